This is an optimization exercise on Yosys and OpenROAD, whose aim is small area and a short achievable clock period, not a production implementation. At most, simulation tests tie the RTL to the original design; equivalence was not proved. Runs are listed by start time; runs that overlapped did not see each other's results, and the first one shown may already differ from the original design. Some runs may be left out. An edit can pass the tests and still lose a function that they never use. No functional check of the RTL was part of runs 2 to 5, 12, 16 to 18 and 23. Power and IR drop assume default switching activity.

==> flow/design.v <==
module sys_matmul_stream #(
  parameter int N      = 3,
  parameter int DW     = 8,
  parameter int ACC_W  = 2*DW + $clog2(N),
  parameter int SIGNED = 0
) (
  input  logic             CLK,
  input  logic             rst_n,
  input  logic             vld_in,
  output logic             rdy_in,
  input  logic [DW-1:0]    a,
  input  logic [DW-1:0]    b,
  input  logic             keep,
  output logic             vld_out,
  input  logic             rdy_out,
  output logic [ACC_W-1:0] c,
  output logic             last_out,
  output logic             busy,
  output logic [1:0]       dbg_state
);
  localparam int IW = (N > 1) ? $clog2(N) : 1;
  localparam logic [IW-1:0] I_LAST = IW'(N-1);
  localparam logic [IW-1:0] I_ONE  = IW'(1);
  typedef enum logic [1:0] {S_LOAD = 2'd0, S_MAC = 2'd1, S_DRAIN = 2'd2} state_t;
  state_t           r_state;
  state_t           w_next;
  logic [IW-1:0]    r_i;
  logic [IW-1:0]    r_j;
  logic [IW-1:0]    r_row;
  logic [IW-1:0]    r_col;
  logic             r_keep;
  logic             r_busy;
  logic [DW-1:0]    r_col_buf [N];
  logic [DW-1:0]    r_row_buf [N];
  logic [ACC_W-1:0] r_c [N][N];
  logic w_in_hs;
  logic w_out_hs;
  logic w_last;
  logic w_clear;
  function automatic logic [ACC_W-1:0] ext(input logic [DW-1:0] x);
    if (SIGNED != 0) ext = {{(ACC_W-DW){x[DW-1]}}, x};
    else             ext = {{(ACC_W-DW){1'b0}}, x};
  endfunction
  assign rdy_in    = (r_state == S_LOAD);
  assign vld_out   = (r_state == S_DRAIN);
  assign w_last    = (r_row == I_LAST) && (r_col == I_LAST);
  assign last_out  = vld_out && w_last;
  assign c         = vld_out ? r_c[r_row][r_col] : '0;
  assign busy      = r_busy;
  assign dbg_state = r_state;
  assign w_in_hs   = vld_in && rdy_in;
  assign w_out_hs  = vld_out && rdy_out;
  assign w_clear   = (r_j == '0) && !r_keep;
  always_ff @(posedge CLK) begin
    if (!rst_n) r_state <= S_LOAD;
    else        r_state <= w_next;
  end
  always_comb begin
    w_next = r_state;
    case (r_state)
      S_LOAD:  if (w_in_hs && (r_i == I_LAST)) w_next = S_MAC;
      S_MAC:   w_next = (r_j == I_LAST) ? S_DRAIN : S_LOAD;
      S_DRAIN: if (w_out_hs && w_last) w_next = S_LOAD;
      default: w_next = S_LOAD;
    endcase
  end
  always_ff @(posedge CLK) begin
    if (!rst_n) begin
      r_i    <= '0;
      r_j    <= '0;
      r_row  <= '0;
      r_col  <= '0;
      r_keep <= 1'b0;
      r_busy <= 1'b0;
      for (int r = 0; r < N; r++) begin
        r_col_buf[r] <= '0;
        r_row_buf[r] <= '0;
        for (int s = 0; s < N; s++) r_c[r][s] <= '0;
      end
    end else begin
      if (w_in_hs) begin
        r_col_buf[r_i] <= a;
        r_row_buf[r_i] <= b;
        r_i            <= (r_i == I_LAST) ? '0 : r_i + I_ONE;
        r_busy         <= 1'b1;
        if ((r_i == '0) && (r_j == '0)) r_keep <= keep;
      end
      if (r_state == S_MAC) begin
        for (int r = 0; r < N; r++)
          for (int s = 0; s < N; s++)
            r_c[r][s] <= (w_clear ? '0 : r_c[r][s]) + ext(r_col_buf[r]) * ext(r_row_buf[s]);
        r_j <= (r_j == I_LAST) ? '0 : r_j + I_ONE;
      end
      if (w_out_hs) begin
        if (r_col == I_LAST) begin
          r_col <= '0;
          r_row <= (r_row == I_LAST) ? '0 : r_row + I_ONE;
        end else begin
          r_col <= r_col + I_ONE;
        end
        if (w_last) r_busy <= 1'b0;
      end
    end
  end
endmodule
==> flow/run.sh <==
#!/bin/bash
# synth_recipe.tcl (not shown) runs the flow's synth.tcl, then flattens the netlist and writes it again
# the make line also repeats each setting of config.mk as NAME=value (left out here)
make -C /OpenROAD-flow-scripts/flow DESIGN_CONFIG=/design/flow/config.mk WORK_HOME=/design/flow/orfs CLKGATE_MAP_FILE= SYNTH_SCRIPT=/design/flow/synth_recipe.tcl finish
==> flow/config.mk <==
export PLATFORM = sky130hd
export DESIGN_NAME = sys_matmul_stream
export DESIGN_NICKNAME = sys_matmul_stream
export VERILOG_FILES = /design/flow/design.v
export SDC_FILE = /design/flow/constraint.sdc
export NUM_CORES = 4
export LEC_CHECK = 0
export CAP_MARGIN = 20
export CORE_MARGIN = 2
export CORE_UTILIZATION = 40
export SLEW_MARGIN = 20
==> flow/constraint.sdc <==
create_clock -name core_clock -period 8.0 [get_ports {CLK}]
set_input_delay 1.6000 -clock core_clock [delete_from_list [all_inputs] [get_ports {CLK}]]
set_output_delay 1.6000 -clock core_clock [all_outputs]
set_load 0.01 [all_outputs]
==> results of run 1 <==
-- cells in the mapped netlist, drive strengths merged, types with 11 or more instances --
cell | instances | area (sq um)
nand4 | 11 | 68.82
o22ai | 18 | 112.6
nor2 | 121 | 454.2
xnor2 | 43 | 384.1
a22oi | 28 | 210.2
edfxtp | 48 | 1441
mux2i | 19 | 190.2
and3 | 17 | 106.4
a211o | 12 | 105.1
o21a | 21 | 157.7
a221oi | 18 | 157.7
a21oi | 209 | 1050
clkbuf | 186 | 719.4
dfxtp | 174 | 3483
inv | 943 | 3540
o31ai | 11 | 87.58
buf | 17 | 77.58
ha | 626 | 7833
o211ai | 20 | 150.1
fa | 452 | 9049
o21ai | 112 | 564.3
nand2 | 433 | 1625
mux2 | 23 | 259.0
xor2 | 24 | 210.2
nor2b | 19 | 118.9
a211oi | 37 | 297.8
a21o | 42 | 316.6
nand3 | 57 | 285.3
nand2b | 22 | 137.6
a31oi | 11 | 68.82
and2 | 601 | 3760
nor3 | 25 | 125.1
o21bai | 11 | 82.58
or3 | 22 | 142.6
-- power by group --
| part | switching (mW) | total [mW] | internal (mW) | leakage [nW] |
|---|---|---|---|---|
| logic | 0.963 | 1.64 | 0.675 | 18.6 |
| registers | 0.133 | 1.30 | 1.17 | 1.91 |
| clock network | 0.671 | 1.71 | 1.04 | 0.600 |
| total | 1.77 | 4.65 | 2.89 | 21.1 |
-- worst min-delay path by stage --
stage,startpoint,end,slack [ns],cells after the start
after floorplan,r_c[3][12]$_SDFFE_PN0P_,r_c[3][12]$_SDFFE_PN0P_,0.43,2
after global placement,r_c[5][2]$_SDFFE_PN0P_,r_c[5][2]$_SDFFE_PN0P_,0.45,2
after detailed placement,r_c[5][7]$_SDFFE_PN0P_,r_c[5][7]$_SDFFE_PN0P_,0.46,2
after CTS,r_c[5][7]$_SDFFE_PN0P_,r_c[5][7]$_SDFFE_PN0P_,0.47,2
after global routing,r_c[7][0]$_SDFFE_PN0P_,r_c[7][0]$_SDFFE_PN0P_,0.48,2
final,r_c[5][7]$_SDFFE_PN0P_,r_c[5][7]$_SDFFE_PN0P_,0.47,2
-- metal layers --
layer	share of wire [%]	global-route usage [%]	vias up
li1	-	-	14120
met1	44	31.78	14700
met2	45	37.69	773
met3	6.2	3.136	200
met4	5.1	10.18	0
met5	0	0	-
-- logic make-up (layout without fill, tap and decap cells) --
kind of cell             Yosys count  in the layout  share of synthesized area, %
other                              0              2                             0
flip-flops                       222            222                         12.88
buffers and inverters           1146           1079                         11.35
AO/OA/AOI/OAI                    606            606                         10.14
adder cells (fa/ha/maj)         1078           1078                         44.16
AND/OR/NAND/NOR                 1363           1363                         18.56
multiplexers                      44             44                         1.293
XOR/XNOR                          68             68                         1.614
-- tightest hold or removal path, stage by stage, from the launching register on --
cell	delay, ns
dfxtp_1	0.32
nand2_1	0.05
a21oi_1	0.05
-- cell usage in the layout, fill, tap and decap left out, types with 43 or more instances in the layout --
cell             count
nand3_1             57
inv_1              942
nor2_1             120
a21oi_1            208
o21ai_0            104
and2_1             601
edfxtp_1            48
dfxtp_1            174
ha_1               624
clkdlybuf4s50_1     43
fa_1               452
nand2_1            433
-- final cells by class --
cell class,instances,area (sq um),area share [%]
Inverter,943,3542,8.649
Clock inverter,18,232.7,0.5683
Antenna cell,2,5.005,0.01222
Tap cell,1265,1583,3.865
Sequential cell,222,4925,12.03
Clock buffer,45,994.7,2.429
Multi-Input combinational cell,3159,29010,70.83
Timing Repair Buffer,73,665.6,1.625
-- sequential cells by signal (all words and copies together), names as in the netlist --
register / count
r_keep: 1
r_col: 2
r_row: 2
r_i: 2
r_col_buf: 24
r_j: 2
r_state: 2
r_row_buf: 24
r_busy: 1
r_c: 162
-- stage by stage --
| stage | power [mW] | cells |
|---|---|---|
| floorplan | 2.512 | 4527 |
| global placement | 2.928 | 5662 |
| detailed placement | 2.939 | 5662 |
| CTS | 4.691 | 5725 |
| global route | 5.011 | 5726 |
| finish | 4.654 | 5727 |
==> summary.txt, run 1 <==
* Main synth FF type: dfxtp_1
* Final instance area at 0.04095 sq mm
* Worst hold-check slack at 0.4686 ns
* TritonCTS buffer count at 35
* Setup bufs post-CTS at 0
* Hold-fix buffers at CTS at 0
* Placer Congestion at 0.9727
* Crit path DAT at 4.86 ns
* IO Port Bufs at 44
* ANT nets after route at 0
* CTS tree: done
* Critical path endpoint: c[1]
* Crit path launch type: flop
* Critical Path Max Stage Delay at 1.01 ns
* VDD IR max at 0.1164 mV
* R2R Setup Slk at 1.96 ns
* DP Area at 0.03972 sq mm
* Warning count from the yosys run at 2
* Synth cell types at 81
* Endpoint class of the critical path: output pin
* CTS resizes at 0
* Leak pwr at 21.10 nW
* Maximum clock insertion buffer count at 3
* First-pass GRT wire length at 178,300 um
* Fin. Hold Viols at 0
* Chip Width at 313.1 um
* Dpl hpwl at 88,490 um
* Fillers at 9,462
* Total grt overflow at 0
* Status: finished clean
* Final setup margin at 1.541 ns
* Clk slew on worst S/H paths at 0.06 ns
* Worst-path cell chain: fa_1 -> ha_2 -> nand2b_1 -> nor2_1 -> xnor2_2 -> nand2_1 -> a41oi_1 -> clkdlybuf4s50_1
* Clock Latency Late Sink at 0.60 ns
* Core area at 0.09487 sq mm
* Final net count at 5,533
* Clock Skew at 0.03186 ns
* Reg2Reg Capture Point: r_c[5][17]$_SDFFE_PN0P_
* Share of synthesized registers carrying an async set or reset at 0%
* Worst path buffer plus inverter count at 1
* Avg Vias per Cell at 5.202
* Reg2reg start: r_row_buf[2][3]$_SDFFCE_PN0P_
* Least-Margin Pin Slew at 1.087 ns
* CTS H-tree lvls at 2
* Post-Synthesis Cells at 4,527
* Seq/Total Area, Yosys at 12.88%
* First-pass DRT Iterations at 7
* #FFs+latches synth at 222
* Chip height at 313.1 um
* Worst Reg2Reg Path Length in Cells at 19
* Wire per inst at 19.67 um
* Pwr per Cell Area at 113.6 mW/mm^2
* GRT Total Usage at 23.51%
* Drt first-iter violations at 2,166
* # rows at 113
* Avg Inst Size Synth at 8.444 sq um
* Period utilisation layout at 80.74%
* Worst Path Max Fanout at 31
* Fmax at 154.8 MHz
* Synthesized area at 0.03822 sq mm
* CTS root buf: clkbuf_16
* Fraction of layout cells with a size suffix above 1 at 3.229%
* Final Util at 43.17%
* Initial Util at 40.29%
* Endpoints failing setup at 0
* Die area at 0.09805 sq mm
* Hold crit path type: flop to flop
* Syn_nets at 5,626
* Drc violations at 0
* MaxCap Viol Count at 0
* RSZ-0062 raised after global routing: no
* Critical Path RT at 6.40 ns
* Crit path depth at 8
* Drt total wl at 112,600 um
* Pre-CTS WS at 2.110 ns
* Vias in the first global route at 29.94k
* Crit path launch: r_col[1]$_SDFFE_PN0P_
* Initial antenna violation count at 8
* Post-synth EDFFs at 48
* Final Max Slew Viols at 0
* Fin Setup TNS at 0 ns
* Crit path max-delay family: adder cells
* Clk sinks at 222
* I/O pin count at 45
* Fin crit period at 6.459 ns
* Largest net degree at the start of global routing at 90
* Layout area overhead at 7.139%
* DR vias at 29.79k
* Setup CP Type: flop to output pin
* Slew HR at 27.53%
* Critical path's slowest cell: ha_2
==> run 2: changes to the inputs <==
==> flow/design.v (replaced) <==
module sys_matmul_stream #(
  parameter int N      = 3,
  parameter int DW     = 8,
  parameter int ACC_W  = 2*DW + $clog2(N),
  parameter int SIGNED = 0
) (
  input  logic             CLK,
  input  logic             rst_n,
  input  logic             vld_in,
  output logic             rdy_in,
  input  logic [DW-1:0]    a,
  input  logic [DW-1:0]    b,
  input  logic             keep,
  output logic             vld_out,
  input  logic             rdy_out,
  output logic [ACC_W-1:0] c,
  output logic             last_out,
  output logic             busy,
  output logic [1:0]       dbg_state
);
  localparam logic [1:0] S_LOAD = 2'd0, S_MAC = 2'd1, S_DRAIN = 2'd2;
  logic [1:0]       r_state;
  logic [1:0]       r_i, r_j, r_row, r_col;
  logic             r_busy;
  logic             r_zero;      
  logic             r_clr;       
  logic             r_ph1, r_ph2, r_ph3;   
  logic [8:0]       r_osel;      
  logic [DW-1:0]    r_a [3];
  logic [DW-1:0]    r_b [3];
  logic [14:0]      r_ps [3];    
  logic [14:1]      r_pc [3];
  logic [ACC_W-1:0] r_c [3][3];
  logic w_in_hs, w_out_hs, w_last, w_mac, w_rot;
  assign w_mac     = (r_state == S_MAC);
  assign rdy_in    = (r_state == S_LOAD);
  assign vld_out   = (r_state == S_DRAIN);
  assign w_last    = (r_row == 2'd2) && (r_col == 2'd2);
  assign last_out  = r_osel[8];
  assign busy      = r_busy;
  assign dbg_state = r_state;
  assign w_in_hs   = vld_in && rdy_in;
  assign w_out_hs  = vld_out && rdy_out;
  always_comb begin
    c = '0;
    for (int k = 0; k < 9; k++)
      c = c | (r_c[k/3][k%3] & {ACC_W{r_osel[k]}});
  end
  logic [1:0] w_state_n, w_row_n, w_col_n, w_w0_n, w_pos_n;
  always_comb begin
    w_state_n = r_state;
    case (r_state)
      S_LOAD:  if (w_in_hs && (r_i == 2'd2)) w_state_n = S_MAC;
      S_MAC:   w_state_n = (r_j == 2'd2) ? S_DRAIN : S_LOAD;
      S_DRAIN: if (w_out_hs && w_last) w_state_n = S_LOAD;
      default: w_state_n = S_LOAD;
    endcase
    w_row_n = r_row;
    w_col_n = r_col;
    if (w_out_hs) begin
      if (r_col == 2'd2) begin
        w_col_n = 2'd0;
        w_row_n = (r_row == 2'd2) ? 2'd0 : r_row + 2'd1;
      end else begin
        w_col_n = r_col + 2'd1;
      end
    end
    w_w0_n  = w_mac ? 2'd1 : (r_ph1 ? 2'd2 : 2'd0);
    w_pos_n = w_col_n;
    if (w_row_n == 2'd0)
      case (w_w0_n)
        2'd1:    w_pos_n = (w_col_n == 2'd0) ? 2'd2 : w_col_n - 2'd1;
        2'd2:    w_pos_n = (w_col_n == 2'd2) ? 2'd0 : w_col_n + 2'd1;
        default: w_pos_n = w_col_n;
      endcase
  end
  always_ff @(posedge CLK) begin
    if (!rst_n) begin
      r_state <= S_LOAD;
      r_i     <= '0;
      r_j     <= '0;
      r_row   <= '0;
      r_col   <= '0;
      r_busy  <= 1'b0;
      r_zero  <= 1'b1;
      r_ph1   <= 1'b0;
      r_ph2   <= 1'b0;
      r_ph3   <= 1'b0;
      r_osel  <= '0;
    end else begin
      r_state <= w_state_n;
      r_row   <= w_row_n;
      r_col   <= w_col_n;
      r_ph1   <= w_mac;
      r_ph2   <= r_ph1;
      r_ph3   <= r_ph2;
      for (int k = 0; k < 9; k++)
        r_osel[k] <= (w_state_n == S_DRAIN) && (w_row_n == 2'(k/3)) && (w_pos_n == 2'(k%3));
      if (w_in_hs) begin
        r_i    <= (r_i == 2'd2) ? 2'd0 : r_i + 2'd1;
        r_busy <= 1'b1;
        if ((r_i == 2'd0) && (r_j == 2'd0)) r_zero <= 1'b0;
      end
      if (w_mac) r_j <= (r_j == 2'd2) ? 2'd0 : r_j + 2'd1;
      if (w_out_hs && w_last) r_busy <= 1'b0;
    end
  end
  assign w_rot = (w_in_hs && (r_i == 2'd2)) || w_mac || r_ph1;
  always_ff @(posedge CLK) begin
    if (w_in_hs && (r_i == 2'd0) && (r_j == 2'd0)) r_clr <= !keep || r_zero;
    for (int k = 0; k < 3; k++)
      if (w_in_hs && (r_i == 2'(k))) r_a[k] <= a;
    if (w_in_hs && (r_i == 2'd0)) r_b[0] <= b;
    else if (w_rot)               r_b[0] <= r_b[1];
    if (w_rot)                    r_b[1] <= (r_i == 2'd2 && w_in_hs) ? b : r_b[2];
    else if (w_in_hs && (r_i == 2'd1)) r_b[1] <= b;
    if (w_rot)                    r_b[2] <= r_b[0];
  end
  logic [15:0] w_ms [3], w_mc [3];
  mul8cs u_m0 (.x(r_a[0]), .y(r_b[0]), .s(w_ms[0]), .c(w_mc[0]));
  mul8cs u_m1 (.x(r_a[1]), .y(r_b[0]), .s(w_ms[1]), .c(w_mc[1]));
  mul8cs u_m2 (.x(r_a[2]), .y(r_b[2]), .s(w_ms[2]), .c(w_mc[2]));
  always_ff @(posedge CLK) begin
    for (int u = 0; u < 3; u++) begin
      r_ps[u] <= w_ms[u][14:0];
      r_pc[u] <= w_mc[u][14:1];
    end
  end
  logic w_en [3], w_g0 [3];
  assign w_en[0] = w_mac || r_ph1 || r_ph2;
  assign w_en[1] = w_en[0];
  assign w_en[2] = r_ph1 || r_ph2 || r_ph3;
  assign w_g0[0] = r_clr && (w_mac ? (r_j == 2'd0) : (r_j == 2'd1));
  assign w_g0[1] = w_g0[0];
  assign w_g0[2] = r_clr && (r_j == 2'd1);
  always_ff @(posedge CLK) begin
    for (int u = 0; u < 3; u++)
      if (w_en[u]) begin
        r_c[u][0] <= r_c[u][1];
        r_c[u][1] <= r_c[u][2];
        r_c[u][2] <= (w_g0[u] ? '0 : r_c[u][0]) + ACC_W'(r_ps[u]) + ACC_W'({r_pc[u], 1'b0});
      end
  end
endmodule
module mul8cs (input logic [7:0] x, input logic [7:0] y, output logic [15:0] s, output logic [15:0] c);
  wire pp0_0 = x[0] & y[0];
  wire pp0_1 = x[0] & y[1];
  wire pp0_2 = x[0] & y[2];
  wire pp0_3 = x[0] & y[3];
  wire pp0_4 = x[0] & y[4];
  wire pp0_5 = x[0] & y[5];
  wire pp0_6 = x[0] & y[6];
  wire pp0_7 = x[0] & y[7];
  wire pp1_0 = x[1] & y[0];
  wire pp1_1 = x[1] & y[1];
  wire pp1_2 = x[1] & y[2];
  wire pp1_3 = x[1] & y[3];
  wire pp1_4 = x[1] & y[4];
  wire pp1_5 = x[1] & y[5];
  wire pp1_6 = x[1] & y[6];
  wire pp1_7 = x[1] & y[7];
  wire pp2_0 = x[2] & y[0];
  wire pp2_1 = x[2] & y[1];
  wire pp2_2 = x[2] & y[2];
  wire pp2_3 = x[2] & y[3];
  wire pp2_4 = x[2] & y[4];
  wire pp2_5 = x[2] & y[5];
  wire pp2_6 = x[2] & y[6];
  wire pp2_7 = x[2] & y[7];
  wire pp3_0 = x[3] & y[0];
  wire pp3_1 = x[3] & y[1];
  wire pp3_2 = x[3] & y[2];
  wire pp3_3 = x[3] & y[3];
  wire pp3_4 = x[3] & y[4];
  wire pp3_5 = x[3] & y[5];
  wire pp3_6 = x[3] & y[6];
  wire pp3_7 = x[3] & y[7];
  wire pp4_0 = x[4] & y[0];
  wire pp4_1 = x[4] & y[1];
  wire pp4_2 = x[4] & y[2];
  wire pp4_3 = x[4] & y[3];
  wire pp4_4 = x[4] & y[4];
  wire pp4_5 = x[4] & y[5];
  wire pp4_6 = x[4] & y[6];
  wire pp4_7 = x[4] & y[7];
  wire pp5_0 = x[5] & y[0];
  wire pp5_1 = x[5] & y[1];
  wire pp5_2 = x[5] & y[2];
  wire pp5_3 = x[5] & y[3];
  wire pp5_4 = x[5] & y[4];
  wire pp5_5 = x[5] & y[5];
  wire pp5_6 = x[5] & y[6];
  wire pp5_7 = x[5] & y[7];
  wire pp6_0 = x[6] & y[0];
  wire pp6_1 = x[6] & y[1];
  wire pp6_2 = x[6] & y[2];
  wire pp6_3 = x[6] & y[3];
  wire pp6_4 = x[6] & y[4];
  wire pp6_5 = x[6] & y[5];
  wire pp6_6 = x[6] & y[6];
  wire pp6_7 = x[6] & y[7];
  wire pp7_0 = x[7] & y[0];
  wire pp7_1 = x[7] & y[1];
  wire pp7_2 = x[7] & y[2];
  wire pp7_3 = x[7] & y[3];
  wire pp7_4 = x[7] & y[4];
  wire pp7_5 = x[7] & y[5];
  wire pp7_6 = x[7] & y[6];
  wire pp7_7 = x[7] & y[7];
  wire hs0 = pp0_6 ^ pp1_5;
  wire hc0 = pp0_6 & pp1_5;
  wire fs1 = pp0_7 ^ pp1_6 ^ pp2_5;
  wire fc1 = (pp0_7 & pp1_6) | (pp0_7 & pp2_5) | (pp1_6 & pp2_5);
  wire hs2 = pp3_4 ^ pp4_3;
  wire hc2 = pp3_4 & pp4_3;
  wire fs3 = pp1_7 ^ pp2_6 ^ pp3_5;
  wire fc3 = (pp1_7 & pp2_6) | (pp1_7 & pp3_5) | (pp2_6 & pp3_5);
  wire hs4 = pp4_4 ^ pp5_3;
  wire hc4 = pp4_4 & pp5_3;
  wire fs5 = pp2_7 ^ pp3_6 ^ pp4_5;
  wire fc5 = (pp2_7 & pp3_6) | (pp2_7 & pp4_5) | (pp3_6 & pp4_5);
  wire hs6 = pp0_4 ^ pp1_3;
  wire hc6 = pp0_4 & pp1_3;
  wire fs7 = pp0_5 ^ pp1_4 ^ pp2_3;
  wire fc7 = (pp0_5 & pp1_4) | (pp0_5 & pp2_3) | (pp1_4 & pp2_3);
  wire hs8 = pp3_2 ^ pp4_1;
  wire hc8 = pp3_2 & pp4_1;
  wire fs9 = hs0 ^ pp2_4 ^ pp3_3;
  wire fc9 = (hs0 & pp2_4) | (hs0 & pp3_3) | (pp2_4 & pp3_3);
  wire fs10 = pp4_2 ^ pp5_1 ^ pp6_0;
  wire fc10 = (pp4_2 & pp5_1) | (pp4_2 & pp6_0) | (pp5_1 & pp6_0);
  wire fs11 = fs1 ^ hs2 ^ pp5_2;
  wire fc11 = (fs1 & hs2) | (fs1 & pp5_2) | (hs2 & pp5_2);
  wire fs12 = pp6_1 ^ pp7_0 ^ hc0;
  wire fc12 = (pp6_1 & pp7_0) | (pp6_1 & hc0) | (pp7_0 & hc0);
  wire fs13 = fs3 ^ hs4 ^ pp6_2;
  wire fc13 = (fs3 & hs4) | (fs3 & pp6_2) | (hs4 & pp6_2);
  wire fs14 = pp7_1 ^ fc1 ^ hc2;
  wire fc14 = (pp7_1 & fc1) | (pp7_1 & hc2) | (fc1 & hc2);
  wire fs15 = fs5 ^ pp5_4 ^ pp6_3;
  wire fc15 = (fs5 & pp5_4) | (fs5 & pp6_3) | (pp5_4 & pp6_3);
  wire fs16 = pp7_2 ^ fc3 ^ hc4;
  wire fc16 = (pp7_2 & fc3) | (pp7_2 & hc4) | (fc3 & hc4);
  wire fs17 = pp3_7 ^ pp4_6 ^ pp5_5;
  wire fc17 = (pp3_7 & pp4_6) | (pp3_7 & pp5_5) | (pp4_6 & pp5_5);
  wire fs18 = pp6_4 ^ pp7_3 ^ fc5;
  wire fc18 = (pp6_4 & pp7_3) | (pp6_4 & fc5) | (pp7_3 & fc5);
  wire fs19 = pp4_7 ^ pp5_6 ^ pp6_5;
  wire fc19 = (pp4_7 & pp5_6) | (pp4_7 & pp6_5) | (pp5_6 & pp6_5);
  wire hs20 = pp0_3 ^ pp1_2;
  wire hc20 = pp0_3 & pp1_2;
  wire fs21 = hs6 ^ pp2_2 ^ pp3_1;
  wire fc21 = (hs6 & pp2_2) | (hs6 & pp3_1) | (pp2_2 & pp3_1);
  wire fs22 = fs7 ^ hs8 ^ pp5_0;
  wire fc22 = (fs7 & hs8) | (fs7 & pp5_0) | (hs8 & pp5_0);
  wire fs23 = fs9 ^ fs10 ^ fc7;
  wire fc23 = (fs9 & fs10) | (fs9 & fc7) | (fs10 & fc7);
  wire fs24 = fs11 ^ fs12 ^ fc9;
  wire fc24 = (fs11 & fs12) | (fs11 & fc9) | (fs12 & fc9);
  wire fs25 = fs13 ^ fs14 ^ fc11;
  wire fc25 = (fs13 & fs14) | (fs13 & fc11) | (fs14 & fc11);
  wire fs26 = fs15 ^ fs16 ^ fc13;
  wire fc26 = (fs15 & fs16) | (fs15 & fc13) | (fs16 & fc13);
  wire fs27 = fs17 ^ fs18 ^ fc15;
  wire fc27 = (fs17 & fs18) | (fs17 & fc15) | (fs18 & fc15);
  wire fs28 = fs19 ^ pp7_4 ^ fc17;
  wire fc28 = (fs19 & pp7_4) | (fs19 & fc17) | (pp7_4 & fc17);
  wire fs29 = pp5_7 ^ pp6_6 ^ pp7_5;
  wire fc29 = (pp5_7 & pp6_6) | (pp5_7 & pp7_5) | (pp6_6 & pp7_5);
  wire hs30 = pp0_2 ^ pp1_1;
  wire hc30 = pp0_2 & pp1_1;
  wire fs31 = hs20 ^ pp2_1 ^ pp3_0;
  wire fc31 = (hs20 & pp2_1) | (hs20 & pp3_0) | (pp2_1 & pp3_0);
  wire fs32 = fs21 ^ pp4_0 ^ hc20;
  wire fc32 = (fs21 & pp4_0) | (fs21 & hc20) | (pp4_0 & hc20);
  wire fs33 = fs22 ^ hc6 ^ fc21;
  wire fc33 = (fs22 & hc6) | (fs22 & fc21) | (hc6 & fc21);
  wire fs34 = fs23 ^ hc8 ^ fc22;
  wire fc34 = (fs23 & hc8) | (fs23 & fc22) | (hc8 & fc22);
  wire fs35 = fs24 ^ fc10 ^ fc23;
  wire fc35 = (fs24 & fc10) | (fs24 & fc23) | (fc10 & fc23);
  wire fs36 = fs25 ^ fc12 ^ fc24;
  wire fc36 = (fs25 & fc12) | (fs25 & fc24) | (fc12 & fc24);
  wire fs37 = fs26 ^ fc14 ^ fc25;
  wire fc37 = (fs26 & fc14) | (fs26 & fc25) | (fc14 & fc25);
  wire fs38 = fs27 ^ fc16 ^ fc26;
  wire fc38 = (fs27 & fc16) | (fs27 & fc26) | (fc16 & fc26);
  wire fs39 = fs28 ^ fc18 ^ fc27;
  wire fc39 = (fs28 & fc18) | (fs28 & fc27) | (fc18 & fc27);
  wire fs40 = fs29 ^ fc19 ^ fc28;
  wire fc40 = (fs29 & fc19) | (fs29 & fc28) | (fc19 & fc28);
  wire fs41 = pp6_7 ^ pp7_6 ^ fc29;
  wire fc41 = (pp6_7 & pp7_6) | (pp6_7 & fc29) | (pp7_6 & fc29);
  assign s[0] = pp0_0;
  assign c[0] = 1'b0;
  assign s[1] = pp0_1;
  assign c[1] = pp1_0;
  assign s[2] = hs30;
  assign c[2] = pp2_0;
  assign s[3] = fs31;
  assign c[3] = hc30;
  assign s[4] = fs32;
  assign c[4] = fc31;
  assign s[5] = fs33;
  assign c[5] = fc32;
  assign s[6] = fs34;
  assign c[6] = fc33;
  assign s[7] = fs35;
  assign c[7] = fc34;
  assign s[8] = fs36;
  assign c[8] = fc35;
  assign s[9] = fs37;
  assign c[9] = fc36;
  assign s[10] = fs38;
  assign c[10] = fc37;
  assign s[11] = fs39;
  assign c[11] = fc38;
  assign s[12] = fs40;
  assign c[12] = fc39;
  assign s[13] = fs41;
  assign c[13] = fc40;
  assign s[14] = pp7_7;
  assign c[14] = fc41;
  assign s[15] = 1'b0;
  assign c[15] = 1'b0;
endmodule
==> run 2 against run 1 <==
  * Still clean on timing, DRC and antenna
  * Utilization is 2.7 points higher
  * Clock power rose by 2%
  * Fmax is 39% higher
  * Worst setup slack better by 1.8 ns
  * Global-route usage is 4.4 points lower
  * Die area decreased by 54%
  * Power grew 18%
  * Synthesized cell count down 69%
==> summary.txt, run 2 <==
* Fin. Hold Viols at 0
* CTS root buf: clkbuf_16
* Pwr per Cell Area at 276.4 mW/mm^2
* Synth top area share at 36.21%
* Drc violations at 0
* Setup CP Type: flop to flop
* Drt total wl at 42,370 um
* #FFs+latches synth at 322
* Clock Latency Late Sink at 0.54 ns
* Final net count at 1,707
* Vias in the first global route at 10.99k
* Chip height at 213.2 um
* Largest Register: r_c
* Commonest non-fill, non-tap cell in the layout: edfxtp_1
* Post-Synthesis Cells at 1,422
* Syn_nets at 1,665
* Fmax at 214.6 MHz
* Avg Vias per Cell at 5.247
* Pint at 3.784 mW
* Worst path buffer plus inverter count at 2
* Setup bufs post-CTS at 0
* Leading cell types in the layout, fill and taps excluded: 211 x edfxtp_1, 161 x and2_1, 150 x fa_1
* Met2 wire len at 19,850 um
* Clk pwr share at 32.0%
* I/O pin count at 45
* Main synth FF type: edfxtp_1
* Endpoints failing setup at 0
* Hold crit path type: flop to flop
* Layout area overhead at 13.18%
* Clk sinks at 322
* Net load switching power at 1.691 mW
* Final setup margin at 3.340 ns
* CTS tree: done
* Total grt overflow at 0
* Drt first-iter violations at 849
* Max layer used: met4
* Pre-CTS WS at 3.378 ns
* Slew HR at 25.76%
* Routed length on met3 at 2328 um
* Crit path max-delay family: compound AO/OA/AOI/OAI gates
* Chip Width at 213.2 um
* Critical path's slowest cell: dfxtp_1
* Number of flip-flops under the largest register name at 162
* Seq/Total Area, Yosys at 48.90%
* Fraction of layout cells with a size suffix above 1 at 6.229%
* Synth area leaders: edfxtp_1 36%, fa_1 17%, dfxtp_1 13%, and2_1 5.8%, ha_1 5.1%
* Placer Congestion at 0.8548
* VDD IR max at 0.1459 mV
* Most frequent cell after synthesis: edfxtp_1
* Status: finished clean
* Maximum clock insertion buffer count at 3
* ANT nets after route at 0
* Yosys top cell by area: edfxtp_1
* Switch share at 30.88%
* Share of synthesized registers carrying an async set or reset at 0%
* Worst Path Max Fanout at 38
* Largest net degree at the start of global routing at 78
* TritonCTS buffer count at 37
* Most frequent cells after synthesis: 211 x edfxtp_1, 161 x and2_1, 150 x fa_1
* Ant diodes at 0
* DR vias at 10.90k
* Total Power Consumption at 5.474 mW
* Core area at 0.04317 sq mm
* Clk slew on worst S/H paths at 0.06 ns
* IO Port Bufs at 44
* Initial antenna violation count at 0
* Critical Path Max Stage Delay at 0.59 ns
* RSZ-0062 raised after global routing: no
* Fin crit period at 4.660 ns
* Period utilisation layout at 58.25%
* Share of power burned in registers at 38.5%
* Critical Path RT at 8.27 ns
* Clock Skew at 0.01930 ns
* Avg Inst Size Synth at 12.31 sq um
* # rows at 76
* Die area at 0.04544 sq mm
* Least-Margin Pin Slew at 1.112 ns
* First-pass GRT wire length at 65,020 um
* Wire per inst at 20.39 um
* First-pass DRT Iterations at 7
* CTS resizes at 0
* Crit path launch type: flop
* CTS H-tree lvls at 2
* Warning count from the yosys run at 17
* Endpoint class of the critical path: flop
* Worst-path cell chain: and2b_1 -> xnor2_1 -> or3b_1 -> buf_4 -> nand2_1 -> fa_1 -> inv_1 -> ha_1 -> fa_1 -> a21oi_1 -> o21ai_0 -> a21oi_1 -> o21bai_1 -> a221oi_2 -> o311ai_1
* Register area at 0.008558 sq mm
* Final Max Slew Viols at 0
* Fillers at 3,969
* Comb pwr share at 29.5%
* Fin Setup TNS at 0 ns
* Synth cell types at 61
* Hold-fix buffers at CTS at 0
* Met1 WL at 19,140 um
* Crit path DAT at 4.93 ns
* Leak pwr at 7.861 nW
* GRT Total Usage at 19.11%
* Synthesized area at 0.01750 sq mm
* Initial Util at 40.54%
* Largest regs: r_c x162, r_ps x45, r_pc x42
* MaxCap Viol Count at 0
* Multi-input logic area at 0.008289 sq mm
* Dpl hpwl at 31,610 um
* Post-synth EDFFs at 211
run 2: cell types whose count changed in the layout (fill, tap and decap cells not counted), moves of 23 or more:
cell      previous run  this run
and2_1             601       161
a211oi_1            33        10
edfxtp_1            48       211
inv_1              942       128
a21o_1              41        12
nand2_1            433       122
nor2_1             120        44
nand3_1             57        29
ha_1               624        72
a21oi_1            208        48
dfxtp_1            174       111
buf_4               28         5
fa_1               452       150
o21ai_0            104        27
run 2: worst reg2reg max path, stage by stage, from the launching register on:
cell	delay (ns)
dfxtp_1	0.59
and2b_1	0.33
xnor2_1	0.22
or3b_1	0.14
buf_4	0.34
nand2_1	0.14
fa_1	0.49
inv_1	0.04
ha_1	0.20
fa_1	0.47
a21oi_1	0.25
o21ai_0	0.13
a21oi_1	0.37
o21bai_1	0.26
a221oi_2	0.30
o311ai_1	0.13
run 2: kinds of logic (layout without fill, tap and decap cells):
logic type	count (synthesis)	count (layout)	share of synthesized area (%)
compound gates	215	215	8.765
xor+xnor	37	37	1.852
fa+ha+maj	222	222	22.31
buf+inv	174	245	3.796
flops	322	322	48.90
mux	20	20	1.258
simple gates	432	432	13.12
run 2: routing by layer:
layer	up-vias	track usage (%)
met5	-	0
met4	0	6.226
met3	57	2.971
met2	335	30.71
met1	5485	26.59
li1	5027	-
run 2: metrics by stage:
step / instance area (sq um) / instances / utilization, % / hold slack, ns
after floorplan: 17500 / 1422 / - / 0.4260
after global placement: 18540 / 2010 / 42.94 / 0.4307
after detailed placement: 18540 / 2010 / 42.94 / 0.4343
after CTS: 19810 / 2078 / 45.88 / 0.4480
after global routing: 19810 / 2078 / 45.88 / 0.4548
final: 19810 / 2078 / 45.88 / 0.4474
run 2: area by class of cell:
| type | instances | area share [%] |
|---|---|---|
| Inverter | 128 | 2.426 |
| Timing Repair Buffer | 49 | 2.413 |
| Tap cell | 585 | 3.695 |
| Sequential cell | 322 | 43.21 |
| Clock inverter | 19 | 1.194 |
| Multi-Input combinational cell | 926 | 41.85 |
| Clock buffer | 49 | 5.218 |
run 2: power groups by stage:
| stage | clock network [mW] | registers, mW | logic [mW] |
|---|---|---|---|
| finish | 1.75 | 2.11 | 1.61 |
| CTS | 1.79 | 2.11 | 1.61 |
| global route | 1.85 | 2.12 | 1.83 |
| global placement | 0 | 2.14 | 1.57 |
| detailed placement | 0 | 2.15 | 1.61 |
| floorplan | 0 | 2.10 | 1.24 |
run 2: final timing paths:
| kind | from | end | slack, ns | cells past startpoint |
|---|---|---|---|---|
| max | r_state[1]$_SDFF_PN0_ | r_c[5][17]$_DFFE_PP_ | 3.34 | 15 |
| min | r_c[7][1]$_DFFE_PP_ | r_c[6][1]$_DFFE_PP_ | 0.45 | 0 |
| max reg2reg | r_state[1]$_SDFF_PN0_ | r_c[5][17]$_DFFE_PP_ | 3.34 | 15 |
| min reg2reg | r_c[7][1]$_DFFE_PP_ | r_c[6][1]$_DFFE_PP_ | 0.45 | 0 |
==> run 3: changes to the inputs <==
--- a/flow/config.mk
+++ b/flow/config.mk
@@ -10,2 +10,3 @@
 export CORE_UTILIZATION = 40
+export SETUP_SLACK_MARGIN = 5
 export SLEW_MARGIN = 20
==> run 3 against run 2 <==
  * Clock skew grew 0.016 ns
  * Register-to-register slack improved by 0.94 ns
  * Utilization increased by 6.3 points
  * Fmax is 25% higher
  * Clock power down 7%
  * First-iteration DRC count grew 25%
  * Global-route usage increased by 1.8 points
  * Design area is 14% higher
  * Cell count grew 6.7%
  * Flip-flop and latch count is the same
  * Combinational power is 66% higher
  * Critical path type unchanged
  * Highest routed layer unchanged
==> summary.txt, run 3 <==
* Placer Congestion at 0.8427
* Clock Latency Late Sink at 0.54 ns
* Avg Vias per Cell at 5.332
* Largest regs: r_c x162, r_ps x45, r_pc x42
* Met2 wire len at 22,310 um
* Ant diodes at 0
* Synthesized area at 0.01750 sq mm
* Chip height at 213.2 um
* Synth cell types at 61
* RSZ-0062 raised after global routing: yes
* TritonCTS buffer count at 36
* Fin. Hold Viols at 0
* DR vias at 11.83k
* IO Port Bufs at 44
* Reg2reg start: r_state[1]$_SDFF_PN0_
* Fmax at 268.7 MHz
* Clk slew on worst S/H paths at 0.06 ns
* Post-Synthesis Cells at 1,422
* Status: finished clean
* Crit path launch type: flop
* Slew HR at 44.10%
* Main synth FF type: edfxtp_1
* Met1 WL at 20,490 um
* Worst-path cell chain: and2b_2 -> xnor2_2 -> or3b_4 -> buf_12 -> buf_16 -> and2_4 -> fa_1 -> ha_4 -> a21o_1 -> a21oi_2 -> o21ai_2 -> buf_4 -> a221oi_2 -> o311ai_1
* Maximum clock insertion buffer count at 3
* Worst Path Max Fanout at 5
* Fillers at 3,737
* Syn_nets at 1,665
* Worst path buffer plus inverter count at 3
* Worst Reg2Reg Path Length in Cells at 14
* Avg Inst Size Synth at 12.31 sq um
* Post-synth EDFFs at 211
* Drt first-iter violations at 1,064
* Yosys top cell by area: edfxtp_1
* Wire per inst at 21.43 um
* Pwr per Cell Area at 283.2 mW/mm^2
* Crit path DAT at 3.99 ns
* CTS H-tree lvls at 2
* Endpoint class of the critical path: flop
* Initial Util at 40.54%
* GRT Total Usage at 20.87%
* Crit path launch: r_state[1]$_SDFF_PN0_
* Least-Margin Pin Slew at 0.8385 ns
* Vias in the first global route at 11.80k
* Fraction of layout cells with a size suffix above 1 at 27.31%
* Leading cell types in the layout, fill and taps excluded: 211 x edfxtp_1, 144 x and2_1, 144 x fa_1
* CTS root buf: clkbuf_16
* Initial antenna violation count at 0
* First-pass GRT wire length at 70,350 um
* Die area at 0.04544 sq mm
* Dpl hpwl at 31,130 um
* Crit path depth at 14
* Fin Setup TNS at 0 ns
* Final net count at 1,850
* Layout area overhead at 28.83%
* Period utilisation layout at 46.52%
* Hold crit path type: flop to flop
* Chip Width at 213.2 um
* Final Max Slew Viols at 0
* Hold path cells at 0
* # rows at 76
* Hold-fix buffers at CTS at 0
* Commonest non-fill, non-tap cell in the layout: edfxtp_1
* Crit path max-delay family: simple AND/OR/NAND/NOR gates
* Synth top area share at 36.21%
* Drc violations at 0
* Leak pwr at 9.046 nW
* Setup CP Type: flop to flop
* Worst hold-check slack at 0.4385 ns
* Core area at 0.04317 sq mm
* Drt total wl at 47,520 um
* Warning count from the yosys run at 17
* Critical path's slowest cell: fa_1
* Clk sinks at 322
* Largest Register: r_c
* VDD IR max at 0.1882 mV
* CTS tree: done
* Critical Path RT at 8.27 ns
* First-pass DRT Iterations at 8
* Largest net degree at the start of global routing at 63
* Synth area leaders: edfxtp_1 36%, fa_1 17%, dfxtp_1 13%, and2_1 5.8%, ha_1 5.1%
* I/O pin count at 45
* #FFs+latches synth at 322
* Max layer used: met4
* Seq/Total Area, Yosys at 48.90%
* Routed length on met3 at 3378 um
* Total grt overflow at 0
* MaxCap Viol Count at 0
* Clock Skew at 0.03510 ns
* Critical Path Max Stage Delay at 0.57 ns
* ANT nets after route at 0
* Fin crit period at 3.721 ns
* Number of flip-flops under the largest register name at 162
* Endpoints failing setup at 0
* Share of synthesized registers carrying an async set or reset at 0%
* Most frequent cells after synthesis: 211 x edfxtp_1, 161 x and2_1, 150 x fa_1
* Most frequent cell after synthesis: edfxtp_1
* Hold path start: r_c[1][9]$_DFFE_PP_
[run 3: layout make-up]
type	instances	area [sq um]	share of cell area [%]
Multi-Input combinational cell	926	9641	42.76
Sequential cell	322	8605	38.17
Timing Repair Buffer	193	1941	8.608
Clock buffer	45	987.2	4.379
Tap cell	585	732.0	3.247
Inverter	128	483.0	2.142
Clock inverter	19	157.7	0.6993
[run 3: stage by stage]
step	worst slack [ns]	power [mW]	instance area, sq um	std cells	util [%]
after floorplan	4.298	3.487	17850	1422	-
after global placement	3.971	3.831	18830	2011	43.61
after detailed placement	3.911	3.880	18830	2011	43.61
after CTS	4.294	5.946	21540	2161	49.90
after global routing	4.173	6.745	22550	2218	52.22
final	4.279	6.386	22550	2218	52.22
[run 3: worst paths after layout]
kind	end	slack (ns)
max	r_c[5][17]$_DFFE_PP_	4.28
min	r_c[0][9]$_DFFE_PP_	0.44
max reg2reg	r_c[5][17]$_DFFE_PP_	4.28
min reg2reg	r_c[0][9]$_DFFE_PP_	0.44
[run 3: worst reg2reg max path: cells and delay by family, from the launching register on]
family	cells	cell delay, ns
simple gates	3	0.87
compound gates	5	0.85
fa+ha+maj	2	0.80
buf+inv	3	0.46
flops	1	0.34
xor+xnor	1	0.14
[run 3: kinds of logic (layout without fill, tap and decap cells)]
logic type / Yosys count / in the layout / share of synthesized area, %
adder cells (fa/ha/maj): 222 / 222 / 22.31
XOR/XNOR: 37 / 37 / 1.852
AND/OR/NAND/NOR: 432 / 432 / 13.12
AO/OA/AOI/OAI: 215 / 215 / 8.765
flip-flops: 322 / 322 / 48.90
buffers and inverters: 174 / 385 / 3.796
multiplexers: 20 / 20 / 1.258
[run 3: power breakdown]
group	switching [mW]	internal (mW)	total, mW
combinational	1.35	1.33	2.68
clock	0.676	0.943	1.62
sequential	0.0954	1.99	2.09
[run 3: per-layer routing]
layer | vias to the layer above | global-route usage [%]
li1 | 5319 | -
met1 | 6027 | 29.60
met2 | 405 | 32.66
met3 | 76 | 3.545
met4 | 0 | 6.825
met5 | - | 0
[run 3: timing repair]
action                     4_1_cts  5_1_grt
pin swaps                       97      118
hold endpoints to repair         0        0
setup buffers                   81       56
setup endpoints to repair      103       93
cloned                           5        1
resized for setup              251      119
==> run 4: changes to the inputs <==
--- a/flow/design.v
+++ b/flow/design.v
@@ -21,20 +21,26 @@
   localparam logic [1:0] S_LOAD = 2'd0, S_MAC = 2'd1, S_DRAIN = 2'd2;
+  localparam int UD = 0, UY = 1, UZ = 2;
   logic [1:0]       r_state;
-  logic [1:0]       r_i, r_j, r_row, r_col;
+  logic [1:0]       r_i, r_j;
   logic             r_busy;
-  logic             r_zero;      
-  logic             r_clr;       
-  logic             r_ph1, r_ph2, r_ph3;   
-  logic [8:0]       r_osel;      
-  logic [DW-1:0]    r_a [3];
+  logic             r_zero;        
+  logic             r_clr;         
+  logic             r_ph1;         
+  logic             r_h1, r_h1i1;  
+  logic             r_enD, r_enYZ, r_clrD, r_clrYZ, r_cD1, r_cY1;
+  logic [2:0]       r_wD, r_wYZ;   
+  logic [9:0]       r_ld;          
+  logic [ACC_W-1:0] r_cout;
+  logic [DW-1:0]    r_a [3];       
   logic [DW-1:0]    r_b [3];
-  logic [14:0]      r_ps [3];    
+  logic [14:0]      r_ps [3];      
   logic [14:1]      r_pc [3];
   logic [ACC_W-1:0] r_c [3][3];
-  logic w_in_hs, w_out_hs, w_last, w_mac, w_rot;
-  assign w_mac     = (r_state == S_MAC);
+  logic w_in_hs, w_out_hs, w_mac, w_drain, w_ld;
+  assign w_mac     = r_state[0];
+  assign w_drain   = r_state[1];
   assign rdy_in    = (r_state == S_LOAD);
-  assign vld_out   = (r_state == S_DRAIN);
-  assign w_last    = (r_row == 2'd2) && (r_col == 2'd2);
-  assign last_out  = r_osel[8];
+  assign vld_out   = w_drain;
+  assign last_out  = r_ld[9];
+  assign c         = r_cout;
   assign busy      = r_busy;
@@ -42,36 +48,6 @@
   assign w_in_hs   = vld_in && rdy_in;
-  assign w_out_hs  = vld_out && rdy_out;
-  always_comb begin
-    c = '0;
-    for (int k = 0; k < 9; k++)
-      c = c | (r_c[k/3][k%3] & {ACC_W{r_osel[k]}});
-  end
-  logic [1:0] w_state_n, w_row_n, w_col_n, w_w0_n, w_pos_n;
-  always_comb begin
-    w_state_n = r_state;
-    case (r_state)
-      S_LOAD:  if (w_in_hs && (r_i == 2'd2)) w_state_n = S_MAC;
-      S_MAC:   w_state_n = (r_j == 2'd2) ? S_DRAIN : S_LOAD;
-      S_DRAIN: if (w_out_hs && w_last) w_state_n = S_LOAD;
-      default: w_state_n = S_LOAD;
-    endcase
-    w_row_n = r_row;
-    w_col_n = r_col;
-    if (w_out_hs) begin
-      if (r_col == 2'd2) begin
-        w_col_n = 2'd0;
-        w_row_n = (r_row == 2'd2) ? 2'd0 : r_row + 2'd1;
-      end else begin
-        w_col_n = r_col + 2'd1;
-      end
-    end
-    w_w0_n  = w_mac ? 2'd1 : (r_ph1 ? 2'd2 : 2'd0);
-    w_pos_n = w_col_n;
-    if (w_row_n == 2'd0)
-      case (w_w0_n)
-        2'd1:    w_pos_n = (w_col_n == 2'd0) ? 2'd2 : w_col_n - 2'd1;
-        2'd2:    w_pos_n = (w_col_n == 2'd2) ? 2'd0 : w_col_n + 2'd1;
-        default: w_pos_n = w_col_n;
-      endcase
-  end
+  assign w_out_hs  = w_drain && rdy_out;
+  assign w_ld      = (w_mac && (r_j == 2'd2)) || w_out_hs;
+  logic w_clr_now;
+  assign w_clr_now = ((r_i == 2'd0) && (r_j == 2'd0)) ? (!keep || r_zero) : r_clr;
   always_ff @(posedge CLK) begin
@@ -81,4 +57,2 @@
       r_j     <= '0;
-      r_row   <= '0;
-      r_col   <= '0;
       r_busy  <= 1'b0;
@@ -86,14 +60,23 @@
       r_ph1   <= 1'b0;
-      r_ph2   <= 1'b0;
-      r_ph3   <= 1'b0;
-      r_osel  <= '0;
+      r_h1    <= 1'b0;
+      r_h1i1  <= 1'b0;
+      r_enD   <= 1'b0;
+      r_enYZ  <= 1'b0;
+      r_wD    <= 3'b001;
+      r_wYZ   <= 3'b001;
+      r_ld    <= 10'd1;
+      r_cout  <= '0;
     end else begin
-      r_state <= w_state_n;
-      r_row   <= w_row_n;
-      r_col   <= w_col_n;
-      r_ph1   <= w_mac;
-      r_ph2   <= r_ph1;
-      r_ph3   <= r_ph2;
-      for (int k = 0; k < 9; k++)
-        r_osel[k] <= (w_state_n == S_DRAIN) && (w_row_n == 2'(k/3)) && (w_pos_n == 2'(k%3));
+      case (r_state)
+        S_LOAD:  if (w_in_hs && (r_i == 2'd2)) r_state <= S_MAC;
+        S_MAC:   r_state <= (r_j == 2'd2) ? S_DRAIN : S_LOAD;
+        default: if (w_out_hs && r_ld[9]) r_state <= S_LOAD;
+      endcase
+      r_ph1  <= w_mac;
+      r_h1   <= w_in_hs;
+      r_h1i1 <= w_in_hs && (r_i == 2'd1);
+      r_enD  <= r_h1;
+      r_enYZ <= r_h1i1 || w_mac || r_ph1;
+      if (r_enD)  r_wD  <= {r_wD[1:0], r_wD[2]};
+      if (r_enYZ) r_wYZ <= {r_wYZ[1:0], r_wYZ[2]};
       if (w_in_hs) begin
@@ -104,20 +87,45 @@
       if (w_mac) r_j <= (r_j == 2'd2) ? 2'd0 : r_j + 2'd1;
-      if (w_out_hs && w_last) r_busy <= 1'b0;
+      if (w_out_hs && r_ld[9]) r_busy <= 1'b0;
+      if (w_ld) begin
+        r_ld   <= {r_ld[8:0], r_ld[9]};
+        r_cout <= w_cnext;
+      end
     end
   end
-  assign w_rot = (w_in_hs && (r_i == 2'd2)) || w_mac || r_ph1;
   always_ff @(posedge CLK) begin
     if (w_in_hs && (r_i == 2'd0) && (r_j == 2'd0)) r_clr <= !keep || r_zero;
-    for (int k = 0; k < 3; k++)
-      if (w_in_hs && (r_i == 2'(k))) r_a[k] <= a;
-    if (w_in_hs && (r_i == 2'd0)) r_b[0] <= b;
-    else if (w_rot)               r_b[0] <= r_b[1];
-    if (w_rot)                    r_b[1] <= (r_i == 2'd2 && w_in_hs) ? b : r_b[2];
-    else if (w_in_hs && (r_i == 2'd1)) r_b[1] <= b;
-    if (w_rot)                    r_b[2] <= r_b[0];
+    r_cD1   <= w_in_hs && (r_j == 2'd0) && w_clr_now;
+    r_clrD  <= r_cD1;
+    r_cY1   <= w_in_hs && (r_i == 2'd1) && (r_j == 2'd0) && r_clr;
+    r_clrYZ <= r_cY1 || (r_clr && ((w_mac && (r_j == 2'd0)) || (r_ph1 && (r_j == 2'd1))));
+    if (w_in_hs) begin
+      r_a[0] <= a;      r_a[1] <= r_a[0]; r_a[2] <= r_a[1];
+      r_b[0] <= b;      r_b[1] <= r_b[0]; r_b[2] <= r_b[1];
+    end
+  end
+  logic [2:0] w_ks [3];    
+  logic [2:0] w_ps [3];    
+  logic [ACC_W-1:0] w_cnext;
+  always_comb begin
+    w_ks[UD] = {r_ld[8], r_ld[4], r_ld[0]};
+    w_ks[UY] = {r_ld[6], r_ld[7], r_ld[3]};
+    w_ks[UZ] = {r_ld[5], r_ld[2], r_ld[1]};
+    for (int u = 0; u < 3; u++) begin
+      logic [2:0] w;
+      w = (u == UD) ? r_wD : r_wYZ;
+      for (int p = 0; p < 3; p++)
+        w_ps[u][p] = (w[0] & w_ks[u][p]) | (w[1] & w_ks[u][(p+1)%3]) | (w[2] & w_ks[u][(p+2)%3]);
+    end
+    w_cnext = '0;
+    for (int u = 0; u < 3; u++)
+      for (int p = 0; p < 3; p++)
+        w_cnext = w_cnext | (r_c[u][p] & {ACC_W{w_ps[u][p]}});
   end
+  logic [DW-1:0] w_bY, w_aZ;
+  assign w_bY = r_ph1 ? r_b[2] : r_b[1];
+  assign w_aZ = w_mac ? r_a[2] : r_a[1];
   logic [15:0] w_ms [3], w_mc [3];
-  mul8cs u_m0 (.x(r_a[0]), .y(r_b[0]), .s(w_ms[0]), .c(w_mc[0]));
-  mul8cs u_m1 (.x(r_a[1]), .y(r_b[0]), .s(w_ms[1]), .c(w_mc[1]));
-  mul8cs u_m2 (.x(r_a[2]), .y(r_b[2]), .s(w_ms[2]), .c(w_mc[2]));
+  mul8cs u_mD (.x(r_a[0]), .y(r_b[0]), .s(w_ms[UD]), .c(w_mc[UD]));
+  mul8cs u_mY (.x(r_a[0]), .y(w_bY),   .s(w_ms[UY]), .c(w_mc[UY]));
+  mul8cs u_mZ (.x(w_aZ),   .y(r_b[0]), .s(w_ms[UZ]), .c(w_mc[UZ]));
   always_ff @(posedge CLK) begin
@@ -128,9 +136,9 @@
   end
-  logic w_en [3], w_g0 [3];
-  assign w_en[0] = w_mac || r_ph1 || r_ph2;
-  assign w_en[1] = w_en[0];
-  assign w_en[2] = r_ph1 || r_ph2 || r_ph3;
-  assign w_g0[0] = r_clr && (w_mac ? (r_j == 2'd0) : (r_j == 2'd1));
-  assign w_g0[1] = w_g0[0];
-  assign w_g0[2] = r_clr && (r_j == 2'd1);
+  logic w_en [3], w_cl [3];
+  assign w_en[UD] = r_enD;
+  assign w_en[UY] = r_enYZ;
+  assign w_en[UZ] = r_enYZ;
+  assign w_cl[UD] = r_clrD;
+  assign w_cl[UY] = r_clrYZ;
+  assign w_cl[UZ] = r_clrYZ;
   always_ff @(posedge CLK) begin
@@ -140,3 +148,3 @@
         r_c[u][1] <= r_c[u][2];
-        r_c[u][2] <= (w_g0[u] ? '0 : r_c[u][0]) + ACC_W'(r_ps[u]) + ACC_W'({r_pc[u], 1'b0});
+        r_c[u][2] <= (w_cl[u] ? '0 : r_c[u][0]) + ACC_W'(r_ps[u]) + ACC_W'({r_pc[u], 1'b0});
       end
--- a/flow/config.mk
+++ b/flow/config.mk
@@ -10,3 +10,2 @@
 export CORE_UTILIZATION = 40
-export SETUP_SLACK_MARGIN = 5
 export SLEW_MARGIN = 20
==> run 4 against run 3 <==
  * Still clean on timing, DRC and antenna
  * Fmax down 4.7%
  * Clock power up 7%
  * Design area down 8.3%
  * Flip-flop and latch count up 27
  * Critical path depth down 12
  * Worst setup slack worse by 0.18 ns
  * First-iteration DRC count down 16%
  * Global-route usage down 1.3 points
  * Clock skew down 0.0073 ns
  * Routed wire length down 4.5%
==> summary.txt, run 4 <==
* Status: finished clean
* Number of flip-flops under the largest register name at 162
* CTS tree: done
* GRT Total Usage at 19.54%
* Avg Inst Size Synth at 11.64 sq um
* Fin crit period at 3.906 ns
* #FFs+latches synth at 349
* Final setup margin at 4.094 ns
* Crit path launch: r_state[0]$_SDFFE_PN0P_
* Final net count at 1,864
* Chip height at 218.4 um
* Warning count from the yosys run at 21
* Clock Latency Late Sink at 0.56 ns
* Synth top area share at 34.46%
* CTS H-tree lvls at 2
* Fmax at 256.0 MHz
* Layout area overhead at 12.45%
* Least-Margin Pin Slew at 1.250 ns
* Total grt overflow at 0
* Pwr per Cell Area at 287.7 mW/mm^2
* Crit path launch type: flop
* Synth area leaders: edfxtp_1 34%, fa_1 16%, dfxtp_1 15%, nand2_1 5.5%, ha_1 4.7%
* Hold-fix buffers at CTS at 0
* Die area at 0.04770 sq mm
* Pre-CTS WS at 4.351 ns
* Leading cell types in the layout, fill and taps excluded: 269 x nand2_1, 211 x edfxtp_1, 150 x fa_1
* IO Port Bufs at 44
* Fin. Hold Viols at 0
* Final non-filler cell total at 2,255
* Drt first-iter violations at 890
* CTS resizes at 0
* Final Max Slew Viols at 0
* VDD IR max at 0.1444 mV
* Initial antenna violation count at 4
* Fraction of layout cells with a size suffix above 1 at 6.284%
* Slew HR at 14.50%
* I/O pin count at 45
* Drt total wl at 45,380 um
* Endpoint class of the critical path: output pin
* Core area at 0.04538 sq mm
* DR vias at 11.86k
* Chip Width at 218.4 um
* Period utilisation layout at 48.83%
* Leak pwr at 8.170 nW
* Worst Path Max Fanout at 16
* TritonCTS buffer count at 39
* Synthesized area at 0.01839 sq mm
* Vias in the first global route at 12.25k
* Largest Register: r_c
* Largest regs: r_c x162, r_ps x45, r_pc x42
* Main synth FF type: edfxtp_1
* Most frequent cells after synthesis: 269 x nand2_1, 211 x edfxtp_1, 150 x fa_1
* Reg2reg start: r_state[0]$_SDFFE_PN0P_
* ANT nets after route at 0
* Setup CP Type: flop to output pin
* Critical Path RT at 6.40 ns
* Placer Congestion at 0.8661
* Hold path start: r_cD1$_DFF_P_
* Largest net degree at the start of global routing at 67
* Hold crit path type: flop to flop
* Avg Vias per Cell at 5.259
* Wire per inst at 20.12 um
* Synth cell types at 62
* Ant diodes at 0
* Clk sinks at 349
* Drc violations at 0
* Post-Synthesis Cells at 1,580
* RSZ-0062 raised after global routing: no
* Post-synth EDFFs at 211
* Crit path DAT at 2.31 ns
* Total Power Consumption at 5.950 mW
* Seq/Total Area, Yosys at 49.48%
* Clk slew on worst S/H paths at 0.06 ns
* Syn_nets at 1,820
* CTS root buf: clkbuf_16
* Maximum clock insertion buffer count at 3
* Initial Util at 40.52%
* Share of synthesized registers carrying an async set or reset at 0%
* Clock Skew at 0.02779 ns
* Endpoints failing setup at 0
* First-pass GRT wire length at 70,390 um
* Most frequent cell after synthesis: nand2_1
* # rows at 78
* Yosys top cell by area: edfxtp_1
* Fin Setup TNS at 0 ns
* Dpl hpwl at 32,960 um
* Setup bufs post-CTS at 0
* Commonest non-fill, non-tap cell in the layout: nand2_1
* First-pass DRT Iterations at 5
* Placed cells at 2,183
* MaxCap Viol Count at 0
-- run 4: final timing paths --
path	slack, ns	end	cells past startpoint
setup / recovery	4.09	rdy_in	2
hold / removal	0.34	r_clrD$_DFF_P_	0
setup reg to reg	4.34	r_ps[2][7]$_DFF_P_	9
hold reg to reg	0.34	r_clrD$_DFF_P_	0
-- run 4: kinds of logic (layout without fill, tap and decap cells) --
family / count (synthesis) / after routing / synth area share, %
adders and majority gates: 219 / 219 / 21.02
AOI/OAI and AO/OA: 172 / 172 / 6.682
buffers and inverters: 177 / 252 / 3.763
muxes: 26 / 26 / 1.483
xor gates and xnor gates: 35 / 35 / 1.667
DFF: 349 / 349 / 49.48
and+or+nand+nor: 602 / 602 / 15.90
-- run 4: area by class of cell --
cell class | instances | area [sq um]
clock buffer | 52 | 1107
clock inverter | 20 | 128.9
inverter | 126 | 473.0
timing repair buffer | 54 | 515.5
tap | 600 | 750.7
fill | 4174 | 24700
sequential | 349 | 9104
multi-input combinational | 1054 | 8600
-- run 4: power breakdown --
part / leakage (nW) / internal (mW) / switching (mW)
sequential: 3.09 / 2.21 / 0.160
combinational: 4.46 / 0.798 / 1.04
clock: 0.615 / 0.984 / 0.755
-- run 4: per-layer routing --
layer | part of all wire (%) | track usage (%) | vias up
met5 | 0.19 | 1.354 | -
met4 | 2.8 | 6.757 | 2
met3 | 7.6 | 4.495 | 77
met2 | 44 | 30.02 | 405
met1 | 45 | 27.05 | 5956
li1 | - | - | 5419
-- run 4: worst max-delay path, stage by stage, from the launching register on --
cell and delay, ns:
dfxtp_1 0.56, nor2_1 0.55, clkdlybuf4s50_1 0.65
-- run 4: stage by stage --
stage	util, %	hold slack [ns]	cell area, sq um
2_1_floorplan	-	0.3096	18390
3_3_place_gp	42.84	0.3312	19440
3_5_place_dp	42.84	0.3200	19440
4_1_cts	45.57	0.3505	20680
5_1_grt	45.57	0.3504	20680
6_report	45.57	0.3395	20680
==> run 5: changes to the inputs <==
--- a/flow/config.mk
+++ b/flow/config.mk
@@ -10,2 +10,3 @@
 export CORE_UTILIZATION = 40
+export SETUP_SLACK_MARGIN = 5
 export SLEW_MARGIN = 20
==> run 5 against run 4 <==
  * Still clean on timing, DRC and antenna
  * Non-clock buffer count is 96 higher
  * Sequential share of layout area is 3.1 points lower
  * Die area stayed put
  * Synthesized cell count stayed put
  * Flip-flop and latch count stayed put
  * Combinational power is 24% higher
  * Routed wire length is 4.9% higher
  * Hold slack better by 0.094 ns
  * Register-to-register slack better by 0.40 ns
  * Clock-buffer cell count is 7 higher
  * Clock skew is 0.0048 ns lower
  * Critical path type is now flop to flop
==> summary.txt, run 5 <==
* Synthesized area at 0.01839 sq mm
* Synth cell types at 62
* MaxCap Viol Count at 0
* Status: finished clean
* IO Port Bufs at 44
* Maximum clock insertion buffer count at 3
* Critical Path Max Stage Delay at 0.47 ns
* Largest net degree at the start of global routing at 84
* Synth area leaders: edfxtp_1 34%, fa_1 16%, dfxtp_1 15%, nand2_1 5.5%, ha_1 4.7%
* Hold crit path type: flop to flop
* Most used cell along the critical path: fa_1
* Total grt overflow at 0
* Fmax at 306.5 MHz
* Worst-path cell chain: buf_12 -> mux2i_4 -> nand2b_4 -> fa_1 -> inv_2 -> fa_1 -> inv_1 -> fa_1 -> inv_1 -> fa_2
* Vias in the first global route at 12.26k
* Clk sinks at 349
* Fin Setup TNS at 0 ns
* Die area at 0.04770 sq mm
* GRT Total Usage at 19.84%
* Endpoint class of the critical path: flop
* Commonest non-fill, non-tap cell in the layout: nand2_1
* Chip height at 218.4 um
* Fin crit period at 3.263 ns
* Critical Path RT at 8.41 ns
* Chip Width at 218.4 um
* Ant diodes at 0
* Core area at 0.04538 sq mm
* Largest regs: r_c x162, r_ps x45, r_pc x42
* Met1 WL at 21,180 um
* Period utilisation layout at 40.78%
* TritonCTS buffer count at 39
* Total Power Consumption at 6.443 mW
* Avg Inst Size Synth at 11.64 sq um
* Critical path's slowest cell: dfxtp_4
* Crit path launch type: flop
* I/O pin count at 45
* Hold-fix buffers at CTS at 0
* Drc violations at 0
* DR vias at 12.20k
* Max layer used: met5
* Leak pwr at 8.957 nW
* Dpl hpwl at 31,990 um
* Least-Margin Pin Slew at 1.111 ns
* Clock Skew at 0.02299 ns
* First-pass GRT wire length at 71,660 um
* Routed length on met3 at 3175 um
* Fraction of layout cells with a size suffix above 1 at 19.31%
* Endpoints failing setup at 0
* Most frequent cell after synthesis: nand2_1
* Number of flip-flops under the largest register name at 162
* Initial Util at 40.52%
* Fin. Hold Viols at 0
* Placer Congestion at 0.8141
* First-pass DRT Iterations at 5
* Wire per inst at 20.25 um
* Crit path DAT at 3.68 ns
* ANT nets after route at 0
* Pwr per Cell Area at 288.8 mW/mm^2
* Initial antenna violation count at 2
* Avg Vias per Cell at 5.190
* CTS root buf: clkbuf_16
* Crit path max-delay family: adder cells
* Leading cell types in the layout, fill and taps excluded: 267 x nand2_1, 211 x edfxtp_1, 128 x fa_1
* Seq/Total Area, Yosys at 49.48%
* Main synth FF type: edfxtp_1
* Clock Latency Late Sink at 0.56 ns
* Most frequent cells after synthesis: 269 x nand2_1, 211 x edfxtp_1, 150 x fa_1
* #FFs+latches synth at 349
* Slew HR at 25.94%
* Drt total wl at 47,580 um
* Setup CP Type: flop to flop
* Clk slew on worst S/H paths at 0.06 ns
* Warning count from the yosys run at 21
* Worst path buffer plus inverter count at 4
* Synth top area share at 34.46%
* Share of synthesized registers carrying an async set or reset at 0%
* RSZ-0062 raised after global routing: yes
* Post-Synthesis Cells at 1,580
* Syn_nets at 1,820
* CTS H-tree lvls at 2
* Yosys top cell by area: edfxtp_1
* Drt first-iter violations at 1,120
* Post-synth EDFFs at 211
* Layout area overhead at 21.33%
* CTS tree: done
* Final Max Slew Viols at 0
* Final net count at 1,960
* Largest Register: r_c
* VDD IR max at 0.1387 mV
* Met2 wire len at 22,000 um
* Worst Path Max Fanout at 6
* # rows at 78
-- run 5: cell counts after synthesis --
No cell type changed its count.
-- run 5: cell type report --
type / instances / area, sq um
sequential: 349 / 9128
timing repair buffer: 150 / 1338
inverter: 126 / 475.5
clock inverter: 12 / 93.84
tap: 600 / 750.7
clock buffer: 59 / 1199
fill: 4022 / 23070
multi-input combinational: 1054 / 9328
-- run 5: worst paths after layout --
kind / from / end / slack [ns] / cells past startpoint
max: r_state[0]$_SDFFE_PN0P_ / r_ps[2][7]$_DFF_P_ / 4.74 / 10
min: r_c[4][10]$_DFFE_PP_ / r_c[3][10]$_DFFE_PP_ / 0.43 / 0
max reg2reg: r_state[0]$_SDFFE_PN0P_ / r_ps[2][7]$_DFF_P_ / 4.74 / 10
min reg2reg: r_c[4][10]$_DFFE_PP_ / r_c[3][10]$_DFFE_PP_ / 0.43 / 0
-- run 5: metal layers --
metal  vias up  global-route usage [%]
met5         -                       0
met4         2                   5.578
met3        84                   4.120
met2       377                   31.49
met1      6134                   27.54
li1       5600                       -
-- run 5: power by group --
| group | total [mW] | switching [mW] | internal (mW) |
|---|---|---|---|
| Clock | 1.81 | 0.737 | 1.07 |
| Sequential | 2.35 | 0.139 | 2.21 |
| Combinational | 2.29 | 1.26 | 1.03 |
-- run 5: repair_timing --
action	in CTS	in global routing
resized for setup	100	109
gates cloned	1	0
pin swaps	25	51
setup buffers	65	31
endpoints found under the setup margin	87	51
-- run 5: kinds of logic after synthesis --
logic type,after synthesis,share of synthesized area (%)
flip-flops,349,49.48
XOR/XNOR,35,1.667
multiplexers,26,1.483
adder cells (fa/ha/maj),219,21.02
AND/OR/NAND/NOR,602,15.90
buffers and inverters,177,3.763
AO/OA/AOI/OAI,172,6.682
-- run 5: stage by stage --
| stage | util, % | instance area, sq um | setup WS (ns) | hold WS, ns | cells |
|---|---|---|---|---|---|
| 2_1_floorplan | - | 18530 | 4.857 | 0.3096 | 1580 |
| 3_3_place_gp | 43.02 | 19520 | 4.313 | 0.4164 | 2182 |
| 3_5_place_dp | 43.02 | 19520 | 4.309 | 0.4162 | 2182 |
| 4_1_cts | 47.62 | 21610 | 4.813 | 0.4384 | 2319 |
| 5_1_grt | 49.16 | 22310 | 4.697 | 0.4479 | 2350 |
| 6_report | 49.16 | 22310 | 4.737 | 0.4338 | 2350 |
==> run 6: changes to the inputs <==
--- a/flow/design.v
+++ b/flow/design.v
@@ -33,4 +33,5 @@
   logic [ACC_W-1:0] r_cout;
-  logic [DW-1:0]    r_a [3];       
-  logic [DW-1:0]    r_b [3];
+  logic [DW-1:0]    r_a [2];       
+  logic [DW-1:0]    r_b [2];
+  logic [DW-1:0]    r_az, r_by;
   logic [14:0]      r_ps [3];      
@@ -101,4 +102,11 @@
     if (w_in_hs) begin
-      r_a[0] <= a;      r_a[1] <= r_a[0]; r_a[2] <= r_a[1];
-      r_b[0] <= b;      r_b[1] <= r_b[0]; r_b[2] <= r_b[1];
+      r_a[0] <= a;      r_a[1] <= r_a[0];
+      r_b[0] <= b;      r_b[1] <= r_b[0];
+    end
+    if (w_in_hs && (r_i == 2'd0)) begin
+      r_az <= a;
+      r_by <= b;
+    end else if (w_mac) begin
+      r_az <= r_a[1];
+      r_by <= r_b[1];
     end
@@ -110,3 +118,3 @@
     w_ks[UD] = {r_ld[8], r_ld[4], r_ld[0]};
-    w_ks[UY] = {r_ld[6], r_ld[7], r_ld[3]};
+    w_ks[UY] = {r_ld[7], r_ld[6], r_ld[3]};
     w_ks[UZ] = {r_ld[5], r_ld[2], r_ld[1]};
@@ -123,9 +131,6 @@
   end
-  logic [DW-1:0] w_bY, w_aZ;
-  assign w_bY = r_ph1 ? r_b[2] : r_b[1];
-  assign w_aZ = w_mac ? r_a[2] : r_a[1];
   logic [15:0] w_ms [3], w_mc [3];
   mul8cs u_mD (.x(r_a[0]), .y(r_b[0]), .s(w_ms[UD]), .c(w_mc[UD]));
-  mul8cs u_mY (.x(r_a[0]), .y(w_bY),   .s(w_ms[UY]), .c(w_mc[UY]));
-  mul8cs u_mZ (.x(w_aZ),   .y(r_b[0]), .s(w_ms[UZ]), .c(w_mc[UZ]));
+  mul8cs u_mY (.x(r_a[0]), .y(r_by),   .s(w_ms[UY]), .c(w_mc[UY]));
+  mul8cs u_mZ (.x(r_az),   .y(r_b[0]), .s(w_ms[UZ]), .c(w_mc[UZ]));
   always_ff @(posedge CLK) begin
==> run 6 against run 5 <==
  * Register-to-register slack better by 0.09 ns
  * Clock-buffer cell count up 3
  * Critical path type unchanged
  * Sequential share of layout area up 1.3 points
  * Clock skew up 0.0093 ns
  * Power up 1.3%
  * Still clean on timing, DRC and antenna
==> summary.txt, run 6 <==
* Slew HR at 32.80%
* Fmax at 315.0 MHz
* Status: finished clean
* DP Area at 0.01945 sq mm
* Initial antenna violation count at 1
* Post-synth EDFFs at 211
* Post-Synthesis Cells at 1,594
* Worst path buffer plus inverter count at 3
* Avg Vias per Cell at 5.230
* # rows at 78
* Most frequent cell after synthesis: nand2_1
* ANT nets after route at 0
* Dpl hpwl at 32,970 um
* CTS tree: done
* Drt total wl at 47,590 um
* Fin crit period at 3.174 ns
* Hold-fix buffers at CTS at 0
* Die area at 0.04778 sq mm
* Syn_nets at 1,834
* Number of flip-flops under the largest register name at 162
* DR vias at 12.15k
* Fin Setup TNS at 0 ns
* Worst Path Max Fanout at 11
* Least-Margin Pin Slew at 0.9826 ns
* First-pass DRT Iterations at 5
* Final Max Slew Viols at 0
* Final net count at 1,931
* Clock Skew at 0.03229 ns
* Fraction of layout cells with a size suffix above 1 at 13.42%
* Clk slew on worst S/H paths at 0.06 ns
* Drt first-iter violations at 1,264
* First-pass GRT wire length at 72,420 um
* CTS root buf: clkbuf_16
* Synth cell types at 62
* Commonest non-fill, non-tap cell in the layout: nand2_1
* Chip height at 218.6 um
* Synth area leaders: edfxtp_1 34%, fa_1 16%, dfxtp_1 15%, nand2_1 6.2%, ha_1 4.7%
* Pwr per Cell Area at 302.0 mW/mm^2
* Most frequent cells after synthesis: 305 x nand2_1, 211 x edfxtp_1, 150 x fa_1
* CTS H-tree lvls at 2
* Multi-input logic area at 0.009000 sq mm
* Final instance area at 0.02161 sq mm
* Warning count from the yosys run at 21
* #FFs+latches synth at 349
* Avg Inst Size Synth at 11.55 sq um
* Critical path's slowest cell: fa_1
* Largest net degree at the start of global routing at 82
* Initial Util at 40.58%
* Synthesized area at 0.01842 sq mm
* MaxCap Viol Count at 0
* Total grt overflow at 0
* Crit path max-delay family: adder cells
* Crit path DAT at 3.48 ns
* Fin. Hold Viols at 0
* Layout area overhead at 17.33%
* Placed cells at 2,190
* Seq/Total Area, Yosys at 49.40%
* Share of synthesized registers carrying an async set or reset at 0%
* TritonCTS buffer count at 39
* I/O pin count at 45
* Largest Register: r_c
* Register area at 0.009116 sq mm
* Most Crowded Layer GR: met2
* IO Port Bufs at 44
* Leading cell types in the layout, fill and taps excluded: 304 x nand2_1, 211 x edfxtp_1, 146 x fa_1
* Synth top area share at 34.40%
* Final non-filler cell total at 2,322
* Core area at 0.04538 sq mm
* Setup CP Type: flop to flop
* Crit path launch type: flop
* Main synth FF type: edfxtp_1
* Drc violations at 0
* Placer Congestion at 0.8822
* GRT Total Usage at 20.24%
* M2 GR Usage at 31.00%
* Global Route met1 Usage at 28.48%
* Maximum clock insertion buffer count at 3
* Fillers at 4,140
* Worst-path cell chain: buf_12 -> nand2b_4 -> fa_1 -> inv_1 -> ha_4 -> inv_2 -> fa_2 -> nor2b_4 -> o31a_1 -> o31ai_4 -> nand3_2 -> o221ai_2 -> mux2_4
* Endpoints failing setup at 0
* Period utilisation layout at 39.68%
* Clock Latency Late Sink at 0.56 ns
* Hold crit path type: flop to flop
* Yosys top cell by area: edfxtp_1
* Critical Path RT at 8.31 ns
* VDD IR max at 0.1518 mV
* Vias in the first global route at 12.27k
* Met3 Usage GRT at 4.315%
* Leak pwr at 8.696 nW
* Endpoint class of the critical path: flop
* Chip Width at 218.6 um
* Critical Path Max Stage Delay at 0.47 ns
* Wire per inst at 20.50 um
* Clk sinks at 349
* RSZ-0062 raised after global routing: yes
* Largest regs: r_c x162, r_ps x45, r_pc x42
==> run 6: cell count changes after synthesis, sizes merged, moves of 4 or more <==
| cell | previous run | this run |
|---|---|---|
| clkbuf | 37 | 33 |
| nand2 | 275 | 314 |
| nand2b | 25 | 13 |
| mux2 | 10 | 17 |
| buf | 14 | 20 |
| and2 | 64 | 85 |
| mux2i | 16 | 8 |
| inv | 126 | 131 |
| nor2b | 105 | 57 |
==> run 6: logic make-up after synthesis <==
| group | after synthesis | synth area share (%) |
|---|---|---|
| buffers and inverters | 184 | 4.185 |
| adders and majority gates | 219 | 20.99 |
| AOI/OAI and AO/OA | 175 | 6.535 |
| xor gates and xnor gates | 36 | 1.712 |
| DFF | 349 | 49.40 |
| muxes | 25 | 1.474 |
| and+or+nand+nor | 606 | 15.70 |
==> run 6: worst register-to-register path, delay by kind of cell, from the launching register on <==
family	cells	cell delay, ns
flops	1	0.35
buf+inv	3	0.26
fa+ha+maj	3	0.85
compound gates	3	0.80
mux	1	0.32
simple gates	3	0.38
==> run 6: routing by layer <==
layer | up-vias | routed length [um]
met5 | - | 0
met4 | 0 | 1402
met3 | 83 | 3484
met2 | 422 | 21330
met1 | 6109 | 21370
li1 | 5531 | -
==> run 6: path summary, 6_finish.rpt <==
check                                      from                   end  slack, ns  cells after the start
worst min-delay path              r_cD1$_DFF_P_        r_clrD$_DFF_P_       0.33                      0
worst max register to register  r_clrYZ$_DFF_P_  r_c[5][17]$_DFFE_PP_       4.83                     13
worst min register to register    r_cD1$_DFF_P_        r_clrD$_DFF_P_       0.33                      0
worst max-delay path            r_clrYZ$_DFF_P_  r_c[5][17]$_DFFE_PP_       4.83                     13
==> run 6: area by class of cell <==
type,instances,share of cell area [%]
multi-input combinational,1061,41.65
clock inverter,9,0.2837
timing repair buffer,108,4.481
sequential,349,42.19
antenna,1,0.01158
inverter,131,2.293
clock buffer,62,5.587
timing repair inverter,1,0.03474
tap,600,3.474
==> run 6: through the flow <==
stage	hold slack [ns]	power [mW]	utilization, %	setup WS, ns
floorplan	0.3096	3.938	-	4.840
global placement	0.3127	4.410	42.86	3.969
detailed placement	0.3121	4.459	42.86	3.878
CTS	0.3233	6.366	46.79	4.850
global route	0.3313	6.925	47.62	4.750
finish	0.3277	6.526	47.62	4.826
==> run 6: what timing repair did <==
item,in CTS,in global routing
pin swaps,15,17
resized for setup,66,49
setup endpoints to repair,116,43
setup buffers,40,17
cloned,2,0
==> run 6: power breakdown <==
part	switching, mW	internal, mW	total [mW]
Combinational	1.31	1.05	2.36
Clock	0.736	1.04	1.78
Sequential	0.154	2.23	2.39
Total	2.20	4.32	6.53
==> run 7: changes to the inputs <==
--- a/flow/config.mk
+++ b/flow/config.mk
@@ -7,2 +7,3 @@
 export LEC_CHECK = 0
+export ABC_CLOCK_PERIOD_IN_PS = 2500
 export CAP_MARGIN = 20
==> run 7 against run 6 <==
  * Highest routed layer unchanged
  * Hold slack is the same
  * Clock skew is the same
  * Non-clock buffer count is the same
  * Design area is the same
  * Flip-flop and latch count is the same
  * Clock-buffer cell count is the same
  * Worst setup slack is the same
  * Combinational power is essentially flat
  * Routed wire length is the same
  * Clock power is essentially flat
  * Fmax is the same
==> summary.txt, run 7 <==
* Drt total wl at 47,590 um
* Syn_nets at 1,834
* Pwr per Cell Area at 302.0 mW/mm^2
* TritonCTS buffer count at 39
* Clock Latency Late Sink at 0.56 ns
* Status: finished clean
* Final Util at 47.62%
* Total Power Consumption at 6.526 mW
* I/O pin count at 45
* Wire per inst at 20.50 um
* Comb pwr share at 36.2%
* CTS tree: done
* Net load switching power at 2.202 mW
* Core area at 0.04538 sq mm
* Crit path launch type: flop
* Fraction of layout cells with a size suffix above 1 at 13.42%
* Synth area leaders: edfxtp_1 34%, fa_1 16%, dfxtp_1 15%, nand2_1 6.2%, ha_1 4.7%
* Most frequent cells after synthesis: 305 x nand2_1, 211 x edfxtp_1, 150 x fa_1
* Register area at 0.009116 sq mm
* Maximum clock insertion buffer count at 3
* Vias in the first global route at 12.27k
* Avg Inst Size Synth at 11.55 sq um
* Setup CP Type: flop to flop
* Placer Congestion at 0.8822
* Synthesized area at 0.01842 sq mm
* IO Port Bufs at 44
* Worst-path cell chain: buf_12 -> nand2b_4 -> fa_1 -> inv_1 -> ha_4 -> inv_2 -> fa_2 -> nor2b_4 -> o31a_1 -> o31ai_4 -> nand3_2 -> o221ai_2 -> mux2_4
* Clk sinks at 349
* MaxCap Viol Count at 0
* Worst hold-check slack at 0.3277 ns
* Avg Vias per Cell at 5.230
* Chip height at 218.6 um
* VDD IR max at 0.1518 mV
* Clk pwr share at 27.2%
* Least-Margin Pin Slew at 0.9826 ns
* Hold-fix buffers at CTS at 0
* DR vias at 12.15k
* Final Max Slew Viols at 0
* Crit path max-delay family: adder cells
* Final net count at 1,931
* Warning count from the yosys run at 21
* Endpoint class of the critical path: flop
* Pint at 4.324 mW
* Number of flip-flops under the largest register name at 162
* Hold crit path type: flop to flop
* Initial antenna violation count at 1
* Commonest non-fill, non-tap cell in the layout: nand2_1
* Largest Register: r_c
* Period utilisation layout at 39.68%
* Multi-input logic area at 0.009000 sq mm
* Endpoints failing setup at 0
* # rows at 78
* Fin. Hold Viols at 0
* Leading cell types in the layout, fill and taps excluded: 304 x nand2_1, 211 x edfxtp_1, 146 x fa_1
* CTS H-tree lvls at 2
* Main synth FF type: edfxtp_1
* Layout area overhead at 17.33%
* Crit path DAT at 3.48 ns
* First-pass DRT Iterations at 5
* #FFs+latches synth at 349
* Slew HR at 32.80%
* Final non-filler cell total at 2,322
* Most frequent cell after synthesis: nand2_1
* Dpl hpwl at 32,970 um
* Die area at 0.04778 sq mm
* Total grt overflow at 0
* Fillers at 4,140
* Share of power burned in registers at 36.6%
* Largest net degree at the start of global routing at 82
* GRT Total Usage at 20.24%
* Synth cell types at 62
* Drc violations at 0
* Share of synthesized registers carrying an async set or reset at 0%
* Synth top area share at 34.40%
* Worst Path Max Fanout at 11
* Post-Synthesis Cells at 1,594
* Initial Util at 40.58%
* Fmax at 315.0 MHz
* Clock Skew at 0.03229 ns
* Critical Path RT at 8.31 ns
* Fin Setup TNS at 0 ns
* Critical Path Max Stage Delay at 0.47 ns
* First-pass GRT wire length at 72,420 um
* CTS root buf: clkbuf_16
* RSZ-0062 raised after global routing: yes
* Clk slew on worst S/H paths at 0.06 ns
* Critical path's slowest cell: fa_1
* Chip Width at 218.6 um
* Post-synth EDFFs at 211
* Placed cells at 2,190
* Seq/Total Area, Yosys at 49.40%
* Switch share at 33.74%
* Yosys top cell by area: edfxtp_1
* ANT nets after route at 0
* Worst path buffer plus inverter count at 3
* Largest regs: r_c x162, r_ps x45, r_pc x42
* Drt first-iter violations at 1,264
* Fin crit period at 3.174 ns
* Leak pwr at 8.696 nW
-- run 7: worst paths after layout --
kind / startpoint / cells after the start / to / slack, ns
setup / recovery: r_clrYZ$_DFF_P_ / 13 / r_c[5][17]$_DFFE_PP_ / 4.83
hold / removal: r_cD1$_DFF_P_ / 0 / r_clrD$_DFF_P_ / 0.33
setup reg to reg: r_clrYZ$_DFF_P_ / 13 / r_c[5][17]$_DFFE_PP_ / 4.83
hold reg to reg: r_cD1$_DFF_P_ / 0 / r_clrD$_DFF_P_ / 0.33
-- run 7: through the flow --
| step | area [sq um] | setup slack [ns] |
|---|---|---|
| floorplan | 18530 | 4.840 |
| global placement | 19450 | 3.969 |
| detailed placement | 19450 | 3.878 |
| CTS | 21230 | 4.850 |
| global route | 21610 | 4.750 |
| finish | 21610 | 4.826 |
-- run 7: area by class of cell --
type | count | area share [%]
Timing Repair Buffer | 108 | 4.481
Tap cell | 600 | 3.474
Timing Repair inverter | 1 | 0.03474
Antenna cell | 1 | 0.01158
Multi-Input combinational cell | 1061 | 41.65
Inverter | 131 | 2.293
Clock inverter | 9 | 0.2837
Sequential cell | 349 | 42.19
Clock buffer | 62 | 5.587
-- run 7: power groups by stage --
stage	Clock (mW)	Combinational [mW]	Sequential (mW)
finish	1.78	2.36	2.39
global route	1.88	2.64	2.41
CTS	1.80	2.17	2.40
detailed placement	0	2.01	2.45
global placement	0	1.97	2.44
floorplan	0	1.57	2.37
-- run 7: cells by family (layout without fill, tap and decap cells) --
logic type	Yosys count	count (layout)	synth area share [%]
xor gates and xnor gates	36	36	1.712
and+or+nand+nor	606	606	15.70
AOI/OAI and AO/OA	175	175	6.535
muxes	25	25	1.474
adders and majority gates	219	219	20.99
buffers and inverters	184	311	4.185
DFF	349	349	49.40
other	0	1	0
-- run 7: what timing repair did --
item / 4_1_cts / 5_1_grt
setup buffers: 40 / 17
setup endpoints to repair: 116 / 43
cloned: 2 / 0
pin swaps: 15 / 17
resized for setup: 66 / 49
-- run 7: worst reg2reg max path: cells and delay by family (launching register included) --
kind	cells	cell delay, ns
adder cells (fa/ha/maj)	3	0.85
AO/OA/AOI/OAI	3	0.80
AND/OR/NAND/NOR	3	0.38
flip-flops	1	0.35
multiplexers	1	0.32
buffers and inverters	3	0.26
-- run 7: per-layer routing --
layer  routed length, um  up-vias  part of all wire (%)  GRT usage [%]
met5                   0        -                     0              0
met4                1402        0                   2.9          6.893
met3                3484       83                   7.3          4.315
met2               21330      422                    45          31.00
met1               21370     6109                    45          28.48
li1                    -     5531                     -              -
==> run 8: changes to the inputs <==
--- a/flow/config.mk
+++ b/flow/config.mk
@@ -7,6 +7,7 @@
 export LEC_CHECK = 0
-export ABC_CLOCK_PERIOD_IN_PS = 2500
 export CAP_MARGIN = 20
 export CORE_MARGIN = 2
-export CORE_UTILIZATION = 40
+export CORE_UTILIZATION = 60
+export CTS_BUF_LIST = sky130_fd_sc_hd__clkbuf_4 sky130_fd_sc_hd__clkbuf_8
+export CTS_CLUSTER_SIZE = 20
 export SETUP_SLACK_MARGIN = 5
==> run 8 against run 7 <==
  * Still clean on timing, DRC and antenna
  * Global-route usage rose by 9.4 points
  * Cell count is 6.4% lower
  * Power rose by 2.5%
  * Fmax grew 0.55%
  * Utilization is 24 points higher
  * Sequential power about the same
  * Design area up 0.41%
  * Routed wire length shrank 2.0%
  * Critical path type unchanged
  * Critical endpoint unchanged
==> summary.txt, run 8 <==
* Critical Path RT at 8.37 ns
* Share of power burned in registers at 35.7%
* # rows at 64
* Fillers at 2,252
* Leak pwr at 8.912 nW
* Switch share at 35.03%
* R2R Setup Slk at 4.84 ns
* Final non-filler cell total at 2,174
* Clock Skew at 0.03010 ns
* WHS Endpoint: r_clrD$_DFF_P_
* IO Port Bufs at 44
* Clk slew on worst S/H paths at 0.07 ns
* Wire per inst at 21.45 um
* Syn_nets at 1,834
* CTS root buf: clkbuf_8
* Maximum clock insertion buffer count at 3
* Crit path launch type: flop
* Worst Reg2Reg Path Length in Cells at 13
* Reg2Reg Capture Point: r_c[5][17]$_DFFE_PP_
* Seq/Total Area, Yosys at 49.40%
* First-pass DRT Iterations at 5
* Worst-path cell chain: buf_12 -> nand2b_4 -> fa_1 -> inv_2 -> ha_4 -> inv_2 -> fa_2 -> nor2b_4 -> o31a_1 -> o31ai_2 -> nand3_2 -> o221ai_2 -> mux2_4
* CTS H-tree lvls at 2
* Worst hold-check slack at 0.3507 ns
* Chip Width at 179.2 um
* Synth top area share at 34.40%
* RSZ-0062 raised after global routing: yes
* Register area at 0.009119 sq mm
* Net load switching power at 2.343 mW
* Endpoint class of the critical path: flop
* CTS tree: done
* MaxCap Viol Count at 0
* Avg Inst Size Synth at 11.55 sq um
* Crit path DAT at 3.52 ns
* Ant diodes at 0
* Leading cell types in the layout, fill and taps excluded: 303 x nand2_1, 211 x edfxtp_1, 144 x fa_1
* Least-Margin Pin Slew at 1.070 ns
* Total grt overflow at 0
* Chip height at 179.2 um
* Critical Path Max Stage Delay at 0.49 ns
* Initial antenna violation count at 0
* Drc violations at 0
* Hold path cells at 0
* GRT Total Usage at 29.63%
* Slew HR at 28.65%
* First-pass GRT wire length at 70,350 um
* Hold path start: r_cD1$_DFF_P_
* Most frequent cells after synthesis: 305 x nand2_1, 211 x edfxtp_1, 150 x fa_1
* ANT nets after route at 0
* Layout area overhead at 17.81%
* Synth area leaders: edfxtp_1 34%, fa_1 16%, dfxtp_1 15%, nand2_1 6.2%, ha_1 4.7%
* Most used cell along the critical path: inv_2
* Fmax at 316.8 MHz
* Largest regs: r_c x162, r_ps x45, r_pc x42
* Worst Path Max Fanout at 6
* Endpoints failing setup at 0
* Placer Congestion at 0.8702
* Clk sinks at 349
* Synthesized area at 0.01842 sq mm
* Total Power Consumption at 6.688 mW
* I/O pin count at 45
* Synth cell types at 62
* Fin. Hold Viols at 0
* Warning count from the yosys run at 21
* Die area at 0.03211 sq mm
* Main synth FF type: edfxtp_1
* Setup CP Type: flop to flop
* Avg Vias per Cell at 5.682
* Hold crit path type: flop to flop
* Core area at 0.03043 sq mm
* Dpl hpwl at 31,410 um
* Pint at 4.345 mW
* Final Max Slew Viols at 0
* Final net count at 1,970
* Vias in the first global route at 12.29k
* Pwr per Cell Area at 308.2 mW/mm^2
* VDD IR max at 0.2133 mV
* #FFs+latches synth at 349
* Comb pwr share at 39.3%
* Largest Register: r_c
* Commonest non-fill, non-tap cell in the layout: nand2_1
* Final instance area at 0.02170 sq mm
* Yosys top cell by area: edfxtp_1
* Post-synth EDFFs at 211
* Clock Latency Late Sink at 0.62 ns
* Share of synthesized registers carrying an async set or reset at 0%
* Reg2reg start: r_clrYZ$_DFF_P_
* Fin crit period at 3.157 ns
* Drt first-iter violations at 988
* Most frequent cell after synthesis: nand2_1
* Fraction of layout cells with a size suffix above 1 at 18.39%
* Drt total wl at 46,640 um
* Hold-fix buffers at CTS at 0
* TritonCTS buffer count at 57
* Status: finished clean
* Largest net degree at the start of global routing at 81
* DP Area at 0.01920 sq mm
* Initial Util at 60.53%
* Post-Synthesis Cells at 1,594
* DR vias at 12.35k
* Fin Setup TNS at 0 ns
* Critical path's slowest cell: fa_1
* Period utilisation layout at 39.46%
* Clk pwr share at 25.0%
* Multi-input logic area at 0.009139 sq mm
* Placed cells at 1,986
* Number of flip-flops under the largest register name at 162
==> run 8: cell types whose count changed in the layout (fill, tap and decap cells not counted), moves of 7 or more <==
cell | before | now
clkbuf_8 | 6 | 63
clkbuf_16 | 43 | 0
clkbuf_4 | 0 | 16
clkbuf_1 | 13 | 0
buf_4 | 59 | 70
clkinv_1 | 1 | 9
clkinv_2 | 5 | 13
nor2b_1 | 45 | 38
==> run 8: worst max-delay path, delay by kind of cell (launching register included) <==
family          cells  cell delay [ns]
compound gates      3             0.76
simple gates        3             0.38
flops               1             0.37
mux                 1             0.32
buf+inv             3             0.23
fa+ha+maj           3             0.86
==> run 8: power by group through the flow <==
| stage | registers [mW] | clock network [mW] | logic, mW |
|---|---|---|---|
| global placement | 2.44 | 0 | 2.01 |
| floorplan | 2.37 | 0 | 1.57 |
| detailed placement | 2.45 | 0 | 2.07 |
| finish | 2.39 | 1.67 | 2.63 |
| global route | 2.41 | 1.78 | 2.90 |
| CTS | 2.39 | 1.69 | 2.31 |
==> run 8: stage by stage <==
step / util, % / worst slack [ns]
2_1_floorplan: - / 4.840
3_3_place_gp: 63.10 / 3.882
3_5_place_dp: 63.10 / 3.822
4_1_cts: 69.43 / 4.799
5_1_grt: 71.30 / 4.757
6_report: 71.30 / 4.843
==> run 8: layout make-up <==
class,instances,area share (%)
inverter,131,2.284
tap,396,2.284
multi-input combinational,1061,42.12
timing repair inverter,1,0.02307
clock buffer,79,4.550
timing repair buffer,129,5.611
sequential,349,42.03
clock inverter,28,1.101
==> run 8: cells by family after synthesis <==
logic type / after synthesis / synth area share [%]
buf+inv: 184 / 4.185
compound gates: 175 / 6.535
xor+xnor: 36 / 1.712
simple gates: 606 / 15.70
fa+ha+maj: 219 / 20.99
flops: 349 / 49.40
mux: 25 / 1.474
==> run 8: how the worst max path moves through the flow <==
stage	slack [ns]	start	to
after global placement	3.88	vld_in	r_by[3]$_DFFE_PP_
after detailed placement	3.82	vld_in	r_az[7]$_DFFE_PP_
after CTS	4.80	r_clrYZ$_DFF_P_	r_c[5][17]$_DFFE_PP_
final	4.84	r_clrYZ$_DFF_P_	r_c[5][17]$_DFFE_PP_
after floorplan	4.84	vld_in	r_az[0]$_DFFE_PP_
after global routing	4.76	r_clrYZ$_DFF_P_	r_c[5][17]$_DFFE_PP_
==> run 8: timing repair <==
item / CTS / global route
endpoints found under the setup margin: 114 / 30
pin swaps: 19 / 46
resized for setup: 89 / 73
cloned: 3 / 0
hold endpoints to repair: 0 / 0
setup buffers: 47 / 31
==> run 8: layer usage <==
layer / vias up / GRT usage (%) / wire length, um
li1: 5632 / - / -
met1: 6128 / 41.12 / 19900
met2: 492 / 46.68 / 21320
met3: 101 / 5.874 / 3422
met4: 0 / 10.89 / 1995
met5: - / 0 / 0
==> run 9: changes to the inputs <==
--- a/flow/config.mk
+++ b/flow/config.mk
@@ -9,5 +9,5 @@
 export CORE_MARGIN = 2
-export CORE_UTILIZATION = 60
-export CTS_BUF_LIST = sky130_fd_sc_hd__clkbuf_4 sky130_fd_sc_hd__clkbuf_8
-export CTS_CLUSTER_SIZE = 20
+export CORE_UTILIZATION = 40
+export CTS_BUF_LIST = sky130_fd_sc_hd__clkbuf_8
+export CTS_CLUSTER_SIZE = 30
 export SETUP_SLACK_MARGIN = 5
==> run 9 against run 8 <==
  * Sequential share of layout area about the same
  * Worst setup slack better by 0.023 ns
  * Fmax up 0.72%
  * Synthesized area unchanged
  * Design area about the same
  * Routed wire length up 3.2%
  * Clock skew up 0.019 ns
  * Power down 4.3%
==> summary.txt, run 9 <==
* Synth top area share at 34.40%
* Final Max Slew Viols at 0
* Critical Path RT at 8.42 ns
* Largest Register: r_c
* CTS root buf: clkbuf_8
* CTS H-tree lvls at 2
* Crit path DAT at 3.56 ns
* Total grt overflow at 0
* Routed length on met3 at 3604 um
* Drt first-iter violations at 917
* Core area at 0.04538 sq mm
* Dpl hpwl at 32,970 um
* Fin. Hold Viols at 0
* First-pass DRT Iterations at 6
* Fraction of layout cells with a size suffix above 1 at 16.46%
* Maximum clock insertion buffer count at 3
* Leak pwr at 8.865 nW
* Period utilisation layout at 39.18%
* Chip height at 218.6 um
* Avg Inst Size Synth at 11.55 sq um
* Leading cell types in the layout, fill and taps excluded: 304 x nand2_1, 211 x edfxtp_1, 144 x fa_1
* Chip Width at 218.6 um
* ANT nets after route at 0
* Hold crit path type: flop to flop
* Fillers at 4,136
* Main synth FF type: edfxtp_1
* Placer Congestion at 0.8822
* Yosys top cell by area: edfxtp_1
* Crit path launch type: flop
* Least-Margin Pin Slew at 1.112 ns
* Commonest non-fill, non-tap cell in the layout: nand2_1
* Number of flip-flops under the largest register name at 162
* GRT Total Usage at 20.38%
* Most frequent cell after synthesis: nand2_1
* # rows at 78
* I/O pin count at 45
* Largest regs: r_c x162, r_ps x45, r_pc x42
* Clock Skew at 0.04927 ns
* MaxCap Viol Count at 0
* Drc violations at 0
* Most frequent cells after synthesis: 305 x nand2_1, 211 x edfxtp_1, 150 x fa_1
* RSZ-0062 raised after global routing: yes
* Vias in the first global route at 12.54k
* Endpoints failing setup at 0
* Hold-fix buffers at CTS at 0
* Synthesized area at 0.01842 sq mm
* Share of synthesized registers carrying an async set or reset at 0%
* Seq/Total Area, Yosys at 49.40%
* Clock Latency Late Sink at 0.67 ns
* #FFs+latches synth at 349
* Met2 wire len at 21,700 um
* Initial antenna violation count at 2
* Syn_nets at 1,834
* Setup CP Type: flop to flop
* DR vias at 12.35k
* Fin Setup TNS at 0 ns
* Largest net degree at the start of global routing at 82
* Post-Synthesis Cells at 1,594
* Total Power Consumption at 6.398 mW
* Fmax at 319.0 MHz
* VDD IR max at 0.1454 mV
* R2R Setup Slk at 4.87 ns
* Slew HR at 23.93%
* Post-synth EDFFs at 211
* Fin crit period at 3.134 ns
* Met1 WL at 21,370 um
* Endpoint class of the critical path: flop
* Layout area overhead at 17.88%
* Wire per inst at 20.26 um
* Synth cell types at 62
* Clk sinks at 349
* Avg Vias per Cell at 5.199
* Max layer used: met4
* Final net count at 1,965
* CTS tree: done
* First-pass GRT wire length at 73,020 um
* Initial Util at 40.58%
* Die area at 0.04778 sq mm
* Warning count from the yosys run at 21
* Synth area leaders: edfxtp_1 34%, fa_1 16%, dfxtp_1 15%, nand2_1 6.2%, ha_1 4.7%
* Worst Path Max Fanout at 7
* Clk slew on worst S/H paths at 0.07 ns
* Drt total wl at 48,130 um
* Status: finished clean
* TritonCTS buffer count at 58
* Pwr per Cell Area at 294.7 mW/mm^2
* IO Port Bufs at 44
==> run 9: changes by cell type in the layout (fill, tap and decap cells not counted), moves of 5 or more <==
cell / change
ha_4: -7
clkbuf_8: +11
clkinv_1: -8
clkbuf_4: -15
buf_12: -5
inv_1: +15
nor2b_1: +8
==> run 9: per-layer routing <==
| metal | track usage (%) | vias up |
|---|---|---|
| met4 | 6.984 | 0 |
| li1 | - | 5622 |
| met5 | 0 | - |
| met1 | 28.38 | 6205 |
| met2 | 31.60 | 438 |
| met3 | 4.245 | 89 |
==> run 9: worst max-delay path: stages, from the launching register on <==
cell	delay, ns
dfxtp_4	0.37
buf_12	0.15
nand2b_4	0.14
fa_1	0.49
inv_2	0.05
ha_4	0.16
inv_2	0.05
fa_2	0.22
nor2b_4	0.05
o31a_1	0.28
o31ai_4	0.26
nand3_2	0.18
o221ai_2	0.20
mux2_4	0.32
==> run 9: area by class of cell <==
type	count	area, sq um	share of cell area (%)
Sequential cell	349	9120	42.01
Multi-Input combinational cell	1061	8955	41.25
Timing Repair Buffer	123	1110	5.112
Clock buffer	74	1018	4.691
Tap cell	600	750.7	3.458
Inverter	131	495.5	2.282
Clock inverter	35	251.5	1.158
Timing Repair inverter	1	5.005	0.02305
Antenna cell	2	5.005	0.02305
==> run 9: through the flow <==
step	cells	hold slack, ns	area [sq um]	utilization (%)	setup slack (ns)
2_1_floorplan	1594	0.3096	18530	-	4.840
3_3_place_gp	2190	0.3127	19450	42.86	3.969
3_5_place_dp	2190	0.3121	19450	42.86	3.878
4_1_cts	2344	0.3262	21340	47.02	4.816
5_1_grt	2375	0.3336	21710	47.84	4.797
6_report	2376	0.3305	21710	47.84	4.866
==> run 9: repair_timing <==
| action | 4_1_cts | 5_1_grt |
|---|---|---|
| setup buffers | 42 | 30 |
| endpoints found under the setup margin | 114 | 47 |
| pin swaps | 17 | 18 |
| gates cloned | 3 | 0 |
| resized for setup | 78 | 46 |
==> run 9: path summary, 6_finish.rpt <==
path,cells after the start,endpoint,start
max reg2reg,13,r_c[5][17]$_DFFE_PP_,r_clrYZ$_DFF_P_
max,13,r_c[5][17]$_DFFE_PP_,r_clrYZ$_DFF_P_
min reg2reg,0,r_clrD$_DFF_P_,r_cD1$_DFF_P_
min,0,r_clrD$_DFF_P_,r_cD1$_DFF_P_
==> run 9: where the power goes <==
part	leakage, nW	internal, mW	switching [mW]
clock network	0.716	0.936	0.757
registers	3.09	2.23	0.153
logic	5.06	1.02	1.30
total	8.86	4.19	2.21
==> run 9: kinds of logic after synthesis <==
family | after synthesis | synth area share, %
mux | 25 | 1.474
flops | 349 | 49.40
buf+inv | 184 | 4.185
simple gates | 606 | 15.70
xor+xnor | 36 | 1.712
compound gates | 175 | 6.535
fa+ha+maj | 219 | 20.99
==> run 10: changes to the inputs <==
--- a/flow/design.v
+++ b/flow/design.v
@@ -29,3 +29,3 @@
   logic             r_h1, r_h1i1;  
-  logic             r_enD, r_enYZ, r_clrD, r_clrYZ, r_cD1, r_cY1;
+  logic             r_enD, r_enYZ, r_clrD, r_clrYZ, r_cD1, r_cY1, r_pzD;
   logic [2:0]       r_wD, r_wYZ;   
@@ -98,2 +98,3 @@
     r_cD1   <= w_in_hs && (r_j == 2'd0) && w_clr_now;
+    r_pzD   <= w_in_hs && (r_i == 2'd0) && (r_j == 2'd0) && w_clr_now;
     r_clrD  <= r_cD1;
@@ -141,3 +142,3 @@
   end
-  logic w_en [3], w_cl [3];
+  logic w_en [3], w_rz [3], w_pz [3];
   assign w_en[UD] = r_enD;
@@ -145,5 +146,8 @@
   assign w_en[UZ] = r_enYZ;
-  assign w_cl[UD] = r_clrD;
-  assign w_cl[UY] = r_clrYZ;
-  assign w_cl[UZ] = r_clrYZ;
+  assign w_rz[UD] = r_clrD && !r_wD[2];
+  assign w_rz[UY] = r_clrYZ && !r_wYZ[2];
+  assign w_rz[UZ] = w_rz[UY];
+  assign w_pz[UD] = r_pzD;
+  assign w_pz[UY] = r_cY1;
+  assign w_pz[UZ] = r_cY1;
   always_ff @(posedge CLK) begin
@@ -151,5 +155,7 @@
       if (w_en[u]) begin
-        r_c[u][0] <= r_c[u][1];
+        r_c[u][0] <= w_rz[u] ? '0 : r_c[u][1];
         r_c[u][1] <= r_c[u][2];
-        r_c[u][2] <= (w_cl[u] ? '0 : r_c[u][0]) + ACC_W'(r_ps[u]) + ACC_W'({r_pc[u], 1'b0});
+        r_c[u][2] <= r_c[u][0] + ACC_W'(r_ps[u]) + ACC_W'({r_pc[u], 1'b0});
+      end else if (w_pz[u]) begin
+        r_c[u][0] <= '0;
       end
--- a/flow/config.mk
+++ b/flow/config.mk
@@ -7,3 +7,3 @@
 export LEC_CHECK = 0
-export CAP_MARGIN = 20
+export CAP_MARGIN = 5
 export CORE_MARGIN = 2
@@ -13,2 +13,2 @@
 export SETUP_SLACK_MARGIN = 5
-export SLEW_MARGIN = 20
+export SLEW_MARGIN = 5
==> run 10 against run 9 <==
  * First-iteration DRC count fell by 6.7%
  * Largest cell class unchanged
  * Hold slack got worse by 0.0042 ns
  * Power fell by 0.22%
  * Utilization fell by 1.1 points
  * Critical endpoint is now rdy_in
  * Synthesized area fell by 0.71%
  * Global-route usage fell by 0.59 points
  * Flip-flop and latch count rose by 1
  * Clock-buffer cell count rose by 2
  * Non-clock buffer count fell by 21
  * Register-to-register slack improved by 0.22 ns
  * Synthesized cell count fell by 0.69%
==> summary.txt, run 10 <==
* Clock Skew at 0.02589 ns
* Synth area leaders: edfxtp_1 35%, fa_1 16%, dfxtp_1 15%, nand2_1 6.3%, and2_1 4.7%
* Multi-input logic area at 0.008631 sq mm
* Layout area overhead at 15.81%
* Fin crit period at 2.925 ns
* Crit path launch type: flop
* Register area at 0.009134 sq mm
* Avg Vias per Cell at 5.109
* CTS root buf: clkbuf_8
* Largest regs: r_c x162, r_ps x45, r_pc x42
* #FFs+latches synth at 350
* Slew HR at 25.63%
* Worst Path Max Fanout at 3
* Pwr per Cell Area at 301.4 mW/mm^2
* I/O pin count at 45
* Setup CP Type: flop to output pin
* Yosys top cell by area: edfxtp_1
* Chip Width at 217.8 um
* IO Port Bufs at 44
* Drc violations at 0
* Chip height at 217.8 um
* Endpoint class of the critical path: output pin
* Post-synth EDFFs at 211
* Synthesized area at 0.01829 sq mm
* Least-Margin Pin Slew at 1.116 ns
* TritonCTS buffer count at 58
* Final Util at 46.77%
* Core area at 0.04528 sq mm
* Critical Path RT at 6.40 ns
* Most frequent cells after synthesis: 306 x nand2_1, 211 x edfxtp_1, 150 x fa_1
* Syn_nets at 1,823
* # rows at 78
* MaxCap Viol Count at 0
* Drt first-iter violations at 856
* VDD IR max at 0.1906 mV
* Share of synthesized registers carrying an async set or reset at 0%
* Post-Synthesis Cells at 1,583
* Maximum clock insertion buffer count at 3
* Fin. Hold Viols at 0
* Final net count at 1,935
* Worst-path cell chain: buf_4 -> nor2_4 -> buf_6
* Leading cell types in the layout, fill and taps excluded: 305 x nand2_1, 211 x edfxtp_1, 148 x inv_1
* Clk slew on worst S/H paths at 0.06 ns
* Initial antenna violation count at 0
* Final setup margin at 5.075 ns
* RSZ-0062 raised after global routing: yes
* Most frequent cell after synthesis: nand2_1
* ANT nets after route at 0
* Critical path's slowest cell: dfxtp_4
* Synth top area share at 34.65%
* Largest Register: r_c
* Pre-CTS WS at 3.553 ns
* Total grt overflow at 0
* Status: finished clean
* Fin Setup TNS at 0 ns
* Main synth FF type: edfxtp_1
* Dpl hpwl at 32,630 um
* Hold crit path type: flop to flop
* CTS H-tree lvls at 2
* DP Area at 0.01932 sq mm
* Initial Util at 40.38%
* Vias in the first global route at 12.24k
* Fraction of layout cells with a size suffix above 1 at 11.98%
* Drt total wl at 45,980 um
* Seq/Total Area, Yosys at 49.86%
* Crit path DAT at 1.32 ns
* Synth cell types at 60
* Critical Path Max Stage Delay at 0.34 ns
* GRT Total Usage at 19.79%
* Period utilisation layout at 36.56%
* First-pass GRT wire length at 70,900 um
* Leak pwr at 8.663 nW
* Fmax at 341.9 MHz
* Clock Latency Late Sink at 0.65 ns
* Clk sinks at 350
* Avg Inst Size Synth at 11.55 sq um
* Commonest non-fill, non-tap cell in the layout: nand2_1
* Die area at 0.04745 sq mm
* Wire per inst at 19.61 um
* Fillers at 4,157
* Final Max Slew Viols at 0
* DR vias at 11.98k
* Number of flip-flops under the largest register name at 162
* Final instance area at 0.02118 sq mm
* Largest net degree at the start of global routing at 78
* Warning count from the yosys run at 23
* Endpoints failing setup at 0
* First-pass DRT Iterations at 5
* Placer Congestion at 0.8606
* CTS tree: done
* Ant diodes at 0
## run 10: changes by cell type in the layout (fill, tap and decap cells not counted), sizes merged, moves of 6 or more
cell / before / now
nand2: 314 / 308
nor2b: 57 / 12
a21oi: 29 / 42
xnor2: 23 / 30
and2: 85 / 138
o21a: 9 / 3
nor2: 59 / 51
inv: 146 / 154
buf: 78 / 59
nand2b: 13 / 4
## run 10: path summary, 6_finish.rpt
path / from / to / slack, ns / depth (start not counted)
worst min register to register: r_cD1$_DFF_P_ / r_clrD$_DFF_P_ / 0.33 / 0
worst max-delay path: r_state[0]$_SDFFE_PN0P_ / rdy_in / 5.08 / 3
worst min-delay path: r_cD1$_DFF_P_ / r_clrD$_DFF_P_ / 0.33 / 0
worst max register to register: r_c[6][1]$_SDFFCE_PP0P_ / r_c[8][13]$_DFFE_PP_ / 5.09 / 11
## run 10: layer usage
metal	global-route usage (%)	up-vias	wire [um]
met3	3.459	91	2730
met5	0	-	0
li1	-	5559	-
met1	27.31	5974	20750
met4	8.889	0	1846
met2	30.59	356	20650
## run 10: layout make-up
class	count	area share (%)
clock buffers	76	4.939
multi-input cells	1047	40.75
inverters	136	2.434
repair buffers	102	4.135
clock inverters	34	1.069
well taps	600	3.545
flip-flops and latches	350	43.13
## run 10: cell families after synthesis
kind of cell / synth area share, %
mux: 1.423
fa+ha+maj: 21.14
flops: 49.86
buf+inv: 3.941
compound gates: 6.849
simple gates: 14.87
xor+xnor: 1.916
## run 10: worst max-delay path: cells and delay by family (launching register included)
kind                   cells  cell delay [ns]
flip-flops                 1             0.34
buffers and inverters      2             0.25
AND/OR/NAND/NOR            1             0.10
## run 10: per-stage QoR
step           hold WS (ns)  cells  power (mW)
2_1_floorplan        0.3096   1583       4.037
3_3_place_gp         0.3132   2181       4.518
3_5_place_dp         0.3143   2181       4.583
4_1_cts              0.3289   2325       6.352
5_1_grt              0.3471   2345       6.829
6_report             0.3263   2345       6.384
## run 10: what timing repair did
item / in CTS / in global routing
gates resized for setup: 49 / 25
setup endpoints to repair: 96 / 50
setup buffers: 34 / 20
endpoints found under the hold margin: 0 / 0
hold buffers: 0 / 0
pin swaps: 6 / 22
cloned: 0 / 0
## run 10: report_power, final
part / switching (mW) / internal (mW)
logic: 1.24 / 0.995
clock network: 0.743 / 0.947
registers: 0.191 / 2.27
==> run 11: changes to the inputs <==
--- a/flow/config.mk
+++ b/flow/config.mk
@@ -7,8 +7,9 @@
 export LEC_CHECK = 0
-export CAP_MARGIN = 5
+export CAP_MARGIN = 20
 export CORE_MARGIN = 2
-export CORE_UTILIZATION = 40
+export CORE_UTILIZATION = 55
 export CTS_BUF_LIST = sky130_fd_sc_hd__clkbuf_8
 export CTS_CLUSTER_SIZE = 30
+export PLACE_DENSITY = 0.7
 export SETUP_SLACK_MARGIN = 5
-export SLEW_MARGIN = 5
+export SLEW_MARGIN = 20
==> run 11 against run 10 <==
  * Still clean on timing, DRC and antenna
  * Synthesized cell count stayed put
  * Die area shrank 27%
  * Worst setup slack lost 0.066 ns
  * Register-to-register slack lost 0.08 ns
  * Fmax shrank 2.2%
  * Design area shrank 2.4%
  * Via count up 0.62%
  * Clock skew grew 0.0077 ns
  * Largest cell class unchanged
  * Largest power group unchanged
  * Highest routed layer unchanged
==> summary.txt, run 11 <==
* Status: finished clean
* Chip height at 186.3 um
* Seq/Total Area, Yosys at 49.86%
* Core area at 0.03262 sq mm
* I/O pin count at 45
* Clock Latency Late Sink at 0.61 ns
* Worst-path cell chain: inv_1 -> fa_1 -> inv_1 -> ha_1 -> fa_2 -> a211oi_4 -> o211ai_1 -> a221oi_2 -> buf_4 -> nor2_1 -> nor2_1 -> xnor2_1
* DR vias at 12.05k
* Most frequent cells after synthesis: 306 x nand2_1, 211 x edfxtp_1, 150 x fa_1
* Worst path buffer plus inverter count at 3
* Post-synth EDFFs at 211
* Synth area leaders: edfxtp_1 35%, fa_1 16%, dfxtp_1 15%, nand2_1 6.3%, and2_1 4.7%
* Avg Vias per Cell at 5.565
* VDD IR max at 0.1846 mV
* Die area at 0.03472 sq mm
* Warning count from the yosys run at 23
* Maximum clock insertion buffer count at 3
* CTS root buf: clkbuf_8
* First-pass DRT Iterations at 6
* Crit path DAT at 3.33 ns
* Drt total wl at 43,420 um
* Worst Path Max Fanout at 3
* Final Util at 63.38%
* Leak pwr at 8.552 nW
* RSZ-0062 raised after global routing: yes
* Final Max Slew Viols at 0
* Synth top area share at 34.65%
* Slew HR at 25.94%
* Post-Synthesis Cells at 1,583
* Placer Congestion at 0.8596
* #FFs+latches synth at 350
* Fin crit period at 2.991 ns
* Least-Margin Pin Slew at 1.111 ns
* Main synth FF type: edfxtp_1
* Initial antenna violation count at 0
* Avg Inst Size Synth at 11.55 sq um
* Fraction of layout cells with a size suffix above 1 at 10.50%
* Fmax at 334.3 MHz
* Leading cell types in the layout, fill and taps excluded: 306 x nand2_1, 211 x edfxtp_1, 157 x inv_1
* Total grt overflow at 0
* ANT nets after route at 0
* Fin. Hold Viols at 0
* Drc violations at 0
* Setup CP Type: flop to flop
* Number of flip-flops under the largest register name at 162
* Pre-CTS WS at 4.281 ns
* Hold crit path type: flop to flop
* CTS H-tree lvls at 2
* First-pass GRT wire length at 68,750 um
* Critical Path Max Stage Delay at 0.48 ns
* IO Port Bufs at 44
* Largest net degree at the start of global routing at 78
* Final setup margin at 5.009 ns
* Clk slew on worst S/H paths at 0.06 ns
* Commonest non-fill, non-tap cell in the layout: nand2_1
* Syn_nets at 1,823
* Total Power Consumption at 6.199 mW
* Final net count at 1,918
* Initial Util at 56.06%
* CTS tree: done
* Wire per inst at 20.04 um
* Endpoints failing setup at 0
* Final non-filler cell total at 2,166
* Synth cell types at 60
* Share of synthesized registers carrying an async set or reset at 0%
* # rows at 66
* Yosys top cell by area: edfxtp_1
* Dpl hpwl at 30,780 um
* Largest regs: r_c x162, r_ps x45, r_pc x42
* Critical Path RT at 8.34 ns
* Pwr per Cell Area at 299.9 mW/mm^2
* Chip Width at 186.3 um
* Drt first-iter violations at 1,159
* Endpoint class of the critical path: flop
* Clk sinks at 350
* Fin Setup TNS at 0 ns
* Clock Skew at 0.03360 ns
* MaxCap Viol Count at 0
* Synthesized area at 0.01829 sq mm
* Ant diodes at 0
* Period utilisation layout at 37.39%
* GRT Total Usage at 25.55%
* Crit path launch type: flop
* Layout area overhead at 13.04%
* Critical path's slowest cell: fa_1
* Vias in the first global route at 12.42k
* Largest Register: r_c
* Placed cells at 2,024
* Hold-fix buffers at CTS at 0
* Most frequent cell after synthesis: nand2_1
* TritonCTS buffer count at 55
* Crit path max-delay family: adder cells
run 11: cell counts after synthesis:
No cell type changed its count.
run 11: repair_timing:
action,in CTS,in global routing
setup buffers,31,8
gates resized for setup,43,18
setup endpoints to repair,74,26
pin swaps,6,11
run 11: final timing paths:
path,slack [ns],start,cells past startpoint,to
max,5.01,r_c[6][1]$_SDFFCE_PP0P_,12,r_c[8][15]$_DFFE_PP_
min,0.33,r_cD1$_DFF_P_,0,r_clrD$_DFF_P_
max reg2reg,5.01,r_c[6][1]$_SDFFCE_PP0P_,12,r_c[8][15]$_DFFE_PP_
min reg2reg,0.33,r_cD1$_DFF_P_,0,r_clrD$_DFF_P_
run 11: power by group:
part	internal [mW]	switching (mW)
Sequential	2.27	0.193
Combinational	0.963	1.21
Clock	0.864	0.698
run 11: final cells by class:
class,count,area [sq um]
clock inverter,35,227.7
multi-input combinational,1047,8556
fill,2570,11950
tap,442,553.0
clock buffer,68,935.9
inverter,136,518.0
timing repair buffer,88,749.5
sequential,350,9133
run 11: worst reg2reg max path: cells and delay by family (launching register included):
kind / cells / cell delay (ns)
compound gates: 3 / 0.75
xor+xnor: 1 / 0.07
fa+ha+maj: 3 / 1.10
buf+inv: 3 / 0.29
flops: 1 / 0.36
simple gates: 2 / 0.15
run 11: kinds of logic after synthesis:
logic type	count (synthesis)	synth area share, %
xor+xnor	40	1.916
fa+ha+maj	219	21.14
buf+inv	186	3.941
simple gates	581	14.87
compound gates	183	6.849
flops	350	49.86
mux	24	1.423
run 11: per-layer routing:
| metal | wire, um | track usage [%] |
|---|---|---|
| met1 | 18060 | 34.71 |
| met2 | 20020 | 40.63 |
| met3 | 3328 | 4.307 |
| met4 | 2009 | 11.63 |
| met5 | 0 | 0 |
run 11: through the flow:
step	hold WS, ns	cell area (sq um)
2_1_floorplan	0.3096	18290
3_3_place_gp	0.3118	19120
3_5_place_dp	0.3146	19120
4_1_cts	0.3292	20560
5_1_grt	0.3308	20670
6_report	0.3269	20670
==> run 12: changes to the inputs <==
--- a/flow/design.v
+++ b/flow/design.v
@@ -164,84 +164,84 @@
 module mul8cs (input logic [7:0] x, input logic [7:0] y, output logic [15:0] s, output logic [15:0] c);
-  wire pp0_0 = x[0] & y[0];
-  wire pp0_1 = x[0] & y[1];
-  wire pp0_2 = x[0] & y[2];
-  wire pp0_3 = x[0] & y[3];
-  wire pp0_4 = x[0] & y[4];
-  wire pp0_5 = x[0] & y[5];
-  wire pp0_6 = x[0] & y[6];
-  wire pp0_7 = x[0] & y[7];
-  wire pp1_0 = x[1] & y[0];
-  wire pp1_1 = x[1] & y[1];
-  wire pp1_2 = x[1] & y[2];
-  wire pp1_3 = x[1] & y[3];
-  wire pp1_4 = x[1] & y[4];
-  wire pp1_5 = x[1] & y[5];
-  wire pp1_6 = x[1] & y[6];
-  wire pp1_7 = x[1] & y[7];
-  wire pp2_0 = x[2] & y[0];
-  wire pp2_1 = x[2] & y[1];
-  wire pp2_2 = x[2] & y[2];
-  wire pp2_3 = x[2] & y[3];
-  wire pp2_4 = x[2] & y[4];
-  wire pp2_5 = x[2] & y[5];
-  wire pp2_6 = x[2] & y[6];
-  wire pp2_7 = x[2] & y[7];
-  wire pp3_0 = x[3] & y[0];
-  wire pp3_1 = x[3] & y[1];
-  wire pp3_2 = x[3] & y[2];
-  wire pp3_3 = x[3] & y[3];
-  wire pp3_4 = x[3] & y[4];
-  wire pp3_5 = x[3] & y[5];
-  wire pp3_6 = x[3] & y[6];
-  wire pp3_7 = x[3] & y[7];
-  wire pp4_0 = x[4] & y[0];
-  wire pp4_1 = x[4] & y[1];
-  wire pp4_2 = x[4] & y[2];
-  wire pp4_3 = x[4] & y[3];
-  wire pp4_4 = x[4] & y[4];
-  wire pp4_5 = x[4] & y[5];
-  wire pp4_6 = x[4] & y[6];
-  wire pp4_7 = x[4] & y[7];
-  wire pp5_0 = x[5] & y[0];
-  wire pp5_1 = x[5] & y[1];
-  wire pp5_2 = x[5] & y[2];
-  wire pp5_3 = x[5] & y[3];
-  wire pp5_4 = x[5] & y[4];
-  wire pp5_5 = x[5] & y[5];
-  wire pp5_6 = x[5] & y[6];
-  wire pp5_7 = x[5] & y[7];
-  wire pp6_0 = x[6] & y[0];
-  wire pp6_1 = x[6] & y[1];
-  wire pp6_2 = x[6] & y[2];
-  wire pp6_3 = x[6] & y[3];
-  wire pp6_4 = x[6] & y[4];
-  wire pp6_5 = x[6] & y[5];
-  wire pp6_6 = x[6] & y[6];
-  wire pp6_7 = x[6] & y[7];
-  wire pp7_0 = x[7] & y[0];
-  wire pp7_1 = x[7] & y[1];
-  wire pp7_2 = x[7] & y[2];
-  wire pp7_3 = x[7] & y[3];
-  wire pp7_4 = x[7] & y[4];
-  wire pp7_5 = x[7] & y[5];
-  wire pp7_6 = x[7] & y[6];
-  wire pp7_7 = x[7] & y[7];
-  wire hs0 = pp0_6 ^ pp1_5;
-  wire hc0 = pp0_6 & pp1_5;
+  wire pp0_0 = ~(x[0] & y[0]);
+  wire pp0_1 = ~(x[0] & y[1]);
+  wire pp0_2 = ~(x[0] & y[2]);
+  wire pp0_3 = ~(x[0] & y[3]);
+  wire pp0_4 = ~(x[0] & y[4]);
+  wire pp0_5 = ~(x[0] & y[5]);
+  wire pp0_6 = ~(x[0] & y[6]);
+  wire pp0_7 = ~(x[0] & y[7]);
+  wire pp1_0 = ~(x[1] & y[0]);
+  wire pp1_1 = ~(x[1] & y[1]);
+  wire pp1_2 = ~(x[1] & y[2]);
+  wire pp1_3 = ~(x[1] & y[3]);
+  wire pp1_4 = ~(x[1] & y[4]);
+  wire pp1_5 = ~(x[1] & y[5]);
+  wire pp1_6 = ~(x[1] & y[6]);
+  wire pp1_7 = ~(x[1] & y[7]);
+  wire pp2_0 = ~(x[2] & y[0]);
+  wire pp2_1 = ~(x[2] & y[1]);
+  wire pp2_2 = ~(x[2] & y[2]);
+  wire pp2_3 = ~(x[2] & y[3]);
+  wire pp2_4 = ~(x[2] & y[4]);
+  wire pp2_5 = ~(x[2] & y[5]);
+  wire pp2_6 = ~(x[2] & y[6]);
+  wire pp2_7 = ~(x[2] & y[7]);
+  wire pp3_0 = ~(x[3] & y[0]);
+  wire pp3_1 = ~(x[3] & y[1]);
+  wire pp3_2 = ~(x[3] & y[2]);
+  wire pp3_3 = ~(x[3] & y[3]);
+  wire pp3_4 = ~(x[3] & y[4]);
+  wire pp3_5 = ~(x[3] & y[5]);
+  wire pp3_6 = ~(x[3] & y[6]);
+  wire pp3_7 = ~(x[3] & y[7]);
+  wire pp4_0 = ~(x[4] & y[0]);
+  wire pp4_1 = ~(x[4] & y[1]);
+  wire pp4_2 = ~(x[4] & y[2]);
+  wire pp4_3 = ~(x[4] & y[3]);
+  wire pp4_4 = ~(x[4] & y[4]);
+  wire pp4_5 = ~(x[4] & y[5]);
+  wire pp4_6 = ~(x[4] & y[6]);
+  wire pp4_7 = ~(x[4] & y[7]);
+  wire pp5_0 = ~(x[5] & y[0]);
+  wire pp5_1 = ~(x[5] & y[1]);
+  wire pp5_2 = ~(x[5] & y[2]);
+  wire pp5_3 = ~(x[5] & y[3]);
+  wire pp5_4 = ~(x[5] & y[4]);
+  wire pp5_5 = ~(x[5] & y[5]);
+  wire pp5_6 = ~(x[5] & y[6]);
+  wire pp5_7 = ~(x[5] & y[7]);
+  wire pp6_0 = ~(x[6] & y[0]);
+  wire pp6_1 = ~(x[6] & y[1]);
+  wire pp6_2 = ~(x[6] & y[2]);
+  wire pp6_3 = ~(x[6] & y[3]);
+  wire pp6_4 = ~(x[6] & y[4]);
+  wire pp6_5 = ~(x[6] & y[5]);
+  wire pp6_6 = ~(x[6] & y[6]);
+  wire pp6_7 = ~(x[6] & y[7]);
+  wire pp7_0 = ~(x[7] & y[0]);
+  wire pp7_1 = ~(x[7] & y[1]);
+  wire pp7_2 = ~(x[7] & y[2]);
+  wire pp7_3 = ~(x[7] & y[3]);
+  wire pp7_4 = ~(x[7] & y[4]);
+  wire pp7_5 = ~(x[7] & y[5]);
+  wire pp7_6 = ~(x[7] & y[6]);
+  wire pp7_7 = ~(x[7] & y[7]);
+  wire hs0 = ~(pp0_6 ^ pp1_5);
+  wire hc0 = pp0_6 | pp1_5;
   wire fs1 = pp0_7 ^ pp1_6 ^ pp2_5;
   wire fc1 = (pp0_7 & pp1_6) | (pp0_7 & pp2_5) | (pp1_6 & pp2_5);
-  wire hs2 = pp3_4 ^ pp4_3;
-  wire hc2 = pp3_4 & pp4_3;
+  wire hs2 = ~(pp3_4 ^ pp4_3);
+  wire hc2 = pp3_4 | pp4_3;
   wire fs3 = pp1_7 ^ pp2_6 ^ pp3_5;
   wire fc3 = (pp1_7 & pp2_6) | (pp1_7 & pp3_5) | (pp2_6 & pp3_5);
-  wire hs4 = pp4_4 ^ pp5_3;
-  wire hc4 = pp4_4 & pp5_3;
+  wire hs4 = ~(pp4_4 ^ pp5_3);
+  wire hc4 = pp4_4 | pp5_3;
   wire fs5 = pp2_7 ^ pp3_6 ^ pp4_5;
   wire fc5 = (pp2_7 & pp3_6) | (pp2_7 & pp4_5) | (pp3_6 & pp4_5);
-  wire hs6 = pp0_4 ^ pp1_3;
-  wire hc6 = pp0_4 & pp1_3;
+  wire hs6 = ~(pp0_4 ^ pp1_3);
+  wire hc6 = pp0_4 | pp1_3;
   wire fs7 = pp0_5 ^ pp1_4 ^ pp2_3;
   wire fc7 = (pp0_5 & pp1_4) | (pp0_5 & pp2_3) | (pp1_4 & pp2_3);
-  wire hs8 = pp3_2 ^ pp4_1;
-  wire hc8 = pp3_2 & pp4_1;
+  wire hs8 = ~(pp3_2 ^ pp4_1);
+  wire hc8 = pp3_2 | pp4_1;
   wire fs9 = hs0 ^ pp2_4 ^ pp3_3;
@@ -268,4 +268,4 @@
   wire fc19 = (pp4_7 & pp5_6) | (pp4_7 & pp6_5) | (pp5_6 & pp6_5);
-  wire hs20 = pp0_3 ^ pp1_2;
-  wire hc20 = pp0_3 & pp1_2;
+  wire hs20 = ~(pp0_3 ^ pp1_2);
+  wire hc20 = pp0_3 | pp1_2;
   wire fs21 = hs6 ^ pp2_2 ^ pp3_1;
@@ -288,4 +288,4 @@
   wire fc29 = (pp5_7 & pp6_6) | (pp5_7 & pp7_5) | (pp6_6 & pp7_5);
-  wire hs30 = pp0_2 ^ pp1_1;
-  wire hc30 = pp0_2 & pp1_1;
+  wire hs30 = ~(pp0_2 ^ pp1_1);
+  wire hc30 = pp0_2 | pp1_1;
   wire fs31 = hs20 ^ pp2_1 ^ pp3_0;
@@ -312,32 +312,32 @@
   wire fc41 = (pp6_7 & pp7_6) | (pp6_7 & fc29) | (pp7_6 & fc29);
-  assign s[0] = pp0_0;
+  assign s[0] = ~pp0_0;
   assign c[0] = 1'b0;
-  assign s[1] = pp0_1;
-  assign c[1] = pp1_0;
-  assign s[2] = hs30;
-  assign c[2] = pp2_0;
-  assign s[3] = fs31;
-  assign c[3] = hc30;
-  assign s[4] = fs32;
-  assign c[4] = fc31;
-  assign s[5] = fs33;
-  assign c[5] = fc32;
-  assign s[6] = fs34;
-  assign c[6] = fc33;
-  assign s[7] = fs35;
-  assign c[7] = fc34;
-  assign s[8] = fs36;
-  assign c[8] = fc35;
-  assign s[9] = fs37;
-  assign c[9] = fc36;
-  assign s[10] = fs38;
-  assign c[10] = fc37;
-  assign s[11] = fs39;
-  assign c[11] = fc38;
-  assign s[12] = fs40;
-  assign c[12] = fc39;
-  assign s[13] = fs41;
-  assign c[13] = fc40;
-  assign s[14] = pp7_7;
-  assign c[14] = fc41;
+  assign s[1] = ~pp0_1;
+  assign c[1] = ~pp1_0;
+  assign s[2] = ~hs30;
+  assign c[2] = ~pp2_0;
+  assign s[3] = ~fs31;
+  assign c[3] = ~hc30;
+  assign s[4] = ~fs32;
+  assign c[4] = ~fc31;
+  assign s[5] = ~fs33;
+  assign c[5] = ~fc32;
+  assign s[6] = ~fs34;
+  assign c[6] = ~fc33;
+  assign s[7] = ~fs35;
+  assign c[7] = ~fc34;
+  assign s[8] = ~fs36;
+  assign c[8] = ~fc35;
+  assign s[9] = ~fs37;
+  assign c[9] = ~fc36;
+  assign s[10] = ~fs38;
+  assign c[10] = ~fc37;
+  assign s[11] = ~fs39;
+  assign c[11] = ~fc38;
+  assign s[12] = ~fs40;
+  assign c[12] = ~fc39;
+  assign s[13] = ~fs41;
+  assign c[13] = ~fc40;
+  assign s[14] = ~pp7_7;
+  assign c[14] = ~fc41;
   assign s[15] = 1'b0;
--- a/flow/config.mk
+++ b/flow/config.mk
@@ -9,6 +9,5 @@
 export CORE_MARGIN = 2
-export CORE_UTILIZATION = 55
+export CORE_UTILIZATION = 40
 export CTS_BUF_LIST = sky130_fd_sc_hd__clkbuf_8
 export CTS_CLUSTER_SIZE = 30
-export PLACE_DENSITY = 0.7
 export SETUP_SLACK_MARGIN = 5
==> run 12 against run 11 <==
  * Still clean
  * Critical path depth fell by 9
  * Via count fell by 0.29%
  * Hold slack barely moved
  * Register-to-register slack improved by 0.07 ns
  * Clock power barely moved
  * Cell count rose by 6.5%
  * Clock-buffer cell count fell by 7
  * Sequential share of layout area fell by 1.1 points
  * Flip-flop and latch count did not move
  * Combinational power rose by about 10%
  * Critical path type is now flop to output pin
  * Critical endpoint is now rdy_in
  * Largest cell class unchanged
==> summary.txt, run 12 <==
* Status: finished clean
* Drt first-iter violations at 1,083
* Layout area overhead at 14.46%
* Initial antenna violation count at 0
* Total grt overflow at 0
* Most frequent cell after synthesis: nand2_1
* Final setup margin at 4.909 ns
* Synth top area share at 34.20%
* Avg Inst Size Synth at 11.91 sq um
* Wire per inst at 20.83 um
* Most frequent cells after synthesis: 234 x nand2_1, 211 x edfxtp_1, 199 x and2_1
* Ant diodes at 0
* Clk sinks at 350
* Drc violations at 0
* DR vias at 12.02k
* Dpl hpwl at 33,450 um
* Share of synthesized registers carrying an async set or reset at 0%
* Fmax at 323.6 MHz
* RSZ-0062 raised after global routing: yes
* Crit path launch type: flop
* Period utilisation layout at 38.63%
* Placed cells at 2,152
* Largest Register: r_c
* Fraction of layout cells with a size suffix above 1 at 11.72%
* Fillers at 4,187
* # rows at 78
* Post-Synthesis Cells at 1,556
* Least-Margin Pin Slew at 1.137 ns
* Register area at 0.009135 sq mm
* Drt total wl at 48,020 um
* First-pass DRT Iterations at 5
* Hold crit path type: flop to flop
* TritonCTS buffer count at 56
* Synth area leaders: edfxtp_1 34%, fa_1 16%, dfxtp_1 15%, and2_1 6.7%, nand2_1 4.7%
* Syn_nets at 1,796
* CTS root buf: clkbuf_8
* MaxCap Viol Count at 0
* Seq/Total Area, Yosys at 49.21%
* Leak pwr at 8.622 nW
* Fin Setup TNS at 0 ns
* Worst Path Max Fanout at 3
* Clock Skew at 0.03007 ns
* #FFs+latches synth at 350
* Fin. Hold Viols at 0
* Vias in the first global route at 12.15k
* CTS tree: done
* Largest net degree at the start of global routing at 60
* Die area at 0.04806 sq mm
* Pwr per Cell Area at 302.6 mW/mm^2
* Largest regs: r_c x162, r_ps x45, r_pc x42
* Worst hold-check slack at 0.3269 ns
* Synth cell types at 71
* Post-synth EDFFs at 211
* Hold-fix buffers at CTS at 0
* Clock Latency Late Sink at 0.65 ns
* Commonest non-fill, non-tap cell in the layout: nand2_1
* IO Port Bufs at 44
* GRT Total Usage at 20.37%
* Maximum clock insertion buffer count at 3
* First-pass GRT wire length at 73,220 um
* Final net count at 1,900
* Warning count from the yosys run at 23
* Yosys top cell by area: edfxtp_1
* Setup CP Type: flop to output pin
* Core area at 0.04558 sq mm
* Main synth FF type: edfxtp_1
* Final Util at 46.53%
* Critical Path RT at 6.40 ns
* Initial Util at 40.66%
* Endpoint class of the critical path: output pin
* Final Max Slew Viols at 0
* ANT nets after route at 0
* Synthesized area at 0.01853 sq mm
* Chip Width at 219.2 um
* CTS H-tree lvls at 2
* I/O pin count at 45
* Chip height at 219.2 um
* Placer Congestion at 0.8721
* Crit path DAT at 1.49 ns
* Leading cell types in the layout, fill and taps excluded: 233 x nand2_1, 211 x edfxtp_1, 199 x and2_1
* Slew HR at 24.18%
* Fin crit period at 3.091 ns
* Endpoints failing setup at 0
* Multi-input logic area at 0.008952 sq mm
* Avg Vias per Cell at 5.212
* VDD IR max at 0.1352 mV
* Clk slew on worst S/H paths at 0.06 ns
* Pre-CTS WS at 4.027 ns
* Number of flip-flops under the largest register name at 162
* Final non-filler cell total at 2,306
==> run 12: cell count changes after synthesis, sizes merged, moves of 3 or more <==
| cell | change |
|---|---|
| nand2 | -66 |
| and2 | +61 |
| inv | -38 |
| nor2 | -13 |
| o21a | +6 |
| nand3 | -5 |
| a211o | +4 |
| a21oi | -4 |
| and3 | +4 |
| nor3b | +4 |
| nor3 | +3 |
| or3 | +3 |
==> run 12: path summary, 6_finish.rpt <==
path                                               from                  end  slack (ns)  cells after the start
worst min register to register            r_cD1$_DFF_P_       r_clrD$_DFF_P_        0.33                      0
worst max register to register      r_b[0][6]$_DFFE_PP_  r_ps[0][10]$_DFF_P_        5.08                      6
worst min-delay path                      r_cD1$_DFF_P_       r_clrD$_DFF_P_        0.33                      0
worst max-delay path            r_state[0]$_SDFFE_PN0P_               rdy_in        4.91                      3
==> run 12: area by class of cell <==
| class | instances | area share (%) |
|---|---|---|
| Sequential cell | 350 | 43.07 |
| Timing Repair Buffer | 99 | 4.136 |
| Multi-Input combinational cell | 1055 | 42.21 |
| Tap cell | 600 | 3.540 |
| Clock buffer | 61 | 3.959 |
| Clock inverter | 43 | 1.345 |
| Inverter | 98 | 1.735 |
==> run 12: cells by family after synthesis <==
group,share of synthesized area [%]
AOI/OAI and AO/OA,7.604
xor gates and xnor gates,1.796
adders and majority gates,20.87
buffers and inverters,3.275
DFF,49.21
muxes,1.459
and+or+nand+nor,15.79
==> run 12: worst max-delay path: stages (launching register included) <==
cell and delay (ns):
dfxtp_4 0.34, buf_4 0.14, nor2_4 0.13, clkdlybuf4s15_2 0.23
==> run 12: repair_timing <==
| item | 4_1_cts | 5_1_grt |
|---|---|---|
| setup buffers | 35 | 15 |
| pin swaps | 8 | 20 |
| resized for setup | 44 | 22 |
| setup endpoints to repair | 95 | 21 |
| endpoints found under the hold margin | 0 | 0 |
==> run 12: power by group <==
group | switching (mW) | internal [mW] | leakage, nW | total (mW)
clock network | 0.731 | 0.832 | 0.668 | 1.56
logic | 1.32 | 1.08 | 4.84 | 2.40
registers | 0.182 | 2.27 | 3.12 | 2.45
total | 2.23 | 4.18 | 8.62 | 6.42
==> run 12: stage by stage <==
stage / cell area, sq um / power (mW)
4_1_cts: 21000 / 6.362
5_1_grt: 21210 / 6.838
3_5_place_dp: 19540 / 4.723
6_report: 21210 / 6.418
3_3_place_gp: 19540 / 4.666
2_1_floorplan: 18530 / 4.116
==> run 12: layer usage <==
metal	GRT usage, %	wire length, um	up-vias
met3	4.629	3336	82
met1	27.83	21610	6035
li1	-	-	5535
met4	7.185	1340	0
met5	0	0	-
met2	31.88	21730	367
==> run 13: changes to the inputs <==
==> flow/design.v: back to that of run 10 <==
==> run 13 against run 12 <==
  * Global-route usage is 0.58 points lower
  * Critical path depth stayed put
  * Utilization is 0.24 points higher
  * Via count is 0.32% lower
==> summary.txt, run 13 <==
* Status: finished clean
* Number of flip-flops under the largest register name at 162
* Synthesized area at 0.01829 sq mm
* Die area at 0.04745 sq mm
* Total grt overflow at 0
* Final net count at 1,935
* Clk sinks at 350
* Fin crit period at 2.925 ns
* Drc violations at 0
* Worst path buffer plus inverter count at 2
* Initial Util at 40.38%
* Initial antenna violation count at 0
* Register area at 0.009134 sq mm
* Clock Skew at 0.02589 ns
* Least-Margin Pin Slew at 1.116 ns
* Setup CP Type: flop to output pin
* Vias in the first global route at 12.24k
* Most frequent cells after synthesis: 306 x nand2_1, 211 x edfxtp_1, 150 x fa_1
* Endpoint class of the critical path: output pin
* Final setup margin at 5.075 ns
* Avg Vias per Cell at 5.109
* Largest net degree at the start of global routing at 78
* Core area at 0.04528 sq mm
* TritonCTS buffer count at 58
* Yosys top cell by area: edfxtp_1
* Commonest non-fill, non-tap cell in the layout: nand2_1
* DR vias at 11.98k
* VDD IR max at 0.1906 mV
* Fraction of layout cells with a size suffix above 1 at 11.98%
* Leak pwr at 8.663 nW
* Chip Width at 217.8 um
* Most frequent cell after synthesis: nand2_1
* Synth cell types at 60
* Crit path max-delay family: flip-flops
* Period utilisation layout at 36.56%
* Dpl hpwl at 32,630 um
* Final Util at 46.77%
* Maximum clock insertion buffer count at 3
* Hold crit path type: flop to flop
* Seq/Total Area, Yosys at 49.86%
* Post-synth EDFFs at 211
* Largest Register: r_c
* Fmax at 341.9 MHz
* Share of synthesized registers carrying an async set or reset at 0%
* Clock Latency Late Sink at 0.65 ns
* Layout area overhead at 15.81%
* Chip height at 217.8 um
* Largest regs: r_c x162, r_ps x45, r_pc x42
* R2R Setup Slk at 5.09 ns
* CTS root buf: clkbuf_8
* Critical Path RT at 6.40 ns
* CTS tree: done
* Pre-CTS WS at 3.553 ns
* ANT nets after route at 0
* Ant diodes at 0
* Placer Congestion at 0.8606
* RSZ-0062 raised after global routing: yes
* Leading cell types in the layout, fill and taps excluded: 305 x nand2_1, 211 x edfxtp_1, 148 x inv_1
* IO Port Bufs at 44
* Wire per inst at 19.61 um
* Endpoints failing setup at 0
* Multi-input logic area at 0.008631 sq mm
* Critical path's slowest cell: dfxtp_4
* Worst-path cell chain: buf_4 -> nor2_4 -> buf_6
* Crit path DAT at 1.32 ns
* Clk slew on worst S/H paths at 0.06 ns
* Main synth FF type: edfxtp_1
* Fin Setup TNS at 0 ns
* Hold-fix buffers at CTS at 0
* Final Max Slew Viols at 0
* Fillers at 4,157
* Critical Path Max Stage Delay at 0.34 ns
* GRT Total Usage at 19.79%
* Crit path launch type: flop
* CTS H-tree lvls at 2
* Avg Inst Size Synth at 11.55 sq um
* Pwr per Cell Area at 301.4 mW/mm^2
* MaxCap Viol Count at 0
* # rows at 78
* First-pass DRT Iterations at 5
* Total Power Consumption at 6.384 mW
* Drt first-iter violations at 856
* Warning count from the yosys run at 23
* Synth top area share at 34.65%
* Synth area leaders: edfxtp_1 35%, fa_1 16%, dfxtp_1 15%, nand2_1 6.3%, and2_1 4.7%
* Syn_nets at 1,823
* I/O pin count at 45
* Post-Synthesis Cells at 1,583
* Slew HR at 25.63%
* Fin. Hold Viols at 0
* First-pass GRT wire length at 70,900 um
* #FFs+latches synth at 350
* Drt total wl at 45,980 um
* Worst Path Max Fanout at 3
## run 13: cell types whose count changed in the layout (fill, tap and decap cells not counted), moves of 8 or more
cell      before  now
nand2_1      233  305
and2_1       199  138
clkbuf_8      61   76
mux2_1         8    0
inv_1        119  148
mux2_2         8   16
nor2_1        36   48
## run 13: layout make-up
cell class / count / share of cell area, %
inverters: 136 / 2.434
flip-flops and latches: 350 / 43.13
repair buffers: 102 / 4.135
multi-input cells: 1047 / 40.75
clock buffers: 76 / 4.939
clock inverters: 34 / 1.069
well taps: 600 / 3.545
## run 13: what timing repair did
action                                  CTS  global route
pin swaps                                 6            22
endpoints found under the hold margin     0             0
endpoints found under the setup margin   96            50
resized for setup                        49            25
setup buffers                            34            20
## run 13: worst reg2reg max path, delay by kind of cell (launching register included)
kind	cells	cell delay (ns)
AOI/OAI and AO/OA	3	0.83
xor gates and xnor gates	1	0.11
adders and majority gates	3	1.00
buffers and inverters	2	0.13
DFF	1	0.38
and+or+nand+nor	2	0.22
## run 13: path summary, 6_finish.rpt
check                               start              endpoint  cells after the start
setup / recovery  r_state[0]$_SDFFE_PN0P_                rdy_in                      3
hold / removal              r_cD1$_DFF_P_        r_clrD$_DFF_P_                      0
hold reg to reg             r_cD1$_DFF_P_        r_clrD$_DFF_P_                      0
setup reg to reg  r_c[6][1]$_SDFFCE_PP0P_  r_c[8][13]$_DFFE_PP_                     11
## run 13: kinds of logic (layout without fill, tap and decap cells)
family                     Yosys count  after routing  synth area share, %
and+or+nand+nor                    581            581                14.87
adders and majority gates          219            219                21.14
muxes                               24             24                1.423
AOI/OAI and AO/OA                  183            183                6.849
xor gates and xnor gates            40             40                1.916
DFF                                350            350                49.86
buffers and inverters              186            348                3.941
## run 13: per-layer routing
metal	wire, um	vias to the layer above	GRT usage, %
met4	1846	0	8.889
met3	2730	91	3.459
met5	0	-	0
met2	20650	356	30.59
met1	20750	5974	27.31
li1	-	5559	-
## run 13: per-stage QoR
| step | area (sq um) | instances | hold slack (ns) |
|---|---|---|---|
| CTS | 20910 | 2325 | 0.3289 |
| detailed placement | 19320 | 2181 | 0.3143 |
| global placement | 19320 | 2181 | 0.3132 |
| floorplan | 18290 | 1583 | 0.3096 |
| finish | 21180 | 2345 | 0.3263 |
| global route | 21180 | 2345 | 0.3471 |
## run 13: power breakdown
part           internal (mW)  switching [mW]
sequential              2.27           0.191
clock                  0.947           0.743
combinational          0.995            1.24
total                   4.21            2.18
==> run 14: changes to the inputs <==
--- a/flow/config.mk
+++ b/flow/config.mk
@@ -10,4 +10,4 @@
 export CORE_UTILIZATION = 40
-export CTS_BUF_LIST = sky130_fd_sc_hd__clkbuf_8
-export CTS_CLUSTER_SIZE = 30
+export CTS_CLUSTER_DIAMETER = 250
+export CTS_CLUSTER_SIZE = 22
 export SETUP_SLACK_MARGIN = 5
==> run 14 against run 13 <==
  * Design area down 3.7%
  * Worst setup slack worse by 0.024 ns
  * Synthesized area unchanged
  * Non-clock buffer count down 6
  * Clock skew down 0.013 ns
  * Hold slack better by 0.0058 ns
  * Power down 10%
  * Synthesized cell count unchanged
  * Register-to-register slack worse by 0.03 ns
  * Clock-buffer cell count down 43
  * Sequential power about the same
  * Combinational power about the same
  * Largest cell class unchanged
==> summary.txt, run 14 <==
* Crit path launch type: primary input
* Largest Register: r_c
* GRT Total Usage at 19.35%
* Main synth FF type: edfxtp_1
* Critical path's slowest cell: a2111oi_0
* Layout area overhead at 11.50%
* Largest net degree at the start of global routing at 78
* Pint at 3.711 mW
* Drc violations at 0
* Critical Path RT at 8.40 ns
* Synth top area share at 34.65%
* Clk sinks at 350
* Clock Skew at 0.01278 ns
* IO Port Bufs at 44
* ANT nets after route at 0
* Final non-filler cell total at 2,262
* Fraction of layout cells with a size suffix above 1 at 8.063%
* Hold crit path type: flop to flop
* Register area at 0.009133 sq mm
* Fillers at 4,238
* Worst-path cell chain: clkdlybuf4s50_1 -> a22oi_2 -> buf_4 -> a2111oi_0 -> nor2_1
* Share of power burned in registers at 42.9%
* DR vias at 11.78k
* Pwr per Cell Area at 280.6 mW/mm^2
* Comb pwr share at 38.9%
* Clk slew on worst S/H paths at 0.09 ns
* Ant diodes at 0
* Status: finished clean
* Endpoint class of the critical path: flop
* Yosys top cell by area: edfxtp_1
* Crit path max-delay family: compound AO/OA/AOI/OAI gates
* Wire per inst at 20.00 um
* Synth area leaders: edfxtp_1 35%, fa_1 16%, dfxtp_1 15%, nand2_1 6.3%, and2_1 4.7%
* First-pass GRT wire length at 69,890 um
* Avg Inst Size Synth at 11.55 sq um
* Avg Vias per Cell at 5.210
* Hold-fix buffers at CTS at 0
* Drt total wl at 45,240 um
* Final net count at 1,890
* RSZ-0062 raised after global routing: yes
* Worst path buffer plus inverter count at 2
* Most frequent cells after synthesis: 306 x nand2_1, 211 x edfxtp_1, 150 x fa_1
* Seq/Total Area, Yosys at 49.86%
* Crit path DAT at 3.35 ns
* Placer Congestion at 0.8606
* Initial Util at 40.38%
* VDD IR max at 0.1483 mV
* Reg2reg start: r_a[0][4]$_DFFE_PP_
* Final Max Slew Viols at 0
* Number of flip-flops under the largest register name at 162
* # rows at 78
* #FFs+latches synth at 350
* Core area at 0.04528 sq mm
* Largest regs: r_c x162, r_ps x45, r_pc x42
* CTS H-tree lvls at 1
* Chip height at 217.8 um
* Period utilisation layout at 36.86%
* Worst Path Max Fanout at 28
* Leading cell types in the layout, fill and taps excluded: 305 x nand2_1, 211 x edfxtp_1, 147 x fa_1
* Syn_nets at 1,823
* Warning count from the yosys run at 23
* Most frequent cell after synthesis: nand2_1
* Fmax at 339.1 MHz
* Multi-input logic area at 0.008620 sq mm
* Synthesized area at 0.01829 sq mm
* Die area at 0.04745 sq mm
* Post-Synthesis Cells at 1,583
* Total grt overflow at 0
* TritonCTS buffer count at 19
* Switch share at 35.14%
* Fin crit period at 2.949 ns
* I/O pin count at 45
* Net load switching power at 2.011 mW
* Initial antenna violation count at 0
* Critical Path Max Stage Delay at 0.76 ns
* Placed cells at 2,181
* Crit path launch: rdy_out
* Endpoints failing setup at 0
* Chip Width at 217.8 um
* Post-synth EDFFs at 211
* Maximum clock insertion buffer count at 3
* Commonest non-fill, non-tap cell in the layout: nand2_1
* Setup CP Type: primary input to flop
* CTS tree: done
* Drt first-iter violations at 1,005
* Dpl hpwl at 32,630 um
* Clk pwr share at 18.2%
* Synth cell types at 60
* Leak pwr at 8.172 nW
* MaxCap Viol Count at 0
* Fin. Hold Viols at 0
* CTS root buf: clkbuf_16
* First-pass DRT Iterations at 5
* Clock Latency Late Sink at 0.53 ns
* Slew HR at 25.72%
* Least-Margin Pin Slew at 1.114 ns
* Hold path start: r_cD1$_DFF_P_
* Share of synthesized registers carrying an async set or reset at 0%
* Vias in the first global route at 11.80k
* Fin Setup TNS at 0 ns
## run 14: final timing paths
kind,endpoint,slack (ns),depth (start not counted)
worst max-delay path,r_cout[5]$_SDFFE_PN0P_,5.05,5
worst min-delay path,r_clrD$_DFF_P_,0.33,0
worst max register to register,r_ps[1][10]$_DFF_P_,5.06,7
worst min register to register,r_clrD$_DFF_P_,0.33,0
## run 14: layer usage
| metal | routed length [um] | track usage (%) |
|---|---|---|
| met5 | 0 | 0 |
| met4 | 1590 | 6.395 |
| met3 | 2497 | 2.259 |
| met2 | 20850 | 30.64 |
| met1 | 20300 | 27.75 |
## run 14: cells by family (layout without fill, tap and decap cells)
logic type	count (synthesis)	count (layout)	synth area share [%]
and+or+nand+nor	581	581	14.87
muxes	24	24	1.423
xor gates and xnor gates	40	40	1.916
adders and majority gates	219	219	21.14
buffers and inverters	186	265	3.941
AOI/OAI and AO/OA	183	183	6.849
DFF	350	350	49.86
## run 14: area by class of cell
cell class              count  share of cell area [%]
clock buffers              33                   2.639
inverters                 136                   2.571
multi-input cells        1047                   42.27
flip-flops and latches    350                   44.79
well taps                 600                   3.682
repair buffers             96                   4.050
## run 14: power groups by stage
stage / Combinational (mW) / Sequential (mW) / Clock (mW)
2_1_floorplan: 1.63 / 2.41 / 0
5_1_grt: 2.52 / 2.48 / 1.13
3_3_place_gp: 2.01 / 2.51 / 0
6_report: 2.22 / 2.45 / 1.04
4_1_cts: 2.16 / 2.46 / 1.07
3_5_place_dp: 2.07 / 2.52 / 0
## run 14: per-stage QoR
stage / total power [mW] / utilization (%) / worst slack (ns) / area, sq um / hold slack (ns)
after floorplan: 4.037 / - / 5.144 / 18290 / 0.3096
after global placement: 4.518 / 42.66 / 3.665 / 19320 / 0.3132
after detailed placement: 4.583 / 42.66 / 3.553 / 19320 / 0.3143
after CTS: 5.687 / 44.51 / 5.029 / 20150 / 0.3357
after global routing: 6.133 / 45.03 / 4.979 / 20390 / 0.3516
final: 5.721 / 45.03 / 5.051 / 20390 / 0.3322
## run 14: timing repair
| item | 4_1_cts | 5_1_grt |
|---|---|---|
| endpoints found under the hold margin | 0 | 0 |
| gates resized for setup | 47 | 24 |
| cloned | 0 | 0 |
| setup buffers | 31 | 17 |
| pin swaps | 9 | 17 |
| endpoints found under the setup margin | 96 | 44 |
==> run 15: changes to the inputs <==
--- a/flow/config.mk
+++ b/flow/config.mk
@@ -11,3 +11,3 @@
 export CTS_CLUSTER_DIAMETER = 250
-export CTS_CLUSTER_SIZE = 22
+export CTS_CLUSTER_SIZE = 28
 export SETUP_SLACK_MARGIN = 5
==> run 15 against run 14 <==
  * Die area unchanged
  * Clock skew up 0.011 ns
  * Hold slack better by 0.0061 ns
  * Critical path type is now flop to flop
  * Largest cell class unchanged
  * Largest power group unchanged
==> summary.txt, run 15 <==
* Number of flip-flops under the largest register name at 162
* Most Crowded Layer GR: met2
* Fin. Hold Viols at 0
* CTS H-tree lvls at 1
* Avg Vias per Cell at 5.153
* Avg Inst Size Synth at 11.55 sq um
* Maximum clock insertion buffer count at 3
* Warning count from the yosys run at 23
* Clk slew on worst S/H paths at 0.11 ns
* Drt first-iter violations at 955
* Worst Path Max Fanout at 3
* GRT Total Usage at 19.33%
* ANT nets after route at 0
* Initial antenna violation count at 0
* Clk sinks at 350
* Hold path cells at 0
* Worst path buffer plus inverter count at 2
* Post-synth EDFFs at 211
* Chip height at 217.8 um
* Reg2Reg Capture Point: r_c[8][13]$_DFFE_PP_
* MaxCap Viol Count at 0
* R2R Setup Slk at 5.05 ns
* Final non-filler cell total at 2,258
* Global Route met1 Usage at 28.20%
* Leak pwr at 8.145 nW
* IO Port Bufs at 44
* Slew HR at 26.30%
* Pwr per Cell Area at 279.3 mW/mm^2
* Dpl hpwl at 32,630 um
* Total Power Consumption at 5.676 mW
* #FFs+latches synth at 350
* RSZ-0062 raised after global routing: yes
* Placed cells at 2,181
* Wire per inst at 20.02 um
* Endpoints failing setup at 0
* Most frequent cells after synthesis: 306 x nand2_1, 211 x edfxtp_1, 150 x fa_1
* Hold crit path type: flop to flop
* TritonCTS buffer count at 16
* Least-Margin Pin Slew at 1.106 ns
* Endpoint class of the critical path: flop
* # rows at 78
* Yosys top cell by area: edfxtp_1
* Seq/Total Area, Yosys at 49.86%
* Synth area leaders: edfxtp_1 35%, fa_1 16%, dfxtp_1 15%, nand2_1 6.3%, and2_1 4.7%
* Met3 Usage GRT at 1.520%
* Critical Path RT at 8.27 ns
* Share of synthesized registers carrying an async set or reset at 0%
* Worst Reg2Reg Path Length in Cells at 11
* Hold path start: r_cD1$_DFF_P_
* First-pass DRT Iterations at 5
* Clock Latency Late Sink at 0.52 ns
* Most frequent cell after synthesis: nand2_1
* Fin Setup TNS at 0 ns
* Fmax at 338.7 MHz
* First-pass GRT wire length at 70,120 um
* Critical path's slowest cell: fa_1
* Vias in the first global route at 11.76k
* Final Util at 44.89%
* M2 GR Usage at 31.10%
* Largest regs: r_c x162, r_ps x45, r_pc x42
* Commonest non-fill, non-tap cell in the layout: nand2_1
* Synth cell types at 60
* CTS tree: done
* Largest Register: r_c
* Drc violations at 0
* Largest net degree at the start of global routing at 78
* Ant diodes at 0
* Drt total wl at 45,210 um
* Die area at 0.04745 sq mm
* Fraction of layout cells with a size suffix above 1 at 8.142%
* Layout area overhead at 11.15%
* Crit path max-delay family: adder cells
* Chip Width at 217.8 um
* Crit path DAT at 3.23 ns
* Main synth FF type: edfxtp_1
* CTS root buf: clkbuf_16
* Crit path launch: r_c[6][1]$_SDFFCE_PP0P_
* Critical Path Max Stage Delay at 0.49 ns
* Placer Congestion at 0.8606
* Synthesized area at 0.01829 sq mm
* Synth top area share at 34.65%
* Final Max Slew Viols at 0
* Worst-path cell chain: inv_1 -> fa_1 -> inv_2 -> ha_4 -> fa_2 -> a211oi_2 -> o211ai_1 -> a221oi_2 -> nor2b_1 -> nor2_1 -> xnor2_1
* Initial Util at 40.38%
* WHS Endpoint: r_clrD$_DFF_P_
* Clock Skew at 0.02415 ns
* Core area at 0.04528 sq mm
* Crit path launch type: flop
* Leading cell types in the layout, fill and taps excluded: 305 x nand2_1, 211 x edfxtp_1, 147 x fa_1
* Post-Synthesis Cells at 1,583
* Fin crit period at 2.953 ns
* Reg2reg start: r_c[6][1]$_SDFFCE_PP0P_
* Final net count at 1,888
* DR vias at 11.64k
* Setup CP Type: flop to flop
* Total grt overflow at 0
* Period utilisation layout at 36.91%
* I/O pin count at 45
* VDD IR max at 0.1365 mV
* Status: finished clean
* Syn_nets at 1,823
## run 15: cell counts after synthesis
Identical to the previous run, type by type.
## run 15: cells by family after synthesis
kind of cell    count (synthesis)  synth area share [%]
xor+xnor                       40                 1.916
compound gates                183                 6.849
fa+ha+maj                     219                 21.14
flops                         350                 49.86
simple gates                  581                 14.87
buf+inv                       186                 3.941
mux                            24                 1.423
## run 15: worst register-to-register path: cells and delay by family, from the launching register on
kind,cells,cell delay [ns]
xor+xnor,1,0.11
fa+ha+maj,3,1.03
flops,1,0.40
buf+inv,2,0.12
compound gates,3,0.82
simple gates,2,0.23
## run 15: worst max-delay path by stage
stage / to / cells past startpoint / slack (ns)
after detailed placement: r_by[0]$_DFFE_PP_ / 5 / 3.55
after global routing: r_c[8][13]$_DFFE_PP_ / 11 / 4.99
after global placement: r_by[0]$_DFFE_PP_ / 5 / 3.67
after CTS: r_by[2]$_DFFE_PP_ / 5 / 5.01
final: r_c[8][13]$_DFFE_PP_ / 11 / 5.05
after floorplan: r_c[5][17]$_DFFE_PP_ / 12 / 5.14
## run 15: layout make-up
class                           instances  area [sq um]
Tap cell                              600         750.7
Clock inverter                          1         16.27
Multi-Input combinational cell       1047          8620
Inverter                              136         524.3
Fill cell                            4242         24960
Timing Repair Buffer                   97         817.0
Sequential cell                       350          9135
Clock buffer                           27         462.9
## run 15: per-layer routing
metal	part of all wire (%)	wire length, um	vias up
li1	-	-	5427
met2	46	20880	303
met3	4.6	2063	50
met1	47	21090	5856
met4	2.6	1187	0
met5	0	0	-
## run 15: report_power, final
group	leakage, nW	switching [mW]	internal [mW]
sequential	3.12	0.192	2.26
combinational	4.80	1.24	0.992
clock	0.229	0.577	0.409
total	8.15	2.01	3.66
## run 15: timing repair
| item | 4_1_cts | 5_1_grt |
|---|---|---|
| pin swaps | 9 | 20 |
| resized for setup | 48 | 24 |
| setup buffers | 32 | 17 |
| hold buffers | 0 | 0 |
| hold endpoints to repair | 0 | 0 |
| endpoints found under the setup margin | 95 | 46 |
## run 15: metrics by stage
step / instance area, sq um / setup WS, ns / hold WS (ns)
finish: 20330 / 5.047 / 0.3383
CTS: 20100 / 5.014 / 0.3410
floorplan: 18290 / 5.144 / 0.3096
detailed placement: 19320 / 3.553 / 0.3143
global route: 20330 / 4.990 / 0.3552
global placement: 19320 / 3.665 / 0.3132
==> run 16: changes to the inputs <==
--- a/flow/design.v
+++ b/flow/design.v
@@ -23,2 +23,3 @@
   logic [1:0]       r_state;
+  logic             r_rdy;         
   logic [1:0]       r_i, r_j;
@@ -42,3 +43,3 @@
   assign w_drain   = r_state[1];
-  assign rdy_in    = (r_state == S_LOAD);
+  assign rdy_in    = r_rdy;
   assign vld_out   = w_drain;
@@ -56,2 +57,3 @@
       r_state <= S_LOAD;
+      r_rdy   <= 1'b1;
       r_i     <= '0;
@@ -71,5 +73,6 @@
       case (r_state)
-        S_LOAD:  if (w_in_hs && (r_i == 2'd2)) r_state <= S_MAC;
-        S_MAC:   r_state <= (r_j == 2'd2) ? S_DRAIN : S_LOAD;
-        default: if (w_out_hs && r_ld[9]) r_state <= S_LOAD;
+        S_LOAD:  if (w_in_hs && (r_i == 2'd2)) begin r_state <= S_MAC; r_rdy <= 1'b0; end
+        S_MAC:   if (r_j == 2'd2) r_state <= S_DRAIN;
+                 else begin r_state <= S_LOAD; r_rdy <= 1'b1; end
+        default: if (w_out_hs && r_ld[9]) begin r_state <= S_LOAD; r_rdy <= 1'b1; end
       endcase
@@ -164,84 +167,84 @@
 module mul8cs (input logic [7:0] x, input logic [7:0] y, output logic [15:0] s, output logic [15:0] c);
-  wire pp0_0 = x[0] & y[0];
-  wire pp0_1 = x[0] & y[1];
-  wire pp0_2 = x[0] & y[2];
-  wire pp0_3 = x[0] & y[3];
-  wire pp0_4 = x[0] & y[4];
-  wire pp0_5 = x[0] & y[5];
-  wire pp0_6 = x[0] & y[6];
-  wire pp0_7 = x[0] & y[7];
-  wire pp1_0 = x[1] & y[0];
-  wire pp1_1 = x[1] & y[1];
-  wire pp1_2 = x[1] & y[2];
-  wire pp1_3 = x[1] & y[3];
-  wire pp1_4 = x[1] & y[4];
-  wire pp1_5 = x[1] & y[5];
-  wire pp1_6 = x[1] & y[6];
-  wire pp1_7 = x[1] & y[7];
-  wire pp2_0 = x[2] & y[0];
-  wire pp2_1 = x[2] & y[1];
-  wire pp2_2 = x[2] & y[2];
-  wire pp2_3 = x[2] & y[3];
-  wire pp2_4 = x[2] & y[4];
-  wire pp2_5 = x[2] & y[5];
-  wire pp2_6 = x[2] & y[6];
-  wire pp2_7 = x[2] & y[7];
-  wire pp3_0 = x[3] & y[0];
-  wire pp3_1 = x[3] & y[1];
-  wire pp3_2 = x[3] & y[2];
-  wire pp3_3 = x[3] & y[3];
-  wire pp3_4 = x[3] & y[4];
-  wire pp3_5 = x[3] & y[5];
-  wire pp3_6 = x[3] & y[6];
-  wire pp3_7 = x[3] & y[7];
-  wire pp4_0 = x[4] & y[0];
-  wire pp4_1 = x[4] & y[1];
-  wire pp4_2 = x[4] & y[2];
-  wire pp4_3 = x[4] & y[3];
-  wire pp4_4 = x[4] & y[4];
-  wire pp4_5 = x[4] & y[5];
-  wire pp4_6 = x[4] & y[6];
-  wire pp4_7 = x[4] & y[7];
-  wire pp5_0 = x[5] & y[0];
-  wire pp5_1 = x[5] & y[1];
-  wire pp5_2 = x[5] & y[2];
-  wire pp5_3 = x[5] & y[3];
-  wire pp5_4 = x[5] & y[4];
-  wire pp5_5 = x[5] & y[5];
-  wire pp5_6 = x[5] & y[6];
-  wire pp5_7 = x[5] & y[7];
-  wire pp6_0 = x[6] & y[0];
-  wire pp6_1 = x[6] & y[1];
-  wire pp6_2 = x[6] & y[2];
-  wire pp6_3 = x[6] & y[3];
-  wire pp6_4 = x[6] & y[4];
-  wire pp6_5 = x[6] & y[5];
-  wire pp6_6 = x[6] & y[6];
-  wire pp6_7 = x[6] & y[7];
-  wire pp7_0 = x[7] & y[0];
-  wire pp7_1 = x[7] & y[1];
-  wire pp7_2 = x[7] & y[2];
-  wire pp7_3 = x[7] & y[3];
-  wire pp7_4 = x[7] & y[4];
-  wire pp7_5 = x[7] & y[5];
-  wire pp7_6 = x[7] & y[6];
-  wire pp7_7 = x[7] & y[7];
-  wire hs0 = pp0_6 ^ pp1_5;
-  wire hc0 = pp0_6 & pp1_5;
+  wire pp0_0 = ~(x[0] & y[0]);
+  wire pp0_1 = ~(x[0] & y[1]);
+  wire pp0_2 = ~(x[0] & y[2]);
+  wire pp0_3 = ~(x[0] & y[3]);
+  wire pp0_4 = ~(x[0] & y[4]);
+  wire pp0_5 = ~(x[0] & y[5]);
+  wire pp0_6 = ~(x[0] & y[6]);
+  wire pp0_7 = ~(x[0] & y[7]);
+  wire pp1_0 = ~(x[1] & y[0]);
+  wire pp1_1 = ~(x[1] & y[1]);
+  wire pp1_2 = ~(x[1] & y[2]);
+  wire pp1_3 = ~(x[1] & y[3]);
+  wire pp1_4 = ~(x[1] & y[4]);
+  wire pp1_5 = ~(x[1] & y[5]);
+  wire pp1_6 = ~(x[1] & y[6]);
+  wire pp1_7 = ~(x[1] & y[7]);
+  wire pp2_0 = ~(x[2] & y[0]);
+  wire pp2_1 = ~(x[2] & y[1]);
+  wire pp2_2 = ~(x[2] & y[2]);
+  wire pp2_3 = ~(x[2] & y[3]);
+  wire pp2_4 = ~(x[2] & y[4]);
+  wire pp2_5 = ~(x[2] & y[5]);
+  wire pp2_6 = ~(x[2] & y[6]);
+  wire pp2_7 = ~(x[2] & y[7]);
+  wire pp3_0 = ~(x[3] & y[0]);
+  wire pp3_1 = ~(x[3] & y[1]);
+  wire pp3_2 = ~(x[3] & y[2]);
+  wire pp3_3 = ~(x[3] & y[3]);
+  wire pp3_4 = ~(x[3] & y[4]);
+  wire pp3_5 = ~(x[3] & y[5]);
+  wire pp3_6 = ~(x[3] & y[6]);
+  wire pp3_7 = ~(x[3] & y[7]);
+  wire pp4_0 = ~(x[4] & y[0]);
+  wire pp4_1 = ~(x[4] & y[1]);
+  wire pp4_2 = ~(x[4] & y[2]);
+  wire pp4_3 = ~(x[4] & y[3]);
+  wire pp4_4 = ~(x[4] & y[4]);
+  wire pp4_5 = ~(x[4] & y[5]);
+  wire pp4_6 = ~(x[4] & y[6]);
+  wire pp4_7 = ~(x[4] & y[7]);
+  wire pp5_0 = ~(x[5] & y[0]);
+  wire pp5_1 = ~(x[5] & y[1]);
+  wire pp5_2 = ~(x[5] & y[2]);
+  wire pp5_3 = ~(x[5] & y[3]);
+  wire pp5_4 = ~(x[5] & y[4]);
+  wire pp5_5 = ~(x[5] & y[5]);
+  wire pp5_6 = ~(x[5] & y[6]);
+  wire pp5_7 = ~(x[5] & y[7]);
+  wire pp6_0 = ~(x[6] & y[0]);
+  wire pp6_1 = ~(x[6] & y[1]);
+  wire pp6_2 = ~(x[6] & y[2]);
+  wire pp6_3 = ~(x[6] & y[3]);
+  wire pp6_4 = ~(x[6] & y[4]);
+  wire pp6_5 = ~(x[6] & y[5]);
+  wire pp6_6 = ~(x[6] & y[6]);
+  wire pp6_7 = ~(x[6] & y[7]);
+  wire pp7_0 = ~(x[7] & y[0]);
+  wire pp7_1 = ~(x[7] & y[1]);
+  wire pp7_2 = ~(x[7] & y[2]);
+  wire pp7_3 = ~(x[7] & y[3]);
+  wire pp7_4 = ~(x[7] & y[4]);
+  wire pp7_5 = ~(x[7] & y[5]);
+  wire pp7_6 = ~(x[7] & y[6]);
+  wire pp7_7 = ~(x[7] & y[7]);
+  wire hs0 = ~(pp0_6 ^ pp1_5);
+  wire hc0 = pp0_6 | pp1_5;
   wire fs1 = pp0_7 ^ pp1_6 ^ pp2_5;
   wire fc1 = (pp0_7 & pp1_6) | (pp0_7 & pp2_5) | (pp1_6 & pp2_5);
-  wire hs2 = pp3_4 ^ pp4_3;
-  wire hc2 = pp3_4 & pp4_3;
+  wire hs2 = ~(pp3_4 ^ pp4_3);
+  wire hc2 = pp3_4 | pp4_3;
   wire fs3 = pp1_7 ^ pp2_6 ^ pp3_5;
   wire fc3 = (pp1_7 & pp2_6) | (pp1_7 & pp3_5) | (pp2_6 & pp3_5);
-  wire hs4 = pp4_4 ^ pp5_3;
-  wire hc4 = pp4_4 & pp5_3;
+  wire hs4 = ~(pp4_4 ^ pp5_3);
+  wire hc4 = pp4_4 | pp5_3;
   wire fs5 = pp2_7 ^ pp3_6 ^ pp4_5;
   wire fc5 = (pp2_7 & pp3_6) | (pp2_7 & pp4_5) | (pp3_6 & pp4_5);
-  wire hs6 = pp0_4 ^ pp1_3;
-  wire hc6 = pp0_4 & pp1_3;
+  wire hs6 = ~(pp0_4 ^ pp1_3);
+  wire hc6 = pp0_4 | pp1_3;
   wire fs7 = pp0_5 ^ pp1_4 ^ pp2_3;
   wire fc7 = (pp0_5 & pp1_4) | (pp0_5 & pp2_3) | (pp1_4 & pp2_3);
-  wire hs8 = pp3_2 ^ pp4_1;
-  wire hc8 = pp3_2 & pp4_1;
+  wire hs8 = ~(pp3_2 ^ pp4_1);
+  wire hc8 = pp3_2 | pp4_1;
   wire fs9 = hs0 ^ pp2_4 ^ pp3_3;
@@ -268,4 +271,4 @@
   wire fc19 = (pp4_7 & pp5_6) | (pp4_7 & pp6_5) | (pp5_6 & pp6_5);
-  wire hs20 = pp0_3 ^ pp1_2;
-  wire hc20 = pp0_3 & pp1_2;
+  wire hs20 = ~(pp0_3 ^ pp1_2);
+  wire hc20 = pp0_3 | pp1_2;
   wire fs21 = hs6 ^ pp2_2 ^ pp3_1;
@@ -288,4 +291,4 @@
   wire fc29 = (pp5_7 & pp6_6) | (pp5_7 & pp7_5) | (pp6_6 & pp7_5);
-  wire hs30 = pp0_2 ^ pp1_1;
-  wire hc30 = pp0_2 & pp1_1;
+  wire hs30 = ~(pp0_2 ^ pp1_1);
+  wire hc30 = pp0_2 | pp1_1;
   wire fs31 = hs20 ^ pp2_1 ^ pp3_0;
@@ -312,32 +315,32 @@
   wire fc41 = (pp6_7 & pp7_6) | (pp6_7 & fc29) | (pp7_6 & fc29);
-  assign s[0] = pp0_0;
+  assign s[0] = ~pp0_0;
   assign c[0] = 1'b0;
-  assign s[1] = pp0_1;
-  assign c[1] = pp1_0;
-  assign s[2] = hs30;
-  assign c[2] = pp2_0;
-  assign s[3] = fs31;
-  assign c[3] = hc30;
-  assign s[4] = fs32;
-  assign c[4] = fc31;
-  assign s[5] = fs33;
-  assign c[5] = fc32;
-  assign s[6] = fs34;
-  assign c[6] = fc33;
-  assign s[7] = fs35;
-  assign c[7] = fc34;
-  assign s[8] = fs36;
-  assign c[8] = fc35;
-  assign s[9] = fs37;
-  assign c[9] = fc36;
-  assign s[10] = fs38;
-  assign c[10] = fc37;
-  assign s[11] = fs39;
-  assign c[11] = fc38;
-  assign s[12] = fs40;
-  assign c[12] = fc39;
-  assign s[13] = fs41;
-  assign c[13] = fc40;
-  assign s[14] = pp7_7;
-  assign c[14] = fc41;
+  assign s[1] = ~pp0_1;
+  assign c[1] = ~pp1_0;
+  assign s[2] = ~hs30;
+  assign c[2] = ~pp2_0;
+  assign s[3] = ~fs31;
+  assign c[3] = ~hc30;
+  assign s[4] = ~fs32;
+  assign c[4] = ~fc31;
+  assign s[5] = ~fs33;
+  assign c[5] = ~fc32;
+  assign s[6] = ~fs34;
+  assign c[6] = ~fc33;
+  assign s[7] = ~fs35;
+  assign c[7] = ~fc34;
+  assign s[8] = ~fs36;
+  assign c[8] = ~fc35;
+  assign s[9] = ~fs37;
+  assign c[9] = ~fc36;
+  assign s[10] = ~fs38;
+  assign c[10] = ~fc37;
+  assign s[11] = ~fs39;
+  assign c[11] = ~fc38;
+  assign s[12] = ~fs40;
+  assign c[12] = ~fc39;
+  assign s[13] = ~fs41;
+  assign c[13] = ~fc40;
+  assign s[14] = ~pp7_7;
+  assign c[14] = ~fc41;
   assign s[15] = 1'b0;
==> run 16 against run 15 <==
  * Die area rose by 0.59%
  * Synthesized area rose by 0.60%
  * Combinational power rose by 3%
  * Cell count fell by 1.9%
  * Design area rose by 1.1%
  * Routed wire length rose by 3.9%
  * Hold slack barely moved
  * First-iteration DRC count rose by 5.1%
  * Clock skew fell by 0.0040 ns
  * Fmax fell by 4.0%
  * Sequential power barely moved
  * Register-to-register slack got worse by 0.12 ns
  * Largest power group unchanged
==> summary.txt, run 16 <==
* Most frequent cell after synthesis: nand2_1
* Drt first-iter violations at 1,004
* Initial antenna violation count at 1
* TritonCTS buffer count at 16
* Drc violations at 0
* Largest net degree at the start of global routing at 68
* DP Area at 0.01945 sq mm
* Post-Synthesis Cells at 1,535
* Fraction of layout cells with a size suffix above 1 at 10.35%
* Layout area overhead at 11.74%
* Vias in the first global route at 11.99k
* Leak pwr at 8.250 nW
* Met3 Usage GRT at 2.825%
* Largest Register: r_c
* Synth cell types at 63
* Least-Margin Pin Slew at 1.142 ns
* Reg2reg start: r_c[0][1]$_SDFFCE_PP0P_
* Main synth FF type: edfxtp_1
* Critical Path Max Stage Delay at 0.49 ns
* Critical path's slowest cell: fa_1
* Synthesized area at 0.01840 sq mm
* Die area at 0.04772 sq mm
* Fmax at 325.0 MHz
* Chip height at 218.5 um
* Syn_nets at 1,775
* Critical Path RT at 8.29 ns
* Final net count at 1,844
* Yosys top cell by area: edfxtp_1
* DR vias at 11.81k
* First-pass DRT Iterations at 6
* Number of flip-flops under the largest register name at 162
* # rows at 78
* ANT nets after route at 0
* Final instance area at 0.02056 sq mm
* Most frequent cells after synthesis: 236 x nand2_1, 211 x edfxtp_1, 201 x and2_1
* Leading cell types in the layout, fill and taps excluded: 234 x nand2_1, 211 x edfxtp_1, 200 x and2_1
* Avg Vias per Cell at 5.336
* Clk sinks at 351
* Fin crit period at 3.077 ns
* Core area at 0.04538 sq mm
* Drt total wl at 47,000 um
* Crit path DAT at 3.36 ns
* Share of synthesized registers carrying an async set or reset at 0%
* Post-synth EDFFs at 211
* Wire per inst at 21.23 um
* Most Crowded Layer GR: met2
* Pre-CTS WS at 4.445 ns
* Synth area leaders: edfxtp_1 34%, fa_1 16%, dfxtp_1 15%, and2_1 6.8%, nand2_1 4.8%
* Global Route met1 Usage at 28.03%
* Worst Path Max Fanout at 2
* VDD IR max at 0.1390 mV
* Crit path launch type: flop
* Chip Width at 218.5 um
* Avg Inst Size Synth at 11.99 sq um
* Total grt overflow at 0
* Seq/Total Area, Yosys at 49.67%
* Hold crit path type: flop to flop
* Final Max Slew Viols at 0
* I/O pin count at 45
* Placer Congestion at 0.8722
* Critical path endpoint: r_c[2][17]$_DFFE_PP_
* Clock Latency Late Sink at 0.54 ns
* MaxCap Viol Count at 0
* Dpl hpwl at 33,120 um
* #FFs+latches synth at 351
* Synth top area share at 34.44%
* Largest regs: r_c x162, r_ps x45, r_pc x42
* Crit path max-delay family: adder cells
* CTS H-tree lvls at 1
* Clk slew on worst S/H paths at 0.11 ns
* Setup CP Type: flop to flop
* Fin Setup TNS at 0 ns
* Slew HR at 23.42%
* Final setup margin at 4.923 ns
* Maximum clock insertion buffer count at 3
* Worst-path cell chain: inv_1 -> fa_1 -> inv_2 -> ha_4 -> fa_2 -> a21o_1 -> a221o_1 -> nand4_1 -> nand3_2 -> a41o_1 -> xor2_1
* IO Port Bufs at 44
* Pwr per Cell Area at 278.7 mW/mm^2
* First-pass GRT wire length at 71,930 um
* Worst path buffer plus inverter count at 2
* CTS root buf: clkbuf_16
* Endpoint class of the critical path: flop
* M2 GR Usage at 31.59%
* GRT Total Usage at 19.97%
* Warning count from the yosys run at 23
* Fin. Hold Viols at 0
* Crit path depth at 11
* R2R Setup Slk at 4.92 ns
* Clock Skew at 0.02015 ns
* Status: finished clean
* Endpoints failing setup at 0
* Crit path launch: r_c[0][1]$_SDFFCE_PP0P_
* Hold-fix buffers at CTS at 0
* CTS tree: done
* Ant diodes at 0
* Reg2Reg Capture Point: r_c[2][17]$_DFFE_PP_
* Period utilisation layout at 38.46%
* Commonest non-fill, non-tap cell in the layout: nand2_1
* Worst Reg2Reg Path Length in Cells at 11
* RSZ-0062 raised after global routing: yes
* Initial Util at 40.54%
[run 16: cell count changes in the layout (fill, tap and decap cells not counted), moves of 6 or more]
cell	delta
and2_1	+62
dfxtp_2	+7
o21a_1	+9
nor2_1	-11
nand2_1	-71
a21boi_1	-9
a21boi_0	+6
and3_1	+6
inv_1	-43
a21oi_1	-8
dfxtp_1	-6
[run 16: cells by family (layout without fill, tap and decap cells)]
kind of cell             after synthesis  in the layout  share of synthesized area [%]
AND/OR/NAND/NOR                      567            567                          15.53
flip-flops                           351            351                          49.67
adder cells (fa/ha/maj)              219            219                          21.01
AO/OA/AOI/OAI                        190            190                          7.291
buffers and inverters                141            220                          3.020
XOR/XNOR                              43             43                          2.047
multiplexers                          24             24                          1.421
[run 16: worst min path at each step]
stage / from / endpoint / slack [ns] / depth (start not counted)
after floorplan: r_cD1$_DFF_P_ / r_clrD$_DFF_P_ / 0.31 / 0
after CTS: r_cD1$_DFF_P_ / r_clrD$_DFF_P_ / 0.34 / 0
after global routing: r_cD1$_DFF_P_ / r_clrD$_DFF_P_ / 0.36 / 0
after global placement: r_cD1$_DFF_P_ / r_clrD$_DFF_P_ / 0.32 / 0
final: r_cD1$_DFF_P_ / r_clrD$_DFF_P_ / 0.34 / 0
after detailed placement: r_cD1$_DFF_P_ / r_clrD$_DFF_P_ / 0.32 / 0
[run 16: per-stage QoR]
stage	hold WS [ns]	power [mW]	util (%)	std cells
3_5_place_dp	0.3171	4.572	42.86	2138
4_1_cts	0.3415	5.602	44.63	2199
5_1_grt	0.3562	6.130	45.30	2214
6_report	0.3384	5.729	45.30	2214
3_3_place_gp	0.3173	4.508	42.86	2138
2_1_floorplan	0.3096	3.990	-	1535
[run 16: power by group]
part           switching (mW)  internal [mW]  total [mW]  leakage (nW)
registers               0.173           2.26        2.43          3.15
clock network           0.575          0.409       0.985         0.229
logic                    1.29           1.02        2.31          4.88
[run 16: per-layer routing]
layer  up-vias  wire, um  share of wire (%)
li1       5329         -                  -
met1      5994     20820                 44
met2       412     21430                 46
met3        79      2968                6.3
met4         0      1785                3.8
met5         -         0                  0
[run 16: area by class of cell]
class	instances	area [sq um]
Timing Repair Buffer	99	867.1
Fill cell	4191	24820
Clock buffer	27	462.9
Tap cell	600	750.7
Clock inverter	1	16.27
Inverter	93	349.1
Sequential cell	351	9164
Multi-Input combinational cell	1043	8947
[run 16: what timing repair did]
action / 4_1_cts / 5_1_grt
cloned: 0 / 0
hold endpoints to repair: 0 / 0
gates resized for setup: 51 / 42
setup buffers: 33 / 15
endpoints found under the setup margin: 58 / 28
pin swaps: 12 / 25
==> run 17: changes to the inputs <==
--- a/flow/config.mk
+++ b/flow/config.mk
@@ -11,3 +11,3 @@
 export CTS_CLUSTER_DIAMETER = 250
-export CTS_CLUSTER_SIZE = 28
+export CTS_CLUSTER_SIZE = 22
 export SETUP_SLACK_MARGIN = 5
==> run 17 against run 16 <==
  * Worst setup slack worse by 0.017 ns
  * Synthesized cell count unchanged
  * First-iteration DRC count up 7.3%
  * Still clean
  * Die area unchanged
  * Global-route usage about the same
  * Register-to-register slack worse by 0.02 ns
  * Sequential share of layout area down 0.20 points
  * Synthesized area unchanged
  * Utilization up 0.17 points
==> summary.txt, run 17 <==
* Critical Path RT at 8.29 ns
* Critical Path Max Stage Delay at 0.49 ns
* DR vias at 11.82k
* Syn_nets at 1,775
* Vias in the first global route at 11.98k
* I/O pin count at 45
* Final net count at 1,851
* Seq/Total Area, Yosys at 49.67%
* Placer Congestion at 0.8722
* Largest regs: r_c x162, r_ps x45, r_pc x42
* Fmax at 323.2 MHz
* Yosys top cell by area: edfxtp_1
* Share of synthesized registers carrying an async set or reset at 0%
* Fin. Hold Viols at 0
* Period utilisation layout at 38.67%
* CTS tree: done
* ANT nets after route at 0
* Dpl hpwl at 33,120 um
* Leak pwr at 8.306 nW
* Largest net degree at the start of global routing at 68
* Crit path launch type: flop
* VDD IR max at 0.1613 mV
* Most frequent cells after synthesis: 236 x nand2_1, 211 x edfxtp_1, 201 x and2_1
* Hold-fix buffers at CTS at 0
* Clk slew on worst S/H paths at 0.10 ns
* Post-Synthesis Cells at 1,535
* Drt first-iter violations at 1,077
* GRT Total Usage at 19.98%
* Chip Width at 218.5 um
* Global Route met1 Usage at 28.07%
* CTS H-tree lvls at 1
* Clock Skew at 0.01897 ns
* Synth cell types at 63
* Warning count from the yosys run at 23
* Main synth FF type: edfxtp_1
* Layout area overhead at 12.16%
* Placed cells at 2,138
* Final instance area at 0.02063 sq mm
* Chip height at 218.5 um
* M2 GR Usage at 31.94%
* Ant diodes at 0
* First-pass DRT Iterations at 5
* Core area at 0.04538 sq mm
* Crit path launch: r_c[0][1]$_SDFFCE_PP0P_
* Slew HR at 22.46%
* Drc violations at 0
* Setup CP Type: flop to flop
* #FFs+latches synth at 351
* Synthesized area at 0.01840 sq mm
* Worst-path cell chain: inv_1 -> fa_1 -> inv_2 -> ha_4 -> fa_2 -> a21o_1 -> a221o_1 -> nand4_1 -> nand3_2 -> a41o_1 -> xor2_1
* Avg Inst Size Synth at 11.99 sq um
* Hold crit path type: flop to flop
* Clk sinks at 351
* Most Crowded Layer GR: met2
* TritonCTS buffer count at 19
* Wire per inst at 21.21 um
* Avg Vias per Cell at 5.313
* Leading cell types in the layout, fill and taps excluded: 235 x nand2_1, 211 x edfxtp_1, 201 x and2_1
* Initial Util at 40.54%
* Pwr per Cell Area at 281.2 mW/mm^2
* RSZ-0062 raised after global routing: yes
* Drt total wl at 47,170 um
* Fillers at 4,192
* Initial antenna violation count at 1
* Fin Setup TNS at 0 ns
* Met3 Usage GRT at 2.672%
* Worst Path Max Fanout at 2
* Total grt overflow at 0
* Crit path DAT at 3.39 ns
* Endpoint class of the critical path: flop
* Maximum clock insertion buffer count at 3
* MaxCap Viol Count at 0
* Final non-filler cell total at 2,224
* Number of flip-flops under the largest register name at 162
* Clock Latency Late Sink at 0.54 ns
* CTS root buf: clkbuf_16
* # rows at 78
* Final Max Slew Viols at 0
* Fin crit period at 3.094 ns
* Die area at 0.04772 sq mm
* Synth top area share at 34.44%
* Least-Margin Pin Slew at 1.156 ns
* Hold path start: r_cD1$_DFF_P_
* DP Area at 0.01945 sq mm
* Status: finished clean
* Critical path's slowest cell: fa_1
* Endpoints failing setup at 0
* Synth area leaders: edfxtp_1 34%, fa_1 16%, dfxtp_1 15%, and2_1 6.8%, nand2_1 4.8%
* Largest Register: r_c
* Reg2reg start: r_c[0][1]$_SDFFCE_PP0P_
* Total Power Consumption at 5.802 mW
* Fraction of layout cells with a size suffix above 1 at 10.16%
* Post-synth EDFFs at 211
* IO Port Bufs at 44
* First-pass GRT wire length at 72,220 um
* Commonest non-fill, non-tap cell in the layout: nand2_1
* Most frequent cell after synthesis: nand2_1
[run 17: cell counts after synthesis]
No cell type changed its count.
[run 17: cells by family (layout without fill, tap and decap cells)]
family                     after synthesis  count (layout)  share of synthesized area (%)
muxes                                   24              24                          1.421
buffers and inverters                  141             230                          3.020
DFF                                    351             351                          49.67
adders and majority gates              219             219                          21.01
and+or+nand+nor                        567             567                          15.53
AOI/OAI and AO/OA                      190             190                          7.291
xor gates and xnor gates                43              43                          2.047
[run 17: critical path, delay by kind of cell, from the launching register on]
family / cells / cell delay [ns]
compound gates: 3 / 0.86
fa+ha+maj: 3 / 1.04
buf+inv: 2 / 0.11
simple gates: 2 / 0.30
xor+xnor: 1 / 0.15
flops: 1 / 0.39
[run 17: per-stage QoR]
stage | util [%] | hold slack (ns) | setup slack, ns
3_3_place_gp | 42.86 | 0.3173 | 4.477
5_1_grt | 45.47 | 0.3537 | 4.812
2_1_floorplan | - | 0.3096 | 5.047
4_1_cts | 44.73 | 0.3391 | 4.809
6_report | 45.47 | 0.3350 | 4.906
3_5_place_dp | 42.86 | 0.3171 | 4.445
[run 17: routing by layer]
metal / share of wire, % / wire length, um / vias up
met3: 6.1 / 2865 / 75
li1: - / - / 5359
met1: 44 / 20940 / 6006
met4: 3.5 / 1664 / 0
met2: 46 / 21700 / 375
met5: 0 / 0 / -
[run 17: what timing repair did]
action                                  in CTS  in global routing
pin swaps                                   13                 16
endpoints found under the setup margin      71                 42
setup buffers                               31                 21
resized for setup                           45                 36
[run 17: worst paths after layout]
kind | slack, ns | depth (start not counted) | endpoint
max | 4.91 | 11 | r_c[2][17]$_DFFE_PP_
min | 0.33 | 0 | r_clrD$_DFF_P_
max reg2reg | 4.91 | 11 | r_c[2][17]$_DFFE_PP_
min reg2reg | 0.33 | 0 | r_clrD$_DFF_P_
[run 17: power breakdown]
part           total, mW  internal, mW  switching (mW)
clock               1.07         0.471           0.594
combinational       2.31          1.02            1.29
sequential          2.43          2.26           0.166
total               5.80          3.76            2.05
[run 17: area by class of cell]
type | instances | area (sq um) | area share [%]
Multi-Input combinational cell | 1043 | 8925 | 43.25
Sequential cell | 351 | 9158 | 44.38
Tap cell | 600 | 750.7 | 3.638
Inverter | 93 | 349.1 | 1.692
Clock buffer | 32 | 524.3 | 2.541
Timing Repair Buffer | 103 | 902.1 | 4.372
Clock inverter | 2 | 26.28 | 0.1273
==> run 18: changes to the inputs <==
--- a/flow/design.v
+++ b/flow/design.v
@@ -70,3 +70,2 @@
       r_ld    <= 10'd1;
-      r_cout  <= '0;
     end else begin
@@ -94,3 +93,2 @@
         r_ld   <= {r_ld[8:0], r_ld[9]};
-        r_cout <= w_cnext;
       end
@@ -117,2 +115,4 @@
   end
+  always_ff @(posedge CLK)
+    if (!rst_n || w_ld) r_cout <= w_cnext & {ACC_W{rst_n}};
   logic [2:0] w_ks [3];    
--- a/flow/config.mk
+++ b/flow/config.mk
@@ -11,3 +11,3 @@
 export CTS_CLUSTER_DIAMETER = 250
-export CTS_CLUSTER_SIZE = 22
+export CTS_CLUSTER_SIZE = 28
 export SETUP_SLACK_MARGIN = 5
==> run 18 against run 17 <==
  * Die area down 0.62%
  * Routed wire length shrank 6.5%
  * Clock skew increased by 0.0023 ns
  * Largest cell class unchanged
  * Still clean
  * Clock power fell by 8%
  * Hold slack lost 0.0054 ns
  * Sequential power is 2% higher
  * Combinational power hardly changed
  * Highest routed layer unchanged
  * Flip-flop and latch count stayed put
  * Critical path depth is 5 lower
==> summary.txt, run 18 <==
* Maximum clock insertion buffer count at 3
* TritonCTS buffer count at 16
* CTS H-tree lvls at 1
* Slew HR at 25.53%
* Setup CP Type: flop to flop
* Fin Setup TNS at 0 ns
* Initial antenna violation count at 0
* Fillers at 4,102
* #FFs+latches synth at 351
* Critical Path RT at 8.43 ns
* Dpl hpwl at 31,100 um
* Endpoints failing setup at 0
* # rows at 78
* Share of synthesized registers carrying an async set or reset at 0%
* GRT Total Usage at 19.02%
* Worst Reg2Reg Path Length in Cells at 6
* Final instance area at 0.02029 sq mm
* Crit path max-delay family: adder cells
* MaxCap Viol Count at 0
* Critical Path Max Stage Delay at 0.56 ns
* ANT nets after route at 0
* Seq/Total Area, Yosys at 50.98%
* Synth top area share at 37.62%
* Clock Latency Late Sink at 0.54 ns
* Hold crit path type: flop to flop
* Clk slew on worst S/H paths at 0.11 ns
* Fin crit period at 2.952 ns
* Final Max Slew Viols at 0
* CTS root buf: clkbuf_16
* Status: finished clean
* First-pass DRT Iterations at 8
* Hold-fix buffers at CTS at 0
* Most used cell along the critical path: fa_1
* Wire per inst at 21.08 um
* Clock Skew at 0.02129 ns
* Die area at 0.04743 sq mm
* Period utilisation layout at 36.90%
* I/O pin count at 45
* VDD IR max at 0.1789 mV
* Syn_nets at 1,659
* Layout area overhead at 10.96%
* Pwr per Cell Area at 283.7 mW/mm^2
* Placer Congestion at 0.8368
* Synthesized area at 0.01828 sq mm
* Least-Margin Pin Slew at 1.111 ns
* Fin. Hold Viols at 0
* Fraction of layout cells with a size suffix above 1 at 8.244%
* Largest Register: r_c
* Largest net degree at the start of global routing at 69
* IO Port Bufs at 44
* Total grt overflow at 0
* Warning count from the yosys run at 23
* Ant diodes at 0
* Initial Util at 40.37%
* R2R Setup Slk at 5.05 ns
* Multi-input logic area at 0.008502 sq mm
* Most frequent cell after synthesis: edfxtp_1
* Reg2Reg Capture Point: r_ps[0][9]$_DFF_P_
* Fmax at 338.7 MHz
* Core area at 0.04528 sq mm
* Drt first-iter violations at 1,079
* Drt total wl at 44,110 um
* Synth area leaders: edfxtp_1 38%, fa_1 16%, dfxtp_1 13%, and2_1 6.8%, ha_1 4.7%
* Crit path launch: r_b[0][7]$_DFFE_PP_
* WHS Endpoint: r_clrD$_DFF_P_
* Register area at 0.009333 sq mm
* Hold path cells at 0
* Number of flip-flops under the largest register name at 162
* Worst path buffer plus inverter count at 1
* Hold path start: r_cD1$_DFF_P_
* Main synth FF type: edfxtp_1
* Reg2reg start: r_b[0][7]$_DFFE_PP_
* Avg Inst Size Synth at 12.88 sq um
* First-pass GRT wire length at 68,500 um
* Leading cell types in the layout, fill and taps excluded: 229 x edfxtp_1, 197 x and2_1, 147 x fa_1
* Worst-path cell chain: buf_6 -> and2_1 -> fa_1 -> fa_1 -> fa_1 -> fa_1
* Clk sinks at 351
* Crit path DAT at 3.38 ns
* Avg Vias per Cell at 5.336
* Yosys top cell by area: edfxtp_1
* Most frequent cells after synthesis: 229 x edfxtp_1, 199 x and2_1, 150 x fa_1
* Drc violations at 0
* Leak pwr at 8.056 nW
* Chip Width at 217.8 um
* Largest regs: r_c x162, r_ps x45, r_pc x42
* Vias in the first global route at 11.53k
* RSZ-0062 raised after global routing: yes
* Final Util at 44.80%
* Post-synth EDFFs at 229
* Final net count at 1,722
* Post-Synthesis Cells at 1,419
* DP Area at 0.01936 sq mm
* Worst Path Max Fanout at 5
* Synth cell types at 57
* DR vias at 11.16k
* CTS tree: done
* Commonest non-fill, non-tap cell in the layout: edfxtp_1
* Crit path launch type: flop
* Chip height at 217.8 um
* Endpoint class of the critical path: flop
* Critical path's slowest cell: fa_1
run 18: cells by family after synthesis:
family          count (synthesis)  synth area share, %
simple gates                  397                11.57
mux                            24                1.430
compound gates                241                9.794
fa+ha+maj                     219                21.15
xor+xnor                       41                1.964
buf+inv                       146                3.121
flops                         351                50.98
run 18: what timing repair did:
item                       CTS  global route
setup endpoints to repair  110            31
gates resized for setup     41            14
setup buffers               24            15
pin swaps                   13            18
run 18: per-stage QoR:
| step | worst slack [ns] | std cells | hold slack (ns) | total power, mW |
|---|---|---|---|---|
| after floorplan | 4.971 | 1419 | 0.3096 | 4.082 |
| after global placement | 3.964 | 2025 | 0.3164 | 4.666 |
| after detailed placement | 3.901 | 2025 | 0.3132 | 4.720 |
| after CTS | 5.002 | 2077 | 0.3324 | 5.735 |
| after global routing | 4.963 | 2092 | 0.3336 | 6.149 |
| final | 5.048 | 2092 | 0.3296 | 5.755 |
run 18: area by class of cell:
class / instances / area share, %
tap: 600 / 3.701
sequential: 351 / 46.01
multi-input combinational: 922 / 41.91
clock inverter: 1 / 0.08018
timing repair buffer: 91 / 4.169
clock buffer: 27 / 2.282
inverter: 100 / 1.850
run 18: metal layers:
| layer | share of wire [%] | vias to the layer above | track usage [%] |
|---|---|---|---|
| met3 | 7.0 | 60 | 2.552 |
| li1 | - | 5074 | - |
| met5 | 0 | - | 0 |
| met4 | 2.1 | 0 | 4.921 |
| met2 | 45 | 385 | 30.03 |
| met1 | 46 | 5644 | 27.72 |
run 18: worst max-delay path by stage:
stage                                 endpoint  slack (ns)  cells after the start
after floorplan             r_rdy$_SDFFE_PN1P_        4.97                      5
after global placement    r_cout[11]$_DFFE_PP_        3.96                      3
after detailed placement  r_cout[13]$_DFFE_PP_        3.90                      3
after CTS                 r_c[2][17]$_DFFE_PP_        5.00                     11
after global routing      r_c[2][17]$_DFFE_PP_        4.96                     10
final                       r_ps[0][9]$_DFF_P_        5.05                      6
run 18: worst reg2reg max path: stages, from the launching register on:
cell and delay, ns:
edfxtp_1 0.54, buf_6 0.19, and2_1 0.17, fa_1 0.53, fa_1 0.44, fa_1 0.56
fa_1 0.42
run 18: power breakdown:
| group | internal (mW) | switching (mW) |
|---|---|---|
| clock network | 0.409 | 0.580 |
| registers | 2.29 | 0.188 |
| logic | 0.990 | 1.30 |
| total | 3.69 | 2.07 |
==> run 19: changes to the inputs <==
--- a/flow/design.v
+++ b/flow/design.v
@@ -167,84 +167,84 @@
 module mul8cs (input logic [7:0] x, input logic [7:0] y, output logic [15:0] s, output logic [15:0] c);
-  wire pp0_0 = ~(x[0] & y[0]);
-  wire pp0_1 = ~(x[0] & y[1]);
-  wire pp0_2 = ~(x[0] & y[2]);
-  wire pp0_3 = ~(x[0] & y[3]);
-  wire pp0_4 = ~(x[0] & y[4]);
-  wire pp0_5 = ~(x[0] & y[5]);
-  wire pp0_6 = ~(x[0] & y[6]);
-  wire pp0_7 = ~(x[0] & y[7]);
-  wire pp1_0 = ~(x[1] & y[0]);
-  wire pp1_1 = ~(x[1] & y[1]);
-  wire pp1_2 = ~(x[1] & y[2]);
-  wire pp1_3 = ~(x[1] & y[3]);
-  wire pp1_4 = ~(x[1] & y[4]);
-  wire pp1_5 = ~(x[1] & y[5]);
-  wire pp1_6 = ~(x[1] & y[6]);
-  wire pp1_7 = ~(x[1] & y[7]);
-  wire pp2_0 = ~(x[2] & y[0]);
-  wire pp2_1 = ~(x[2] & y[1]);
-  wire pp2_2 = ~(x[2] & y[2]);
-  wire pp2_3 = ~(x[2] & y[3]);
-  wire pp2_4 = ~(x[2] & y[4]);
-  wire pp2_5 = ~(x[2] & y[5]);
-  wire pp2_6 = ~(x[2] & y[6]);
-  wire pp2_7 = ~(x[2] & y[7]);
-  wire pp3_0 = ~(x[3] & y[0]);
-  wire pp3_1 = ~(x[3] & y[1]);
-  wire pp3_2 = ~(x[3] & y[2]);
-  wire pp3_3 = ~(x[3] & y[3]);
-  wire pp3_4 = ~(x[3] & y[4]);
-  wire pp3_5 = ~(x[3] & y[5]);
-  wire pp3_6 = ~(x[3] & y[6]);
-  wire pp3_7 = ~(x[3] & y[7]);
-  wire pp4_0 = ~(x[4] & y[0]);
-  wire pp4_1 = ~(x[4] & y[1]);
-  wire pp4_2 = ~(x[4] & y[2]);
-  wire pp4_3 = ~(x[4] & y[3]);
-  wire pp4_4 = ~(x[4] & y[4]);
-  wire pp4_5 = ~(x[4] & y[5]);
-  wire pp4_6 = ~(x[4] & y[6]);
-  wire pp4_7 = ~(x[4] & y[7]);
-  wire pp5_0 = ~(x[5] & y[0]);
-  wire pp5_1 = ~(x[5] & y[1]);
-  wire pp5_2 = ~(x[5] & y[2]);
-  wire pp5_3 = ~(x[5] & y[3]);
-  wire pp5_4 = ~(x[5] & y[4]);
-  wire pp5_5 = ~(x[5] & y[5]);
-  wire pp5_6 = ~(x[5] & y[6]);
-  wire pp5_7 = ~(x[5] & y[7]);
-  wire pp6_0 = ~(x[6] & y[0]);
-  wire pp6_1 = ~(x[6] & y[1]);
-  wire pp6_2 = ~(x[6] & y[2]);
-  wire pp6_3 = ~(x[6] & y[3]);
-  wire pp6_4 = ~(x[6] & y[4]);
-  wire pp6_5 = ~(x[6] & y[5]);
-  wire pp6_6 = ~(x[6] & y[6]);
-  wire pp6_7 = ~(x[6] & y[7]);
-  wire pp7_0 = ~(x[7] & y[0]);
-  wire pp7_1 = ~(x[7] & y[1]);
-  wire pp7_2 = ~(x[7] & y[2]);
-  wire pp7_3 = ~(x[7] & y[3]);
-  wire pp7_4 = ~(x[7] & y[4]);
-  wire pp7_5 = ~(x[7] & y[5]);
-  wire pp7_6 = ~(x[7] & y[6]);
-  wire pp7_7 = ~(x[7] & y[7]);
-  wire hs0 = ~(pp0_6 ^ pp1_5);
-  wire hc0 = pp0_6 | pp1_5;
+  wire pp0_0 = x[0] & y[0];
+  wire pp0_1 = x[0] & y[1];
+  wire pp0_2 = x[0] & y[2];
+  wire pp0_3 = x[0] & y[3];
+  wire pp0_4 = x[0] & y[4];
+  wire pp0_5 = x[0] & y[5];
+  wire pp0_6 = x[0] & y[6];
+  wire pp0_7 = x[0] & y[7];
+  wire pp1_0 = x[1] & y[0];
+  wire pp1_1 = x[1] & y[1];
+  wire pp1_2 = x[1] & y[2];
+  wire pp1_3 = x[1] & y[3];
+  wire pp1_4 = x[1] & y[4];
+  wire pp1_5 = x[1] & y[5];
+  wire pp1_6 = x[1] & y[6];
+  wire pp1_7 = x[1] & y[7];
+  wire pp2_0 = x[2] & y[0];
+  wire pp2_1 = x[2] & y[1];
+  wire pp2_2 = x[2] & y[2];
+  wire pp2_3 = x[2] & y[3];
+  wire pp2_4 = x[2] & y[4];
+  wire pp2_5 = x[2] & y[5];
+  wire pp2_6 = x[2] & y[6];
+  wire pp2_7 = x[2] & y[7];
+  wire pp3_0 = x[3] & y[0];
+  wire pp3_1 = x[3] & y[1];
+  wire pp3_2 = x[3] & y[2];
+  wire pp3_3 = x[3] & y[3];
+  wire pp3_4 = x[3] & y[4];
+  wire pp3_5 = x[3] & y[5];
+  wire pp3_6 = x[3] & y[6];
+  wire pp3_7 = x[3] & y[7];
+  wire pp4_0 = x[4] & y[0];
+  wire pp4_1 = x[4] & y[1];
+  wire pp4_2 = x[4] & y[2];
+  wire pp4_3 = x[4] & y[3];
+  wire pp4_4 = x[4] & y[4];
+  wire pp4_5 = x[4] & y[5];
+  wire pp4_6 = x[4] & y[6];
+  wire pp4_7 = x[4] & y[7];
+  wire pp5_0 = x[5] & y[0];
+  wire pp5_1 = x[5] & y[1];
+  wire pp5_2 = x[5] & y[2];
+  wire pp5_3 = x[5] & y[3];
+  wire pp5_4 = x[5] & y[4];
+  wire pp5_5 = x[5] & y[5];
+  wire pp5_6 = x[5] & y[6];
+  wire pp5_7 = x[5] & y[7];
+  wire pp6_0 = x[6] & y[0];
+  wire pp6_1 = x[6] & y[1];
+  wire pp6_2 = x[6] & y[2];
+  wire pp6_3 = x[6] & y[3];
+  wire pp6_4 = x[6] & y[4];
+  wire pp6_5 = x[6] & y[5];
+  wire pp6_6 = x[6] & y[6];
+  wire pp6_7 = x[6] & y[7];
+  wire pp7_0 = x[7] & y[0];
+  wire pp7_1 = x[7] & y[1];
+  wire pp7_2 = x[7] & y[2];
+  wire pp7_3 = x[7] & y[3];
+  wire pp7_4 = x[7] & y[4];
+  wire pp7_5 = x[7] & y[5];
+  wire pp7_6 = x[7] & y[6];
+  wire pp7_7 = x[7] & y[7];
+  wire hs0 = pp0_6 ^ pp1_5;
+  wire hc0 = pp0_6 & pp1_5;
   wire fs1 = pp0_7 ^ pp1_6 ^ pp2_5;
   wire fc1 = (pp0_7 & pp1_6) | (pp0_7 & pp2_5) | (pp1_6 & pp2_5);
-  wire hs2 = ~(pp3_4 ^ pp4_3);
-  wire hc2 = pp3_4 | pp4_3;
+  wire hs2 = pp3_4 ^ pp4_3;
+  wire hc2 = pp3_4 & pp4_3;
   wire fs3 = pp1_7 ^ pp2_6 ^ pp3_5;
   wire fc3 = (pp1_7 & pp2_6) | (pp1_7 & pp3_5) | (pp2_6 & pp3_5);
-  wire hs4 = ~(pp4_4 ^ pp5_3);
-  wire hc4 = pp4_4 | pp5_3;
+  wire hs4 = pp4_4 ^ pp5_3;
+  wire hc4 = pp4_4 & pp5_3;
   wire fs5 = pp2_7 ^ pp3_6 ^ pp4_5;
   wire fc5 = (pp2_7 & pp3_6) | (pp2_7 & pp4_5) | (pp3_6 & pp4_5);
-  wire hs6 = ~(pp0_4 ^ pp1_3);
-  wire hc6 = pp0_4 | pp1_3;
+  wire hs6 = pp0_4 ^ pp1_3;
+  wire hc6 = pp0_4 & pp1_3;
   wire fs7 = pp0_5 ^ pp1_4 ^ pp2_3;
   wire fc7 = (pp0_5 & pp1_4) | (pp0_5 & pp2_3) | (pp1_4 & pp2_3);
-  wire hs8 = ~(pp3_2 ^ pp4_1);
-  wire hc8 = pp3_2 | pp4_1;
+  wire hs8 = pp3_2 ^ pp4_1;
+  wire hc8 = pp3_2 & pp4_1;
   wire fs9 = hs0 ^ pp2_4 ^ pp3_3;
@@ -271,4 +271,4 @@
   wire fc19 = (pp4_7 & pp5_6) | (pp4_7 & pp6_5) | (pp5_6 & pp6_5);
-  wire hs20 = ~(pp0_3 ^ pp1_2);
-  wire hc20 = pp0_3 | pp1_2;
+  wire hs20 = pp0_3 ^ pp1_2;
+  wire hc20 = pp0_3 & pp1_2;
   wire fs21 = hs6 ^ pp2_2 ^ pp3_1;
@@ -291,4 +291,4 @@
   wire fc29 = (pp5_7 & pp6_6) | (pp5_7 & pp7_5) | (pp6_6 & pp7_5);
-  wire hs30 = ~(pp0_2 ^ pp1_1);
-  wire hc30 = pp0_2 | pp1_1;
+  wire hs30 = pp0_2 ^ pp1_1;
+  wire hc30 = pp0_2 & pp1_1;
   wire fs31 = hs20 ^ pp2_1 ^ pp3_0;
@@ -315,32 +315,32 @@
   wire fc41 = (pp6_7 & pp7_6) | (pp6_7 & fc29) | (pp7_6 & fc29);
-  assign s[0] = ~pp0_0;
+  assign s[0] = pp0_0;
   assign c[0] = 1'b0;
-  assign s[1] = ~pp0_1;
-  assign c[1] = ~pp1_0;
-  assign s[2] = ~hs30;
-  assign c[2] = ~pp2_0;
-  assign s[3] = ~fs31;
-  assign c[3] = ~hc30;
-  assign s[4] = ~fs32;
-  assign c[4] = ~fc31;
-  assign s[5] = ~fs33;
-  assign c[5] = ~fc32;
-  assign s[6] = ~fs34;
-  assign c[6] = ~fc33;
-  assign s[7] = ~fs35;
-  assign c[7] = ~fc34;
-  assign s[8] = ~fs36;
-  assign c[8] = ~fc35;
-  assign s[9] = ~fs37;
-  assign c[9] = ~fc36;
-  assign s[10] = ~fs38;
-  assign c[10] = ~fc37;
-  assign s[11] = ~fs39;
-  assign c[11] = ~fc38;
-  assign s[12] = ~fs40;
-  assign c[12] = ~fc39;
-  assign s[13] = ~fs41;
-  assign c[13] = ~fc40;
-  assign s[14] = ~pp7_7;
-  assign c[14] = ~fc41;
+  assign s[1] = pp0_1;
+  assign c[1] = pp1_0;
+  assign s[2] = hs30;
+  assign c[2] = pp2_0;
+  assign s[3] = fs31;
+  assign c[3] = hc30;
+  assign s[4] = fs32;
+  assign c[4] = fc31;
+  assign s[5] = fs33;
+  assign c[5] = fc32;
+  assign s[6] = fs34;
+  assign c[6] = fc33;
+  assign s[7] = fs35;
+  assign c[7] = fc34;
+  assign s[8] = fs36;
+  assign c[8] = fc35;
+  assign s[9] = fs37;
+  assign c[9] = fc36;
+  assign s[10] = fs38;
+  assign c[10] = fc37;
+  assign s[11] = fs39;
+  assign c[11] = fc38;
+  assign s[12] = fs40;
+  assign c[12] = fc39;
+  assign s[13] = fs41;
+  assign c[13] = fc40;
+  assign s[14] = pp7_7;
+  assign c[14] = fc41;
   assign s[15] = 1'b0;
==> run 19 against run 18 <==
  * Largest power group unchanged
  * Still clean
  * Critical path depth grew 2
  * Critical endpoint is now r_ps[2][9]$_DFF_P_
  * Clock power shrank 0.5%
  * Critical path type unchanged
  * Non-clock buffer count is 3 higher
  * Utilization is 0.11 points lower
  * Register-to-register slack better by 0.05 ns
  * Flip-flop and latch count unchanged
  * Sequential power about the same
==> summary.txt, run 19 <==
* Critical Path RT at 8.44 ns
* Largest regs: r_c x162, r_ps x45, r_pc x42
* CTS H-tree lvls at 1
* Met3 Usage GRT at 2.538%
* Crit path DAT at 3.34 ns
* Yosys top cell by area: edfxtp_1
* Worst path buffer plus inverter count at 3
* Post-synth EDFFs at 229
* Worst hold-check slack at 0.3410 ns
* Most Crowded Layer GR: met2
* Commonest non-fill, non-tap cell in the layout: edfxtp_1
* Hold crit path type: flop to flop
* Initial Util at 40.36%
* Drc violations at 0
* # rows at 78
* Clock Latency Late Sink at 0.54 ns
* ANT nets after route at 0
* I/O pin count at 45
* Seq/Total Area, Yosys at 51.10%
* Leading cell types in the layout, fill and taps excluded: 229 x edfxtp_1, 176 x nand2_1, 148 x fa_1
* Crit path launch type: flop
* Total Power Consumption at 5.709 mW
* Final net count at 1,763
* First-pass DRT Iterations at 5
* Endpoints failing setup at 0
* Final Util at 44.69%
* Slew HR at 31.14%
* Most frequent cells after synthesis: 229 x edfxtp_1, 177 x nand2_1, 150 x fa_1
* Worst-path cell chain: buf_4 -> and2_1 -> fa_1 -> inv_1 -> fa_1 -> inv_1 -> fa_1 -> fa_1
* Layout area overhead at 10.73%
* Setup CP Type: flop to flop
* Fin. Hold Viols at 0
* Fmax at 344.2 MHz
* IO Port Bufs at 44
* #FFs+latches synth at 351
* Crit path depth at 8
* M2 GR Usage at 28.82%
* Drt first-iter violations at 1,237
* Final setup margin at 5.094 ns
* Placer Congestion at 0.8321
* Crit path launch: r_b[0][5]$_DFFE_PP_
* GRT Total Usage at 18.54%
* MaxCap Viol Count at 0
* Syn_nets at 1,701
* Final instance area at 0.02019 sq mm
* RSZ-0062 raised after global routing: no
* CTS tree: done
* Leak pwr at 7.973 nW
* Initial antenna violation count at 0
* Core area at 0.04519 sq mm
* VDD IR max at 0.1557 mV
* Number of flip-flops under the largest register name at 162
* First-pass GRT wire length at 66,780 um
* Critical path endpoint: r_ps[2][9]$_DFF_P_
* Worst Path Max Fanout at 4
* Post-Synthesis Cells at 1,461
* Placed cells at 2,062
* Chip height at 217.5 um
* Critical path's slowest cell: fa_1
* Warning count from the yosys run at 23
* Vias in the first global route at 11.33k
* Synth cell types at 64
* Reg2Reg Capture Point: r_ps[2][9]$_DFF_P_
* Main synth FF type: edfxtp_1
* Wire per inst at 20.30 um
* Most used cell along the critical path: fa_1
* Maximum clock insertion buffer count at 3
* Fin crit period at 2.906 ns
* Largest net degree at the start of global routing at 71
* Final non-filler cell total at 2,133
* Period utilisation layout at 36.32%
* Crit path max-delay family: adder cells
* Clk sinks at 351
* Least-Margin Pin Slew at 1.030 ns
* Die area at 0.04731 sq mm
* Worst Reg2Reg Path Length in Cells at 8
* Drt total wl at 43,310 um
* Critical Path Max Stage Delay at 0.53 ns
* Avg Inst Size Synth at 12.48 sq um
* Largest Register: r_c
* Dpl hpwl at 30,800 um
* Avg Vias per Cell at 5.265
* Most frequent cell after synthesis: edfxtp_1
* Synth top area share at 37.71%
* Fin Setup TNS at 0 ns
* Synth area leaders: edfxtp_1 38%, fa_1 16%, dfxtp_1 13%, and2_1 4.8%, ha_1 4.7%
* CTS root buf: clkbuf_16
* R2R Setup Slk at 5.09 ns
* Clock Skew at 0.03548 ns
* DP Area at 0.01928 sq mm
* Endpoint class of the critical path: flop
* DR vias at 11.23k
* TritonCTS buffer count at 16
* Ant diodes at 0
* Chip Width at 217.5 um
* Reg2reg start: r_b[0][5]$_DFFE_PP_
* Share of synthesized registers carrying an async set or reset at 0%
* Total grt overflow at 0
* Fraction of layout cells with a size suffix above 1 at 8.023%
* Global Route met1 Usage at 27.36%
* Hold-fix buffers at CTS at 0
* Status: finished clean
* Pre-CTS WS at 3.970 ns
* Final Max Slew Viols at 0
* Clk slew on worst S/H paths at 0.12 ns
* Synthesized area at 0.01823 sq mm
* Pwr per Cell Area at 282.7 mW/mm^2
-- run 19: changes by cell type in the layout (fill, tap and decap cells not counted), moves of 5 or more --
cell,previous run,this run
and2_1,197,139
nand2_1,118,176
inv_1,100,135
a21o_1,26,10
buf_4,39,47
mux2_1,0,8
mux2_2,17,9
nor2_1,24,32
nand2b_1,10,4
a211oi_1,1,6
a31oi_1,19,24
buf_12,6,1
nor2b_1,3,8
xor2_1,14,9
-- run 19: kinds of logic after synthesis --
group	synth area share (%)
multiplexers	1.489
flip-flops	51.10
XOR/XNOR	1.873
AO/OA/AOI/OAI	9.277
buffers and inverters	3.987
adder cells (fa/ha/maj)	21.20
AND/OR/NAND/NOR	11.07
-- run 19: report_power, final --
| part | total [mW] | switching [mW] | internal (mW) |
|---|---|---|---|
| clock | 0.984 | 0.575 | 0.409 |
| sequential | 2.47 | 0.181 | 2.29 |
| combinational | 2.26 | 1.31 | 0.946 |
-- run 19: final cells by class --
cell class	instances	area, sq um
Multi-Input combinational cell	924	8317
Tap cell	600	750.7
Fill cell	4104	24990
Inverter	136	510.5
Sequential cell	351	9333
Clock inverter	1	16.27
Clock buffer	27	462.9
Timing Repair Buffer	94	802.0
-- run 19: worst register-to-register path, stage by stage, from the launching register on --
cell	delay [ns]
edfxtp_1	0.46
buf_4	0.19
and2_1	0.15
fa_1	0.53
inv_1	0.05
fa_1	0.47
inv_1	0.05
fa_1	0.50
fa_1	0.41
-- run 19: layer usage --
metal | wire length [um] | vias up
met5 | 0 | -
met4 | 933 | 0
met3 | 2847 | 51
met2 | 19320 | 346
met1 | 20210 | 5673
li1 | - | 5161
-- run 19: what timing repair did --
item	CTS	global route
resized for setup	39	16
pin swaps	3	4
endpoints found under the setup margin	74	40
setup buffers	25	17
gates cloned	0	0
-- run 19: how the worst min path moves through the flow --
stage / start / endpoint / slack [ns] / cells past startpoint
after floorplan: r_cD1$_DFF_P_ / r_clrD$_DFF_P_ / 0.31 / 0
after global placement: r_cD1$_DFF_P_ / r_clrD$_DFF_P_ / 0.32 / 0
after detailed placement: r_cD1$_DFF_P_ / r_clrD$_DFF_P_ / 0.32 / 0
after CTS: r_cD1$_DFF_P_ / r_clrD$_DFF_P_ / 0.34 / 0
after global routing: r_cD1$_DFF_P_ / r_clrD$_DFF_P_ / 0.35 / 0
final: r_cD1$_DFF_P_ / r_clrD$_DFF_P_ / 0.34 / 0
==> run 20: changes to the inputs <==
--- a/flow/config.mk
+++ b/flow/config.mk
@@ -12,2 +12,3 @@
 export CTS_CLUSTER_SIZE = 28
+export PLACE_DENSITY = 0.7
 export SETUP_SLACK_MARGIN = 5
==> run 20 against run 19 <==
  * Register-to-register slack worse by 0.02 ns
  * Routed wire length down 3.6%
  * Via count is 1.5% higher
  * Critical endpoint is now r_c[8][17]$_DFFE_PP_
  * Combinational power about the same
  * Clock-buffer cell count unchanged
  * Power shrank 0.27%
  * Critical path depth is 3 higher
  * Die area is the same
==> summary.txt, run 20 <==
* Status: finished clean
* Final setup margin at 5.078 ns
* Pre-CTS WS at 3.951 ns
* Post-Synthesis Cells at 1,461
* Mux share of post-synthesis cell area at 1.489%
* Main synth FF type: edfxtp_1
* Fillers at 3,996
* Largest Register: r_c
* Synth area leaders: edfxtp_1 38%, fa_1 16%, dfxtp_1 13%, and2_1 4.8%, ha_1 4.7%
* # rows at 78
* Switch share at 35.94%
* Clock Skew at 0.02199 ns
* Clk sinks at 351
* Simple-gate share of the synthesized area at 11.07%
* Period utilisation layout at 36.52%
* Vias in the first global route at 11.55k
* Number of flip-flops under the largest register name at 162
* Crit path launch type: flop
* Chip height at 217.5 um
* Most frequent cells after synthesis: 229 x edfxtp_1, 177 x nand2_1, 150 x fa_1
* CTS tree: done
* Endpoints failing setup at 0
* Slew HR at 27.35%
* Fin Setup TNS at 0 ns
* Critical Path RT at 8.28 ns
* Main combinational cell family by area after synthesis: adder cells
* #FFs+latches synth at 351
* Synthesized area at 0.01823 sq mm
* Clk slew on worst S/H paths at 0.11 ns
* First-pass DRT Iterations at 8
* Dpl hpwl at 29,950 um
* Leak pwr at 7.978 nW
* IO Port Bufs at 44
* Chip Width at 217.5 um
* Drt total wl at 41,760 um
* Final Max Slew Viols at 0
* Ant diodes at 0
* Crit path max-delay family: adder cells
* CTS root buf: clkbuf_16
* Pwr per Cell Area at 281.6 mW/mm^2
* Warning count from the yosys run at 23
* DR vias at 11.40k
* Fin. Hold Viols at 0
* Clock Latency Late Sink at 0.52 ns
* Leading cell types in the layout, fill and taps excluded: 229 x edfxtp_1, 176 x nand2_1, 148 x fa_1
* Die area at 0.04731 sq mm
* Net load switching power at 2.046 mW
* Most used cell along the critical path: inv_1
* Final net count at 1,765
* Syn_nets at 1,701
* Comb pwr share at 39.8%
* Most frequent cell after synthesis: edfxtp_1
* Worst Path Max Fanout at 3
* Hold-fix buffers at CTS at 0
* Avg Inst Size Synth at 12.48 sq um
* Placer Congestion at 0.8902
* Compound-Gate Fraction of Synth Area at 9.277%
* RSZ-0062 raised after global routing: yes
* Setup CP Type: flop to flop
* I/O pin count at 45
* Post-synth EDFFs at 229
* Yosys top cell by area: edfxtp_1
* Maximum clock insertion buffer count at 3
* Least-Margin Pin Slew at 1.090 ns
* Fin crit period at 2.922 ns
* TritonCTS buffer count at 16
* Fmax at 342.3 MHz
* Initial antenna violation count at 0
* Share of power burned in registers at 43.2%
* ANT nets after route at 0
* Initial Util at 40.36%
* Total Power Consumption at 5.693 mW
* Hold crit path type: flop to flop
* Synth cell types at 64
* Worst-path cell chain: inv_1 -> fa_1 -> inv_1 -> ha_1 -> fa_2 -> a21oi_2 -> o21ai_1 -> nand2b_1 -> a21oi_1 -> o21ai_0 -> xnor2_1
* Clk pwr share at 16.9%
* MaxCap Viol Count at 0
* VDD IR max at 0.1417 mV
* Layout area overhead at 10.86%
* Avg Vias per Cell at 5.341
* XOR/XNOR share of the synthesized area at 1.873%
* Total grt overflow at 0
* Worst path buffer plus inverter count at 2
* Seq/Total Area, Yosys at 51.10%
* Fraction of layout cells with a size suffix above 1 at 8.078%
* GRT Total Usage at 17.70%
* Synth top area share at 37.71%
* Drt first-iter violations at 1,180
* Crit path DAT at 3.20 ns
* Share of synthesized registers carrying an async set or reset at 0%
* Largest net degree at the start of global routing at 70
* Critical Path Max Stage Delay at 0.53 ns
* Largest regs: r_c x162, r_ps x45, r_pc x42
* Core area at 0.04519 sq mm
* Drc violations at 0
* Wire per inst at 19.56 um
* First-pass GRT wire length at 65,130 um
* Pint at 3.647 mW
* Endpoint class of the critical path: flop
* Critical path's slowest cell: fa_1
* Adder-cell share of the synthesized area at 21.20%
* Commonest non-fill, non-tap cell in the layout: edfxtp_1
* CTS H-tree lvls at 1
## run 20: cell families (layout without fill, tap and decap cells)
group,Yosys count,after routing
AOI/OAI and AO/OA,235,235
xor gates and xnor gates,39,39
adders and majority gates,219,219
buffers and inverters,186,260
DFF,351,351
muxes,25,25
and+or+nand+nor,406,406
## run 20: worst register-to-register path: cells and delay by family (launching register included)
family	cells	cell delay, ns
AOI/OAI and AO/OA	4	0.73
xor gates and xnor gates	1	0.09
buffers and inverters	2	0.10
adders and majority gates	3	1.20
and+or+nand+nor	1	0.23
DFF	1	0.35
## run 20: path summary, 6_finish.rpt
path,start,to,slack [ns],depth (start not counted)
hold reg to reg,r_cD1$_DFF_P_,r_clrD$_DFF_P_,0.34,0
hold / removal,r_cD1$_DFF_P_,r_clrD$_DFF_P_,0.34,0
setup reg to reg,r_ps[2][1]$_DFF_P_,r_c[8][17]$_DFFE_PP_,5.08,11
setup / recovery,r_ps[2][1]$_DFF_P_,r_c[8][17]$_DFFE_PP_,5.08,11
## run 20: cell type report
class                      count  area [sq um]  share of cell area [%]
clock buffer                  27         462.9                   2.290
tap                          600         750.7                   3.714
clock inverter                 1         16.27                 0.08046
inverter                     136         510.5                   2.525
timing repair buffer          96         813.3                   4.023
sequential                   351          9331                   46.16
multi-input combinational    924          8330                   41.21
## run 20: power groups by stage
stage	Combinational [mW]	Clock, mW	Sequential (mW)
after floorplan	1.63	0	2.43
after global placement	2.07	0	2.51
after detailed placement	2.14	0	2.52
after CTS	2.18	0.985	2.47
after global routing	2.55	1.04	2.48
final	2.27	0.964	2.46
## run 20: routing by layer
metal | global-route usage, % | up-vias | part of all wire [%]
li1 | - | 5170 | -
met1 | 24.39 | 5735 | 44
met2 | 29.10 | 442 | 47
met3 | 2.985 | 57 | 7.5
met4 | 4.543 | 0 | 2.1
met5 | 0 | - | 0
## run 20: through the flow
step,instance area (sq um),util (%),hold WS (ns),cells
2_1_floorplan,18240,-,0.3096,1461
3_3_place_gp,19270,42.66,0.3165,2061
3_5_place_dp,19270,42.66,0.3192,2061
4_1_cts,19930,44.11,0.3431,2109
5_1_grt,20220,44.74,0.3575,2135
6_report,20220,44.74,0.3419,2135
## run 20: timing repair
item | CTS | global route
endpoints found under the setup margin | 68 | 28
resized for setup | 38 | 15
pin swaps | 3 | 5
setup buffers | 20 | 26
cloned | 0 | 0
==> run 21: changes to the inputs <==
--- a/flow/config.mk
+++ b/flow/config.mk
@@ -9,3 +9,3 @@
 export CORE_MARGIN = 2
-export CORE_UTILIZATION = 40
+export CORE_UTILIZATION = 55
 export CTS_CLUSTER_DIAMETER = 250
==> run 21 against run 20 <==
  * Highest routed layer is now met5
  * Flip-flop and latch count stayed put
  * Cell count is 7.7% lower
  * Utilization is 17 points higher
  * Register-to-register slack hardly changed
  * Design area is 0.91% lower
  * Global-route usage is 7.5 points higher
  * Die area is 27% lower
==> summary.txt, run 21 <==
* MaxCap Viol Count at 0
* Worst path buffer plus inverter count at 2
* Status: finished clean
* Dpl hpwl at 29,500 um
* Hold crit path type: flop to flop
* Hold path cells at 0
* Seq/Total Area, Yosys at 51.10%
* Synth area leaders: edfxtp_1 38%, fa_1 16%, dfxtp_1 13%, and2_1 4.8%, ha_1 4.7%
* Number of flip-flops under the largest register name at 162
* IO Port Bufs at 44
* Critical Path Max Stage Delay at 0.73 ns
* Fin crit period at 2.931 ns
* Synth top area share at 37.71%
* Clk slew on worst S/H paths at 0.11 ns
* Die area at 0.03463 sq mm
* Worst-path cell chain: and2_1 -> ha_1 -> inv_1 -> fa_1 -> inv_1 -> fa_1 -> fa_1
* Avg Inst Size Synth at 12.48 sq um
* Largest Register: r_c
* Commonest non-fill, non-tap cell in the layout: edfxtp_1
* CTS tree: done
* Slew HR at 20.84%
* Largest net degree at the start of global routing at 76
* Final Util at 61.41%
* CTS root buf: clkbuf_16
* Chip height at 186.1 um
* Total grt overflow at 0
* Ant diodes at 0
* Fin. Hold Viols at 0
* Clock Skew at 0.04214 ns
* Endpoint class of the critical path: flop
* Drt total wl at 42,410 um
* Endpoints failing setup at 0
* Post-synth EDFFs at 229
* Leading cell types in the layout, fill and taps excluded: 229 x edfxtp_1, 176 x nand2_1, 147 x fa_1
* Most frequent cells after synthesis: 229 x edfxtp_1, 177 x nand2_1, 150 x fa_1
* Crit path DAT at 3.34 ns
* Initial Util at 55.90%
* CTS H-tree lvls at 1
* Maximum clock insertion buffer count at 3
* R2R Setup Slk at 5.07 ns
* Warning count from the yosys run at 23
* Placed cells at 1,903
* Crit path launch type: flop
* Critical Path RT at 8.40 ns
* Drt first-iter violations at 1,201
* GRT Total Usage at 25.17%
* Worst Reg2Reg Path Length in Cells at 7
* Pwr per Cell Area at 287.7 mW/mm^2
* Reg2Reg Capture Point: r_ps[0][8]$_DFF_P_
* Critical path's slowest cell: edfxtp_1
* Drc violations at 0
* First-pass DRT Iterations at 6
* Setup CP Type: flop to flop
* DR vias at 11.63k
* Final net count at 1,759
* Syn_nets at 1,701
* Synth cell types at 64
* TritonCTS buffer count at 16
* Most frequent cell after synthesis: edfxtp_1
* Post-Synthesis Cells at 1,461
* Least-Margin Pin Slew at 1.181 ns
* Clock Latency Late Sink at 0.54 ns
* Fmax at 341.2 MHz
* Hold path start: r_cD1$_DFF_P_
* Final non-filler cell total at 1,971
* Fraction of layout cells with a size suffix above 1 at 8.437%
* Worst Path Max Fanout at 17
* Initial antenna violation count at 1
* Fillers at 2,545
* Chip Width at 186.1 um
* WHS Endpoint: r_clrD$_DFF_P_
* Multi-input logic area at 0.008377 sq mm
* Vias in the first global route at 11.52k
* First-pass GRT wire length at 65,340 um
* # rows at 66
* Core area at 0.03262 sq mm
* Wire per inst at 21.51 um
* Layout area overhead at 9.853%
* Placer Congestion at 0.8788
* Synthesized area at 0.01823 sq mm
* Yosys top cell by area: edfxtp_1
* Most used cell along the critical path: fa_1
* RSZ-0062 raised after global routing: yes
* Reg2reg start: r_a[0][5]$_DFFE_PP_
* Avg Vias per Cell at 5.899
* Fin Setup TNS at 0 ns
* Period utilisation layout at 36.64%
* Final Max Slew Viols at 0
* Main synth FF type: edfxtp_1
* Leak pwr at 7.990 nW
* Clk sinks at 351
* #FFs+latches synth at 351
* Crit path max-delay family: adder cells
* ANT nets after route at 0
* Register area at 0.009333 sq mm
* Largest regs: r_c x162, r_ps x45, r_pc x42
* I/O pin count at 45
* VDD IR max at 0.1907 mV
* Share of synthesized registers carrying an async set or reset at 0%
run 21: cell count changes in the layout (fill, tap and decap cells not counted), sizes merged:
cell | before | now
dlymetal6s2s | 0 | 3
buf | 52 | 46
dlygate4sd2 | 24 | 21
run 21: logic make-up after synthesis:
kind of cell | count (synthesis) | synth area share (%)
AND/OR/NAND/NOR | 406 | 11.07
adder cells (fa/ha/maj) | 219 | 21.20
flip-flops | 351 | 51.10
buffers and inverters | 186 | 3.987
AO/OA/AOI/OAI | 235 | 9.277
multiplexers | 25 | 1.489
XOR/XNOR | 39 | 1.873
run 21: worst max-delay path by stage:
stage / start / to / slack [ns] / cells past startpoint
2_1_floorplan: vld_in / r_az[0]$_DFFE_PP_ / 4.96 / 4
3_3_place_gp: rdy_out / r_cout[12]$_DFFE_PP_ / 4.05 / 3
3_5_place_dp: rdy_out / r_cout[14]$_DFFE_PP_ / 4.02 / 3
4_1_cts: rdy_out / r_cout[6]$_DFFE_PP_ / 4.88 / 3
5_1_grt: r_az[2]$_DFFE_PP_ / r_ps[2][9]$_DFF_P_ / 4.99 / 7
6_report: r_a[0][5]$_DFFE_PP_ / r_ps[0][8]$_DFF_P_ / 5.07 / 7
run 21: metrics by stage:
stage	hold slack, ns	area [sq um]	setup WS [ns]	power, mW
detailed placement	0.3168	19080	4.019	4.663
global placement	0.3137	19080	4.053	4.595
floorplan	0.3096	18240	4.961	4.066
finish	0.3414	20030	5.069	5.762
CTS	0.3417	19760	4.884	5.652
global route	0.3548	20030	4.994	6.116
run 21: area by class of cell:
| class | instances | share of cell area (%) |
|---|---|---|
| timing repair buffer | 90 | 3.891 |
| sequential | 351 | 46.59 |
| inverter | 136 | 2.548 |
| multi-input combinational | 924 | 41.82 |
| clock inverter | 1 | 0.08120 |
| tap | 442 | 2.761 |
| clock buffer | 27 | 2.311 |
run 21: report_power, final:
part / total (mW) / internal (mW) / switching, mW
clock network: 0.979 / 0.409 / 0.570
registers: 2.47 / 2.29 / 0.182
logic: 2.32 / 0.974 / 1.34
run 21: repair_timing:
action                                  4_1_cts  5_1_grt
endpoints found under the setup margin       66       51
setup buffers                                24       16
hold buffers                                  0        0
gates resized for setup                      36       31
pin swaps                                     3       10
run 21: worst reg2reg max path, delay by kind of cell, from the launching register on:
kind	cells	cell delay, ns
fa+ha+maj	4	1.67
flops	1	0.73
simple gates	1	0.32
buf+inv	2	0.10
run 21: per-layer routing:
layer	routed length, um	up-vias	track usage, %
met5	13	-	0
met4	743	2	5.449
met3	3900	59	3.581
met2	19010	525	39.21
met1	18730	5889	37.90
li1	-	5151	-
==> run 22: changes to the inputs <==
--- a/flow/config.mk
+++ b/flow/config.mk
@@ -9,6 +9,6 @@
 export CORE_MARGIN = 2
-export CORE_UTILIZATION = 55
+export CORE_UTILIZATION = 40
 export CTS_CLUSTER_DIAMETER = 250
 export CTS_CLUSTER_SIZE = 28
-export PLACE_DENSITY = 0.7
+export GPL_TIMING_DRIVEN = 0
 export SETUP_SLACK_MARGIN = 5
==> run 22 against run 21 <==
  * Hold slack worse by 0.0093 ns
  * Cell count is 9.9% higher
  * Critical path depth grew 1
  * Global-route usage decreased by 5.3 points
  * Fmax down 2.8%
  * First-iteration DRC count decreased by 13%
  * Register-to-register slack worse by 0.09 ns
  * Power up 0.22%
  * Die area grew 37%
  * Clock power fell by 0.5%
  * Routed wire length rose by 9.8%
  * Sequential share of layout area down 0.73 points
  * Critical path type unchanged
  * Critical endpoint is now r_ps[1][9]$_DFF_P_
  * Largest power group unchanged
==> summary.txt, run 22 <==
* Status: finished clean
* ANT nets after route at 0
* Clock Skew at 0.02701 ns
* Synth area leaders: edfxtp_1 38%, fa_1 16%, dfxtp_1 13%, and2_1 4.8%, ha_1 4.7%
* Slew HR at 31.06%
* Share of synthesized registers carrying an async set or reset at 0%
* Fin. Hold Viols at 0
* Setup CP Type: flop to flop
* Placer Congestion at 0.8501
* Fraction of layout cells with a size suffix above 1 at 8.940%
* Wire per inst at 21.50 um
* Leading cell types in the layout, fill and taps excluded: 229 x edfxtp_1, 176 x nand2_1, 145 x fa_1
* Most frequent cells after synthesis: 229 x edfxtp_1, 177 x nand2_1, 150 x fa_1
* Clock Latency Late Sink at 0.54 ns
* Fin Setup TNS at 0 ns
* CTS root buf: clkbuf_16
* Core area at 0.04519 sq mm
* I/O pin count at 45
* Warning count from the yosys run at 23
* GRT Total Usage at 19.87%
* DR vias at 11.52k
* Crit path DAT at 3.40 ns
* Dpl hpwl at 34,460 um
* TritonCTS buffer count at 16
* #FFs+latches synth at 351
* Synthesized area at 0.01823 sq mm
* Seq/Total Area, Yosys at 51.10%
* Leak pwr at 8.063 nW
* Pwr per Cell Area at 283.8 mW/mm^2
* Largest net degree at the start of global routing at 56
* First-pass GRT wire length at 71,110 um
* Fin crit period at 3.016 ns
* Final Max Slew Viols at 0
* # rows at 78
* Total grt overflow at 0
* Avg Inst Size Synth at 12.48 sq um
* Worst Path Max Fanout at 5
* Final net count at 1,796
* Die area at 0.04731 sq mm
* Hold-fix buffers at CTS at 0
* Drc violations at 0
* Post-synth EDFFs at 229
* Initial Util at 40.36%
* Initial antenna violation count at 0
* VDD IR max at 0.1519 mV
* Syn_nets at 1,701
* Yosys top cell by area: edfxtp_1
* Worst hold-check slack at 0.3321 ns
* Final setup margin at 4.984 ns
* DP Area at 0.01945 sq mm
* Vias in the first global route at 11.69k
* Fillers at 4,121
* Post-Synthesis Cells at 1,461
* Critical Path RT at 8.39 ns
* Final instance area at 0.02035 sq mm
* First-pass DRT Iterations at 8
* Chip Width at 217.5 um
* Clk sinks at 351
* Hold crit path type: flop to flop
* Most frequent cell after synthesis: edfxtp_1
* Chip height at 217.5 um
* Commonest non-fill, non-tap cell in the layout: edfxtp_1
* Largest Register: r_c
* Maximum clock insertion buffer count at 3
* CTS tree: done
* Drt total wl at 46,570 um
* Least-Margin Pin Slew at 1.034 ns
* Endpoints failing setup at 0
* CTS H-tree lvls at 1
* IO Port Bufs at 43
* Period utilisation layout at 37.70%
* Endpoint class of the critical path: flop
* Crit path launch type: flop
* Ant diodes at 0
* Number of flip-flops under the largest register name at 162
* RSZ-0062 raised after global routing: yes
* Avg Vias per Cell at 5.319
* Largest regs: r_c x162, r_ps x45, r_pc x42
* Pre-CTS WS at 3.521 ns
* Synth top area share at 37.71%
* Fmax at 331.6 MHz
* Main synth FF type: edfxtp_1
* Synth cell types at 64
* Layout area overhead at 11.60%
* Clk slew on worst S/H paths at 0.11 ns
* MaxCap Viol Count at 0
* Drt first-iter violations at 1,046
==> run 22: cell counts after synthesis <==
Identical to the previous run, type by type.
==> run 22: final timing paths <==
| path | to | slack (ns) | cells past startpoint | startpoint |
|---|---|---|---|---|
| max reg2reg | r_ps[1][9]$_DFF_P_ | 4.98 | 8 | r_a[0][2]$_DFFE_PP_ |
| min | r_clrD$_DFF_P_ | 0.33 | 0 | r_cD1$_DFF_P_ |
| min reg2reg | r_clrD$_DFF_P_ | 0.33 | 0 | r_cD1$_DFF_P_ |
| max | r_ps[1][9]$_DFF_P_ | 4.98 | 8 | r_a[0][2]$_DFFE_PP_ |
==> run 22: per-layer routing <==
layer	GRT usage (%)	vias to the layer above	wire (um)
met1	28.74	5866	21530
met2	31.91	367	21400
met3	2.510	55	2764
met5	0	-	0
met4	4.635	0	879
li1	-	5232	-
==> run 22: final cells by class <==
cell class	count	area, sq um	area share, %
clock inverters	2	32.53	0.1599
inverters	136	513.0	2.521
repair buffers	76	686.9	3.375
flip-flops and latches	351	9333	45.86
plain buffers	50	259.0	1.273
multi-input cells	925	8338	40.97
well taps	600	750.7	3.689
clock buffers	26	437.9	2.152
==> run 22: worst max-delay path: stages, from the launching register on <==
cell and delay [ns]:
edfxtp_1 0.47, buf_6 0.18, and2_1 0.14, fa_1 0.50, inv_2 0.04, fa_2 0.51
inv_1 0.05, fa_2 0.52, fa_1 0.46
==> run 22: what timing repair did <==
action                                  CTS  global route
gates cloned                              1             0
pin swaps                                 8             9
endpoints found under the setup margin  112            36
resized for setup                        63            44
setup buffers                            17            15
==> run 22: metrics by stage <==
| step | util, % | std cells | power, mW |
|---|---|---|---|
| 3_5_place_dp | 43.05 | 2105 | 4.728 |
| 5_1_grt | 45.04 | 2166 | 6.193 |
| 6_report | 45.04 | 2166 | 5.775 |
| 4_1_cts | 44.58 | 2151 | 5.749 |
| 2_1_floorplan | - | 1461 | 4.066 |
| 3_3_place_gp | 42.97 | 2104 | 4.668 |
==> run 22: power breakdown <==
group | total [mW] | switching, mW | internal [mW]
clock | 0.974 | 0.582 | 0.392
sequential | 2.47 | 0.181 | 2.29
combinational | 2.33 | 1.35 | 0.987
==> run 22: cell families after synthesis <==
group,share of synthesized area (%)
buffers and inverters,3.987
xor gates and xnor gates,1.873
and+or+nand+nor,11.07
AOI/OAI and AO/OA,9.277
DFF,51.10
adders and majority gates,21.20
muxes,1.489
==> run 23: changes to the inputs <==
--- a/flow/design.v
+++ b/flow/design.v
@@ -233,84 +233,119 @@
   wire hc0 = pp0_6 & pp1_5;
-  wire fs1 = pp0_7 ^ pp1_6 ^ pp2_5;
-  wire fc1 = (pp0_7 & pp1_6) | (pp0_7 & pp2_5) | (pp1_6 & pp2_5);
+  wire tfs1 = pp0_7 ^ pp1_6;
+  wire fs1 = tfs1 ^ pp2_5;
+  wire fc1 = (pp0_7 & pp1_6) | (tfs1 & pp2_5);
   wire hs2 = pp3_4 ^ pp4_3;
   wire hc2 = pp3_4 & pp4_3;
-  wire fs3 = pp1_7 ^ pp2_6 ^ pp3_5;
-  wire fc3 = (pp1_7 & pp2_6) | (pp1_7 & pp3_5) | (pp2_6 & pp3_5);
+  wire tfs3 = pp1_7 ^ pp2_6;
+  wire fs3 = tfs3 ^ pp3_5;
+  wire fc3 = (pp1_7 & pp2_6) | (tfs3 & pp3_5);
   wire hs4 = pp4_4 ^ pp5_3;
   wire hc4 = pp4_4 & pp5_3;
-  wire fs5 = pp2_7 ^ pp3_6 ^ pp4_5;
-  wire fc5 = (pp2_7 & pp3_6) | (pp2_7 & pp4_5) | (pp3_6 & pp4_5);
+  wire tfs5 = pp2_7 ^ pp3_6;
+  wire fs5 = tfs5 ^ pp4_5;
+  wire fc5 = (pp2_7 & pp3_6) | (tfs5 & pp4_5);
   wire hs6 = pp0_4 ^ pp1_3;
   wire hc6 = pp0_4 & pp1_3;
-  wire fs7 = pp0_5 ^ pp1_4 ^ pp2_3;
-  wire fc7 = (pp0_5 & pp1_4) | (pp0_5 & pp2_3) | (pp1_4 & pp2_3);
+  wire tfs7 = pp0_5 ^ pp1_4;
+  wire fs7 = tfs7 ^ pp2_3;
+  wire fc7 = (pp0_5 & pp1_4) | (tfs7 & pp2_3);
   wire hs8 = pp3_2 ^ pp4_1;
   wire hc8 = pp3_2 & pp4_1;
-  wire fs9 = hs0 ^ pp2_4 ^ pp3_3;
-  wire fc9 = (hs0 & pp2_4) | (hs0 & pp3_3) | (pp2_4 & pp3_3);
-  wire fs10 = pp4_2 ^ pp5_1 ^ pp6_0;
-  wire fc10 = (pp4_2 & pp5_1) | (pp4_2 & pp6_0) | (pp5_1 & pp6_0);
-  wire fs11 = fs1 ^ hs2 ^ pp5_2;
-  wire fc11 = (fs1 & hs2) | (fs1 & pp5_2) | (hs2 & pp5_2);
-  wire fs12 = pp6_1 ^ pp7_0 ^ hc0;
-  wire fc12 = (pp6_1 & pp7_0) | (pp6_1 & hc0) | (pp7_0 & hc0);
-  wire fs13 = fs3 ^ hs4 ^ pp6_2;
-  wire fc13 = (fs3 & hs4) | (fs3 & pp6_2) | (hs4 & pp6_2);
-  wire fs14 = pp7_1 ^ fc1 ^ hc2;
-  wire fc14 = (pp7_1 & fc1) | (pp7_1 & hc2) | (fc1 & hc2);
-  wire fs15 = fs5 ^ pp5_4 ^ pp6_3;
-  wire fc15 = (fs5 & pp5_4) | (fs5 & pp6_3) | (pp5_4 & pp6_3);
-  wire fs16 = pp7_2 ^ fc3 ^ hc4;
-  wire fc16 = (pp7_2 & fc3) | (pp7_2 & hc4) | (fc3 & hc4);
-  wire fs17 = pp3_7 ^ pp4_6 ^ pp5_5;
-  wire fc17 = (pp3_7 & pp4_6) | (pp3_7 & pp5_5) | (pp4_6 & pp5_5);
-  wire fs18 = pp6_4 ^ pp7_3 ^ fc5;
-  wire fc18 = (pp6_4 & pp7_3) | (pp6_4 & fc5) | (pp7_3 & fc5);
-  wire fs19 = pp4_7 ^ pp5_6 ^ pp6_5;
-  wire fc19 = (pp4_7 & pp5_6) | (pp4_7 & pp6_5) | (pp5_6 & pp6_5);
+  wire tfs9 = hs0 ^ pp2_4;
+  wire fs9 = tfs9 ^ pp3_3;
+  wire fc9 = (hs0 & pp2_4) | (tfs9 & pp3_3);
+  wire tfs10 = pp4_2 ^ pp5_1;
+  wire fs10 = tfs10 ^ pp6_0;
+  wire fc10 = (pp4_2 & pp5_1) | (tfs10 & pp6_0);
+  wire tfs11 = fs1 ^ hs2;
+  wire fs11 = tfs11 ^ pp5_2;
+  wire fc11 = (fs1 & hs2) | (tfs11 & pp5_2);
+  wire tfs12 = pp6_1 ^ pp7_0;
+  wire fs12 = tfs12 ^ hc0;
+  wire fc12 = (pp6_1 & pp7_0) | (tfs12 & hc0);
+  wire tfs13 = fs3 ^ hs4;
+  wire fs13 = tfs13 ^ pp6_2;
+  wire fc13 = (fs3 & hs4) | (tfs13 & pp6_2);
+  wire tfs14 = pp7_1 ^ fc1;
+  wire fs14 = tfs14 ^ hc2;
+  wire fc14 = (pp7_1 & fc1) | (tfs14 & hc2);
+  wire tfs15 = fs5 ^ pp5_4;
+  wire fs15 = tfs15 ^ pp6_3;
+  wire fc15 = (fs5 & pp5_4) | (tfs15 & pp6_3);
+  wire tfs16 = pp7_2 ^ fc3;
+  wire fs16 = tfs16 ^ hc4;
+  wire fc16 = (pp7_2 & fc3) | (tfs16 & hc4);
+  wire tfs17 = pp3_7 ^ pp4_6;
+  wire fs17 = tfs17 ^ pp5_5;
+  wire fc17 = (pp3_7 & pp4_6) | (tfs17 & pp5_5);
+  wire tfs18 = pp6_4 ^ pp7_3;
+  wire fs18 = tfs18 ^ fc5;
+  wire fc18 = (pp6_4 & pp7_3) | (tfs18 & fc5);
+  wire tfs19 = pp4_7 ^ pp5_6;
+  wire fs19 = tfs19 ^ pp6_5;
+  wire fc19 = (pp4_7 & pp5_6) | (tfs19 & pp6_5);
   wire hs20 = pp0_3 ^ pp1_2;
   wire hc20 = pp0_3 & pp1_2;
-  wire fs21 = hs6 ^ pp2_2 ^ pp3_1;
-  wire fc21 = (hs6 & pp2_2) | (hs6 & pp3_1) | (pp2_2 & pp3_1);
-  wire fs22 = fs7 ^ hs8 ^ pp5_0;
-  wire fc22 = (fs7 & hs8) | (fs7 & pp5_0) | (hs8 & pp5_0);
-  wire fs23 = fs9 ^ fs10 ^ fc7;
-  wire fc23 = (fs9 & fs10) | (fs9 & fc7) | (fs10 & fc7);
-  wire fs24 = fs11 ^ fs12 ^ fc9;
-  wire fc24 = (fs11 & fs12) | (fs11 & fc9) | (fs12 & fc9);
-  wire fs25 = fs13 ^ fs14 ^ fc11;
-  wire fc25 = (fs13 & fs14) | (fs13 & fc11) | (fs14 & fc11);
-  wire fs26 = fs15 ^ fs16 ^ fc13;
-  wire fc26 = (fs15 & fs16) | (fs15 & fc13) | (fs16 & fc13);
-  wire fs27 = fs17 ^ fs18 ^ fc15;
-  wire fc27 = (fs17 & fs18) | (fs17 & fc15) | (fs18 & fc15);
-  wire fs28 = fs19 ^ pp7_4 ^ fc17;
-  wire fc28 = (fs19 & pp7_4) | (fs19 & fc17) | (pp7_4 & fc17);
-  wire fs29 = pp5_7 ^ pp6_6 ^ pp7_5;
-  wire fc29 = (pp5_7 & pp6_6) | (pp5_7 & pp7_5) | (pp6_6 & pp7_5);
+  wire tfs21 = hs6 ^ pp2_2;
+  wire fs21 = tfs21 ^ pp3_1;
+  wire fc21 = (hs6 & pp2_2) | (tfs21 & pp3_1);
+  wire tfs22 = fs7 ^ hs8;
+  wire fs22 = tfs22 ^ pp5_0;
+  wire fc22 = (fs7 & hs8) | (tfs22 & pp5_0);
+  wire tfs23 = fs9 ^ fs10;
+  wire fs23 = tfs23 ^ fc7;
+  wire fc23 = (fs9 & fs10) | (tfs23 & fc7);
+  wire tfs24 = fs11 ^ fs12;
+  wire fs24 = tfs24 ^ fc9;
+  wire fc24 = (fs11 & fs12) | (tfs24 & fc9);
+  wire tfs25 = fs13 ^ fs14;
+  wire fs25 = tfs25 ^ fc11;
+  wire fc25 = (fs13 & fs14) | (tfs25 & fc11);
+  wire tfs26 = fs15 ^ fs16;
+  wire fs26 = tfs26 ^ fc13;
+  wire fc26 = (fs15 & fs16) | (tfs26 & fc13);
+  wire tfs27 = fs17 ^ fs18;
+  wire fs27 = tfs27 ^ fc15;
+  wire fc27 = (fs17 & fs18) | (tfs27 & fc15);
+  wire tfs28 = fs19 ^ pp7_4;
+  wire fs28 = tfs28 ^ fc17;
+  wire fc28 = (fs19 & pp7_4) | (tfs28 & fc17);
+  wire tfs29 = pp5_7 ^ pp6_6;
+  wire fs29 = tfs29 ^ pp7_5;
+  wire fc29 = (pp5_7 & pp6_6) | (tfs29 & pp7_5);
   wire hs30 = pp0_2 ^ pp1_1;
   wire hc30 = pp0_2 & pp1_1;
-  wire fs31 = hs20 ^ pp2_1 ^ pp3_0;
-  wire fc31 = (hs20 & pp2_1) | (hs20 & pp3_0) | (pp2_1 & pp3_0);
-  wire fs32 = fs21 ^ pp4_0 ^ hc20;
-  wire fc32 = (fs21 & pp4_0) | (fs21 & hc20) | (pp4_0 & hc20);
-  wire fs33 = fs22 ^ hc6 ^ fc21;
-  wire fc33 = (fs22 & hc6) | (fs22 & fc21) | (hc6 & fc21);
-  wire fs34 = fs23 ^ hc8 ^ fc22;
-  wire fc34 = (fs23 & hc8) | (fs23 & fc22) | (hc8 & fc22);
-  wire fs35 = fs24 ^ fc10 ^ fc23;
-  wire fc35 = (fs24 & fc10) | (fs24 & fc23) | (fc10 & fc23);
-  wire fs36 = fs25 ^ fc12 ^ fc24;
-  wire fc36 = (fs25 & fc12) | (fs25 & fc24) | (fc12 & fc24);
-  wire fs37 = fs26 ^ fc14 ^ fc25;
-  wire fc37 = (fs26 & fc14) | (fs26 & fc25) | (fc14 & fc25);
-  wire fs38 = fs27 ^ fc16 ^ fc26;
-  wire fc38 = (fs27 & fc16) | (fs27 & fc26) | (fc16 & fc26);
-  wire fs39 = fs28 ^ fc18 ^ fc27;
-  wire fc39 = (fs28 & fc18) | (fs28 & fc27) | (fc18 & fc27);
-  wire fs40 = fs29 ^ fc19 ^ fc28;
-  wire fc40 = (fs29 & fc19) | (fs29 & fc28) | (fc19 & fc28);
-  wire fs41 = pp6_7 ^ pp7_6 ^ fc29;
-  wire fc41 = (pp6_7 & pp7_6) | (pp6_7 & fc29) | (pp7_6 & fc29);
+  wire tfs31 = hs20 ^ pp2_1;
+  wire fs31 = tfs31 ^ pp3_0;
+  wire fc31 = (hs20 & pp2_1) | (tfs31 & pp3_0);
+  wire tfs32 = fs21 ^ pp4_0;
+  wire fs32 = tfs32 ^ hc20;
+  wire fc32 = (fs21 & pp4_0) | (tfs32 & hc20);
+  wire tfs33 = fs22 ^ hc6;
+  wire fs33 = tfs33 ^ fc21;
+  wire fc33 = (fs22 & hc6) | (tfs33 & fc21);
+  wire tfs34 = fs23 ^ hc8;
+  wire fs34 = tfs34 ^ fc22;
+  wire fc34 = (fs23 & hc8) | (tfs34 & fc22);
+  wire tfs35 = fs24 ^ fc10;
+  wire fs35 = tfs35 ^ fc23;
+  wire fc35 = (fs24 & fc10) | (tfs35 & fc23);
+  wire tfs36 = fs25 ^ fc12;
+  wire fs36 = tfs36 ^ fc24;
+  wire fc36 = (fs25 & fc12) | (tfs36 & fc24);
+  wire tfs37 = fs26 ^ fc14;
+  wire fs37 = tfs37 ^ fc25;
+  wire fc37 = (fs26 & fc14) | (tfs37 & fc25);
+  wire tfs38 = fs27 ^ fc16;
+  wire fs38 = tfs38 ^ fc26;
+  wire fc38 = (fs27 & fc16) | (tfs38 & fc26);
+  wire tfs39 = fs28 ^ fc18;
+  wire fs39 = tfs39 ^ fc27;
+  wire fc39 = (fs28 & fc18) | (tfs39 & fc27);
+  wire tfs40 = fs29 ^ fc19;
+  wire fs40 = tfs40 ^ fc28;
+  wire fc40 = (fs29 & fc19) | (tfs40 & fc28);
+  wire tfs41 = pp6_7 ^ pp7_6;
+  wire fs41 = tfs41 ^ fc29;
+  wire fc41 = (pp6_7 & pp7_6) | (tfs41 & fc29);
   assign s[0] = pp0_0;
--- a/flow/config.mk
+++ b/flow/config.mk
@@ -12,3 +12,2 @@
 export CTS_CLUSTER_SIZE = 28
-export GPL_TIMING_DRIVEN = 0
 export SETUP_SLACK_MARGIN = 5
==> run 23 against run 22 <==
  * Still clean on timing, DRC and antenna
  * Via count shrank 1.8%
  * Routed wire length shrank 2.2%
  * Cell count fell by 2.8%
  * Synthesized area grew 0.31%
  * Power up 1.8%
  * Combinational power increased by 4%
  * Critical path depth is 3 higher
  * Fmax grew 2.6%
  * Flip-flop and latch count did not move
  * Clock power up 2%
  * Die area is 0.30% higher
  * Critical path type unchanged
  * Largest power group unchanged
==> summary.txt, run 23 <==
* Worst Reg2Reg Path Length in Cells at 11
* GRT Total Usage at 19.36%
* Initial antenna violation count at 2
* Placed cells at 2,045
* DR vias at 11.32k
* Reg2reg start: r_c[6][1]$_SDFFCE_PP0P_
* Avg Vias per Cell at 5.373
* Endpoint class of the critical path: flop
* Fraction of layout cells with a size suffix above 1 at 8.367%
* WHS Endpoint: r_clrD$_DFF_P_
* Clk slew on worst S/H paths at 0.11 ns
* Maximum clock insertion buffer count at 3
* Clock Latency Late Sink at 0.54 ns
* CTS root buf: clkbuf_16
* TritonCTS buffer count at 16
* Clock Skew at 0.02077 ns
* Final Max Slew Viols at 0
* Setup CP Type: flop to flop
* Most used cell along the critical path: inv_1
* First-pass DRT Iterations at 5
* Final non-filler cell total at 2,106
* IO Port Bufs at 44
* Worst-path cell chain: inv_1 -> fa_1 -> inv_1 -> ha_2 -> fa_2 -> a21oi_4 -> o2111ai_4 -> a221o_1 -> a21bo_2 -> a21oi_2 -> xnor2_1
* Crit path launch type: flop
* Most frequent cell after synthesis: edfxtp_1
* Leak pwr at 7.888 nW
* DP Area at 0.01937 sq mm
* Synth area leaders: edfxtp_1 38%, fa_1 16%, dfxtp_1 13%, and2_1 7.0%, ha_1 4.7%
* Critical Path RT at 8.30 ns
* Syn_nets at 1,680
* Largest Register: r_c
* CTS H-tree lvls at 1
* Endpoints failing setup at 0
* #FFs+latches synth at 351
* ANT nets after route at 0
* Worst path buffer plus inverter count at 2
* Warning count from the yosys run at 23
* Least-Margin Pin Slew at 1.092 ns
* Clk sinks at 351
* R2R Setup Slk at 5.06 ns
* Crit path max-delay family: compound AO/OA/AOI/OAI gates
* Largest regs: r_c x162, r_ps x45, r_pc x42
* Layout area overhead at 10.99%
* Fin. Hold Viols at 0
* Crit path DAT at 3.24 ns
* Fin Setup TNS at 0 ns
* Main synth FF type: edfxtp_1
* Hold path cells at 0
* Yosys top cell by area: edfxtp_1
* First-pass GRT wire length at 69,470 um
* Chip height at 217.8 um
* Fmax at 340.0 MHz
* Final net count at 1,736
* RSZ-0062 raised after global routing: yes
* Initial Util at 40.39%
* Die area at 0.04745 sq mm
* Fillers at 4,146
* Post-synth EDFFs at 229
* Largest net degree at the start of global routing at 68
* Pwr per Cell Area at 289.6 mW/mm^2
* Leading cell types in the layout, fill and taps excluded: 229 x edfxtp_1, 205 x and2_1, 146 x fa_1
* Synth top area share at 37.59%
* Period utilisation layout at 36.76%
* I/O pin count at 45
* Ant diodes at 0
* Critical path's slowest cell: fa_1
* # rows at 78
* Register area at 0.009335 sq mm
* Placer Congestion at 0.8429
* Slew HR at 26.80%
* Chip Width at 217.8 um
* Number of flip-flops under the largest register name at 162
* Most frequent cells after synthesis: 229 x edfxtp_1, 205 x and2_1, 150 x fa_1
* Synth cell types at 60
* Drt total wl at 45,520 um
* Core area at 0.04528 sq mm
* Total grt overflow at 0
* Status: finished clean
* Multi-input logic area at 0.008564 sq mm
* CTS tree: done
* Synthesized area at 0.01829 sq mm
* Reg2Reg Capture Point: r_c[8][15]$_DFFE_PP_
* Drt first-iter violations at 1,071
* Hold path start: r_cD1$_DFF_P_
* Avg Inst Size Synth at 12.70 sq um
* Dpl hpwl at 32,110 um
* Commonest non-fill, non-tap cell in the layout: edfxtp_1
* Worst Path Max Fanout at 3
* Vias in the first global route at 11.38k
* MaxCap Viol Count at 0
* VDD IR max at 0.1620 mV
* Post-Synthesis Cells at 1,440
* Critical Path Max Stage Delay at 0.47 ns
* Seq/Total Area, Yosys at 50.95%
* Fin crit period at 2.941 ns
* Drc violations at 0
* Wire per inst at 21.61 um
* Final instance area at 0.02030 sq mm
* Share of synthesized registers carrying an async set or reset at 0%
* Hold crit path type: flop to flop
-- run 23: per-layer routing --
layer  GRT usage [%]  share of wire (%)  wire [um]
met5               0                  0          0
met4           4.150                2.0        896
met3           3.040                7.0       3181
met2           30.66                 45      20550
met1           28.18                 46      20900
-- run 23: worst max path at each step --
stage                     slack [ns]               startpoint                   end  cells past startpoint
after global routing            4.94  r_c[3][1]$_SDFFCE_PP0P_  r_c[5][15]$_DFFE_PP_                     12
after global placement          3.97                  rdy_out  r_cout[10]$_DFFE_PP_                      3
after CTS                       4.99       r_ps[0][1]$_DFF_P_  r_c[2][15]$_DFFE_PP_                     11
after detailed placement        3.90                   vld_in     r_by[5]$_DFFE_PP_                      4
after floorplan                 4.98                   vld_in    r_rdy$_SDFFE_PN1P_                      5
final                           5.06  r_c[6][1]$_SDFFCE_PP0P_  r_c[8][15]$_DFFE_PP_                     11
-- run 23: cells by family after synthesis --
group,synth area share [%]
AO/OA/AOI/OAI,9.556
XOR/XNOR,1.676
adder cells (fa/ha/maj),21.14
buffers and inverters,3.188
flip-flops,50.95
multiplexers,1.484
AND/OR/NAND/NOR,12.01
-- run 23: what timing repair did --
item | 4_1_cts | 5_1_grt
resized for setup | 52 | 19
hold buffers | 0 | 0
setup buffers | 30 | 3
cloned | 0 | 0
setup endpoints to repair | 120 | 23
pin swaps | 10 | 12
-- run 23: metrics by stage --
stage               setup slack, ns  hold WS, ns  total power, mW  util (%)
finish                        5.059       0.3403            5.879     44.83
global route                  4.939       0.3555            6.267     44.83
CTS                           4.990       0.3427            5.830     44.60
detailed placement            3.902       0.3167            4.783     42.78
global placement              3.971       0.3124            4.720     42.77
floorplan                     4.985       0.3096            4.089         -
-- run 23: layout make-up --
| class | instances | area share, % |
|---|---|---|
| flip-flops and latches | 351 | 45.98 |
| inverters | 110 | 2.052 |
| clock buffers | 27 | 2.280 |
| well taps | 600 | 3.698 |
| clock inverters | 1 | 0.08012 |
| repair buffers | 81 | 3.716 |
| multi-input cells | 936 | 42.19 |
-- run 23: report_power, final --
group | leakage, nW | switching (mW) | internal [mW]
Combinational | 4.49 | 1.40 | 1.03
Clock | 0.229 | 0.581 | 0.409
Sequential | 3.17 | 0.185 | 2.28
==> run 24: changes to the inputs <==
==> flow/design.v: back to that of run 19 <==
--- a/flow/config.mk
+++ b/flow/config.mk
@@ -10,2 +10,3 @@
 export CORE_UTILIZATION = 40
+export CTS_BUF_LIST = sky130_fd_sc_hd__clkbuf_8 sky130_fd_sc_hd__clkbuf_16
 export CTS_CLUSTER_DIAMETER = 250
==> run 24 against run 23 <==
  * Via count is 0.95% lower
  * Critical path type unchanged
  * Cell count is 1.2% higher
  * Fmax up 0.99%
  * Critical path depth down 3
  * Non-clock buffer count up 11
  * Utilization shrank 0.17 points
  * Clock-buffer cell count shrank 10
  * Highest routed layer unchanged
==> summary.txt, run 24 <==
* Main synth FF type: edfxtp_1
* Warning count from the yosys run at 23
* Maximum clock insertion buffer count at 3
* Seq/Total Area, Yosys at 51.10%
* RSZ-0062 raised after global routing: yes
* I/O pin count at 45
* Yosys top cell by area: edfxtp_1
* Largest net degree at the start of global routing at 71
* CTS root buf: clkbuf_16
* CTS tree: done
* Ant diodes at 0
* First-pass DRT Iterations at 7
* Reg2Reg Capture Point: r_ps[0][9]$_DFF_P_
* Period utilisation layout at 36.40%
* Clk sinks at 351
* Largest regs: r_c x162, r_ps x45, r_pc x42
* R2R Setup Slk at 5.09 ns
* Crit path launch: r_b[0][5]$_DFFE_PP_
* Hold path cells at 0
* TritonCTS buffer count at 16
* Post-synth EDFFs at 229
* MaxCap Viol Count at 0
* VDD IR max at 0.1551 mV
* Leak pwr at 8.006 nW
* Initial Util at 40.36%
* Core area at 0.04519 sq mm
* Fmax at 343.4 MHz
* Vias in the first global route at 11.35k
* Fin. Hold Viols at 0
* Worst Path Max Fanout at 4
* Hold crit path type: flop to flop
* Layout area overhead at 10.67%
* Wire per inst at 20.24 um
* First-pass GRT wire length at 66,810 um
* Drc violations at 0
* Drt total wl at 43,140 um
* Pwr per Cell Area at 281.9 mW/mm^2
* # rows at 78
* Chip height at 217.5 um
* Reg2reg start: r_b[0][5]$_DFFE_PP_
* Final net count at 1,761
* Slew HR at 31.00%
* Synth cell types at 64
* Final Max Slew Viols at 0
* IO Port Bufs at 44
* Crit path DAT at 3.34 ns
* Critical Path RT at 8.43 ns
* Clk slew on worst S/H paths at 0.11 ns
* Dpl hpwl at 30,800 um
* WHS Endpoint: r_clrD$_DFF_P_
* Most frequent cell after synthesis: edfxtp_1
* Setup CP Type: flop to flop
* Initial antenna violation count at 0
* ANT nets after route at 0
* Post-Synthesis Cells at 1,461
* Number of flip-flops under the largest register name at 162
* CTS H-tree lvls at 1
* Status: finished clean
* Fin crit period at 2.912 ns
* Drt first-iter violations at 1,229
* Synthesized area at 0.01823 sq mm
* Synth top area share at 37.71%
* Avg Inst Size Synth at 12.48 sq um
* Chip Width at 217.5 um
* Avg Vias per Cell at 5.259
* Largest Register: r_c
* #FFs+latches synth at 351
* Commonest non-fill, non-tap cell in the layout: edfxtp_1
* Most frequent cells after synthesis: 229 x edfxtp_1, 177 x nand2_1, 150 x fa_1
* Syn_nets at 1,701
* GRT Total Usage at 18.55%
* Endpoints failing setup at 0
* Endpoint class of the critical path: flop
* Leading cell types in the layout, fill and taps excluded: 229 x edfxtp_1, 176 x nand2_1, 148 x fa_1
* Placer Congestion at 0.8321
* Clock Latency Late Sink at 0.54 ns
* Least-Margin Pin Slew at 1.033 ns
* Fraction of layout cells with a size suffix above 1 at 7.903%
* Fin Setup TNS at 0 ns
* Worst Reg2Reg Path Length in Cells at 8
* Share of synthesized registers carrying an async set or reset at 0%
* Die area at 0.04731 sq mm
* Total grt overflow at 0
* Hold path start: r_cD1$_DFF_P_
* Synth area leaders: edfxtp_1 38%, fa_1 16%, dfxtp_1 13%, and2_1 4.8%, ha_1 4.7%
* Total Power Consumption at 5.688 mW
* Clock Skew at 0.03091 ns
* DR vias at 11.21k
* Crit path launch type: flop
## run 24: layer usage
| layer | wire, um | vias up | GRT usage, % |
|---|---|---|---|
| li1 | - | 5158 | - |
| met1 | 19900 | 5621 | 27.33 |
| met2 | 19250 | 377 | 28.87 |
| met3 | 3058 | 51 | 2.538 |
| met4 | 934 | 0 | 4.817 |
| met5 | 0 | - | 0 |
## run 24: where the power goes
group / switching (mW) / internal, mW
Combinational: 1.31 / 0.944
Sequential: 0.182 / 2.29
Clock: 0.574 / 0.396
Total: 2.06 / 3.63
## run 24: worst max-delay path by stage
stage / end / depth (start not counted)
after floorplan: r_az[0]$_DFFE_PP_ / 4
after global placement: r_cout[12]$_DFFE_PP_ / 3
after detailed placement: r_cout[13]$_DFFE_PP_ / 3
after CTS: r_cout[6]$_DFFE_PP_ / 3
after global routing: r_ps[0][9]$_DFF_P_ / 8
final: r_ps[0][9]$_DFF_P_ / 8
## run 24: area by class of cell
cell class | count | area [sq um]
inverter | 136 | 510.5
clock inverter | 11 | 53.80
sequential | 351 | 9333
multi-input combinational | 924 | 8317
fill | 4107 | 25010
timing repair buffer | 92 | 790.8
clock buffer | 17 | 425.4
tap | 600 | 750.7
## run 24: cell families after synthesis
kind of cell | share of synthesized area, %
DFF | 51.10
adders and majority gates | 21.20
muxes | 1.489
xor gates and xnor gates | 1.873
and+or+nand+nor | 11.07
buffers and inverters | 3.987
AOI/OAI and AO/OA | 9.277
## run 24: per-stage QoR
step / std cells / setup slack, ns / util [%] / hold WS [ns] / area, sq um
floorplan: 1461 / 4.961 / - / 0.3096 / 18240
global route: 2131 / 4.974 / 44.66 / 0.3510 / 20180
finish: 2131 / 5.088 / 44.66 / 0.3403 / 20180
global placement: 2062 / 3.970 / 42.67 / 0.3183 / 19280
CTS: 2117 / 4.862 / 44.22 / 0.3416 / 19980
detailed placement: 2062 / 3.970 / 42.67 / 0.3164 / 19280
## run 24: critical path: stages (launching register included)
cell      delay [ns]
edfxtp_1        0.48
buf_4           0.18
and2_1          0.16
fa_1            0.53
inv_1           0.05
fa_1            0.47
inv_1           0.04
fa_1            0.49
fa_1            0.40
## run 24: repair_timing
item / in CTS / in global routing
pin swaps: 3 / 4
gates resized for setup: 39 / 17
gates cloned: 0 / 0
setup endpoints to repair: 74 / 35
hold buffers: 0 / 0
setup buffers: 27 / 13
==> run 25: changes to the inputs <==
--- a/flow/config.mk
+++ b/flow/config.mk
@@ -10,5 +10,4 @@
 export CORE_UTILIZATION = 40
-export CTS_BUF_LIST = sky130_fd_sc_hd__clkbuf_8 sky130_fd_sc_hd__clkbuf_16
-export CTS_CLUSTER_DIAMETER = 250
-export CTS_CLUSTER_SIZE = 28
+export CTS_CLUSTER_DIAMETER = 180
+export CTS_CLUSTER_SIZE = 26
 export SETUP_SLACK_MARGIN = 5
==> run 25 against run 24 <==
  * First-iteration DRC count decreased by 4.6%
  * Highest routed layer unchanged
  * Routed wire length increased by 0.40%
  * Sequential power about the same
  * Via count increased by 0.47%
  * Still clean
  * Global-route usage decreased by 0.064 points
  * Largest cell class unchanged
==> summary.txt, run 25 <==
* Largest Register: r_c
* Clock Latency Late Sink at 0.53 ns
* # rows at 78
* Initial Util at 40.36%
* Main synth FF type: edfxtp_1
* Drt first-iter violations at 1,173
* Synthesized area at 0.01823 sq mm
* Chip height at 217.5 um
* Endpoint class of the critical path: flop
* Least-Margin Pin Slew at 1.077 ns
* Number of flip-flops under the largest register name at 162
* Hold path start: r_cD1$_DFF_P_
* Fmax at 341.0 MHz
* I/O pin count at 45
* Vias in the first global route at 11.31k
* Reg2reg start: r_a[0][5]$_DFFE_PP_
* Total grt overflow at 0
* First-pass GRT wire length at 66,890 um
* Placed cells at 2,062
* Die area at 0.04731 sq mm
* Ant diodes at 0
* Layout area overhead at 10.75%
* Synth cell types at 64
* Warning count from the yosys run at 23
* Maximum clock insertion buffer count at 3
* Core area at 0.04519 sq mm
* Slew HR at 28.19%
* CTS tree: done
* Chip Width at 217.5 um
* Drc violations at 0
* Share of synthesized registers carrying an async set or reset at 0%
* ANT nets after route at 0
* Dpl hpwl at 30,800 um
* DR vias at 11.26k
* IO Port Bufs at 44
* Yosys top cell by area: edfxtp_1
* Final non-filler cell total at 2,135
* VDD IR max at 0.1265 mV
* Syn_nets at 1,701
* Synth area leaders: edfxtp_1 38%, fa_1 16%, dfxtp_1 13%, and2_1 4.8%, ha_1 4.7%
* Wire per inst at 20.29 um
* Hold-fix buffers at CTS at 0
* Final net count at 1,765
* Post-Synthesis Cells at 1,461
* Period utilisation layout at 36.66%
* Avg Vias per Cell at 5.274
* Drt total wl at 43,310 um
* Commonest non-fill, non-tap cell in the layout: edfxtp_1
* #FFs+latches synth at 351
* Synth top area share at 37.71%
* Largest net degree at the start of global routing at 71
* GRT Total Usage at 18.48%
* Crit path launch type: flop
* RSZ-0062 raised after global routing: no
* Endpoints failing setup at 0
* Clk sinks at 351
* Setup CP Type: flop to flop
* Critical Path RT at 8.41 ns
* Worst Path Max Fanout at 17
* Initial antenna violation count at 1
* Fin. Hold Viols at 0
* Final Max Slew Viols at 0
* Fin Setup TNS at 0 ns
* MaxCap Viol Count at 0
* Fin crit period at 2.933 ns
* Leak pwr at 7.981 nW
* Most frequent cells after synthesis: 229 x edfxtp_1, 177 x nand2_1, 150 x fa_1
* Post-synth EDFFs at 229
* Pwr per Cell Area at 282.6 mW/mm^2
* Avg Inst Size Synth at 12.48 sq um
* Clock Skew at 0.03131 ns
* Hold crit path type: flop to flop
* CTS H-tree lvls at 1
* Seq/Total Area, Yosys at 51.10%
* Leading cell types in the layout, fill and taps excluded: 229 x edfxtp_1, 176 x nand2_1, 148 x fa_1
* Status: finished clean
* Crit path DAT at 3.34 ns
* Placer Congestion at 0.8321
* Crit path launch: r_a[0][5]$_DFFE_PP_
* TritonCTS buffer count at 17
* Most frequent cell after synthesis: edfxtp_1
* CTS root buf: clkbuf_16
* Clk slew on worst S/H paths at 0.10 ns
* Fraction of layout cells with a size suffix above 1 at 8.078%
* First-pass DRT Iterations at 7
* Largest regs: r_c x162, r_ps x45, r_pc x42
-- run 25: cell types whose count changed in the layout (fill, tap and decap cells not counted) --
cell,previous run,this run
and2_4,0,1
or2_4,1,0
or2_2,3,4
a21oi_4,1,0
and2_1,139,138
inv_2,1,0
a21oi_2,6,7
clkbuf_1,0,11
buf_6,2,1
clkbuf_4,0,1
inv_1,145,136
buf_4,45,48
-- run 25: cell type report --
type                    count  area [sq um]
fillers                  4116         24990
flip-flops and latches    351          9333
multi-input cells         924          8309
repair buffers             95         809.5
well taps                 600         750.7
inverters                 136         510.5
clock buffers              28         466.7
clock inverters             1         16.27
-- run 25: metal layers --
metal  part of all wire [%]  GRT usage (%)
met5                      0              0
met4                    1.6          3.836
met3                    6.8          2.106
met2                     45          29.03
met1                     46          27.68
-- run 25: cells by family (layout without fill, tap and decap cells) --
| logic type | after synthesis | after routing | share of synthesized area, % |
|---|---|---|---|
| xor gates and xnor gates | 39 | 39 | 1.873 |
| AOI/OAI and AO/OA | 235 | 235 | 9.277 |
| and+or+nand+nor | 406 | 406 | 11.07 |
| muxes | 25 | 25 | 1.489 |
| adders and majority gates | 219 | 219 | 21.20 |
| buffers and inverters | 186 | 260 | 3.987 |
| DFF | 351 | 351 | 51.10 |
-- run 25: final timing paths --
check / to / slack, ns / cells after the start
setup reg to reg: r_ps[0][8]$_DFF_P_ / 5.07 / 7
hold / removal: r_clrD$_DFF_P_ / 0.34 / 0
hold reg to reg: r_clrD$_DFF_P_ / 0.34 / 0
setup / recovery: r_ps[0][8]$_DFF_P_ / 5.07 / 7
-- run 25: stage by stage --
step	worst slack (ns)	instance area, sq um	utilization (%)	power (mW)	hold WS (ns)
floorplan	4.961	18240	-	4.066	0.3096
global placement	3.970	19280	42.67	4.619	0.3183
detailed placement	3.970	19280	42.67	4.680	0.3164
CTS	5.012	19980	44.22	5.690	0.3415
global route	4.998	20200	44.69	6.090	0.3508
finish	5.067	20200	44.69	5.707	0.3388
-- run 25: what timing repair did --
| item | 4_1_cts | 5_1_grt |
|---|---|---|
| gates resized for setup | 40 | 14 |
| setup endpoints to repair | 74 | 25 |
| setup buffers | 26 | 17 |
| pin swaps | 3 | 4 |
-- run 25: report_power, final --
group | internal [mW] | leakage (nW) | switching (mW)
Sequential | 2.29 | 3.17 | 0.181
Clock | 0.411 | 0.230 | 0.575
Combinational | 0.945 | 4.58 | 1.31
-- run 25: worst max-delay path, stage by stage, from the launching register on --
cell and delay (ns):
edfxtp_1 0.70, and2_1 0.30, ha_1 0.27, inv_1 0.05
fa_1 0.50, inv_1 0.05, fa_1 0.52, fa_1 0.42

[afterwards: timing with drivers on the ports]
The results above use ideal ports. As a check the final layouts listed here were re-extracted and re-timed, cells and wires unchanged. Step 1: set_driving_cell puts a clkbuf_16 on CLK and a buf_2 on each other input, an assumption about the parent block. Step 2 moves the port delays by t, midway between the first and last clock arrival at a register: inputs arrive t later, outputs are due t later. That takes back most of the time a late clock gives input paths. a / b / c = no drivers / after step 1 / after step 2; a / b = the first two.
run	t (ns)	setup WS [ns]	worst data-port slew with drivers (ns)
run 1	0.656	1.541 / 1.470 / 1.958	0.04
run 2	0.580	3.340 / 3.340 / 3.340	0.04
run 3	0.581	4.279 / 4.279 / 4.279	0.04
run 4	0.600	4.094 / 4.038 / 4.198	0.04
run 5	0.600	4.737 / 4.737 / 4.411	0.03
run 6	0.599	4.826 / 4.826 / 4.353	0.04
run 7	0.599	4.826 / 4.826 / 4.353	0.04
run 8	0.657	4.843 / 4.843 / 4.435	0.05
run 9	0.693	4.866 / 4.866 / 4.257	0.04
run 10	0.688	5.075 / 5.021 / 4.464	0.07
run 11	0.641	5.009 / 5.009 / 4.516	0.03
run 12	0.686	4.909 / 4.857 / 4.449	0.06
run 13	0.688	5.075 / 5.021 / 4.464	0.07
run 14	0.579	5.051 / 5.025 / 4.499	0.06
run 15	0.569	5.047 / 5.021 / 4.526	0.06
run 16	0.579	4.923 / 4.923 / 4.400	0.05
run 17	0.583	4.906 / 4.906 / 4.427	0.05
run 18	0.583	5.048 / 5.048 / 4.567	0.06
run 19	0.577	5.094 / 5.048 / 4.586	0.08
run 20	0.561	5.078 / 5.078 / 4.610	0.05
run 21	0.569	5.069 / 5.069 / 4.568	0.05
run 22	0.575	4.984 / 4.984 / 4.527	0.05
run 23	0.583	5.059 / 5.029 / 4.561	0.03
run 24	0.575	5.088 / 5.056 / 4.595	0.07
run 25	0.568	5.067 / 5.067 / 4.597	0.07
After both steps setup and hold are still met in every run listed.
